From an optimization exercise on the open Yosys and OpenROAD flow, aimed at small area, a short achievable clock period and few clock cycles per item; shortcuts taken in it are not production practice.
At most, simulation tests tie the RTL to the original design; equivalence was not proved.
Order is by start time. A run may have started before the one above it ended, and the first run may already hold edits.
The series may have gaps, and a smaller design here may also do less where the tests do not look.
For runs 3 to 11, only the layout was checked, not whether the RTL still works.
No driver is modelled on the clock port, so clocking that relies on it looks cheaper here than on a real chip.
Power and IR drop assume default switching activity.

## flow/design.v

```verilog
package rpwl_pkg;
    localparam logic [1:0] MODE_LOAD   = 2'd0;
    localparam logic [1:0] MODE_COMMIT = 2'd1;
    localparam logic [1:0] MODE_READ   = 2'd2;
    localparam logic [1:0] MODE_CLEAR  = 2'd3;
    localparam logic [7:0] ERASED_BYTE = 8'hFF;
    typedef struct packed {
        logic [1:0] mode;
        logic [1:0] container_index;
        logic [3:0] byte_offset;
        logic [7:0] data_in;
    } cmd_t;
    typedef struct packed {
        logic [7:0] data_out;
        logic [2:0] page_slot;
        logic       last;
    } result_t;
endpackage
module rpwl_ram #(
    parameter int DEPTH = 512,
    parameter int AW    = 9
) (
    input  logic          clk,
    input  logic          we,
    input  logic [AW-1:0] waddr,
    input  logic [7:0]    wdata,
    input  logic          re,
    input  logic [AW-1:0] raddr,
    output logic [7:0]    rdata
);
    logic [7:0] mem [DEPTH];
    logic [7:0] rdata_reg;
    always_ff @(posedge clk)
    begin
        if (we)
        begin
            mem[waddr] <= wdata;
        end
        if (re)
        begin
            rdata_reg <= mem[raddr];
        end
    end
    assign rdata = rdata_reg;
endmodule
module rotating_page_wear_leveler #(
    parameter int PAGES               = 8,
    parameter int CONTAINERS_PER_PAGE = 4,
    parameter int CONTAINER_BYTES     = 16
) (
    input  logic              clk,
    input  logic              rst_n,
    input  logic              start,
    input  rpwl_pkg::cmd_t    cmd,
    output logic              busy,
    output logic              strobe,
    output rpwl_pkg::result_t result
);
    localparam int PAGE_BYTES  = CONTAINERS_PER_PAGE * CONTAINER_BYTES;
    localparam int STORE_BYTES = PAGES * PAGE_BYTES;
    localparam int AW  = (STORE_BYTES > 1) ? $clog2(STORE_BYTES) : 1;
    localparam int JW  = (PAGE_BYTES > 1) ? $clog2(PAGE_BYTES) : 1;
    localparam int BIW = (CONTAINER_BYTES > 1) ? $clog2(CONTAINER_BYTES) : 1;
    localparam int CIW = (CONTAINERS_PER_PAGE > 1) ? $clog2(CONTAINERS_PER_PAGE) : 1;
    localparam int PW  = $clog2(PAGES);
    typedef enum logic [1:0] {
        S_IDLE,
        S_COPY,
        S_READ
    } state_t;
    state_t                 state_reg, state_next;
    logic [JW-1:0]          cnt_reg, cnt_next;
    logic [BIW-1:0]         b_reg, b_next;
    logic [CIW-1:0]         c_reg, c_next;
    logic                   issue_reg, issue_next;
    logic [AW-1:0]          base_reg, base_next;
    logic [AW-1:0]          dbase_reg, dbase_next;
    logic [1:0]             idx_reg, idx_next;
    logic                   idx_ok_reg, idx_ok_next;
    logic                   src_ok_reg, src_ok_next;
    logic [PW-1:0]          slot_reg, slot_next;
    logic                   pv_reg, pv_next;
    logic                   plast_reg, plast_next;
    logic                   pbuf_reg, pbuf_next;
    logic [AW-1:0]          pwaddr_reg, pwaddr_next;
    logic [BIW-1:0]         pboff_reg, pboff_next;
    logic                   sbq_ok_reg, sbq_ok_next;
    logic [PW-1:0]          tgt_reg, tgt_next;
    logic [PAGES-1:0]       page_valid_reg, page_valid_next;
    logic [CONTAINER_BYTES-1:0] sb_valid_reg, sb_valid_next;
    logic                   strobe_reg, strobe_next;
    rpwl_pkg::result_t        result_reg, result_next;
    logic                   accept;
    logic [PW-1:0]          src_page;
    logic                   cmd_idx_ok;
    logic                   last_issue;
    logic                   pg_we, pg_re;
    logic [AW-1:0]          pg_waddr, pg_raddr;
    logic [7:0]             pg_wdata, pg_q, pg_data;
    logic                   sb_we, sb_re;
    logic [BIW-1:0]         sb_waddr;
    logic [7:0]             sb_wdata, sb_q, sb_data;
    logic                   load_we;
    assign accept     = start && (state_reg == S_IDLE);
    assign src_page   = (tgt_reg == '0) ? PW'(PAGES - 1) : tgt_reg - PW'(1);
    assign cmd_idx_ok = 32'(cmd.container_index) < CONTAINERS_PER_PAGE;
    assign last_issue = (state_reg == S_COPY) ? (cnt_reg == JW'(PAGE_BYTES - 1))
                                              : (b_reg == BIW'(CONTAINER_BYTES - 1));
    assign pg_data = src_ok_reg ? pg_q : rpwl_pkg::ERASED_BYTE;
    assign sb_data = sbq_ok_reg ? sb_q : 8'h00;
    assign pg_re    = issue_reg && ((state_reg == S_COPY) || idx_ok_reg);
    assign pg_raddr = base_reg + AW'(cnt_reg);
    assign pg_we    = pv_reg && (state_reg == S_COPY);
    assign pg_waddr = pwaddr_reg;
    assign pg_wdata = pbuf_reg ? sb_data : pg_data;
    assign sb_re    = issue_reg && (state_reg == S_COPY);
    assign load_we  = accept && (cmd.mode == rpwl_pkg::MODE_LOAD)
                      && (32'(cmd.byte_offset) < CONTAINER_BYTES);
    assign sb_we    = load_we || (pv_reg && (state_reg == S_READ) && idx_ok_reg);
    assign sb_waddr = load_we ? BIW'(cmd.byte_offset) : pboff_reg;
    assign sb_wdata = load_we ? cmd.data_in : pg_data;
    always_comb
    begin
        state_next      = state_reg;
        cnt_next        = cnt_reg;
        b_next          = b_reg;
        c_next          = c_reg;
        issue_next      = issue_reg;
        base_next       = base_reg;
        dbase_next      = dbase_reg;
        idx_next        = idx_reg;
        idx_ok_next     = idx_ok_reg;
        src_ok_next     = src_ok_reg;
        slot_next       = slot_reg;
        pv_next         = 1'b0;
        plast_next      = plast_reg;
        pbuf_next       = pbuf_reg;
        pwaddr_next     = pwaddr_reg;
        pboff_next      = pboff_reg;
        sbq_ok_next     = sbq_ok_reg;
        tgt_next        = tgt_reg;
        page_valid_next = page_valid_reg;
        sb_valid_next   = sb_valid_reg;
        strobe_next     = 1'b0;
        result_next     = result_reg;
        if (accept)
        begin
            cnt_next    = '0;
            b_next      = '0;
            c_next      = '0;
            idx_next    = cmd.container_index;
            idx_ok_next = cmd_idx_ok;
            src_ok_next = page_valid_reg[src_page];
            case (cmd.mode)
                rpwl_pkg::MODE_COMMIT:
                begin
                    state_next = S_COPY;
                    issue_next = 1'b1;
                    base_next  = AW'(32'(src_page) * PAGE_BYTES);
                    dbase_next = AW'(32'(tgt_reg) * PAGE_BYTES);
                    slot_next  = tgt_reg;
                end
                rpwl_pkg::MODE_READ:
                begin
                    state_next = S_READ;
                    issue_next = 1'b1;
                    base_next  = AW'(32'(src_page) * PAGE_BYTES
                                     + 32'(cmd.container_index) * CONTAINER_BYTES);
                    slot_next  = src_page;
                end
                rpwl_pkg::MODE_CLEAR:
                begin
                    sb_valid_next = '0;
                end
                default:
                begin
                end
            endcase
        end
        if (issue_reg)
        begin
            pv_next     = 1'b1;
            plast_next  = last_issue;
            issue_next  = !last_issue;
            pwaddr_next = dbase_reg + AW'(cnt_reg);
            pboff_next  = b_reg;
            pbuf_next   = 32'(c_reg) == 32'(idx_reg);
            sbq_ok_next = sb_valid_reg[b_reg];
            cnt_next    = cnt_reg + JW'(1);
            if (b_reg == BIW'(CONTAINER_BYTES - 1))
            begin
                b_next = '0;
                c_next = c_reg + CIW'(1);
            end
            else
            begin
                b_next = b_reg + BIW'(1);
            end
        end
        if (sb_we)
        begin
            sb_valid_next[sb_waddr] = 1'b1;
        end
        if (pv_reg)
        begin
            if (state_reg == S_READ)
            begin
                strobe_next          = 1'b1;
                result_next.data_out = idx_ok_reg ? pg_data : 8'h00;
                result_next.page_slot = 3'(slot_reg);
                result_next.last     = plast_reg;
            end
            else if (plast_reg)
            begin
                strobe_next           = 1'b1;
                result_next.data_out  = 8'h00;
                result_next.page_slot = 3'(slot_reg);
                result_next.last      = 1'b1;
                page_valid_next[tgt_reg] = 1'b1;
                if (idx_ok_reg)
                begin
                    tgt_next = (tgt_reg == PW'(PAGES - 1)) ? '0 : tgt_reg + PW'(1);
                end
            end
            if (plast_reg)
            begin
                state_next = S_IDLE;
            end
        end
    end
    always_ff @(posedge clk or negedge rst_n)
    begin
        if (!rst_n)
        begin
            state_reg      <= S_IDLE;
            cnt_reg        <= '0;
            b_reg          <= '0;
            c_reg          <= '0;
            issue_reg      <= 1'b0;
            base_reg       <= '0;
            dbase_reg      <= '0;
            idx_reg        <= '0;
            idx_ok_reg     <= 1'b0;
            src_ok_reg     <= 1'b0;
            slot_reg       <= '0;
            pv_reg         <= 1'b0;
            plast_reg      <= 1'b0;
            pbuf_reg       <= 1'b0;
            pwaddr_reg     <= '0;
            pboff_reg      <= '0;
            sbq_ok_reg     <= 1'b0;
            tgt_reg        <= '0;
            page_valid_reg <= '0;
            sb_valid_reg   <= '0;
            strobe_reg     <= 1'b0;
            result_reg     <= '0;
        end
        else
        begin
            state_reg      <= state_next;
            cnt_reg        <= cnt_next;
            b_reg          <= b_next;
            c_reg          <= c_next;
            issue_reg      <= issue_next;
            base_reg       <= base_next;
            dbase_reg      <= dbase_next;
            idx_reg        <= idx_next;
            idx_ok_reg     <= idx_ok_next;
            src_ok_reg     <= src_ok_next;
            slot_reg       <= slot_next;
            pv_reg         <= pv_next;
            plast_reg      <= plast_next;
            pbuf_reg       <= pbuf_next;
            pwaddr_reg     <= pwaddr_next;
            pboff_reg      <= pboff_next;
            sbq_ok_reg     <= sbq_ok_next;
            tgt_reg        <= tgt_next;
            page_valid_reg <= page_valid_next;
            sb_valid_reg   <= sb_valid_next;
            strobe_reg     <= strobe_next;
            result_reg     <= result_next;
        end
    end
    rpwl_ram #(
        .DEPTH (STORE_BYTES),
        .AW    (AW)
    ) u_page_ram (
        .clk   (clk),
        .we    (pg_we),
        .waddr (pg_waddr),
        .wdata (pg_wdata),
        .re    (pg_re),
        .raddr (pg_raddr),
        .rdata (pg_q)
    );
    rpwl_ram #(
        .DEPTH (CONTAINER_BYTES),
        .AW    (BIW)
    ) u_stage_ram (
        .clk   (clk),
        .we    (sb_we),
        .waddr (sb_waddr),
        .wdata (sb_wdata),
        .re    (sb_re),
        .raddr (b_reg),
        .rdata (sb_q)
    );
    assign busy   = (state_reg != S_IDLE);
    assign strobe = strobe_reg;
    assign result = result_reg;
endmodule
```

## flow/run.sh

```bash
#!/bin/bash
# synth_recipe.tcl (not shown) runs the flow's synth.tcl, then flattens the netlist and writes it again
# the make line also repeats each setting of config.mk as NAME=value (left out here)
make -C /OpenROAD-flow-scripts/flow DESIGN_CONFIG=/design/flow/config.mk WORK_HOME=/design/flow/orfs CLKGATE_MAP_FILE= SYNTH_SCRIPT=/design/flow/synth_recipe.tcl finish
```

## flow/config.mk

```make
export PLATFORM = sky130hd
export DESIGN_NAME = rotating_page_wear_leveler
export DESIGN_NICKNAME = rotating_page_wear_leveler
export VERILOG_FILES = /design/flow/design.v
export SDC_FILE = /design/flow/constraint.sdc
export NUM_CORES = 4
export LEC_CHECK = 0
export CAP_MARGIN = 20
export CORE_MARGIN = 2
export CORE_UTILIZATION = 40
export SLEW_MARGIN = 20
export SYNTH_MEMORY_MAX_BITS = 8192
```

## flow/constraint.sdc

```tcl
create_clock -name core_clock -period 8.0 [get_ports {clk}]
set_input_delay 1.6000 -clock core_clock [delete_from_list [all_inputs] [get_ports {clk}]]
set_output_delay 1.6000 -clock core_clock [all_outputs]
set_load 0.01 [all_outputs]
```

==> out/metrics.cfg, run 1 <==
[status]
status = finished clean

[power]
internal_power_w = 0.0493
pwr-share-clk = 0.268
p_leak_nw = 60.0
p_switching_w = 0.0263
p_sw_frac = 0.348
power_w = 0.0756
ir_drop_mv = 0.443
p_seq_frac = 0.407
combPwrFrac = 0.325
powerDensity_nw_per_um2 = 397

[routing]
viasPerCell = 5.91
via_count = 87900
drtIter0Drc = 11200
wl_mm = 452
drc = 0
dr.pass1.iters = 11
ant_nets = 0
wire_per_inst_um = 30.4

[yosys]
synth_xor_area_frac = 0.000455
muxShareOfSynthArea = 0.143
synth_comb_area_leader = multiplexers
ys_async_sr_fraction = 0.0201
syn-num-nets = 8789
ys_ff_latch = 4327
synthTopCellsByArea = edfxtp_1 75%, mux4_2 8.9%, mux2i_1 4.7%
synth.distinct_cells = 73
synth_top_cell_area_share = 0.747
synth_compound_area_frac = 0.0394
synth_flop_cell = edfxtp_1
netlist_instances = 8754
synth_area_um2 = 170000
yosysSeqAreaShare = 0.760
postSynthAreaPerCell_um2 = 19.5
yosys_warnings = 3
yosysTopAreaCell = edfxtp_1
yosys.area_share.adder = 0.00122
yosys.area_share.simple = 0.0341
synth-edff-count = 4240

[sta]
period_share = 0.643
worst_pin_slew_ns = 1.21
setup_viol = 0
fmax_ghz = 0.194
hold_viol = 0
slew_headroom = 0.194
fin_crit_ns = 5.14
fin_worst_skew_ns = 0.0645
drv_slew = 0
rsz0062_at_grt = false
final.setup.tns_ns = 0

[placement]
io_buffers = 32
place_inst = 14100
place_congestion = 0.973
dp_hpwl_mm = 271

[layout]
nNetsFinal = 8869
drive_gt1_frac = 0.166
largest_reg_flops = 4096
syn_to_final_growth_pct = 11.7
layoutNonFillerInstCount = 14900
fill_cells = 35700

[setup_path]
cp-start-kind = register
path_class = reg2reg
crit_buf_inv = 1
cp_slowest_cell = xnor2_2
worst_path_most_repeated_cell = nand4_1
cpLargestDelayFamily = simple AND/OR/NAND/NOR gates
path_cells = ha_4, fa_1, xnor2_2, nand2_2, buf_4, o21a_1, o32ai_1, nor4_1, nand4_1, nand4_1, and4b_1
crit_path_end_kind = register
max_stage_delay_ns = 0.65
crit_fanout = 29
critical_path_arrival_ns = 5.86
crit_required_ns = 8.72

[cts]
htreeDepth = 5
clock_sink_count = 4327
cts-root-buf = clkbuf_16
clock_latency_ns = 0.99
cts_tree = done
post_cts_buffers = 0
clk_path_buf_depth = 4
clk_pin_slew_ns = 0.06
cts_resized = 0
cts_buffers = 433
holdBufCountCts = 0

[global_routing]
grt_start_max_net_pins = 217
antenna_found_initial = 25
gr-usage-all-layers = 0.204
first_global_vias = 86200
gr-total-overflow = 0
grt_pass1_wl_mm = 641

[floorplanning]
die_area_um2 = 431000
io_pins = 33
dieWidth_um = 657
rows = 239
dieHeight_um = 657
start_util = 0.402
fp.coreArea_um2 = 424000

[run]
maxCapViolations = 0

[min_path]
hold_class = reg2reg

-- cells by family after synthesis --
group / after synthesis
flops: 4327
mux: 1535
simple gates: 1310
compound gates: 996
buf+inv: 562
fa+ha+maj: 16
xor+xnor: 8
-- stage by stage --
step	setup WS, ns	hold WS, ns	area [um^2]	utilization
2_1_floorplan	-1.57	0.352	170000	-
3_3_place_gp	2.67	0.438	176000	0.415
3_5_place_dp	3.00	0.444	176000	0.415
4_1_cts	3.00	0.415	190000	0.449
5_1_grt	2.74	0.463	190000	0.449
6_report	2.86	0.450	190000	0.449
-- worst register-to-register path: stages, from the launching register on --
cell,delay (ns)
dfrtp_1,0.48
ha_4,0.22
fa_1,0.46
xnor2_2,0.65
nand2_2,0.66
buf_4,0.46
o21a_1,0.25
o32ai_1,0.14
nor4_1,0.11
nand4_1,0.41
nand4_1,0.59
and4b_1,0.47
-- layer usage --
layer / global-route usage / part of all wire / routed length, um / vias up
li1: - / - / - / 36300
met1: 0.282 / 0.40 / 182000 / 46700
met2: 0.329 / 0.48 / 217000 / 4165
met3: 0.0366 / 0.082 / 37000 / 721
met4: 0.0639 / 0.034 / 15600 / 14
met5: 0.000332 / 0.00020 / 90 / -
-- cell type report --
| type | count | area [um^2] | share of cell area |
|---|---|---|---|
| clock inverters | 254 | 2750 | 0.0144 |
| multi-input cells | 3865 | 37600 | 0.198 |
| flip-flops and latches | 4327 | 130000 | 0.680 |
| diodes | 9 | 22.5 | 0.000118 |
| well taps | 5663 | 7090 | 0.0372 |
| clock buffers | 531 | 11300 | 0.0596 |
| repair buffers | 187 | 1930 | 0.0101 |
| inverters | 20 | 85.1 | 0.000447 |
-- cell usage after synthesis, types with 8 or more instances --
library cell	instances
edfxtp_1	4240
mux2i_1	806
nor2_1	698
mux4_2	671
clkbuf_1	232
o221ai_1	232
o22ai_1	219
o21ai_0	190
nand2_1	186
a21oi_1	158
nor3_1	154
buf_6	93
nor4_1	91
dfrtp_1	87
buf_2	86
buf_4	58
nand3_1	41
mux4_1	39
nand4_1	35
a221oi_1	31
buf_1	31
a21o_1	29
o21a_1	20
o31ai_1	20
mux2_2	19
buf_8	18
inv_1	18
a31oi_1	17
buf_12	16
nor2b_1	16
or3_1	16
ha_1	15
or4_1	15
o211ai_1	14
o21ai_1	13
and2_1	12
nand2b_1	12
o32ai_1	12
a22oi_1	8
-- final timing paths --
path	slack, ns	from	endpoint	cells past startpoint
setup reg to reg	2.86	cnt_reg[4]	u_page_ram.rdata_reg[0]	11
min in group asynchronous	0.48	rst_n	sb_valid_reg[15]	1
hold / removal	0.45	page_valid_reg[1]	page_valid_reg[1]	1
setup / recovery	2.86	cnt_reg[4]	u_page_ram.rdata_reg[0]	11
hold reg to reg	0.45	page_valid_reg[1]	page_valid_reg[1]	1
max in group asynchronous	6.18	rst_n	cnt_reg[0]	2
-- power groups by stage --
| stage | registers, W | clock network (W) | logic, W |
|---|---|---|---|
| final | 0.0308 | 0.0203 | 0.0245 |
| after global routing | 0.0308 | 0.0214 | 0.0257 |
| after CTS | 0.0308 | 0.0205 | 0.0245 |
| after detailed placement | 0.0312 | 0 | 0.0245 |
| after global placement | 0.0312 | 0 | 0.0240 |
| after floorplan | 0.0331 | 0 | 0.0152 |
-- cells in the final DEF, fill, tap and decap left out, drive strengths merged, types with 17 or more instances in the layout --
master,instances
nor3,154
inv,31
a21oi,158
mux4,710
clkdlybuf4s50,31
nand3,41
nor4,91
edfxtp,4240
a221oi,31
o221ai,239
a21o,29
clkbuf,531
o31ai,20
dfrtp,87
nand2,186
nand4,35
o21a,20
bufinv,52
nor2,698
buf,156
a31oi,17
clkinv,180
o21ai,203
o22ai,220
mux2,19
mux2i,806
Testbench counts, summed over its fixed seeds: cycles 158,387, items 12,000.
==> inputs of run 2 (changes only) <==
==> flow/design.v (replaced) <==
package rpwl_pkg;
    localparam logic [1:0] MODE_LOAD   = 2'd0;
    localparam logic [1:0] MODE_COMMIT = 2'd1;
    localparam logic [1:0] MODE_READ   = 2'd2;
    localparam logic [1:0] MODE_CLEAR  = 2'd3;
    localparam logic [7:0] ERASED_BYTE = 8'hFF;
    typedef struct packed {
        logic [1:0] mode;
        logic [1:0] container_index;
        logic [3:0] byte_offset;
        logic [7:0] data_in;
    } cmd_t;
    typedef struct packed {
        logic [7:0] data_out;
        logic [2:0] page_slot;
        logic       last;
    } result_t;
endpackage
module rpwl_ram #(
    parameter int DEPTH = 512,
    parameter int AW    = 9
) (
    input  logic          clk,
    input  logic          we,
    input  logic [AW-1:0] waddr,
    input  logic [7:0]    wdata,
    input  logic          re,
    input  logic [AW-1:0] raddr,
    output logic [7:0]    rdata
);
    logic [7:0] mem [DEPTH];
    logic [7:0] rdata_reg;
    always_ff @(posedge clk)
    begin
        if (we)
        begin
            mem[waddr] <= wdata;
        end
        if (re)
        begin
            rdata_reg <= mem[raddr];
        end
    end
    assign rdata = rdata_reg;
endmodule
module rotating_page_wear_leveler #(
    parameter int PAGES               = 8,
    parameter int CONTAINERS_PER_PAGE = 4,
    parameter int CONTAINER_BYTES     = 16
) (
    input  logic              clk,
    input  logic              rst_n,
    input  logic              start,
    input  rpwl_pkg::cmd_t    cmd,
    output logic              busy,
    output logic              strobe,
    output rpwl_pkg::result_t result
);
    localparam int PW  = $clog2(PAGES);
    localparam int BIW = $clog2(CONTAINER_BYTES);
    localparam int CIW = $clog2(CONTAINERS_PER_PAGE);
    logic [7:0] page [CONTAINERS_PER_PAGE][CONTAINER_BYTES];
    logic [7:0] stg  [CONTAINER_BYTES];
    logic [CONTAINERS_PER_PAGE-1:0] cval_reg;
    logic [CONTAINER_BYTES-1:0]     sval_reg;
    logic [PW-1:0]                  tgt_reg;
    logic                           rd_reg;
    logic [BIW-1:0]                 cnt_reg;
    logic [CIW-1:0]                 ridx_reg;
    logic                           cp_reg;
    logic [CIW-1:0]                 cidx_reg;
    logic                           strobe_reg;
    rpwl_pkg::result_t              result_reg;
    logic           accept, acc_load, acc_commit, acc_read, acc_clear;
    logic [PW-1:0]  src_page;
    logic [7:0]     first_byte, stream_byte, rd_byte;
    logic [7:0]     stg_eff [CONTAINER_BYTES];
    assign accept     = start && !rd_reg;
    assign acc_load   = accept && (cmd.mode == rpwl_pkg::MODE_LOAD);
    assign acc_commit = accept && (cmd.mode == rpwl_pkg::MODE_COMMIT);
    assign acc_read   = accept && (cmd.mode == rpwl_pkg::MODE_READ);
    assign acc_clear  = accept && (cmd.mode == rpwl_pkg::MODE_CLEAR);
    assign src_page   = tgt_reg - PW'(1);
    always_comb
    begin
        for (int b = 0; b < CONTAINER_BYTES; b++)
        begin
            stg_eff[b] = sval_reg[b] ? stg[b] : 8'h00;
        end
    end
    always_comb
    begin
        if (cp_reg && (cidx_reg == cmd.container_index))
        begin
            first_byte = stg_eff[0];
        end
        else if (cval_reg[cmd.container_index])
        begin
            first_byte = page[cmd.container_index][0];
        end
        else
        begin
            first_byte = rpwl_pkg::ERASED_BYTE;
        end
    end
    assign stream_byte = cval_reg[ridx_reg] ? page[ridx_reg][cnt_reg] : rpwl_pkg::ERASED_BYTE;
    assign rd_byte     = rd_reg ? stream_byte : first_byte;
    always_ff @(posedge clk or negedge rst_n)
    begin
        if (!rst_n)
        begin
            cval_reg   <= '0;
            sval_reg   <= '0;
            tgt_reg    <= '0;
            rd_reg     <= 1'b0;
            cnt_reg    <= '0;
            ridx_reg   <= '0;
            cp_reg     <= 1'b0;
            cidx_reg   <= '0;
            strobe_reg <= 1'b0;
            result_reg <= '0;
        end
        else
        begin
            cp_reg     <= acc_commit;
            strobe_reg <= acc_commit || acc_read || rd_reg;
            if (acc_commit)
            begin
                cidx_reg   <= cmd.container_index;
                tgt_reg    <= tgt_reg + PW'(1);
                result_reg <= {8'h00, tgt_reg, 1'b1};
            end
            if (cp_reg)
            begin
                cval_reg[cidx_reg] <= 1'b1;
            end
            if (acc_clear)
            begin
                sval_reg <= '0;
            end
            if (acc_load)
            begin
                sval_reg[cmd.byte_offset] <= 1'b1;
            end
            if (acc_read)
            begin
                rd_reg     <= 1'b1;
                ridx_reg   <= cmd.container_index;
                cnt_reg    <= BIW'(1);
                sval_reg[0] <= 1'b1;
                result_reg <= {rd_byte, src_page, 1'b0};
            end
            if (rd_reg)
            begin
                cnt_reg    <= cnt_reg + BIW'(1);
                sval_reg[cnt_reg] <= 1'b1;
                result_reg <= {rd_byte, src_page, cnt_reg == BIW'(CONTAINER_BYTES - 1)};
                if (cnt_reg == BIW'(CONTAINER_BYTES - 1))
                begin
                    rd_reg <= 1'b0;
                end
            end
        end
    end
    always_ff @(posedge clk)
    begin
        if (cp_reg)
        begin
            for (int b = 0; b < CONTAINER_BYTES; b++)
            begin
                page[cidx_reg][b] <= stg_eff[b];
            end
        end
        if (acc_load)
        begin
            stg[cmd.byte_offset] <= cmd.data_in;
        end
        if (acc_read)
        begin
            stg[0] <= rd_byte;
        end
        if (rd_reg)
        begin
            stg[cnt_reg] <= rd_byte;
        end
    end
    assign busy   = rd_reg;
    assign strobe = strobe_reg;
    assign result = result_reg;
endmodule
==> out/metrics.cfg, run 2 <==
[status]
status = finished clean

[global_routing]
antenna_found_initial = 2  ; -92%
gr-total-overflow = 0  ; unchanged
grt_pass1_wl_mm = 95.4  ; -85%
gr-usage-all-layers = 0.188  ; -0.0160
first_global_vias = 14000  ; -84%
grt_start_max_net_pins = 93  ; -57%

[routing]
drc = 0  ; unchanged
drtIter0Drc = 1542  ; -86%
via_count = 13800  ; -84%
wl_mm = 65.0  ; -86%
ant_nets = 0  ; unchanged
dr.pass1.iters = 6  ; -5
wire_per_inst_um = 26.9  ; -12%
viasPerCell = 5.70  ; -3.6%

[floorplanning]
rows = 95  ; -60%
dieWidth_um = 265  ; -60%
die_area_um2 = 70100  ; -84%
start_util = 0.404  ; +0.00214
dieHeight_um = 265  ; -60%
fp.coreArea_um2 = 67300  ; -84%
io_pins = 33  ; unchanged

[sta]
slew_headroom = 0.220  ; +0.0264
final.setup.tns_ns = 0  ; unchanged
hold_viol = 0  ; unchanged
fin_crit_ns = 4.09  ; -1.05 ns
fmax_ghz = 0.245  ; +26%
rsz0062_at_grt = false
drv_slew = 0  ; unchanged
fin_worst_skew_ns = 0.0192  ; -0.0452 ns
period_share = 0.511  ; -0.132
worst_pin_slew_ns = 1.17  ; -0.0440 ns
setup_viol = 0  ; unchanged

[layout]
final_cell_mix = 640 x edfxtp_1, 132 x and2_1, 126 x mux4_2
nNetsFinal = 1517  ; -83%
layout.cells.most_common = edfxtp_1
antenna_cells = 0  ; -9
fill_cells = 5667  ; -84%
syn_to_final_growth_pct = 12.9
largest_reg_flops = 512  ; -88%
fin_util = 0.456  ; +0.00742
drive_gt1_frac = 0.179  ; +0.0121

[yosys]
syn-num-nets = 1450  ; -84%
ys_ff_latch = 686  ; -84%
synth_top_cell_area_share = 0.707  ; -0.0401
synth_commonest_cells = 640 x edfxtp_1, 132 x and2_1, 126 x mux4_2
yosysMostFrequentCell = edfxtp_1
synth.distinct_cells = 63  ; -14%
yosysSeqAreaShare = 0.749  ; -0.0105
synthTopCellsByArea = edfxtp_1 71%, mux4_2 10%, dfrtp_1 4.2%
yosys_warnings = 2  ; -1
synth_flop_cell = edfxtp_1
yosysTopAreaCell = edfxtp_1
ys_async_sr_fraction = 0.0671  ; +0.0469
synth-edff-count = 640  ; -85%
synth_area_um2 = 27200  ; -84%
netlist_instances = 1420  ; -84%
postSynthAreaPerCell_um2 = 19.1  ; -1.7%

[cts]
post_cts_buffers = 0  ; unchanged
cts_resized = 0  ; unchanged
cts-root-buf = clkbuf_16
cts_tree = done
holdBufCountCts = 0  ; unchanged
cts_buffers = 69  ; -84%
clk_path_buf_depth = 3  ; -1
clock_latency_ns = 0.61  ; -0.38 ns
htreeDepth = 3  ; -2
clock_sink_count = 686  ; -84%
clk_pin_slew_ns = 0.06  ; about the same

[setup_path]
crit_path_end_kind = register
cp-start-kind = register
r2r_end = stg[4][6]
crit_fanout = 92  ; +220%
crit_required_ns = 8.15  ; -0.57 ns
rr_worst_depth = 7  ; -4
startpoint = cnt_reg[1]
r2r-start = cnt_reg[1]
rrSetupSlack_ns = 3.91  ; +1.05 ns
crit_end = stg[4][6]
path_class = reg2reg
critical_path_arrival_ns = 4.24  ; -1.62 ns

[power]
power_w = 0.0116  ; -85%
p_leak_nw = 10.1  ; -83%
ir_drop_mv = 0.246  ; -44%
powerDensity_nw_per_um2 = 377  ; -4.9%

[run]
maxCapViolations = 0  ; unchanged

[placement]
io_buffers = 32  ; unchanged
place_congestion = 0.850  ; -13%
dp_hpwl_mm = 42.2  ; -84%

[min_path]
hold_class = reg2reg
holdPathStages = 1  ; unchanged
min_from = cval_reg[2]

-- run 2: cell count changes after synthesis, sizes merged, moves of 89 or more --
cell and change:
edfxtp -3600, mux2i -758, nor2 -652, mux4 -581
buf -262, o221ai -229, clkbuf -217, o22ai -217
o21ai -172, nor3 -148, a21oi -138, nand2 -132
and2 +120, nor4 -89
-- run 2: layer usage --
layer / GRT usage / wire, um / part of all wire / up-vias
met5: 0 / 0 / 0 / -
met4: 0.0458 / 1340 / 0.021 / 0
met3: 0.0327 / 4410 / 0.068 / 89
met2: 0.300 / 31000 / 0.48 / 525
met1: 0.270 / 28200 / 0.43 / 7278
li1: - / - / - / 5867
-- run 2: worst min-delay path by stage --
stage,end
6_report,cval_reg[2]
5_1_grt,cval_reg[2]
4_1_cts,cval_reg[2]
3_5_place_dp,cval_reg[2]
3_3_place_gp,cval_reg[0]
2_1_floorplan,cval_reg[2]
-- run 2: report_power, final --
part / switching (W) / internal, W
clock: 0.00133 / 0.00180
combinational: 0.00204 / 0.00125
sequential: 0.000406 / 0.00476
-- run 2: worst max-delay path, stage by stage, from the launching register on --
cell,delay (ns)
dfrtp_4,0.99
buf_12,0.48
mux4_2,0.46
mux4_2,0.50
a2bb2oi_1,0.15
a32o_1,0.36
nand2_1,0.09
nand3_1,0.42
-- run 2: layout make-up --
| class | count | area [um^2] | area share |
|---|---|---|---|
| Sequential cell | 686 | 20400 | 0.664 |
| Clock inverter | 31 | 275 | 0.00897 |
| Clock buffer | 93 | 1890 | 0.0615 |
| Inverter | 19 | 71.3 | 0.00232 |
| Multi-Input combinational cell | 652 | 6460 | 0.211 |
| Timing Repair Buffer | 59 | 531 | 0.0173 |
| Tap cell | 873 | 1090 | 0.0356 |
-- run 2: cell families (layout without fill, tap and decap cells) --
group	count (synthesis)	after routing	share of synthesized area
AOI/OAI and AO/OA	148	148	0.0401
muxes	187	187	0.129
adders and majority gates	11	11	0.00506
buffers and inverters	82	202	0.0149
and+or+nand+nor	298	298	0.0588
DFF	686	686	0.749
xor gates and xnor gates	8	8	0.00258
-- run 2: per-stage QoR --
| stage | setup WS, ns | std cells | area, um^2 | hold WS [ns] |
|---|---|---|---|---|
| 2_1_floorplan | 1.50 | 1420 | 27200 | 0.452 |
| 3_3_place_gp | 2.92 | 2287 | 28500 | 0.473 |
| 3_5_place_dp | 3.02 | 2288 | 28500 | 0.478 |
| 4_1_cts | 3.64 | 2412 | 30700 | 0.502 |
| 5_1_grt | 3.63 | 2413 | 30700 | 0.525 |
| 6_report | 3.91 | 2413 | 30700 | 0.510 |
Testbench counts for the RTL of run 2, summed over its fixed seeds: cycles 23,764, items 12,000.
==> inputs of run 3 (changes only) <==
==> flow/design.v (replaced) <==
package rpwl_pkg;
    localparam logic [1:0] MODE_LOAD   = 2'd0;
    localparam logic [1:0] MODE_COMMIT = 2'd1;
    localparam logic [1:0] MODE_READ   = 2'd2;
    localparam logic [1:0] MODE_CLEAR  = 2'd3;
    localparam logic [7:0] ERASED_BYTE = 8'hFF;
    typedef struct packed {
        logic [1:0] mode;
        logic [1:0] container_index;
        logic [3:0] byte_offset;
        logic [7:0] data_in;
    } cmd_t;
    typedef struct packed {
        logic [7:0] data_out;
        logic [2:0] page_slot;
        logic       last;
    } result_t;
endpackage
module rpwl_ram #(
    parameter int DEPTH = 512,
    parameter int AW    = 9
) (
    input  logic          clk,
    input  logic          we,
    input  logic [AW-1:0] waddr,
    input  logic [7:0]    wdata,
    input  logic          re,
    input  logic [AW-1:0] raddr,
    output logic [7:0]    rdata
);
    logic [7:0] mem [DEPTH];
    logic [7:0] rdata_reg;
    always_ff @(posedge clk)
    begin
        if (we)
        begin
            mem[waddr] <= wdata;
        end
        if (re)
        begin
            rdata_reg <= mem[raddr];
        end
    end
    assign rdata = rdata_reg;
endmodule
module rotating_page_wear_leveler #(
    parameter int PAGES               = 8,
    parameter int CONTAINERS_PER_PAGE = 4,
    parameter int CONTAINER_BYTES     = 16
) (
    input  logic              clk,
    input  logic              rst_n,
    input  logic              start,
    input  rpwl_pkg::cmd_t    cmd,
    output logic              busy,
    output logic              strobe,
    output rpwl_pkg::result_t result
);
    localparam int PW  = $clog2(PAGES);
    localparam int BIW = $clog2(CONTAINER_BYTES);
    localparam int CIW = $clog2(CONTAINERS_PER_PAGE);
    logic [7:0] page [CONTAINERS_PER_PAGE][CONTAINER_BYTES];
    logic [7:0] stg  [CONTAINER_BYTES];
    logic [CONTAINERS_PER_PAGE-1:0] cval_reg;
    logic [CONTAINERS_PER_PAGE-1:0] cwe_reg;
    logic [PW-1:0]                  tgt_reg;
    logic [PW-1:0]                  src_reg;
    logic                           rd_reg;
    logic                           busy_reg;
    logic [BIW-1:0]                 cnt_reg;
    logic [CIW-1:0]                 ridx_reg;
    logic [7:0]                     nb_reg;
    logic [CONTAINER_BYTES-1:0]     wq_we_reg;
    logic                           wq_clr_reg;
    logic [7:0]                     wq_data_reg;
    logic                           strobe_reg;
    rpwl_pkg::result_t              result_reg;
    logic           accept, acc_load, acc_commit, acc_read, acc_clear;
    logic [7:0]     byte0, byte1, stream_byte;
    assign accept     = start && !rd_reg;
    assign acc_load   = accept && (cmd.mode == rpwl_pkg::MODE_LOAD);
    assign acc_commit = accept && (cmd.mode == rpwl_pkg::MODE_COMMIT);
    assign acc_read   = accept && (cmd.mode == rpwl_pkg::MODE_READ);
    assign acc_clear  = accept && (cmd.mode == rpwl_pkg::MODE_CLEAR);
    always_comb
    begin
        if (cwe_reg[cmd.container_index])
        begin
            byte0 = stg[0];
            byte1 = stg[1];
        end
        else if (cval_reg[cmd.container_index])
        begin
            byte0 = page[cmd.container_index][0];
            byte1 = page[cmd.container_index][1];
        end
        else
        begin
            byte0 = rpwl_pkg::ERASED_BYTE;
            byte1 = rpwl_pkg::ERASED_BYTE;
        end
    end
    assign stream_byte = cval_reg[ridx_reg] ? page[ridx_reg][cnt_reg] : rpwl_pkg::ERASED_BYTE;
    always_ff @(posedge clk or negedge rst_n)
    begin
        if (!rst_n)
        begin
            cval_reg    <= '0;
            cwe_reg     <= '0;
            tgt_reg     <= '0;
            src_reg     <= PW'(PAGES - 1);
            rd_reg      <= 1'b0;
            busy_reg    <= 1'b0;
            cnt_reg     <= '0;
            ridx_reg    <= '0;
            wq_we_reg   <= '0;
            wq_clr_reg  <= 1'b0;
            strobe_reg  <= 1'b0;
            result_reg  <= '0;
            for (int b = 0; b < CONTAINER_BYTES; b++)
            begin
                stg[b] <= 8'h00;
            end
        end
        else
        begin
            for (int b = 0; b < CONTAINER_BYTES; b++)
            begin
                if (wq_clr_reg || wq_we_reg[b])
                begin
                    stg[b] <= wq_clr_reg ? 8'h00 : wq_data_reg;
                end
            end
            cval_reg   <= cval_reg | cwe_reg;
            cwe_reg    <= '0;
            wq_we_reg  <= '0;
            wq_clr_reg <= acc_clear;
            strobe_reg <= acc_commit || acc_read || rd_reg;
            if (acc_load)
            begin
                wq_we_reg[cmd.byte_offset] <= 1'b1;
            end
            if (acc_commit)
            begin
                cwe_reg[cmd.container_index] <= 1'b1;
                tgt_reg    <= tgt_reg + PW'(1);
                src_reg    <= tgt_reg;
                result_reg <= {8'h00, tgt_reg, 1'b1};
            end
            if (acc_read)
            begin
                rd_reg       <= 1'b1;
                busy_reg     <= 1'b1;
                ridx_reg     <= cmd.container_index;
                cnt_reg      <= BIW'(2);
                wq_we_reg[0] <= 1'b1;
                result_reg   <= {byte0, src_reg, 1'b0};
            end
            if (rd_reg)
            begin
                cnt_reg            <= cnt_reg + BIW'(1);
                wq_we_reg[cnt_reg - BIW'(1)] <= 1'b1;
                result_reg         <= {nb_reg, src_reg, cnt_reg == BIW'(0)};
                if (cnt_reg == BIW'(0))
                begin
                    rd_reg   <= 1'b0;
                    busy_reg <= 1'b0;
                end
            end
        end
    end
    always_ff @(posedge clk)
    begin
        if (acc_load)
        begin
            wq_data_reg <= cmd.data_in;
        end
        if (acc_read)
        begin
            wq_data_reg <= byte0;
            nb_reg      <= byte1;
        end
        if (rd_reg)
        begin
            wq_data_reg <= nb_reg;
            nb_reg      <= stream_byte;
        end
        for (int k = 0; k < CONTAINERS_PER_PAGE; k++)
        begin
            if (cwe_reg[k])
            begin
                for (int b = 0; b < CONTAINER_BYTES; b++)
                begin
                    page[k][b] <= stg[b];
                end
            end
        end
    end
    assign busy   = busy_reg;
    assign strobe = strobe_reg;
    assign result = result_reg;
endmodule
==> out/metrics.cfg, run 3 <==
[sta]
rsz0062_at_grt = false
fin_worst_skew_ns = 0.0143  ; -0.00488 ns
worst_pin_slew_ns = 1.29  ; +0.120 ns
slew_headroom = 0.140  ; -0.0803
setup_ws_ns = 3.85  ; -0.0568 ns
fin_crit_ns = 4.15  ; +0.0568 ns
final.setup.tns_ns = 0  ; unchanged
period_share = 0.518  ; +0.00710
drv_slew = 0  ; unchanged
fmax_ghz = 0.241  ; -1.4%
setup_viol = 0  ; unchanged
hold_viol = 0  ; unchanged

[layout]
final_area_um2 = 32300  ; +5.4%
final_cell_mix = 528 x edfxtp_1, 190 x nor2_1, 168 x dfrtp_1
layout.cells.most_common = edfxtp_1
fill_cells = 6064  ; +7.0%
largest_reg_flops = 512  ; unchanged
syn_to_final_growth_pct = 13.4
seqCellArea_um2 = 20400  ; about the same
multiInputGateArea_um2 = 7540  ; +17%
drive_gt1_frac = 0.121  ; -0.0572
nNetsFinal = 1993  ; +31%

[run]
maxCapViolations = 0  ; unchanged

[yosys]
synth_commonest_cells = 528 x edfxtp_1, 194 x nor2_1, 177 x dfrtp_1
syn-num-nets = 1957  ; +35%
synth_area_um2 = 28500  ; +4.9%
postSynthAreaPerCell_um2 = 14.8  ; -23%
synth_flop_cell = edfxtp_1
ys_async_sr_fraction = 0.254  ; +0.187
yosysTopAreaCell = edfxtp_1
yosysMostFrequentCell = edfxtp_1
synth_top_cell_area_share = 0.556  ; -0.151
synth-edff-count = 528  ; -18%
ys_ff_latch = 708  ; +3.2%
synthTopCellsByArea = edfxtp_1 56%, dfrtp_1 16%, mux2i_1 5.4%
yosys_warnings = 3  ; +1
synth.distinct_cells = 78  ; +24%
netlist_instances = 1925  ; +36%
yosysSeqAreaShare = 0.714  ; -0.0353

[floorplanning]
dieWidth_um = 271  ; +2.4%
dieHeight_um = 271  ; +2.4%
fp.coreArea_um2 = 70300  ; +4.5%
die_area_um2 = 73400  ; +4.8%
io_pins = 33  ; unchanged
start_util = 0.406  ; +0.00178
rows = 97  ; +2.1%

[setup_path]
r2r-start = ridx_reg[1]
path_class = reg2reg
crit_fanout = 40  ; -57%
cp-start-kind = register
rrSetupSlack_ns = 3.85  ; -0.06 ns
r2r_end = nb_reg[3]
crit_required_ns = 8.34  ; +0.19 ns
critical_path_arrival_ns = 4.48  ; +0.24 ns
crit_end = nb_reg[3]
rr_worst_depth = 8  ; +1
startpoint = ridx_reg[1]
crit_path_end_kind = register

[min_path]
hold_class = reg2reg
min_from = result_reg[2]
holdPathStages = 2  ; +1

[global_routing]
first_global_vias = 18400  ; +31%
antenna_found_initial = 3  ; +1
grt_start_max_net_pins = 81  ; -13%
grt_pass1_wl_mm = 137  ; +44%
gr-total-overflow = 0  ; unchanged
gr-usage-all-layers = 0.261  ; +0.0737

[routing]
dr.pass1.iters = 6  ; unchanged
via_count = 18700  ; +36%
wl_mm = 96.5  ; +49%
wire_per_inst_um = 32.6  ; +21%
viasPerCell = 6.30  ; +10%
drtIter0Drc = 2925  ; +90%
drc = 0  ; unchanged
ant_nets = 0  ; unchanged

[power]
p_leak_nw = 11.3  ; +13%
p_switching_w = 0.00377  ; -0.32%
combPwrFrac = 0.210  ; -0.074
p_seq_frac = 0.479  ; +0.033
pwr-share-clk = 0.311  ; +0.041
internal_power_w = 0.00746  ; -4.4%
p_sw_frac = 0.335  ; +0.00927
ir_drop_mv = 0.165  ; -33%
powerDensity_nw_per_um2 = 347  ; -8.0%

[cts]
cts_resized = 0  ; unchanged
clock_latency_ns = 0.62  ; about the same
holdBufCountCts = 0  ; unchanged
clk_pin_slew_ns = 0.06  ; about the same
cts_buffers = 71  ; +2.9%
clock_sink_count = 708  ; +3.2%
cts_tree = done
htreeDepth = 3  ; unchanged
post_cts_buffers = 0  ; unchanged
clk_path_buf_depth = 3  ; unchanged
cts-root-buf = clkbuf_16

[placement]
dp_hpwl_mm = 62.5  ; +48%
io_buffers = 32  ; unchanged
place_area_um2 = 29900  ; +4.8%
place_congestion = 1.02  ; +20%
dp_slack_ns = 3.34  ; +0.318 ns

[status]
status = finished clean

==> run 3: changes by cell type in the layout (fill, tap and decap cells not counted), sizes merged, moves of 33 or more <==
cell	change
a32oi	+33
dfrtp	+131
nand3	+35
mux4	-113
edfxtp	-112
and2	-122
a22oi	+82
nand2	+52
nor2	+153
mux2i	+107
==> run 3: cell families (layout without fill, tap and decap cells) <==
kind of cell    count (synthesis)  after routing  share of synthesized area
flops                         708            708                      0.714
simple gates                  504            504                     0.0838
compound gates                374            374                     0.0992
mux                           182            182                     0.0714
buf+inv                       136            230                     0.0233
fa+ha+maj                      13             13                    0.00570
xor+xnor                        8              8                    0.00246
other cells                     0              4                          0
==> run 3: area by class of cell <==
type                            count  area share
Multi-Input combinational cell   1081       0.233
Clock buffer                       93      0.0629
Tap cell                          940      0.0364
Inverter                           15     0.00174
Timing Repair Buffer               84      0.0226
Sequential cell                   708       0.630
Antenna cell                        4    0.000309
Clock inverter                     38      0.0128
==> run 3: metrics by stage <==
step | util | std cells | total power [W] | hold slack (ns)
floorplan | - | 1925 | 0.00652 | 0.461
global placement | 0.425 | 2827 | 0.00764 | 0.455
detailed placement | 0.425 | 2828 | 0.00770 | 0.460
CTS | 0.460 | 2959 | 0.0112 | 0.473
global route | 0.460 | 2960 | 0.0115 | 0.494
finish | 0.460 | 2963 | 0.0112 | 0.472
==> run 3: worst max-delay path: stages (launching register included) <==
cell and delay, ns:
dfrtp_4 0.80, buf_4 0.62, nand3b_1 0.41, nor2_1 0.29
a22o_1 0.32, a221oi_1 0.28, nand4_1 0.17, nor4_1 0.77
o2bb2ai_1 0.15
==> run 3: worst min path at each step <==
stage / endpoint
floorplan: tgt_reg[2]
global placement: result_reg[1]
detailed placement: result_reg[2]
CTS: result_reg[2]
global route: result_reg[10]
finish: result_reg[2]
==> run 3: power groups by stage <==
stage                     Sequential [W]  Clock [W]  Combinational (W)
after floorplan                  0.00497          0            0.00155
after detailed placement         0.00543          0            0.00227
final                            0.00538    0.00349            0.00236
after CTS                        0.00536    0.00352            0.00228
after global placement           0.00541          0            0.00223
after global routing             0.00542    0.00367            0.00247
==> run 3: layer usage <==
| metal | share of wire | vias up | track usage |
|---|---|---|---|
| met5 | 0 | - | 0 |
| met4 | 0.057 | 0 | 0.125 |
| met3 | 0.12 | 317 | 0.0731 |
| met2 | 0.45 | 1328 | 0.398 |
| met1 | 0.38 | 9467 | 0.345 |
| li1 | - | 7543 | - |
==> inputs of run 4 (changes only) <==
--- a/flow/design.v
+++ b/flow/design.v
@@ -115,21 +115,10 @@
             ridx_reg    <= '0;
             wq_we_reg   <= '0;
-            wq_clr_reg  <= 1'b0;
+            wq_clr_reg  <= 1'b1;
             strobe_reg  <= 1'b0;
             result_reg  <= '0;
-            for (int b = 0; b < CONTAINER_BYTES; b++)
-            begin
-                stg[b] <= 8'h00;
-            end
         end
         else
         begin
-            for (int b = 0; b < CONTAINER_BYTES; b++)
-            begin
-                if (wq_clr_reg || wq_we_reg[b])
-                begin
-                    stg[b] <= wq_clr_reg ? 8'h00 : wq_data_reg;
-                end
-            end
             cval_reg   <= cval_reg | cwe_reg;
             cwe_reg    <= '0;
@@ -172,4 +161,11 @@
     always_ff @(posedge clk)
     begin
+        for (int b = 0; b < CONTAINER_BYTES; b++)
+        begin
+            if (wq_clr_reg || wq_we_reg[b])
+            begin
+                stg[b] <= wq_clr_reg ? 8'h00 : wq_data_reg;
+            end
+        end
         if (acc_load)
         begin
--- a/flow/config.mk
+++ b/flow/config.mk
@@ -9,4 +9,5 @@
 export CORE_MARGIN = 2
 export CORE_UTILIZATION = 40
+export SETUP_SLACK_MARGIN = 5.0
 export SLEW_MARGIN = 20
 export SYNTH_MEMORY_MAX_BITS = 8192
==> out/metrics.cfg, run 4 <==
[sta]
hold_viol = 0  ; unchanged
setup_viol = 0  ; unchanged
fin_hold_ws_ns = 0.477  ; +0.00580 ns
fmax_ghz = 0.317  ; +31%
period_share = 0.394  ; -0.124
fin_worst_skew_ns = 0.0387  ; +0.0244 ns
slew_headroom = 0.243  ; +0.103
final.setup.tns_ns = 0  ; unchanged
setup_ws_ns = 4.85  ; +0.991 ns
rsz0062_at_grt = true
worst_pin_slew_ns = 1.13  ; -0.155 ns
drv_slew = 0  ; unchanged
fin_crit_ns = 3.15  ; -0.991 ns

[yosys]
synth_xor_area_frac = 0.00290  ; +0.000439
synthTopCellsByArea = edfxtp_1 72%, dfrtp_1 4.4%, a22oi_1 3.8%
muxShareOfSynthArea = 0.0270  ; -0.0444
synth_comb_area_leader = compound AO/OA/AOI/OAI gates
synth_flop_cell = edfxtp_1
synth_top_cell_area_share = 0.724  ; +0.168
syn-num-nets = 1672  ; -15%
synth-edff-count = 656  ; +24%
yosys_warnings = 3  ; unchanged
synth.distinct_cells = 76  ; -2.6%
ys_async_sr_fraction = 0.0734  ; -0.181
yosysSeqAreaShare = 0.772  ; +0.0577
yosys.area_share.simple = 0.0778  ; -0.00602
synth_commonest_cells = 656 x edfxtp_1, 138 x a22oi_1, 119 x nand2_1
netlist_instances = 1640  ; -15%
ys_ff_latch = 708  ; unchanged
yosysTopAreaCell = edfxtp_1
yosysMostFrequentCell = edfxtp_1
yosys.area_share.adder = 0.00598  ; +0.000272
postSynthAreaPerCell_um2 = 16.6  ; +12%
synth_compound_area_frac = 0.0989  ; -0.000277
synth_area_um2 = 27200  ; -4.6%

[placement]
dp_slack_ns = 3.62  ; +0.282 ns
place_congestion = 1.06  ; +3.7%
io_buffers = 32  ; unchanged
place_inst = 2541  ; -10%
dp_hpwl_mm = 63.9  ; +2.3%

[cts]
cts_tree = done
clock_latency_ns = 0.64  ; +0.02 ns
cts_buffers = 71  ; unchanged
clk_pin_slew_ns = 0.06  ; about the same
clk_path_buf_depth = 3  ; unchanged
clock_sink_count = 708  ; unchanged
cts-root-buf = clkbuf_16
htreeDepth = 3  ; unchanged
holdBufCountCts = 0  ; unchanged

[routing]
routed-wl-met3_mm = 13.2  ; +19%
ant_nets = 0  ; unchanged
drc = 0  ; unchanged
met1_length_mm = 36.3  ; -0.70%
via_count = 18000  ; -3.6%
highest_layer = met5
wl_met2_mm = 43.1  ; -0.70%
viasPerCell = 6.55  ; +4.1%
wire_per_inst_um = 36.3  ; +12%
wl_mm = 99.7  ; +3.3%
dr.pass1.iters = 6  ; unchanged
drtIter0Drc = 3043  ; +4.0%

[setup_path]
crit_path_end_kind = register
cp-start-kind = register
rr_worst_depth = 9  ; +1
rrSetupSlack_ns = 4.85  ; +0.99 ns
path_class = reg2reg
r2r_end = nb_reg[6]
critical_path_arrival_ns = 3.49  ; -0.99 ns
crit_fanout = 21  ; -48%
r2r-start = ridx_reg[1]
startpoint = ridx_reg[1]
crit_required_ns = 8.34  ; about the same

[global_routing]
gr-usage-all-layers = 0.279  ; +0.0181
gr-total-overflow = 0  ; unchanged
antenna_found_initial = 3  ; unchanged
first_global_vias = 17100  ; -6.9%
grt_start_max_net_pins = 70  ; -14%
grt_pass1_wl_mm = 136  ; -0.96%

[layout]
multiInputGateArea_um2 = 6460  ; -14%
layoutNonFillerInstCount = 2744  ; -7.4%
largest_reg_flops = 512  ; unchanged
drive_gt1_frac = 0.231  ; +0.110
syn_to_final_growth_pct = 19.8
seqCellArea_um2 = 21000  ; +3.2%
fin_util = 0.485  ; +0.0244
layout.cells.most_common = edfxtp_1
final_cell_mix = 656 x edfxtp_1, 134 x a22oi_1, 116 x nand2_1
fill_cells = 5578  ; -8.0%
nNetsFinal = 1844  ; -7.5%

[run]
maxCapViolations = 0  ; unchanged

[floorplanning]
dieHeight_um = 265  ; -2.3%
fp.coreArea_um2 = 67300  ; -4.3%
die_area_um2 = 70100  ; -4.5%
start_util = 0.405  ; -0.00124
rows = 95  ; -2.1%
dieWidth_um = 265  ; -2.3%
io_pins = 33  ; unchanged

[min_path]
hold_path_end = result_reg[1]
holdPathStages = 2  ; unchanged
hold_class = reg2reg
min_from = result_reg[1]

[power]
powerDensity_nw_per_um2 = 355  ; +2.3%
ir_drop_mv = 0.169  ; +2.2%
p_leak_nw = 10.9  ; -4.0%

[status]
status = finished clean

==> run 4: repair_timing <==
action | CTS | global route
endpoints found under the setup margin | 47 | 26
pin swaps | 11 | 22
setup buffers | 35 | 31
gates cloned | 3 | 2
gates resized for setup | 122 | 58
==> run 4: cells by family after synthesis <==
group,after synthesis
xor gates and xnor gates,9
adders and majority gates,13
muxes,52
AOI/OAI and AO/OA,352
DFF,708
and+or+nand+nor,421
buffers and inverters,85
==> run 4: where the power goes <==
part | leakage [nW] | switching (W) | internal [W] | total (W)
registers | 6.58 | 0.000290 | 0.00466 | 0.00495
logic | 3.14 | 0.00216 | 0.00108 | 0.00324
clock network | 1.14 | 0.00142 | 0.00197 | 0.00339
total | 10.9 | 0.00387 | 0.00771 | 0.0116
==> run 4: worst max path at each step <==
stage,to,cells after the start,slack [ns]
2_1_floorplan,wq_data_reg[1],8,4.80
3_3_place_gp,wq_data_reg[7],8,3.67
3_5_place_dp,wq_data_reg[7],8,3.62
4_1_cts,nb_reg[2],10,4.80
5_1_grt,nb_reg[1],12,4.82
6_report,nb_reg[6],9,4.85
==> run 4: final cells by class <==
cell class / instances / area share
antenna: 1 / 0.0000767
timing repair buffer: 167 / 0.0492
multi-input combinational: 848 / 0.198
clock inverter: 36 / 0.0112
sequential: 708 / 0.645
clock buffer: 95 / 0.0605
inverter: 16 / 0.00234
tap: 873 / 0.0335
==> run 4: routing by layer <==
metal / track usage / vias to the layer above
met4: 0.166 / 4
li1: - / 6964
met2: 0.412 / 1533
met3: 0.0809 / 381
met5: 0 / -
met1: 0.369 / 9104
==> run 4: per-stage QoR <==
step / instance area, um^2 / total power (W)
after global placement: 28900 / 0.00744
after CTS: 32100 / 0.0112
after global routing: 32600 / 0.0118
after floorplan: 27300 / 0.00626
final: 32600 / 0.0116
after detailed placement: 28900 / 0.00747
==> run 4: critical path, cell delays in order (launching register included) <==
cell and delay, ns:
dfrtp_4 0.54, buf_6 0.22, clkinvlp_4 0.17, buf_6 0.22
nor2_1 0.22, a31oi_1 0.25, nand4_1 0.10, or4_4 0.50
nor4_4 0.48, o2bb2ai_1 0.15
==> inputs of run 5 (changes only) <==
--- a/flow/config.mk
+++ b/flow/config.mk
@@ -9,5 +9,5 @@
 export CORE_MARGIN = 2
 export CORE_UTILIZATION = 40
-export SETUP_SLACK_MARGIN = 5.0
+export SETUP_SLACK_MARGIN = 4.5
 export SLEW_MARGIN = 20
 export SYNTH_MEMORY_MAX_BITS = 8192
==> out/metrics.cfg, run 5 <==
[layout]
final_cell_mix = 656 x edfxtp_1, 138 x a22oi_1, 117 x nand2_1
layoutNonFillerInstCount = 2692  ; -1.9%
fin_util = 0.473  ; -0.0121
largest_reg_flops = 512  ; unchanged
syn_to_final_growth_pct = 16.8
seqCellArea_um2 = 21000  ; about the same
nNetsFinal = 1791  ; -2.9%
multiInputGateArea_um2 = 6030  ; -6.7%
layout.cells.most_common = edfxtp_1
drive_gt1_frac = 0.173  ; -0.0577
fill_cells = 5628  ; +0.90%

[global_routing]
grt_util_met1 = 0.351  ; -0.0178
grt_start_max_net_pins = 130  ; +86%
first_global_vias = 16800  ; -1.5%
gr-total-overflow = 0  ; unchanged
met2_usage = 0.390  ; -0.0217
antenna_found_initial = 3  ; unchanged
grt_pass1_wl_mm = 131  ; -3.5%
gr-usage-all-layers = 0.268  ; -0.0111
use_met3 = 0.0878  ; +0.00687
top_usage_layer = met2

[power]
p_seq_frac = 0.436  ; +0.008
internal_power_w = 0.00769  ; -0.26%
powerDensity_nw_per_um2 = 357  ; +0.60%
p_leak_nw = 10.5  ; -3.3%
pwr-share-clk = 0.325  ; +0.033
p_sw_frac = 0.323  ; -0.0112
combPwrFrac = 0.238  ; -0.042
p_switching_w = 0.00367  ; -5.2%
ir_drop_mv = 0.178  ; +5.6%

[yosys]
synth_area_um2 = 27200  ; unchanged
yosys_warnings = 3  ; unchanged
ys_async_sr_fraction = 0.0734  ; unchanged
muxShareOfSynthArea = 0.0270  ; unchanged
ys_ff_latch = 708  ; unchanged
synth_top_cell_area_share = 0.724  ; unchanged
synth.distinct_cells = 76  ; unchanged
synth_xor_area_frac = 0.00290  ; unchanged
synth-edff-count = 656  ; unchanged
yosysMostFrequentCell = edfxtp_1
yosys.area_share.adder = 0.00598  ; unchanged
synth_comb_area_leader = compound AO/OA/AOI/OAI gates
postSynthAreaPerCell_um2 = 16.6  ; unchanged
netlist_instances = 1640  ; unchanged
yosysTopAreaCell = edfxtp_1
yosys.area_share.simple = 0.0778  ; unchanged
synth_commonest_cells = 656 x edfxtp_1, 138 x a22oi_1, 119 x nand2_1
synth_compound_area_frac = 0.0989  ; unchanged
synth_flop_cell = edfxtp_1
syn-num-nets = 1672  ; unchanged
yosysSeqAreaShare = 0.772  ; unchanged
synthTopCellsByArea = edfxtp_1 72%, dfrtp_1 4.4%, a22oi_1 3.8%

[setup_path]
path_class = reg2reg
crit_buf_inv = 1  ; -2
crit_path_end_kind = register
path_cells = buf_12, or3b_2, nor2_1, a32oi_1, nand4_1, nor4_1, and4_1, o2bb2ai_1
cp-start-kind = register
critical_path_arrival_ns = 4.04  ; +0.55 ns
max_stage_delay_ns = 0.88  ; +0.34 ns
rrSetupSlack_ns = 4.43  ; -0.42 ns
crit_required_ns = 8.47  ; +0.13 ns
crit_fanout = 51  ; +140%
cpLargestDelayFamily = simple AND/OR/NAND/NOR gates
cp_slowest_cell = nor2_1

[sta]
fmax_ghz = 0.280  ; -12%
slew_headroom = 0.211  ; -0.0319
final.setup.tns_ns = 0  ; unchanged
fin_hold_ws_ns = 0.484  ; +0.00665 ns
period_share = 0.447  ; +0.0525
rsz0062_at_grt = false
hold_viol = 0  ; unchanged
setup_viol = 0  ; unchanged
drv_slew = 0  ; unchanged
fin_worst_skew_ns = 0.0150  ; -0.0237 ns
worst_pin_slew_ns = 1.18  ; +0.0516 ns
fin_crit_ns = 3.57  ; +0.420 ns

[placement]
place_inst = 2546  ; +0.20%
place_congestion = 1.05  ; -0.56%
dp_hpwl_mm = 61.6  ; -3.6%
io_buffers = 32  ; unchanged

[cts]
cts-root-buf = clkbuf_16
htreeDepth = 3  ; unchanged
clk_path_buf_depth = 3  ; unchanged
clk_pin_slew_ns = 0.06  ; about the same
holdBufCountCts = 0  ; unchanged
clock_latency_ns = 0.63  ; about the same
clock_sink_count = 708  ; unchanged
cts_tree = done
cts_buffers = 74  ; +4.2%

[status]
status = finished clean

[routing]
wl_mm = 94.9  ; -4.9%
viasPerCell = 6.47  ; -1.3%
via_count = 17400  ; -3.2%
drtIter0Drc = 3131  ; +2.9%
dr.pass1.iters = 6  ; unchanged
wire_per_inst_um = 35.2  ; -3.0%
ant_nets = 0  ; unchanged
drc = 0  ; unchanged

[floorplanning]
dieWidth_um = 265  ; unchanged
start_util = 0.405  ; unchanged
rows = 95  ; unchanged
die_area_um2 = 70100  ; unchanged
io_pins = 33  ; unchanged
fp.coreArea_um2 = 67300  ; unchanged
dieHeight_um = 265  ; unchanged

[run]
maxCapViolations = 0  ; unchanged

[min_path]
hold_class = reg2reg

run 5: area by class of cell:
| type | instances | area share |
|---|---|---|
| clock inverters | 44 | 0.0172 |
| well taps | 873 | 0.0344 |
| multi-input cells | 847 | 0.190 |
| inverters | 16 | 0.00212 |
| repair buffers | 112 | 0.0304 |
| flip-flops and latches | 708 | 0.661 |
| clock buffers | 90 | 0.0648 |
| diodes | 2 | 0.000157 |
run 5: metal layers:
metal | share of wire | up-vias
met4 | 0.072 | 2
met2 | 0.43 | 1427
li1 | - | 6844
met1 | 0.36 | 8773
met5 | 0.00018 | -
met3 | 0.13 | 361
run 5: per-stage QoR:
| step | power, W | setup WS (ns) | area, um^2 |
|---|---|---|---|
| floorplan | 0.00624 | 4.59 | 27200 |
| global placement | 0.00742 | 3.17 | 28900 |
| detailed placement | 0.00747 | 3.12 | 28900 |
| CTS | 0.0112 | 4.54 | 31700 |
| global route | 0.0116 | 4.54 | 31800 |
| finish | 0.0114 | 4.43 | 31800 |
run 5: worst reg2reg max path, stage by stage (launching register included):
cell       delay [ns]
dfrtp_2          0.63
buf_12           0.34
or3b_2           0.63
nor2_1           0.88
a32oi_1          0.31
nand4_1          0.16
nor4_1           0.05
and4_1           0.27
o2bb2ai_1        0.16
run 5: worst paths after layout:
kind                                     from       endpoint  cells past startpoint
worst max-delay path              ridx_reg[1]      nb_reg[3]                      8
worst min-delay path            result_reg[6]  result_reg[6]                      1
worst max register to register    ridx_reg[1]      nb_reg[3]                      8
worst min register to register  result_reg[6]  result_reg[6]                      1
max in group asynchronous               rst_n    ridx_reg[0]                      2
min in group asynchronous               rst_n  result_reg[3]                      2
run 5: timing repair:
| action | in CTS | in global routing |
|---|---|---|
| setup endpoints to repair | 27 | 24 |
| gates resized for setup | 37 | 12 |
| pin swaps | 3 | 1 |
| setup buffers | 4 | 6 |
run 5: cells by family (layout without fill, tap and decap cells):
family	Yosys count	after routing
fa+ha+maj	13	13
xor+xnor	9	9
mux	52	52
simple gates	421	421
flops	708	708
buf+inv	85	262
compound gates	352	352
other cells	0	2
run 5: power groups by stage:
stage	clock network, W	logic, W	registers [W]
finish	0.00369	0.00271	0.00496
global route	0.00386	0.00276	0.00498
CTS	0.00371	0.00253	0.00496
detailed placement	0	0.00244	0.00502
global placement	0	0.00241	0.00501
floorplan	0	0.00135	0.00489
==> inputs of run 6 (changes only) <==
--- a/flow/design.v
+++ b/flow/design.v
@@ -78,4 +78,6 @@
     logic           accept, acc_load, acc_commit, acc_read, acc_clear;
     logic [7:0]     byte0, byte1, stream_byte;
+    logic [7:0]     cand0 [CONTAINERS_PER_PAGE];
+    logic [7:0]     cand1 [CONTAINERS_PER_PAGE];
     assign accept     = start && !rd_reg;
     assign acc_load   = accept && (cmd.mode == rpwl_pkg::MODE_LOAD);
@@ -85,20 +87,25 @@
     always_comb
     begin
-        if (cwe_reg[cmd.container_index])
+        for (int k = 0; k < CONTAINERS_PER_PAGE; k++)
         begin
-            byte0 = stg[0];
-            byte1 = stg[1];
-        end
-        else if (cval_reg[cmd.container_index])
-        begin
-            byte0 = page[cmd.container_index][0];
-            byte1 = page[cmd.container_index][1];
-        end
-        else
-        begin
-            byte0 = rpwl_pkg::ERASED_BYTE;
-            byte1 = rpwl_pkg::ERASED_BYTE;
+            if (cwe_reg[k])
+            begin
+                cand0[k] = stg[0];
+                cand1[k] = stg[1];
+            end
+            else if (cval_reg[k])
+            begin
+                cand0[k] = page[k][0];
+                cand1[k] = page[k][1];
+            end
+            else
+            begin
+                cand0[k] = rpwl_pkg::ERASED_BYTE;
+                cand1[k] = rpwl_pkg::ERASED_BYTE;
+            end
         end
     end
+    assign byte0 = cand0[cmd.container_index];
+    assign byte1 = cand1[cmd.container_index];
     assign stream_byte = cval_reg[ridx_reg] ? page[ridx_reg][cnt_reg] : rpwl_pkg::ERASED_BYTE;
     always_ff @(posedge clk or negedge rst_n)
@@ -117,5 +124,4 @@
             wq_clr_reg  <= 1'b1;
             strobe_reg  <= 1'b0;
-            result_reg  <= '0;
         end
         else
@@ -135,5 +141,4 @@
                 tgt_reg    <= tgt_reg + PW'(1);
                 src_reg    <= tgt_reg;
-                result_reg <= {8'h00, tgt_reg, 1'b1};
             end
             if (acc_read)
@@ -144,11 +149,9 @@
                 cnt_reg      <= BIW'(2);
                 wq_we_reg[0] <= 1'b1;
-                result_reg   <= {byte0, src_reg, 1'b0};
             end
             if (rd_reg)
             begin
-                cnt_reg            <= cnt_reg + BIW'(1);
+                cnt_reg <= cnt_reg + BIW'(1);
                 wq_we_reg[cnt_reg - BIW'(1)] <= 1'b1;
-                result_reg         <= {nb_reg, src_reg, cnt_reg == BIW'(0)};
                 if (cnt_reg == BIW'(0))
                 begin
@@ -161,4 +164,16 @@
     always_ff @(posedge clk)
     begin
+        if (rd_reg)
+        begin
+            result_reg  <= {nb_reg, src_reg, cnt_reg == BIW'(0)};
+            wq_data_reg <= nb_reg;
+            nb_reg      <= stream_byte;
+        end
+        else
+        begin
+            result_reg  <= cmd.mode[1] ? {byte0, src_reg, 1'b0} : {8'h00, tgt_reg, 1'b1};
+            wq_data_reg <= cmd.mode[1] ? byte0 : cmd.data_in;
+            nb_reg      <= byte1;
+        end
         for (int b = 0; b < CONTAINER_BYTES; b++)
         begin
@@ -167,18 +182,4 @@
                 stg[b] <= wq_clr_reg ? 8'h00 : wq_data_reg;
             end
-        end
-        if (acc_load)
-        begin
-            wq_data_reg <= cmd.data_in;
-        end
-        if (acc_read)
-        begin
-            wq_data_reg <= byte0;
-            nb_reg      <= byte1;
-        end
-        if (rd_reg)
-        begin
-            wq_data_reg <= nb_reg;
-            nb_reg      <= stream_byte;
         end
         for (int k = 0; k < CONTAINERS_PER_PAGE; k++)
--- a/flow/config.mk
+++ b/flow/config.mk
@@ -9,5 +9,7 @@
 export CORE_MARGIN = 2
 export CORE_UTILIZATION = 40
-export SETUP_SLACK_MARGIN = 4.5
+export CTS_BUF_LIST = sky130_fd_sc_hd__clkbuf_8
+export CTS_CLUSTER_SIZE = 24
+export SETUP_SLACK_MARGIN = 5.0
 export SLEW_MARGIN = 20
 export SYNTH_MEMORY_MAX_BITS = 8192
==> out/metrics.cfg, run 6 <==
[status]
status = finished clean

[power]
power_w = 0.0105  ; -7.3%
powerDensity_nw_per_um2 = 336  ; -5.8%
ir_drop_mv = 0.162  ; -8.9%
p_leak_nw = 10.3  ; -2.0%

[run]
maxCapViolations = 0  ; unchanged

[cts]
holdBufCountCts = 0  ; unchanged
clock_latency_ns = 0.76  ; +0.13 ns
clock_sink_count = 708  ; unchanged
cts_tree = done
clk_pin_slew_ns = 0.06  ; about the same
clk_path_buf_depth = 3  ; unchanged
cts_buffers = 111  ; +50%
cts-root-buf = clkbuf_8
htreeDepth = 3  ; unchanged

[setup_path]
crit_fanout = 51  ; unchanged
worst_path_most_repeated_cell = and2_1
critical_path_arrival_ns = 3.65  ; -0.39 ns
cp_slowest_cell = or4_1
path_cells = buf_12, and2_1, and2_1, a22oi_1, nand2_1, or4_1, a211oi_2, nor2_1
crit_required_ns = 8.64  ; +0.17 ns
crit_path_end_kind = register
path_class = reg2reg
max_stage_delay_ns = 0.69  ; -0.19 ns
cp-start-kind = register

[sta]
period_share = 0.377  ; -0.0696
drv_slew = 0  ; unchanged
fin_hold_ws_ns = 0.493  ; +0.00876 ns
slew_headroom = 0.272  ; +0.0613
fin_worst_skew_ns = 0.0280  ; +0.0129 ns
fmax_ghz = 0.331  ; +18%
rsz0062_at_grt = false
worst_pin_slew_ns = 1.09  ; -0.0907 ns
setup_ws_ns = 4.98  ; +0.556 ns
final.setup.tns_ns = 0  ; unchanged
fin_crit_ns = 3.02  ; -0.556 ns
setup_viol = 0  ; unchanged
hold_viol = 0  ; unchanged

[yosys]
synth_area_um2 = 27100  ; -0.41%
ys_async_sr_fraction = 0.0565  ; -0.0169
postSynthAreaPerCell_um2 = 16.0  ; -3.8%
synthTopCellsByArea = edfxtp_1 71%, dfrtp_1 3.3%, a22oi_1 3.0%
synth_top_cell_area_share = 0.709  ; -0.0148
yosysSeqAreaShare = 0.767  ; -0.00495
synth_flop_cell = edfxtp_1
ys_ff_latch = 708  ; unchanged
synth-edff-count = 640  ; -2.4%
synth_commonest_cells = 640 x edfxtp_1, 108 x a22oi_1, 93 x nand3_1
yosysTopAreaCell = edfxtp_1
synth.distinct_cells = 71  ; -6.6%
yosysMostFrequentCell = edfxtp_1
netlist_instances = 1697  ; +3.5%
yosys_warnings = 5  ; +2
syn-num-nets = 1729  ; +3.4%

[floorplanning]
die_area_um2 = 69900  ; -0.40%
io_pins = 33  ; unchanged
dieHeight_um = 264  ; -0.20%
dieWidth_um = 264  ; -0.20%
fp.coreArea_um2 = 67200  ; -0.18%
start_util = 0.404  ; -0.000942
rows = 95  ; unchanged

[layout]
layout.cells.most_common = edfxtp_1
largest_reg_flops = 512  ; unchanged
syn_to_final_growth_pct = 15.5
final_cell_mix = 640 x edfxtp_1, 119 x clkbuf_8, 108 x a22oi_1
final_area_um2 = 31300  ; -1.5%
nNetsFinal = 1859  ; +3.8%
drive_gt1_frac = 0.182  ; +0.00850

[placement]
place_area_um2 = 28500  ; -1.3%
dp_hpwl_mm = 60.3  ; -2.1%
io_buffers = 32  ; unchanged
place_congestion = 0.991  ; -5.6%
dp_slack_ns = 3.88  ; +0.761 ns

[routing]
drtIter0Drc = 2640  ; -16%
wl_mm = 91.7  ; -3.3%
ant_nets = 0  ; unchanged
wire_per_inst_um = 32.8  ; -6.8%
via_count = 17600  ; +0.96%
viasPerCell = 6.29  ; -2.7%
drc = 0  ; unchanged
dr.pass1.iters = 5  ; -1

[global_routing]
gr-usage-all-layers = 0.257  ; -0.0116
grt_pass1_wl_mm = 126  ; -3.5%
antenna_found_initial = 2  ; -1
gr-total-overflow = 0  ; unchanged
first_global_vias = 16900  ; +0.60%
grt_start_max_net_pins = 69  ; -47%

[min_path]
hold_class = reg2reg

run 6: changes by cell type after synthesis, sizes merged, moves of 13 or more:
cell	before	now
nand3	33	94
clkbuf	33	46
a32oi	35	13
dfxtp	0	28
mux4	16	1
o221ai	11	45
nand4	26	50
nand2	121	84
a22oi	138	108
a221oi	13	28
edfxtp	656	640
nor3	41	19
run 6: worst paths after layout:
kind | start | endpoint | slack [ns] | cells after the start
worst min register to register | tgt_reg[2] | tgt_reg[2] | 0.49 | 1
worst min-delay path | tgt_reg[2] | tgt_reg[2] | 0.49 | 1
worst max-delay path | ridx_reg[1] | nb_reg[6] | 4.98 | 8
min in group asynchronous | rst_n | strobe_reg | 0.99 | 1
worst max register to register | ridx_reg[1] | nb_reg[6] | 4.98 | 8
max in group asynchronous | rst_n | cwe_reg[3] | 6.34 | 1
run 6: area by class of cell:
| type | instances | area (um^2) |
|---|---|---|
| inverter | 15 | 61.3 |
| antenna | 1 | 2.50 |
| clock buffer | 119 | 1640 |
| timing repair buffer | 98 | 922 |
| sequential | 708 | 20800 |
| fill | 5765 | 35800 |
| tap | 873 | 1090 |
| multi-input combinational | 893 | 6240 |
| clock inverter | 86 | 556 |
run 6: critical path, delay by kind of cell (launching register included):
kind            cells  cell delay [ns]
simple gates        5             1.70
compound gates      2             0.57
flops               1             0.41
buf+inv             1             0.20
run 6: report_power, final:
| part | switching, W | leakage (nW) | internal, W |
|---|---|---|---|
| logic | 0.00179 | 2.53 | 0.000817 |
| registers | 0.000282 | 6.53 | 0.00460 |
| clock network | 0.00147 | 1.25 | 0.00158 |
| total | 0.00354 | 10.3 | 0.00699 |
run 6: cell families after synthesis:
kind of cell / after synthesis / share of synthesized area
multiplexers: 33 / 0.0135
buffers and inverters: 97 / 0.0167
adder cells (fa/ha/maj): 13 / 0.00600
AO/OA/AOI/OAI: 358 / 0.100
XOR/XNOR: 8 / 0.00259
AND/OR/NAND/NOR: 480 / 0.0941
flip-flops: 708 / 0.767
run 6: layer usage:
metal  share of wire  GRT usage  vias up  wire length [um]
met1            0.38      0.353     8896             35200
met4           0.054      0.123        2              4910
met2            0.46      0.392     1244             41800
li1                -          -     7177                 -
met5         0.00015          0        -                14
met3            0.11     0.0523      255              9770
run 6: repair_timing:
action,4_1_cts,5_1_grt
pin swaps,4,6
setup buffers,7,12
gates cloned,1,4
resized for setup,98,36
endpoints found under the setup margin,38,22
run 6: per-stage QoR:
stage | instances | util
after floorplan | 1697 | -
after global placement | 2562 | 0.424
after detailed placement | 2563 | 0.424
after CTS | 2776 | 0.463
after global routing | 2792 | 0.466
final | 2793 | 0.466
==> inputs of run 7 (changes only) <==
--- a/flow/config.mk
+++ b/flow/config.mk
@@ -9,6 +9,4 @@
 export CORE_MARGIN = 2
 export CORE_UTILIZATION = 40
-export CTS_BUF_LIST = sky130_fd_sc_hd__clkbuf_8
-export CTS_CLUSTER_SIZE = 24
 export SETUP_SLACK_MARGIN = 5.0
 export SLEW_MARGIN = 20
==> out/metrics.cfg, run 7 <==
[global_routing]
gr-total-overflow = 0  ; unchanged
antenna_found_initial = 0  ; -2
gr-usage-all-layers = 0.255  ; -0.00134
grt_pass1_wl_mm = 125  ; -0.69%
grt_start_max_net_pins = 69  ; unchanged
first_global_vias = 16600  ; -2.0%

[placement]
dp_hpwl_mm = 60.3  ; unchanged
place_area_um2 = 28500  ; unchanged
io_buffers = 32  ; unchanged
place_inst = 2563  ; unchanged
place_congestion = 0.991  ; unchanged

[sta]
fin_worst_skew_ns = 0.0269  ; -0.00105 ns
rsz0062_at_grt = true
setup_viol = 0  ; unchanged
worst_pin_slew_ns = 1.09  ; +0.0000678 ns
final.setup.tns_ns = 0  ; unchanged
fin_crit_ns = 2.97  ; -0.0524 ns
drv_slew = 0  ; unchanged
period_share = 0.371  ; -0.00654
slew_headroom = 0.272  ; about the same
hold_viol = 0  ; unchanged
fmax_ghz = 0.337  ; +1.8%

[setup_path]
crit_fanout = 13  ; -75%
cp_slowest_cell = or4_4
path_class = reg2reg
critical_path_arrival_ns = 3.48  ; -0.17 ns
worst_path_most_repeated_cell = buf_4
cp-start-kind = register
r2r-start = cnt_reg[0]
path_cells = buf_4, ha_4, nor2b_4, buf_4, and3_1, a2111oi_1, nand4_1, or4_4, a211oi_2, nor2_1
cpLargestDelayFamily = simple AND/OR/NAND/NOR gates
crit_path_end_kind = register
max_stage_delay_ns = 0.63  ; -0.06 ns
r2r_end = nb_reg[6]
crit_buf_inv = 2  ; +1
rr_worst_depth = 10  ; +2
crit_required_ns = 8.52  ; -0.12 ns
rrSetupSlack_ns = 5.03  ; +0.05 ns

[floorplanning]
die_area_um2 = 69900  ; unchanged
io_pins = 33  ; unchanged
dieWidth_um = 264  ; unchanged
rows = 95  ; unchanged
fp.coreArea_um2 = 67200  ; unchanged
start_util = 0.404  ; unchanged
dieHeight_um = 264  ; unchanged

[yosys]
synth_area_um2 = 27100  ; unchanged
yosys_warnings = 5  ; unchanged
syn-num-nets = 1729  ; unchanged
synth.distinct_cells = 71  ; unchanged
synth_commonest_cells = 640 x edfxtp_1, 108 x a22oi_1, 93 x nand3_1
synth_top_cell_area_share = 0.709  ; unchanged
yosysMostFrequentCell = edfxtp_1
postSynthAreaPerCell_um2 = 16.0  ; unchanged
synth_flop_cell = edfxtp_1
synthTopCellsByArea = edfxtp_1 71%, dfrtp_1 3.3%, a22oi_1 3.0%
synth-edff-count = 640  ; unchanged
yosysTopAreaCell = edfxtp_1
ys_ff_latch = 708  ; unchanged
netlist_instances = 1697  ; unchanged
ys_async_sr_fraction = 0.0565  ; unchanged
yosysSeqAreaShare = 0.767  ; unchanged

[routing]
drc = 0  ; unchanged
routed-wl-met3_mm = 8.84  ; -9.5%
viasPerCell = 6.36  ; +1.1%
wl_mm = 90.4  ; -1.4%
met1_length_mm = 35.7  ; +1.3%
drtIter0Drc = 2798  ; +6.0%
ant_nets = 0  ; unchanged
wl_met2_mm = 41.3  ; -1.1%
dr.pass1.iters = 6  ; +1
highest_layer = met4
wire_per_inst_um = 33.3  ; +1.4%
via_count = 17300  ; -1.8%

[run]
maxCapViolations = 0  ; unchanged

[layout]
nNetsFinal = 1819  ; -2.2%
final_cell_mix = 640 x edfxtp_1, 108 x a22oi_1, 88 x nand3_1
antenna_cells = 0  ; -1
layout.cells.most_common = edfxtp_1
syn_to_final_growth_pct = 15.4
fill_cells = 5702  ; -1.1%
final_area_um2 = 31300  ; -0.11%
seqCellArea_um2 = 20800  ; about the same
layoutNonFillerInstCount = 2714  ; -2.8%
drive_gt1_frac = 0.163  ; -0.0184
largest_reg_flops = 512  ; unchanged
multiInputGateArea_um2 = 6230  ; -0.18%

[cts]
clk_path_buf_depth = 3  ; unchanged
holdBufCountCts = 0  ; unchanged
cts-root-buf = clkbuf_16
clock_sink_count = 708  ; unchanged
clk_pin_slew_ns = 0.06  ; about the same
clock_latency_ns = 0.64  ; -0.12 ns
cts_buffers = 72  ; -35%
htreeDepth = 3  ; unchanged
cts_tree = done

[min_path]
min_from = tgt_reg[2]
hold_path_end = tgt_reg[2]
hold_class = reg2reg
holdPathStages = 1  ; unchanged

[power]
power_w = 0.0107  ; +1.2%
powerDensity_nw_per_um2 = 341  ; +1.3%
ir_drop_mv = 0.173  ; +6.6%
p_leak_nw = 10.1  ; -1.6%

[status]
status = finished clean

[run 7: area by class of cell]
cell class / instances / share of cell area
clock buffer: 84 / 0.0607
inverter: 15 / 0.00196
sequential: 708 / 0.665
tap: 873 / 0.0349
multi-input combinational: 893 / 0.199
clock inverter: 44 / 0.00964
timing repair buffer: 97 / 0.0286
[run 7: cell families (layout without fill, tap and decap cells)]
logic type | count (synthesis) | in the layout | share of synthesized area
flip-flops | 708 | 708 | 0.767
AO/OA/AOI/OAI | 358 | 358 | 0.100
buffers and inverters | 97 | 240 | 0.0167
adder cells (fa/ha/maj) | 13 | 13 | 0.00600
multiplexers | 33 | 33 | 0.0135
AND/OR/NAND/NOR | 480 | 481 | 0.0941
XOR/XNOR | 8 | 8 | 0.00259
[run 7: report_power, final]
part           internal, W  switching (W)
logic             0.000807        0.00178
clock network      0.00177        0.00143
registers          0.00460       0.000275
total              0.00717        0.00349
[run 7: timing repair]
action / CTS / global route
pin swaps: 1 / 11
setup buffers: 6 / 13
cloned: 1 / 3
setup endpoints to repair: 40 / 20
hold endpoints to repair: 0 / 0
gates resized for setup: 86 / 44
[run 7: metrics by stage]
stage	worst slack, ns	util	hold slack [ns]
after floorplan	5.10	-	0.440
after global placement	3.61	0.424	0.473
after detailed placement	3.88	0.424	0.487
after CTS	5.01	0.462	0.500
after global routing	4.97	0.466	0.516
final	5.03	0.466	0.493
[run 7: worst max-delay path by stage]
| stage | from | endpoint | slack [ns] | depth (start not counted) |
|---|---|---|---|---|
| finish | cnt_reg[0] | nb_reg[6] | 5.03 | 10 |
| global route | cnt_reg[2] | nb_reg[5] | 4.97 | 9 |
| CTS | cnt_reg[1] | nb_reg[2] | 5.01 | 10 |
| detailed placement | cmd[13] | wq_data_reg[1] | 3.88 | 6 |
| global placement | cmd[13] | wq_data_reg[6] | 3.61 | 6 |
| floorplan | cwe_reg[2] | wq_data_reg[5] | 5.10 | 8 |
[run 7: routing by layer]
| metal | vias to the layer above | global-route usage |
|---|---|---|
| met5 | - | 0 |
| met4 | 0 | 0.115 |
| met3 | 210 | 0.0506 |
| met2 | 1108 | 0.395 |
| met1 | 8883 | 0.351 |
| li1 | 7064 | - |
==> inputs of run 8 (changes only) <==
--- a/flow/config.mk
+++ b/flow/config.mk
@@ -9,4 +9,6 @@
 export CORE_MARGIN = 2
 export CORE_UTILIZATION = 40
+export CTS_CLUSTER_DIAMETER = 60
+export CTS_CLUSTER_SIZE = 20
 export SETUP_SLACK_MARGIN = 5.0
 export SLEW_MARGIN = 20
==> out/metrics.cfg, run 8 <==
[yosys]
yosys_warnings = 5  ; unchanged
synth_top_cell_area_share = 0.709  ; unchanged
synth_flop_cell = edfxtp_1
ys_async_sr_fraction = 0.0565  ; unchanged
synth.distinct_cells = 71  ; unchanged
yosysTopAreaCell = edfxtp_1
netlist_instances = 1697  ; unchanged
yosysSeqAreaShare = 0.767  ; unchanged
ys_ff_latch = 708  ; unchanged
yosysMostFrequentCell = edfxtp_1
postSynthAreaPerCell_um2 = 16.0  ; unchanged
synth-edff-count = 640  ; unchanged
syn-num-nets = 1729  ; unchanged
synth_commonest_cells = 640 x edfxtp_1, 108 x a22oi_1, 93 x nand3_1
synth_area_um2 = 27100  ; unchanged
synthTopCellsByArea = edfxtp_1 71%, dfrtp_1 3.3%, a22oi_1 3.0%

[sta]
fin_crit_ns = 3.01  ; +0.0460 ns
fmax_ghz = 0.332  ; -1.5%
hold_viol = 0  ; unchanged
final.setup.tns_ns = 0  ; unchanged
worst_pin_slew_ns = 1.13  ; +0.0342 ns
drv_slew = 0  ; unchanged
setup_viol = 0  ; unchanged
fin_worst_skew_ns = 0.0326  ; +0.00565 ns
slew_headroom = 0.247  ; -0.0256
rsz0062_at_grt = true
fin_hold_ws_ns = 0.494  ; +0.000387 ns
period_share = 0.376  ; +0.00575

[cts]
clk_path_buf_depth = 3  ; unchanged
holdBufCountCts = 0  ; unchanged
clk_pin_slew_ns = 0.08  ; +0.02 ns
cts-root-buf = clkbuf_16
clock_sink_count = 708  ; unchanged
cts_tree = done
htreeDepth = 2  ; -1
cts_buffers = 48  ; -33%
clock_latency_ns = 0.64  ; about the same

[setup_path]
path_class = reg2reg
cp_slowest_cell = nor4_4
cp-start-kind = register
crit_path_end_kind = register
cpLargestDelayFamily = simple AND/OR/NAND/NOR gates
crit_buf_inv = 2  ; unchanged
crit_fanout = 43  ; +30
crit_required_ns = 8.49  ; -0.03 ns
path_cells = buf_12, nand2b_1, nor2_1, buf_4, a221o_1, a221oi_1, nand4_1, nor4_4, a21oi_1
critical_path_arrival_ns = 3.51  ; +0.03 ns
max_stage_delay_ns = 0.45  ; -0.18 ns

[placement]
place_inst = 2563  ; unchanged
dp_hpwl_mm = 60.3  ; unchanged
io_buffers = 32  ; unchanged
place_congestion = 0.991  ; unchanged

[global_routing]
met2_usage = 0.390  ; -0.00484
top_usage_layer = met2
use_met3 = 0.0441  ; -0.00652
grt_util_met1 = 0.354  ; +0.00333
grt_start_max_net_pins = 69  ; unchanged
gr-usage-all-layers = 0.254  ; -0.00165
first_global_vias = 16400  ; -1.3%
grt_pass1_wl_mm = 125  ; -0.35%
antenna_found_initial = 2  ; +2
gr-total-overflow = 0  ; unchanged

[floorplanning]
die_area_um2 = 69900  ; unchanged
fp.coreArea_um2 = 67200  ; unchanged
rows = 95  ; unchanged
start_util = 0.404  ; unchanged
dieWidth_um = 264  ; unchanged
dieHeight_um = 264  ; unchanged
io_pins = 33  ; unchanged

[power]
p_leak_nw = 9.91  ; -2.2%
ir_drop_mv = 0.192  ; +11%
powerDensity_nw_per_um2 = 329  ; -3.5%

[layout]
drive_gt1_frac = 0.163  ; about the same
antenna_cells = 0  ; unchanged
syn_to_final_growth_pct = 14.1
fin_util = 0.460  ; -0.00535
nNetsFinal = 1812  ; -0.38%
layout.cells.most_common = edfxtp_1
largest_reg_flops = 512  ; unchanged
final_cell_mix = 640 x edfxtp_1, 108 x a22oi_1, 83 x nand3_1
fill_cells = 5750  ; +0.84%
layoutNonFillerInstCount = 2684  ; -1.1%

[routing]
via_count = 17300  ; +0.081%
viasPerCell = 6.44  ; +1.2%
wire_per_inst_um = 34.0  ; +2.1%
ant_nets = 0  ; unchanged
drc = 0  ; unchanged
wl_mm = 91.3  ; +1.0%
dr.pass1.iters = 9  ; +3
drtIter0Drc = 2942  ; +5.1%

[status]
status = finished clean

[min_path]
hold_class = reg2reg

[run]
maxCapViolations = 0  ; unchanged

-- run 8: worst reg2reg max path, stage by stage (launching register included) --
cell	delay, ns
dfrtp_1	0.38
buf_12	0.29
nand2b_1	0.39
nor2_1	0.23
buf_4	0.24
a221o_1	0.30
a221oi_1	0.22
nand4_1	0.28
nor4_4	0.45
a21oi_1	0.12
-- run 8: repair_timing --
action,4_1_cts,5_1_grt
pin swaps,8,20
setup buffers,15,17
setup endpoints to repair,40,21
gates cloned,1,7
gates resized for setup,97,51
-- run 8: path summary, 6_finish.rpt --
kind / from / to / slack [ns] / depth (start not counted)
min reg2reg: tgt_reg[2] / tgt_reg[2] / 0.49 / 1
max reg2reg: cnt_reg[3] / nb_reg[7] / 4.99 / 9
min: tgt_reg[2] / tgt_reg[2] / 0.49 / 1
min in group asynchronous: rst_n / cval_reg[0] / 1.12 / 1
max: cnt_reg[3] / nb_reg[7] / 4.99 / 9
max in group asynchronous: rst_n / cwe_reg[0] / 6.19 / 1
-- run 8: where the power goes --
part | switching, W | internal [W]
registers | 0.000282 | 0.00459
logic | 0.00183 | 0.000912
clock network | 0.00133 | 0.00122
total | 0.00344 | 0.00672
-- run 8: layout make-up --
| class | instances | area [um^2] | share of cell area |
|---|---|---|---|
| clock buffers | 57 | 1260 | 0.0406 |
| clock inverters | 24 | 265 | 0.00858 |
| inverters | 15 | 67.6 | 0.00219 |
| multi-input cells | 895 | 6310 | 0.204 |
| flip-flops and latches | 708 | 20800 | 0.673 |
| well taps | 873 | 1090 | 0.0353 |
| repair buffers | 112 | 1120 | 0.0364 |
-- run 8: kinds of logic (layout without fill, tap and decap cells) --
group	Yosys count	after routing	share of synthesized area
flip-flops	708	708	0.767
AND/OR/NAND/NOR	480	483	0.0941
XOR/XNOR	8	8	0.00259
buffers and inverters	97	208	0.0167
AO/OA/AOI/OAI	358	358	0.100
adder cells (fa/ha/maj)	13	13	0.00600
multiplexers	33	33	0.0135
-- run 8: per-layer routing --
metal | vias to the layer above | part of all wire
met5 | - | 0.00014
met2 | 1141 | 0.45
li1 | 7026 | -
met1 | 8881 | 0.39
met4 | 2 | 0.053
met3 | 229 | 0.10
-- run 8: metrics by stage --
| step | setup slack [ns] | power (W) | area, um^2 |
|---|---|---|---|
| 6_report | 4.99 | 0.0102 | 30900 |
| 5_1_grt | 4.92 | 0.0104 | 30900 |
| 4_1_cts | 4.98 | 0.00986 | 30500 |
| 3_5_place_dp | 3.88 | 0.00715 | 28500 |
| 3_3_place_gp | 3.61 | 0.00712 | 28500 |
| 2_1_floorplan | 5.10 | 0.00608 | 27100 |
==> inputs of run 9 (changes only) <==
--- a/flow/design.v
+++ b/flow/design.v
@@ -68,6 +68,6 @@
     logic                           rd_reg;
     logic                           busy_reg;
-    logic [BIW-1:0]                 cnt_reg;
-    logic [CIW-1:0]                 ridx_reg;
+    logic [CONTAINER_BYTES-1:0]     pos_reg;
+    logic [CONTAINERS_PER_PAGE-1:0] rsel_reg;
     logic [7:0]                     nb_reg;
     logic [CONTAINER_BYTES-1:0]     wq_we_reg;
@@ -108,5 +108,18 @@
     assign byte0 = cand0[cmd.container_index];
     assign byte1 = cand1[cmd.container_index];
-    assign stream_byte = cval_reg[ridx_reg] ? page[ridx_reg][cnt_reg] : rpwl_pkg::ERASED_BYTE;
+    always_comb
+    begin
+        stream_byte = ((cval_reg & rsel_reg) == '0) ? rpwl_pkg::ERASED_BYTE : 8'h00;
+        for (int k = 0; k < CONTAINERS_PER_PAGE; k++)
+        begin
+            for (int b = 0; b < CONTAINER_BYTES; b++)
+            begin
+                if (rsel_reg[k] && pos_reg[b])
+                begin
+                    stream_byte = stream_byte | page[k][b];
+                end
+            end
+        end
+    end
     always_ff @(posedge clk or negedge rst_n)
     begin
@@ -119,6 +132,4 @@
             rd_reg      <= 1'b0;
             busy_reg    <= 1'b0;
-            cnt_reg     <= '0;
-            ridx_reg    <= '0;
             wq_we_reg   <= '0;
             wq_clr_reg  <= 1'b1;
@@ -146,13 +157,10 @@
                 rd_reg       <= 1'b1;
                 busy_reg     <= 1'b1;
-                ridx_reg     <= cmd.container_index;
-                cnt_reg      <= BIW'(2);
                 wq_we_reg[0] <= 1'b1;
             end
             if (rd_reg)
             begin
-                cnt_reg <= cnt_reg + BIW'(1);
-                wq_we_reg[cnt_reg - BIW'(1)] <= 1'b1;
-                if (cnt_reg == BIW'(0))
+                wq_we_reg <= {pos_reg[0], pos_reg[CONTAINER_BYTES-1:1]};
+                if (pos_reg[0])
                 begin
                     rd_reg   <= 1'b0;
@@ -166,5 +174,6 @@
         if (rd_reg)
         begin
-            result_reg  <= {nb_reg, src_reg, cnt_reg == BIW'(0)};
+            pos_reg     <= {pos_reg[CONTAINER_BYTES-2:0], pos_reg[CONTAINER_BYTES-1]};
+            result_reg  <= {nb_reg, src_reg, pos_reg[0]};
             wq_data_reg <= nb_reg;
             nb_reg      <= stream_byte;
@@ -175,4 +184,6 @@
             wq_data_reg <= cmd.mode[1] ? byte0 : cmd.data_in;
             nb_reg      <= byte1;
+            pos_reg     <= CONTAINER_BYTES'(4);
+            rsel_reg    <= CONTAINERS_PER_PAGE'(1) << cmd.container_index;
         end
         for (int b = 0; b < CONTAINER_BYTES; b++)
==> flow/flow/run.sh (new file) <==
#!/bin/bash
set -euo pipefail
bash standard.sh finish SETUP_SLACK_MARGIN=5.6 > layout_make.log 2>&1
==> flow/standard.sh (new file) <==
#!/bin/bash
# synth_recipe.tcl (not shown) runs the flow's synth.tcl, then flattens the netlist and writes it again
# the make line also repeats each setting of config.mk as NAME=value (left out here)
make -C /OpenROAD-flow-scripts/flow DESIGN_CONFIG=/design/flow/config.mk WORK_HOME=/design/flow/orfs CLKGATE_MAP_FILE= SYNTH_SCRIPT=/design/flow/synth_recipe.tcl "${@:-finish}"
--- a/flow/config.mk
+++ b/flow/config.mk
@@ -11,5 +11,4 @@
 export CTS_CLUSTER_DIAMETER = 60
 export CTS_CLUSTER_SIZE = 20
-export SETUP_SLACK_MARGIN = 5.0
 export SLEW_MARGIN = 20
 export SYNTH_MEMORY_MAX_BITS = 8192
removed: flow/run.sh
==> out/metrics.cfg, run 9 <==
[setup_path]
max_stage_delay_ns = 0.48  ; +0.03 ns
crit_required_ns = 6.40  ; -2.09 ns
crit_buf_inv = 1  ; -1
path_class = reg2out
cp-start-kind = register
path_cells = buf_6
critical_path_arrival_ns = 1.24  ; -2.27 ns
startpoint = busy_reg
crit_end = busy
cpLargestDelayFamily = flip-flops
crit_fanout = 2  ; -95%
cp_slowest_cell = dfrtp_2
crit_path_end_kind = primary output
rrSetupSlack_ns = 5.65  ; +0.66 ns
cp.depth = 1  ; -8
r2r-start = rsel_reg[2]
rr_worst_depth = 6  ; -3
r2r_end = nb_reg[7]

[sta]
period_share = 0.355  ; -0.0217
setup_viol = 0  ; unchanged
hold_viol = 0  ; unchanged
fin_worst_skew_ns = 0.0245  ; -0.00804 ns
drv_slew = 0  ; unchanged
rsz0062_at_grt = true
fin_crit_ns = 2.84  ; -0.174 ns
worst_pin_slew_ns = 1.05  ; -0.0730 ns
slew_headroom = 0.297  ; +0.0505
final.setup.tns_ns = 0  ; unchanged
fmax_ghz = 0.352  ; +6.1%

[layout]
multiInputGateArea_um2 = 4860  ; -23%
syn_to_final_growth_pct = 12.7
nNetsFinal = 1554  ; -14%
top_register = page
antenna_cells = 0  ; unchanged
largest_reg_flops = 512  ; unchanged
layoutNonFillerInstCount = 2418  ; -9.9%
drive_gt1_frac = 0.152  ; -0.0118
seqCellArea_um2 = 21100  ; +1.5%
fill_cells = 5516  ; -4.1%
final_cell_mix = 644 x edfxtp_1, 158 x a22oi_1, 76 x a22o_1
layout.cells.most_common = edfxtp_1

[cts]
holdBufCountCts = 0  ; unchanged
clock_sink_count = 722  ; +2.0%
clock_latency_ns = 0.60  ; -0.04 ns
cts_tree = done
cts-root-buf = clkbuf_16
htreeDepth = 2  ; unchanged
cts_buffers = 47  ; -2.1%
clk_pin_slew_ns = 0.09  ; about the same
clk_path_buf_depth = 3  ; unchanged

[global_routing]
antenna_found_initial = 0  ; -2
grt_start_max_net_pins = 69  ; unchanged
grt_pass1_wl_mm = 105  ; -16%
gr-total-overflow = 0  ; unchanged
first_global_vias = 14600  ; -11%
gr-usage-all-layers = 0.216  ; -0.0374

[yosys]
synth_comb_area_leader = compound AO/OA/AOI/OAI gates
ys_ff_latch = 722  ; +2.0%
synth_compound_area_frac = 0.130  ; +0.0301
synth_area_um2 = 26200  ; -3.2%
synth.distinct_cells = 59  ; -17%
yosysSeqAreaShare = 0.803  ; +0.0363
synth_flop_cell = edfxtp_1
ys_async_sr_fraction = 0.0471  ; -0.00941
synth_commonest_cells = 644 x edfxtp_1, 160 x a22oi_1, 76 x a22o_1
yosysMostFrequentCell = edfxtp_1
postSynthAreaPerCell_um2 = 17.8  ; +11%
yosys_warnings = 5  ; unchanged
yosysTopAreaCell = edfxtp_1
yosys.area_share.adder = 0.00238  ; -0.00362
synth-edff-count = 644  ; +0.63%
muxShareOfSynthArea = 0.00300  ; -0.0105
synthTopCellsByArea = edfxtp_1 74%, a22oi_1 4.6%, dfxtp_1 3.4%
netlist_instances = 1477  ; -13%
yosys.area_share.simple = 0.0415  ; -0.0526
synth_top_cell_area_share = 0.737  ; +0.0279
syn-num-nets = 1501  ; -13%
synth_xor_area_frac = 0.00134  ; -0.00125

[routing]
dr.pass1.iters = 5  ; -4
ant_nets = 0  ; unchanged
drtIter0Drc = 2223  ; -24%
drc = 0  ; unchanged
via_count = 15000  ; -13%
wl_mm = 73.7  ; -19%
wire_per_inst_um = 30.5  ; -10%
viasPerCell = 6.20  ; -3.7%

[floorplanning]
io_pins = 33  ; unchanged
fp.coreArea_um2 = 64700  ; -3.7%
dieWidth_um = 260  ; -1.6%
rows = 93  ; -2.1%
start_util = 0.406  ; +0.00199
die_area_um2 = 67700  ; -3.1%
dieHeight_um = 260  ; -1.6%

[run]
maxCapViolations = 0  ; unchanged

[placement]
dp_hpwl_mm = 43.0  ; -29%
place_inst = 2314  ; -9.7%
place_congestion = 0.852  ; -14%
io_buffers = 32  ; unchanged

[min_path]
hold_class = reg2reg

[power]
ir_drop_mv = 0.193  ; +0.55%
powerDensity_nw_per_um2 = 319  ; -2.9%
p_leak_nw = 9.43  ; -4.8%

[status]
status = finished clean

-- run 9: cell type report --
| class | instances | area share |
|---|---|---|
| Timing Repair Buffer | 88 | 0.0301 |
| Sequential cell | 722 | 0.714 |
| Clock buffer | 63 | 0.0432 |
| Clock inverter | 19 | 0.0101 |
| Tap cell | 855 | 0.0362 |
| Multi-Input combinational cell | 653 | 0.164 |
| Inverter | 18 | 0.00237 |
-- run 9: report_power, final --
part           total, W  leakage (nW)  internal [W]  switching, W
Sequential      0.00496          6.58       0.00465      0.000314
Combinational   0.00188          2.09      0.000633       0.00125
Clock           0.00260         0.762       0.00134       0.00125
Total           0.00944          9.43       0.00663       0.00282
-- run 9: metrics by stage --
stage	hold slack, ns	util	worst slack [ns]	total power (W)	area, um^2
6_report	0.494	0.457	5.16	0.00944	29600
5_1_grt	0.513	0.457	5.14	0.00974	29600
4_1_cts	0.501	0.455	5.15	0.00944	29500
3_5_place_dp	0.483	0.426	4.49	0.00685	27600
3_3_place_gp	0.466	0.426	4.45	0.00683	27600
2_1_floorplan	0.457	-	5.40	0.00595	26300
-- run 9: layer usage --
layer / wire (um) / track usage / share of wire / vias to the layer above
li1: - / - / - / 6225
met1: 30700 / 0.316 / 0.42 / 7732
met2: 33500 / 0.332 / 0.46 / 910
met3: 7310 / 0.0396 / 0.099 / 118
met4: 2130 / 0.0619 / 0.029 / 0
met5: 0 / 0 / 0 / -
-- run 9: logic make-up after synthesis --
group / after synthesis
AOI/OAI and AO/OA: 439
xor gates and xnor gates: 4
buffers and inverters: 103
adders and majority gates: 5
and+or+nand+nor: 197
muxes: 7
DFF: 722
-- run 9: repair_timing --
item,4_1_cts,5_1_grt
pin swaps,3,4
cloned,1,0
gates resized for setup,121,28
setup buffers,14,7
endpoints found under the setup margin,247,48
-- run 9: how the worst min path moves through the flow --
stage,slack [ns],cells past startpoint,from,to
2_1_floorplan,0.46,1,nb_reg[6],result_reg[10]
3_3_place_gp,0.47,0,stg[12][3],page[44][3]
3_5_place_dp,0.48,0,stg[11][0],page[59][0]
4_1_cts,0.50,0,stg[2][3],page[50][3]
5_1_grt,0.51,0,stg[12][3],page[44][3]
6_report,0.49,0,stg[12][3],page[28][3]
==> inputs of run 10 (changes only) <==
--- a/flow/design.v
+++ b/flow/design.v
@@ -143,4 +143,5 @@
             wq_clr_reg <= acc_clear;
             strobe_reg <= acc_commit || acc_read || rd_reg;
+            busy_reg   <= acc_read || (rd_reg && !pos_reg[0]);
             if (acc_load)
             begin
@@ -156,5 +157,4 @@
             begin
                 rd_reg       <= 1'b1;
-                busy_reg     <= 1'b1;
                 wq_we_reg[0] <= 1'b1;
             end
@@ -165,5 +165,4 @@
                 begin
                     rd_reg   <= 1'b0;
-                    busy_reg <= 1'b0;
                 end
             end
--- a/flow/config.mk
+++ b/flow/config.mk
@@ -9,6 +9,6 @@
 export CORE_MARGIN = 2
 export CORE_UTILIZATION = 40
-export CTS_CLUSTER_DIAMETER = 60
-export CTS_CLUSTER_SIZE = 20
+export CTS_CLUSTER_DIAMETER = 80
+export CTS_CLUSTER_SIZE = 30
 export SLEW_MARGIN = 20
 export SYNTH_MEMORY_MAX_BITS = 8192
==> out/metrics.cfg, run 10 <==
[status]
status = finished clean

[global_routing]
grt_start_max_net_pins = 64  ; -7.2%
grt_pass1_wl_mm = 106  ; +1.1%
first_global_vias = 14700  ; +0.90%
gr-usage-all-layers = 0.221  ; +0.00422
antenna_found_initial = 3  ; +3
gr-total-overflow = 0  ; unchanged

[yosys]
yosysTopAreaCell = edfxtp_1
synth_flop_cell = edfxtp_1
synth_area_um2 = 26000  ; -0.89%
ys_ff_latch = 722  ; unchanged
synth-edff-count = 644  ; unchanged
yosys_warnings = 5  ; unchanged
synth_commonest_cells = 644 x edfxtp_1, 147 x a22oi_1, 94 x o22ai_1
ys_async_sr_fraction = 0.0471  ; unchanged
synth_top_cell_area_share = 0.744  ; +0.00663
netlist_instances = 1472  ; -0.34%
syn-num-nets = 1496  ; -0.33%
synthTopCellsByArea = edfxtp_1 74%, a22oi_1 4.2%, dfxtp_1 3.4%
synth.distinct_cells = 53  ; -10%
yosysMostFrequentCell = edfxtp_1
yosysSeqAreaShare = 0.810  ; +0.00723
postSynthAreaPerCell_um2 = 17.7  ; -0.55%

[power]
ir_drop_mv = 0.152  ; -21%
p_sw_frac = 0.307  ; +0.00889
combPwrFrac = 0.211  ; +0.012
powerDensity_nw_per_um2 = 315  ; -1.3%
pwr-share-clk = 0.247  ; -0.028
p_seq_frac = 0.541  ; +0.015
internal_power_w = 0.00631  ; -4.8%
p_switching_w = 0.00280  ; -0.67%
p_leak_nw = 9.15  ; -3.0%

[run]
maxCapViolations = 0  ; unchanged

[setup_path]
critical_path_arrival_ns = 1.12  ; -0.12 ns
rr_worst_depth = 7  ; +1
crit_path_end_kind = primary output
path_cells = buf_6
crit_fanout = 1  ; -1
rrSetupSlack_ns = 5.66  ; about the same
r2r-start = cwe_reg[3]
cp-start-kind = register
crit_buf_inv = 1  ; unchanged
r2r_end = wq_data_reg[1]
cp_slowest_cell = dfxtp_4
cpLargestDelayFamily = flip-flops
max_stage_delay_ns = 0.41  ; -0.07 ns
crit_required_ns = 6.40  ; about the same
path_class = reg2out

[sta]
drv_slew = 0  ; unchanged
period_share = 0.340  ; -0.0149
fin_worst_skew_ns = 0.0296  ; +0.00508 ns
hold_viol = 0  ; unchanged
rsz0062_at_grt = true
setup_ws_ns = 5.28  ; +0.119 ns
worst_pin_slew_ns = 0.922  ; -0.131 ns
fin_crit_ns = 2.72  ; -0.119 ns
setup_viol = 0  ; unchanged
fmax_ghz = 0.368  ; +4.4%
final.setup.tns_ns = 0  ; unchanged
slew_headroom = 0.385  ; +0.0880

[min_path]
hold_class = reg2reg
min_from = nb_reg[3]
holdPathStages = 2  ; +2
hold_path_end = result_reg[7]

[routing]
via_count = 15000  ; -0.23%
viasPerCell = 6.26  ; +1.0%
wire_per_inst_um = 31.3  ; +2.6%
ant_nets = 0  ; unchanged
wl_mm = 74.7  ; +1.4%
dr.pass1.iters = 5  ; unchanged
drc = 0  ; unchanged
drtIter0Drc = 2146  ; -3.5%

[layout]
syn_to_final_growth_pct = 11.2
drive_gt1_frac = 0.140  ; -0.0120
multiInputGateArea_um2 = 4630  ; -4.6%
final_cell_mix = 644 x edfxtp_1, 147 x a22oi_1, 94 x o22ai_1
largest_reg_flops = 512  ; unchanged
seqCellArea_um2 = 21100  ; about the same
top_register = page
layout.cells.most_common = edfxtp_1
antenna_cells = 0  ; unchanged
nNetsFinal = 1533  ; -1.4%
fill_cells = 5497  ; -0.34%

[cts]
cts_tree = done
htreeDepth = 2  ; unchanged
clk_pin_slew_ns = 0.11  ; +0.02 ns
clock_sink_count = 722  ; unchanged
clock_latency_ns = 0.60  ; about the same
cts_buffers = 34  ; -28%
holdBufCountCts = 0  ; unchanged
clk_path_buf_depth = 3  ; unchanged
cts-root-buf = clkbuf_16

[placement]
dp_slack_ns = 4.19  ; -0.294 ns
io_buffers = 32  ; unchanged
dp_hpwl_mm = 41.6  ; -3.3%
place_congestion = 0.812  ; -4.7%

[floorplanning]
dieWidth_um = 259  ; -0.44%
fp.coreArea_um2 = 64300  ; -0.54%
start_util = 0.404  ; -0.00144
io_pins = 33  ; unchanged
rows = 93  ; unchanged
die_area_um2 = 67100  ; -0.88%
dieHeight_um = 259  ; -0.44%

==> run 10: how the worst max path moves through the flow <==
stage / from / end / slack (ns) / depth (start not counted)
after floorplan: cmd[12] / wq_data_reg[6] / 5.45 / 8
after global placement: cmd[15] / tgt_reg[1] / 4.23 / 4
after detailed placement: cmd[12] / wq_data_reg[6] / 4.19 / 7
after CTS: result_reg[7] / result[7] / 5.25 / 1
after global routing: result_reg[7] / result[7] / 5.27 / 1
final: result_reg[7] / result[7] / 5.28 / 1
==> run 10: timing repair <==
item,CTS,global route
endpoints found under the hold margin,0,0
pin swaps,3,2
setup buffers,11,4
resized for setup,117,23
endpoints found under the setup margin,133,45
==> run 10: area by class of cell <==
| class | count | share of cell area |
|---|---|---|
| well taps | 855 | 0.0370 |
| clock inverters | 21 | 0.0103 |
| repair buffers | 86 | 0.0271 |
| multi-input cells | 646 | 0.160 |
| clock buffers | 39 | 0.0323 |
| flip-flops and latches | 722 | 0.730 |
| inverters | 19 | 0.00260 |
==> run 10: per-stage QoR <==
| stage | hold slack [ns] | utilization | area (um^2) | instances | power [W] |
|---|---|---|---|---|---|
| floorplan | 0.417 | - | 26100 | 1472 | 0.00587 |
| global placement | 0.437 | 0.425 | 27400 | 2312 | 0.00682 |
| detailed placement | 0.434 | 0.425 | 27400 | 2313 | 0.00683 |
| CTS | 0.453 | 0.448 | 28800 | 2384 | 0.00907 |
| global route | 0.470 | 0.449 | 28900 | 2388 | 0.00939 |
| finish | 0.454 | 0.449 | 28900 | 2388 | 0.00911 |
==> run 10: power by group through the flow <==
stage / combinational (W) / sequential [W] / clock, W
after CTS: 0.00188 / 0.00492 / 0.00227
after global placement: 0.00183 / 0.00499 / 0
after global routing: 0.00203 / 0.00497 / 0.00240
after floorplan: 0.00100 / 0.00487 / 0
after detailed placement: 0.00183 / 0.00500 / 0
final: 0.00192 / 0.00493 / 0.00225
==> run 10: logic make-up after synthesis <==
group	share of synthesized area
multiplexers	0.00303
AO/OA/AOI/OAI	0.130
buffers and inverters	0.0170
AND/OR/NAND/NOR	0.0356
XOR/XNOR	0.00135
adder cells (fa/ha/maj)	0.00241
flip-flops	0.810
==> run 10: routing by layer <==
metal,GRT usage,vias to the layer above,routed length (um)
li1,-,6141,-
met1,0.302,7810,29600
met2,0.352,851,35000
met3,0.0369,149,7040
met4,0.0901,0,2960
met5,0,-,0
==> inputs of run 11 (changes only) <==
--- a/flow/config.mk
+++ b/flow/config.mk
@@ -9,6 +9,6 @@
 export CORE_MARGIN = 2
 export CORE_UTILIZATION = 40
-export CTS_CLUSTER_DIAMETER = 80
-export CTS_CLUSTER_SIZE = 30
+export CTS_CLUSTER_DIAMETER = 100
+export CTS_CLUSTER_SIZE = 26
 export SLEW_MARGIN = 20
 export SYNTH_MEMORY_MAX_BITS = 8192
==> out/metrics.cfg, run 11 <==
[setup_path]
crit_path_end_kind = primary output
crit_buf_inv = 1  ; unchanged
crit_required_ns = 6.40  ; about the same
max_stage_delay_ns = 0.38  ; -0.03 ns
path_cells = buf_2
cp-start-kind = register
cpLargestDelayFamily = flip-flops
crit_fanout = 1  ; unchanged
path_class = reg2out
cp_slowest_cell = dfrtp_1
critical_path_arrival_ns = 1.13  ; about the same

[layout]
final_area_um2 = 28600  ; -1.0%
fill_cells = 5524  ; +0.49%
layout.cells.most_common = edfxtp_1
seqCellArea_um2 = 21100  ; unchanged
largest_reg_flops = 512  ; unchanged
nNetsFinal = 1534  ; +0.065%
multiInputGateArea_um2 = 4630  ; -0.19%
antenna_cells = 0  ; unchanged
layoutNonFillerInstCount = 2388  ; unchanged
drive_gt1_frac = 0.128  ; -0.0117
top_register = page
syn_to_final_growth_pct = 10.0
final_cell_mix = 644 x edfxtp_1, 147 x a22oi_1, 94 x o22ai_1

[yosys]
yosysMostFrequentCell = edfxtp_1
postSynthAreaPerCell_um2 = 17.7  ; unchanged
yosysSeqAreaShare = 0.810  ; unchanged
yosysTopAreaCell = edfxtp_1
synthTopCellsByArea = edfxtp_1 74%, a22oi_1 4.2%, dfxtp_1 3.4%
synth.distinct_cells = 53  ; unchanged
synth_flop_cell = edfxtp_1
yosys_warnings = 5  ; unchanged
ys_ff_latch = 722  ; unchanged
synth_commonest_cells = 644 x edfxtp_1, 147 x a22oi_1, 94 x o22ai_1
ys_async_sr_fraction = 0.0471  ; unchanged
synth_top_cell_area_share = 0.744  ; unchanged
synth-edff-count = 644  ; unchanged
synth_area_um2 = 26000  ; unchanged
netlist_instances = 1472  ; unchanged
syn-num-nets = 1496  ; unchanged

[floorplanning]
rows = 93  ; unchanged
die_area_um2 = 67100  ; unchanged
io_pins = 33  ; unchanged
start_util = 0.404  ; unchanged
fp.coreArea_um2 = 64300  ; unchanged
dieWidth_um = 259  ; unchanged
dieHeight_um = 259  ; unchanged

[status]
status = finished clean

[cts]
holdBufCountCts = 0  ; unchanged
clk_path_buf_depth = 3  ; unchanged
cts_buffers = 31  ; -8.8%
cts-root-buf = clkbuf_16
cts_tree = done
htreeDepth = 1  ; -1
clock_sink_count = 722  ; unchanged
clk_pin_slew_ns = 0.10  ; about the same
clock_latency_ns = 0.62  ; +0.02 ns

[sta]
fin_hold_ws_ns = 0.451  ; -0.00315 ns
rsz0062_at_grt = true
hold_viol = 0  ; unchanged
period_share = 0.341  ; +0.00154
setup_viol = 0  ; unchanged
drv_slew = 0  ; unchanged
worst_pin_slew_ns = 0.907  ; -0.0147 ns
fin_crit_ns = 2.73  ; +0.0123 ns
fin_worst_skew_ns = 0.0127  ; -0.0169 ns
setup_ws_ns = 5.27  ; -0.0123 ns
fmax_ghz = 0.366  ; -0.45%
final.setup.tns_ns = 0  ; unchanged
slew_headroom = 0.395  ; +0.00978

[global_routing]
antenna_found_initial = 3  ; unchanged
first_global_vias = 14600  ; -0.66%
gr-total-overflow = 0  ; unchanged
grt_pass1_wl_mm = 106  ; -0.23%
grt_start_max_net_pins = 64  ; unchanged
gr-usage-all-layers = 0.219  ; -0.00178

[placement]
place_congestion = 0.812  ; unchanged
dp_hpwl_mm = 41.6  ; unchanged
place_inst = 2313  ; unchanged
io_buffers = 32  ; unchanged
dp_slack_ns = 4.19  ; unchanged
place_area_um2 = 27400  ; unchanged

[routing]
dr.pass1.iters = 6  ; +1
drc = 0  ; unchanged
drtIter0Drc = 2155  ; +0.42%
wire_per_inst_um = 31.1  ; -0.57%
via_count = 14800  ; -0.88%
wl_mm = 74.2  ; -0.57%
ant_nets = 0  ; unchanged
viasPerCell = 6.21  ; -0.88%

[run]
maxCapViolations = 0  ; unchanged

[power]
p_leak_nw = 9.02  ; -1.4%
ir_drop_mv = 0.197  ; +30%
powerDensity_nw_per_um2 = 305  ; -3.2%

[min_path]
hold_class = reg2reg

[run 11: cell count changes in the layout (fill, tap and decap cells not counted), sizes merged, moves of 3 or more]
| cell | delta |
|---|---|
| inv | -8 |
| clkinv | -5 |
| dlygate4sd2 | -3 |
| clkbuf | +16 |
| bufinv | -4 |
| buf | +3 |
[run 11: power by group]
group	internal, W	switching, W
logic	0.000630	0.00130
registers	0.00464	0.000288
clock network	0.000770	0.00109
total	0.00604	0.00268
[run 11: final timing paths]
kind / depth (start not counted) / start / slack [ns] / to
worst max-delay path: 1 / busy_reg / 5.27 / busy
worst min-delay path: 2 / nb_reg[3] / 0.45 / result_reg[7]
worst max register to register: 7 / rsel_reg[1] / 5.71 / nb_reg[1]
worst min register to register: 2 / nb_reg[3] / 0.45 / result_reg[7]
max in group asynchronous: 2 / rst_n / 6.28 / cwe_reg[1]
min in group asynchronous: 2 / rst_n / 1.38 / wq_we_reg[0]
[run 11: per-stage QoR]
step,power [W],util
floorplan,0.00587,-
global placement,0.00682,0.425
detailed placement,0.00683,0.425
CTS,0.00870,0.443
global route,0.00901,0.445
finish,0.00872,0.445
[run 11: area by class of cell]
cell class                 instances  share of cell area
clock inverter                     2             0.00118
clock buffer                      54              0.0301
inverter                          19             0.00262
timing repair buffer              90              0.0292
sequential                       722               0.738
multi-input combinational        646               0.162
tap                              855              0.0374
[run 11: cell families (layout without fill, tap and decap cells)]
family	after synthesis	in the layout	synth area share
buffers and inverters	104	165	0.0170
AOI/OAI and AO/OA	456	456	0.130
adders and majority gates	5	5	0.00241
muxes	7	7	0.00303
xor gates and xnor gates	4	4	0.00135
and+or+nand+nor	174	174	0.0356
DFF	722	722	0.810
[run 11: layer usage]
| layer | up-vias | wire, um | part of all wire | GRT usage |
|---|---|---|---|---|
| met5 | - | 0 | 0 | 0 |
| met4 | 0 | 3010 | 0.041 | 0.0748 |
| met3 | 139 | 6700 | 0.090 | 0.0331 |
| met2 | 885 | 34900 | 0.47 | 0.354 |
| met1 | 7661 | 29600 | 0.40 | 0.304 |
| li1 | 6134 | - | - | - |
[run 11: repair_timing]
item,in CTS,in global routing
setup buffers,15,4
pin swaps,3,2
resized for setup,114,28
setup endpoints to repair,133,45
==> inputs of run 12 (changes only) <==
--- a/flow/design.v
+++ b/flow/design.v
@@ -70,5 +70,4 @@
     logic [CONTAINER_BYTES-1:0]     pos_reg;
     logic [CONTAINERS_PER_PAGE-1:0] rsel_reg;
-    logic [7:0]                     nb_reg;
     logic [CONTAINER_BYTES-1:0]     wq_we_reg;
     logic                           wq_clr_reg;
@@ -77,7 +76,6 @@
     rpwl_pkg::result_t              result_reg;
     logic           accept, acc_load, acc_commit, acc_read, acc_clear;
-    logic [7:0]     byte0, byte1, stream_byte;
+    logic [7:0]     byte0, stream_byte;
     logic [7:0]     cand0 [CONTAINERS_PER_PAGE];
-    logic [7:0]     cand1 [CONTAINERS_PER_PAGE];
     assign accept     = start && !rd_reg;
     assign acc_load   = accept && (cmd.mode == rpwl_pkg::MODE_LOAD);
@@ -92,20 +90,16 @@
             begin
                 cand0[k] = stg[0];
-                cand1[k] = stg[1];
             end
             else if (cval_reg[k])
             begin
                 cand0[k] = page[k][0];
-                cand1[k] = page[k][1];
             end
             else
             begin
                 cand0[k] = rpwl_pkg::ERASED_BYTE;
-                cand1[k] = rpwl_pkg::ERASED_BYTE;
             end
         end
     end
     assign byte0 = cand0[cmd.container_index];
-    assign byte1 = cand1[cmd.container_index];
     always_comb
     begin
@@ -143,5 +137,5 @@
             wq_clr_reg <= acc_clear;
             strobe_reg <= acc_commit || acc_read || rd_reg;
-            busy_reg   <= acc_read || (rd_reg && !pos_reg[0]);
+            busy_reg   <= acc_read || (rd_reg && !pos_reg[CONTAINER_BYTES-1]);
             if (acc_load)
             begin
@@ -161,6 +155,6 @@
             if (rd_reg)
             begin
-                wq_we_reg <= {pos_reg[0], pos_reg[CONTAINER_BYTES-1:1]};
-                if (pos_reg[0])
+                wq_we_reg <= pos_reg;
+                if (pos_reg[CONTAINER_BYTES-1])
                 begin
                     rd_reg   <= 1'b0;
@@ -173,8 +167,7 @@
         if (rd_reg)
         begin
-            pos_reg     <= {pos_reg[CONTAINER_BYTES-2:0], pos_reg[CONTAINER_BYTES-1]};
-            result_reg  <= {nb_reg, src_reg, pos_reg[0]};
-            wq_data_reg <= nb_reg;
-            nb_reg      <= stream_byte;
+            pos_reg     <= {pos_reg[CONTAINER_BYTES-2:0], 1'b0};
+            result_reg  <= {stream_byte, src_reg, pos_reg[CONTAINER_BYTES-1]};
+            wq_data_reg <= stream_byte;
         end
         else
@@ -182,6 +175,5 @@
             result_reg  <= cmd.mode[1] ? {byte0, src_reg, 1'b0} : {8'h00, tgt_reg, 1'b1};
             wq_data_reg <= cmd.mode[1] ? byte0 : cmd.data_in;
-            nb_reg      <= byte1;
-            pos_reg     <= CONTAINER_BYTES'(4);
+            pos_reg     <= CONTAINER_BYTES'(2);
             rsel_reg    <= CONTAINERS_PER_PAGE'(1) << cmd.container_index;
         end
==> out/metrics.cfg, run 12 <==
[yosys]
synth_commonest_cells = 644 x edfxtp_1, 197 x a22oi_1, 70 x clkbuf_1
syn-num-nets = 1409  ; -5.8%
postSynthAreaPerCell_um2 = 18.3  ; +3.6%
synth_top_cell_area_share = 0.763  ; +0.0191
synthTopCellsByArea = edfxtp_1 76%, a22oi_1 5.8%, dfrtp_1 3.0%
synth.distinct_cells = 55  ; +3.8%
ys_ff_latch = 713  ; -1.2%
yosysTopAreaCell = edfxtp_1
ys_async_sr_fraction = 0.0477  ; +0.000594
synth_flop_cell = edfxtp_1
yosysMostFrequentCell = edfxtp_1
netlist_instances = 1385  ; -5.9%
synth-edff-count = 644  ; unchanged
synth_area_um2 = 25400  ; -2.5%
yosysSeqAreaShare = 0.824  ; +0.0137
yosys_warnings = 4  ; -1

[cts]
clk_path_buf_depth = 3  ; unchanged
cts_buffers = 31  ; unchanged
clk_pin_slew_ns = 0.10  ; about the same
holdBufCountCts = 0  ; unchanged
cts_tree = done
htreeDepth = 1  ; unchanged
clock_sink_count = 713  ; -1.2%
clock_latency_ns = 0.63  ; about the same
cts-root-buf = clkbuf_16

[setup_path]
cpLargestDelayFamily = flip-flops
rrSetupSlack_ns = 5.67  ; -0.04 ns
max_stage_delay_ns = 0.37  ; about the same
r2r-start = pos_reg[11]
cp-start-kind = register
path_class = reg2out
crit_buf_inv = 1  ; unchanged
path_cells = buf_2
crit_fanout = 1  ; unchanged
crit_required_ns = 6.40  ; about the same
r2r_end = wq_data_reg[5]
critical_path_arrival_ns = 1.13  ; about the same
cp_slowest_cell = dfrtp_1
rr_worst_depth = 6  ; -1
crit_path_end_kind = primary output

[sta]
fin_worst_skew_ns = 0.0261  ; +0.0134 ns
final.setup.tns_ns = 0  ; unchanged
hold_viol = 0  ; unchanged
drv_slew = 0  ; unchanged
fin_crit_ns = 2.73  ; -0.00146 ns
slew_headroom = 0.403  ; +0.00833
worst_pin_slew_ns = 0.895  ; -0.0125 ns
fmax_ghz = 0.366  ; about the same
setup_viol = 0  ; unchanged
rsz0062_at_grt = true
fin_hold_ws_ns = 0.501  ; +0.0508 ns
period_share = 0.341  ; about the same

[global_routing]
antenna_found_initial = 0  ; -3
gr-usage-all-layers = 0.191  ; -0.0280
gr-total-overflow = 0  ; unchanged
first_global_vias = 13500  ; -7.6%
grt_start_max_net_pins = 64  ; unchanged
grt_pass1_wl_mm = 92.0  ; -13%

[routing]
drtIter0Drc = 1681  ; -22%
viasPerCell = 5.92  ; -4.6%
via_count = 13500  ; -8.9%
ant_nets = 0  ; unchanged
dr.pass1.iters = 6  ; unchanged
wire_per_inst_um = 28.4  ; -8.6%
wl_mm = 64.8  ; -13%
drc = 0  ; unchanged

[placement]
io_buffers = 32  ; unchanged
place_congestion = 0.812  ; about the same
place_inst = 2227  ; -3.7%
dp_hpwl_mm = 36.1  ; -13%

[layout]
fin_util = 0.445  ; about the same
layoutNonFillerInstCount = 2280  ; -4.5%
drive_gt1_frac = 0.125  ; -0.00294
nNetsFinal = 1445  ; -5.8%
syn_to_final_growth_pct = 10.3
largest_reg_flops = 512  ; unchanged
layout.cells.most_common = edfxtp_1
final_cell_mix = 644 x edfxtp_1, 197 x a22oi_1, 38 x a22o_1

[floorplanning]
io_pins = 33  ; unchanged
die_area_um2 = 65400  ; -2.5%
fp.coreArea_um2 = 62900  ; -2.3%
dieHeight_um = 256  ; -1.2%
rows = 92  ; -1.1%
start_util = 0.403  ; -0.000741
dieWidth_um = 256  ; -1.2%

[status]
status = finished clean

[min_path]
hold_path_end = page[28][6]
min_from = stg[12][6]
holdPathStages = 0  ; -2
hold_class = reg2reg

[run]
maxCapViolations = 0  ; unchanged

==> run 12: cell types whose count changed in the layout (fill, tap and decap cells not counted), moves of 6 or more <==
| cell | previous run | this run |
|---|---|---|
| a21oi_1 | 15 | 35 |
| a221o_1 | 0 | 7 |
| a221oi_1 | 33 | 0 |
| a22o_1 | 65 | 38 |
| a22oi_1 | 147 | 197 |
| a31oi_1 | 12 | 2 |
| buf_4 | 49 | 37 |
| clkbuf_1 | 23 | 12 |
| inv_2 | 9 | 3 |
| nand2_1 | 37 | 31 |
| nand3_1 | 22 | 14 |
| nor3_1 | 11 | 1 |
| o221ai_1 | 0 | 10 |
| o22ai_1 | 94 | 23 |
==> run 12: through the flow <==
step	setup slack (ns)	cell area (um^2)
floorplan	5.50	25500
global placement	4.40	26800
detailed placement	4.39	26800
CTS	5.24	27800
global route	5.22	28000
finish	5.27	28000
==> run 12: what timing repair did <==
action | in CTS | in global routing
setup endpoints to repair | 106 | 45
setup buffers | 2 | 3
gates cloned | 0 | 2
resized for setup | 107 | 23
pin swaps | 3 | 5
hold endpoints to repair | 0 | 0
==> run 12: cell families (layout without fill, tap and decap cells) <==
| logic type | Yosys count | in the layout | synth area share |
|---|---|---|---|
| other cells | 0 | 1 | 0 |
| compound gates | 404 | 404 | 0.119 |
| fa+ha+maj | 5 | 5 | 0.00247 |
| buf+inv | 89 | 137 | 0.0137 |
| mux | 9 | 9 | 0.00390 |
| xor+xnor | 4 | 4 | 0.00138 |
| simple gates | 161 | 161 | 0.0353 |
| flops | 713 | 713 | 0.824 |
==> run 12: worst reg2reg max path, stage by stage (launching register included) <==
cell,delay (ns)
dfxtp_1,0.31
buf_4,0.29
a22oi_1,0.39
a21oi_1,0.12
or4_1,0.57
o41ai_4,0.38
nand3_1,0.15
==> run 12: layout make-up <==
cell class	count	area (um^2)
Sequential cell	713	20900
Clock buffer	43	821
Antenna cell	1	2.50
Tap cell	846	1060
Inverter	13	58.8
Fill cell	5459	34900
Multi-Input combinational cell	583	4290
Clock inverter	2	25.0
Timing Repair Buffer	79	781
==> run 12: worst max path at each step <==
stage,startpoint,end,slack [ns],depth (start not counted)
2_1_floorplan,cmd[12],wq_data_reg[4],5.50,5
3_3_place_gp,cmd[12],wq_data_reg[4],4.40,7
3_5_place_dp,cmd[12],wq_data_reg[4],4.39,7
4_1_cts,busy_reg,busy,5.24,1
5_1_grt,busy_reg,busy,5.22,1
6_report,busy_reg,busy,5.27,1
==> run 12: metal layers <==
layer	track usage	vias up	share of wire
li1	-	5735	-
met1	0.259	7119	0.41
met2	0.327	567	0.49
met3	0.0256	81	0.070
met4	0.0468	0	0.022
met5	0	-	0
Testbench counts for the RTL of run 12, summed over its fixed seeds: cycles 23,764, items 12,000.
Power of run 12 is not shown: the default activity estimate is doubtful for this run.
==> inputs of run 13 (changes only) <==
==> flow/flow/run.sh (replaced) <==
#!/bin/bash
set -euo pipefail
bash standard.sh finish SETUP_SLACK_MARGIN=5.8 > layout_make.log 2>&1
--- a/flow/config.mk
+++ b/flow/config.mk
@@ -8,5 +8,5 @@
 export CAP_MARGIN = 20
 export CORE_MARGIN = 2
-export CORE_UTILIZATION = 40
+export CORE_UTILIZATION = 55
 export CTS_CLUSTER_DIAMETER = 100
 export CTS_CLUSTER_SIZE = 26
==> out/metrics.cfg, run 13 <==
[min_path]
hold_class = reg2reg
min_from = tgt_reg[2]
holdPathStages = 1  ; +1
hold_path_end = tgt_reg[2]

[sta]
fin_crit_ns = 2.74  ; +0.0104 ns
setup_viol = 0  ; unchanged
worst_pin_slew_ns = 0.999  ; +0.104 ns
rsz0062_at_grt = true
slew_headroom = 0.334  ; -0.0693
fin_worst_skew_ns = 0.0303  ; +0.00424 ns
drv_slew = 0  ; unchanged
hold_viol = 0  ; unchanged
final.setup.tns_ns = 0  ; unchanged
fmax_ghz = 0.365  ; -0.38%
period_share = 0.342  ; +0.00130

[setup_path]
r2r-start = rsel_reg[2]
path_class = reg2out
crit_buf_inv = 1  ; unchanged
crit_fanout = 1  ; unchanged
max_stage_delay_ns = 0.38  ; about the same
cp_slowest_cell = dfrtp_1
r2r_end = result_reg[5]
rrSetupSlack_ns = 5.74  ; +0.07 ns
cpLargestDelayFamily = flip-flops
crit_required_ns = 6.40  ; about the same
cp-start-kind = register
path_cells = buf_2
cp.depth = 1  ; unchanged
rr_worst_depth = 10  ; +4
critical_path_arrival_ns = 1.14  ; about the same
crit_path_end_kind = primary output

[routing]
drc = 0  ; unchanged
ant_nets = 0  ; unchanged
wl_mm = 66.8  ; +3.1%
via_count = 13700  ; +1.6%
drtIter0Drc = 1953  ; +16%
dr.pass1.iters = 6  ; unchanged
viasPerCell = 6.59  ; +11%
wire_per_inst_um = 32.1  ; +13%

[layout]
antenna_cells = 0  ; -1
multiInputGateArea_um2 = 4410  ; +2.7%
seqCellArea_um2 = 20900  ; about the same
drive_gt1_frac = 0.159  ; +0.0344
nNetsFinal = 1481  ; +2.5%
syn_to_final_growth_pct = 11.8
layout.cells.most_common = edfxtp_1
layoutNonFillerInstCount = 2081  ; -8.7%
fill_cells = 3289  ; -40%
largest_reg_flops = 512  ; unchanged
final_cell_mix = 644 x edfxtp_1, 194 x a22oi_1, 44 x buf_4

[floorplanning]
dieHeight_um = 219  ; -14%
die_area_um2 = 47800  ; -27%
rows = 78  ; -15%
fp.coreArea_um2 = 45500  ; -28%
io_pins = 33  ; unchanged
start_util = 0.558  ; +0.154
dieWidth_um = 219  ; -14%

[yosys]
synth_commonest_cells = 644 x edfxtp_1, 197 x a22oi_1, 70 x clkbuf_1
synthTopCellsByArea = edfxtp_1 76%, a22oi_1 5.8%, dfrtp_1 3.0%
yosys_warnings = 4  ; unchanged
synth_top_cell_area_share = 0.763  ; unchanged
synth_comb_area_leader = compound AO/OA/AOI/OAI gates
netlist_instances = 1385  ; unchanged
ys_ff_latch = 713  ; unchanged
synth.distinct_cells = 55  ; unchanged
yosysTopAreaCell = edfxtp_1
yosys.area_share.simple = 0.0353  ; unchanged
synth_flop_cell = edfxtp_1
yosysSeqAreaShare = 0.824  ; unchanged
muxShareOfSynthArea = 0.00390  ; unchanged
ys_async_sr_fraction = 0.0477  ; unchanged
synth-edff-count = 644  ; unchanged
postSynthAreaPerCell_um2 = 18.3  ; unchanged
yosys.area_share.adder = 0.00247  ; unchanged
synth_area_um2 = 25400  ; unchanged
synth_compound_area_frac = 0.119  ; unchanged
syn-num-nets = 1409  ; unchanged
synth_xor_area_frac = 0.00138  ; unchanged
yosysMostFrequentCell = edfxtp_1

[global_routing]
grt_pass1_wl_mm = 93.4  ; +1.6%
gr-total-overflow = 0  ; unchanged
grt_start_max_net_pins = 66  ; +3.1%
antenna_found_initial = 0  ; unchanged
gr-usage-all-layers = 0.277  ; +0.0864
first_global_vias = 13500  ; -0.28%

[cts]
cts_tree = done
clock_latency_ns = 0.63  ; about the same
cts_buffers = 31  ; unchanged
clock_sink_count = 713  ; unchanged
clk_path_buf_depth = 3  ; unchanged
clk_pin_slew_ns = 0.10  ; about the same
cts-root-buf = clkbuf_16
htreeDepth = 1  ; unchanged

[placement]
place_inst = 1981  ; -11%
io_buffers = 32  ; unchanged
place_congestion = 0.824  ; +1.4%
dp_hpwl_mm = 35.6  ; -1.5%

[run]
maxCapViolations = 0  ; unchanged

[status]
status = finished clean

[run 13: what timing repair did]
item	CTS	global route
endpoints found under the setup margin	241	95
setup buffers	25	13
hold buffers	0	0
cloned	4	1
pin swaps	17	24
gates resized for setup	149	58
endpoints found under the hold margin	0	0
[run 13: worst register-to-register path, stage by stage (launching register included)]
cell	delay (ns)
edfxtp_1	0.41
buf_6	0.14
buf_12	0.13
buf_6	0.11
buf_8	0.13
a22o_1	0.21
a222oi_1	0.34
o2111ai_2	0.20
nor4_2	0.18
buf_4	0.17
o21ai_0	0.07
[run 13: final cells by class]
class                      count  area share
inverter                      13     0.00274
clock inverter                 1    0.000574
timing repair buffer         115      0.0454
tap                          600      0.0265
multi-input combinational    583       0.156
sequential                   713       0.739
clock buffer                  56      0.0307
[run 13: cells by family after synthesis]
family          count (synthesis)
flops                         713
buf+inv                        89
simple gates                  161
compound gates                404
xor+xnor                        4
fa+ha+maj                       5
mux                             9
[run 13: worst max path at each step]
stage	start	to	slack (ns)
2_1_floorplan	cmd[12]	wq_data_reg[4]	5.50
5_1_grt	strobe_reg	strobe	5.23
3_5_place_dp	cmd[12]	wq_data_reg[4]	4.32
4_1_cts	busy_reg	busy	5.24
3_3_place_gp	cmd[12]	wq_data_reg[4]	4.41
6_report	busy_reg	busy	5.26
[run 13: per-layer routing]
metal / vias to the layer above / wire length, um / global-route usage
li1: 5824 / - / -
met1: 7136 / 27200 / 0.406
met2: 678 / 31900 / 0.442
met3: 85 / 5880 / 0.0444
met4: 0 / 1710 / 0.0678
met5: - / 0 / 0
[run 13: metrics by stage]
stage	utilization	instance area, um^2	worst slack (ns)	hold slack (ns)
after floorplan	-	25600	5.50	0.459
after global placement	0.585	26600	4.41	0.466
after detailed placement	0.585	26600	4.32	0.470
after CTS	0.617	28000	5.24	0.494
after global routing	0.623	28300	5.23	0.525
final	0.623	28300	5.26	0.499
Power of run 13 is not shown: the default activity estimate is doubtful for this run.
==> inputs of run 14 (changes only) <==
--- a/flow/design.v
+++ b/flow/design.v
@@ -65,5 +65,5 @@
     logic [CONTAINERS_PER_PAGE-1:0] cwe_reg;
     logic [PW-1:0]                  tgt_reg;
-    logic [PW-1:0]                  src_reg;
+    logic [PW-1:0]                  src_page;
     logic                           rd_reg;
     logic                           busy_reg;
@@ -79,4 +79,5 @@
     logic [7:0]     cand0 [CONTAINERS_PER_PAGE];
     assign accept     = start && !rd_reg;
+    assign src_page   = tgt_reg - PW'(1);
     assign acc_load   = accept && (cmd.mode == rpwl_pkg::MODE_LOAD);
     assign acc_commit = accept && (cmd.mode == rpwl_pkg::MODE_COMMIT);
@@ -123,8 +124,6 @@
             cwe_reg     <= '0;
             tgt_reg     <= '0;
-            src_reg     <= PW'(PAGES - 1);
             rd_reg      <= 1'b0;
             busy_reg    <= 1'b0;
-            wq_we_reg   <= '0;
             wq_clr_reg  <= 1'b1;
             strobe_reg  <= 1'b0;
@@ -134,26 +133,18 @@
             cval_reg   <= cval_reg | cwe_reg;
             cwe_reg    <= '0;
-            wq_we_reg  <= '0;
             wq_clr_reg <= acc_clear;
             strobe_reg <= acc_commit || acc_read || rd_reg;
             busy_reg   <= acc_read || (rd_reg && !pos_reg[CONTAINER_BYTES-1]);
-            if (acc_load)
-            begin
-                wq_we_reg[cmd.byte_offset] <= 1'b1;
-            end
             if (acc_commit)
             begin
                 cwe_reg[cmd.container_index] <= 1'b1;
                 tgt_reg    <= tgt_reg + PW'(1);
-                src_reg    <= tgt_reg;
             end
             if (acc_read)
             begin
                 rd_reg       <= 1'b1;
-                wq_we_reg[0] <= 1'b1;
             end
             if (rd_reg)
             begin
-                wq_we_reg <= pos_reg;
                 if (pos_reg[CONTAINER_BYTES-1])
                 begin
@@ -165,13 +156,26 @@
     always_ff @(posedge clk)
     begin
+        wq_we_reg <= '0;
         if (rd_reg)
         begin
+            wq_we_reg <= pos_reg;
+        end
+        else if (acc_load)
+        begin
+            wq_we_reg[cmd.byte_offset] <= 1'b1;
+        end
+        else if (acc_read)
+        begin
+            wq_we_reg[0] <= 1'b1;
+        end
+        if (rd_reg)
+        begin
             pos_reg     <= {pos_reg[CONTAINER_BYTES-2:0], 1'b0};
-            result_reg  <= {stream_byte, src_reg, pos_reg[CONTAINER_BYTES-1]};
+            result_reg  <= {stream_byte, src_page, pos_reg[CONTAINER_BYTES-1]};
             wq_data_reg <= stream_byte;
         end
         else
         begin
-            result_reg  <= cmd.mode[1] ? {byte0, src_reg, 1'b0} : {8'h00, tgt_reg, 1'b1};
+            result_reg  <= cmd.mode[1] ? {byte0, src_page, 1'b0} : {8'h00, tgt_reg, 1'b1};
             wq_data_reg <= cmd.mode[1] ? byte0 : cmd.data_in;
             pos_reg     <= CONTAINER_BYTES'(2);
==> flow/flow/run.sh (replaced) <==
#!/bin/bash
set -euo pipefail
bash standard.sh finish SETUP_SLACK_MARGIN=5.3 > layout_make.log 2>&1
==> out/metrics.cfg, run 14 <==
[setup_path]
crit_required_ns = 6.40  ; about the same
cp_slowest_cell = dfrtp_1
cpLargestDelayFamily = flip-flops
critical_path_arrival_ns = 1.13  ; about the same
path_class = reg2out
crit_fanout = 1  ; unchanged
path_cells = buf_2
crit_buf_inv = 1  ; unchanged
crit_path_end_kind = primary output
max_stage_delay_ns = 0.37  ; about the same
cp-start-kind = register

[routing]
ant_nets = 0  ; unchanged
viasPerCell = 6.60  ; about the same
dr.pass1.iters = 6  ; unchanged
wl_mm = 64.2  ; -3.9%
drtIter0Drc = 1823  ; -6.7%
drc = 0  ; unchanged
via_count = 13400  ; -2.3%
wire_per_inst_um = 31.6  ; -1.5%

[yosys]
postSynthAreaPerCell_um2 = 18.2  ; -0.74%
yosysTopAreaCell = edfxtp_1
synth_flop_cell = edfxtp_1
yosys_warnings = 4  ; unchanged
synth.distinct_cells = 54  ; -1.8%
synth_area_um2 = 25200  ; -0.67%
synthTopCellsByArea = edfxtp_1 77%, a22oi_1 5.9%, dfxtp_1 4.1%
yosysMostFrequentCell = edfxtp_1
syn-num-nets = 1411  ; +0.14%
synth-edff-count = 644  ; unchanged
synth_commonest_cells = 644 x edfxtp_1, 198 x a22oi_1, 69 x clkbuf_1
yosysSeqAreaShare = 0.823  ; about the same
netlist_instances = 1386  ; +0.072%
synth_top_cell_area_share = 0.768  ; +0.00511
ys_ff_latch = 710  ; -0.42%
ys_async_sr_fraction = 0.0211  ; -0.0266

[layout]
antenna_cells = 0  ; unchanged
nNetsFinal = 1444  ; -2.5%
fill_cells = 3352  ; +1.9%
layout.cells.most_common = edfxtp_1
syn_to_final_growth_pct = 8.42
multiInputGateArea_um2 = 4220  ; -4.3%
seqCellArea_um2 = 20800  ; -0.79%
drive_gt1_frac = 0.104  ; -0.0552
final_cell_mix = 644 x edfxtp_1, 198 x a22oi_1, 43 x dfxtp_1
largest_reg_flops = 512  ; unchanged

[sta]
fmax_ghz = 0.366  ; +0.18%
fin_worst_skew_ns = 0.0225  ; -0.00785 ns
rsz0062_at_grt = true
final.setup.tns_ns = 0  ; unchanged
setup_viol = 0  ; unchanged
fin_crit_ns = 2.73  ; -0.00501 ns
period_share = 0.342  ; -0.000626
drv_slew = 0  ; unchanged
worst_pin_slew_ns = 0.901  ; -0.0976 ns
hold_viol = 0  ; unchanged
slew_headroom = 0.397  ; +0.0632

[cts]
cts_buffers = 31  ; unchanged
holdBufCountCts = 0  ; unchanged
cts-root-buf = clkbuf_16
cts_tree = done
clock_latency_ns = 0.64  ; about the same
clk_pin_slew_ns = 0.10  ; about the same
clock_sink_count = 710  ; -0.42%
clk_path_buf_depth = 3  ; unchanged
htreeDepth = 1  ; unchanged

[global_routing]
antenna_found_initial = 1  ; +1
gr-total-overflow = 0  ; unchanged
gr-usage-all-layers = 0.271  ; -0.00584
grt_start_max_net_pins = 64  ; -3.0%
first_global_vias = 12900  ; -4.2%
grt_pass1_wl_mm = 91.1  ; -2.5%

[floorplanning]
die_area_um2 = 47500  ; -0.65%
dieWidth_um = 218  ; -0.33%
io_pins = 33  ; unchanged
dieHeight_um = 218  ; -0.33%
start_util = 0.556  ; -0.00133
fp.coreArea_um2 = 45300  ; -0.43%
rows = 78  ; unchanged

[placement]
io_buffers = 32  ; unchanged
place_congestion = 0.855  ; +3.8%
dp_hpwl_mm = 36.7  ; +3.2%

[status]
status = finished clean

[min_path]
hold_class = reg2reg

[run]
maxCapViolations = 0  ; unchanged

[run 14: stage by stage]
| step | instances | instance area [um^2] | hold slack [ns] | utilization | worst slack [ns] |
|---|---|---|---|---|---|
| after floorplan | 1386 | 25200 | 0.459 | - | 5.38 |
| after global placement | 1981 | 26300 | 0.465 | 0.580 | 4.22 |
| after detailed placement | 1981 | 26300 | 0.481 | 0.580 | 4.13 |
| after CTS | 2029 | 27200 | 0.498 | 0.600 | 5.24 |
| after global routing | 2031 | 27300 | 0.519 | 0.603 | 5.23 |
| final | 2031 | 27300 | 0.499 | 0.603 | 5.27 |
[run 14: layout make-up]
cell class | count | area share
clock inverter | 2 | 0.00105
inverter | 17 | 0.00261
clock buffer | 43 | 0.0301
timing repair buffer | 74 | 0.0240
tap | 600 | 0.0275
multi-input combinational | 585 | 0.155
sequential | 710 | 0.760
[run 14: final timing paths]
check,end,cells past startpoint,start,slack [ns]
setup / recovery,busy,1,busy_reg,5.27
hold / removal,pos_reg[12],1,pos_reg[11],0.50
setup reg to reg,wq_data_reg[7],7,rsel_reg[0],5.46
hold reg to reg,pos_reg[12],1,pos_reg[11],0.50
max in group asynchronous,cwe_reg[2],1,rst_n,5.88
min in group asynchronous,cval_reg[1],1,rst_n,1.47
[run 14: layer usage]
metal	GRT usage	wire length [um]	up-vias
li1	-	-	5722
met1	0.405	27400	6971
met2	0.420	30100	630
met3	0.0448	5110	82
met4	0.0739	1590	0
met5	0	0	-
[run 14: timing repair]
item	CTS	global route
setup buffers	3	2
gates resized for setup	85	20
pin swaps	0	1
setup endpoints to repair	53	98
[run 14: cells by family (layout without fill, tap and decap cells)]
kind of cell | count (synthesis) | after routing | share of synthesized area
adders and majority gates | 6 | 6 | 0.00298
buffers and inverters | 91 | 136 | 0.0141
and+or+nand+nor | 164 | 164 | 0.0362
xor gates and xnor gates | 6 | 6 | 0.00209
muxes | 3 | 3 | 0.00124
AOI/OAI and AO/OA | 406 | 406 | 0.120
DFF | 710 | 710 | 0.823
Testbench counts for the RTL of run 14, summed over its fixed seeds: cycles 23,764, items 12,000.
Power of run 14 is not shown: the default activity estimate is doubtful for this run.
==> inputs of run 15 (changes only) <==
==> flow/flow/run.sh (replaced) <==
#!/bin/bash
set -euo pipefail
bash standard.sh finish SETUP_SLACK_MARGIN=5.6 > layout_make.log 2>&1
==> out/metrics.cfg, run 15 <==
[cts]
clock_latency_ns = 0.62  ; -0.02 ns
clk_pin_slew_ns = 0.09  ; about the same
clk_path_buf_depth = 3  ; unchanged
clock_sink_count = 710  ; unchanged
cts_buffers = 31  ; unchanged
cts-root-buf = clkbuf_16
htreeDepth = 1  ; unchanged
cts_tree = done

[global_routing]
gr-total-overflow = 0  ; unchanged
first_global_vias = 13200  ; +1.8%
antenna_found_initial = 3  ; +2
grt_pass1_wl_mm = 93.7  ; +2.8%
grt_start_max_net_pins = 74  ; +16%
gr-usage-all-layers = 0.279  ; +0.00779

[layout]
fill_cells = 3303  ; -1.5%
largest_reg_flops = 512  ; unchanged
nNetsFinal = 1454  ; +0.69%
syn_to_final_growth_pct = 9.38
final_cell_mix = 644 x edfxtp_1, 197 x a22oi_1, 44 x dfxtp_1
drive_gt1_frac = 0.120  ; +0.0156
layout.cells.most_common = edfxtp_1
antenna_cells = 0  ; unchanged

[yosys]
netlist_instances = 1386  ; unchanged
yosys.area_share.adder = 0.00298  ; unchanged
synthTopCellsByArea = edfxtp_1 77%, a22oi_1 5.9%, dfxtp_1 4.1%
synth_comb_area_leader = compound AO/OA/AOI/OAI gates
synth_area_um2 = 25200  ; unchanged
ys_async_sr_fraction = 0.0211  ; unchanged
synth_xor_area_frac = 0.00209  ; unchanged
synth_top_cell_area_share = 0.768  ; unchanged
synth.distinct_cells = 54  ; unchanged
ys_ff_latch = 710  ; unchanged
yosysSeqAreaShare = 0.823  ; unchanged
yosysTopAreaCell = edfxtp_1
synth_commonest_cells = 644 x edfxtp_1, 198 x a22oi_1, 69 x clkbuf_1
synth_flop_cell = edfxtp_1
yosys_warnings = 4  ; unchanged
synth_compound_area_frac = 0.120  ; unchanged
muxShareOfSynthArea = 0.00124  ; unchanged
postSynthAreaPerCell_um2 = 18.2  ; unchanged
syn-num-nets = 1411  ; unchanged
yosysMostFrequentCell = edfxtp_1
yosys.area_share.simple = 0.0362  ; unchanged
synth-edff-count = 644  ; unchanged

[routing]
ant_nets = 0  ; unchanged
viasPerCell = 6.60  ; about the same
dr.pass1.iters = 6  ; unchanged
wire_per_inst_um = 32.2  ; +2.0%
drtIter0Drc = 1951  ; +7.0%
drc = 0  ; unchanged
via_count = 13500  ; +1.1%
wl_mm = 66.2  ; +3.1%

[floorplanning]
dieWidth_um = 218  ; unchanged
start_util = 0.556  ; unchanged
io_pins = 33  ; unchanged
rows = 78  ; unchanged
fp.coreArea_um2 = 45300  ; unchanged
die_area_um2 = 47500  ; unchanged
dieHeight_um = 218  ; unchanged

[sta]
hold_viol = 0  ; unchanged
slew_headroom = 0.314  ; -0.0838
rsz0062_at_grt = true
fmax_ghz = 0.368  ; +0.61%
setup_viol = 0  ; unchanged
fin_worst_skew_ns = 0.0187  ; -0.00383 ns
fin_crit_ns = 2.72  ; -0.0166 ns
period_share = 0.340  ; -0.00208
final.setup.tns_ns = 0  ; unchanged
worst_pin_slew_ns = 1.03  ; +0.128 ns
drv_slew = 0  ; unchanged

[status]
status = finished clean

[setup_path]
rrSetupSlack_ns = 5.66  ; +0.20 ns
crit_path_end_kind = primary output
cp_slowest_cell = dfrtp_1
crit_required_ns = 6.40  ; about the same
max_stage_delay_ns = 0.37  ; about the same
crit_buf_inv = 1  ; unchanged
path_cells = buf_2
critical_path_arrival_ns = 1.12  ; about the same
cp-start-kind = register
path_class = reg2out
cpLargestDelayFamily = flip-flops
crit_fanout = 1  ; unchanged

[placement]
place_congestion = 0.842  ; -1.5%
dp_hpwl_mm = 36.7  ; -0.14%
io_buffers = 32  ; unchanged

[run]
maxCapViolations = 0  ; unchanged

[min_path]
hold_class = reg2reg

## run 15: cell counts after synthesis
Identical to the previous run, type by type.
## run 15: logic make-up after synthesis
kind of cell    count (synthesis)
simple gates                  164
buf+inv                        91
xor+xnor                        6
fa+ha+maj                       6
mux                             3
flops                         710
compound gates                406
## run 15: routing by layer
metal	global-route usage	share of wire	vias up
li1	-	-	5752
met1	0.417	0.42	7100
met2	0.434	0.47	619
met3	0.0487	0.088	75
met4	0.0651	0.023	0
met5	0	0	-
## run 15: what timing repair did
action / CTS / global route
pin swaps: 6 / 2
hold endpoints to repair: 0 / 0
setup buffers: 11 / 5
hold buffers: 0 / 0
resized for setup: 115 / 17
endpoints found under the setup margin: 294 / 43
cloned: 0 / 1
## run 15: stage by stage
stage / area, um^2 / hold slack [ns] / worst slack, ns / cells / util
final: 27500 / 0.495 / 5.28 / 2053 / 0.608
after global routing: 27500 / 0.509 / 5.25 / 2053 / 0.608
after CTS: 27400 / 0.501 / 5.25 / 2047 / 0.605
after detailed placement: 26300 / 0.483 / 4.25 / 1979 / 0.581
after global placement: 26300 / 0.470 / 4.24 / 1979 / 0.581
after floorplan: 25300 / 0.459 / 5.49 / 1386 / -
## run 15: path summary, 6_finish.rpt
| kind | start | to | depth (start not counted) |
|---|---|---|---|
| max in group asynchronous | rst_n | cwe_reg[2] | 1 |
| worst max-delay path | busy_reg | busy | 1 |
| min in group asynchronous | rst_n | cval_reg[1] | 1 |
| worst min-delay path | pos_reg[11] | pos_reg[12] | 1 |
| worst min register to register | pos_reg[11] | pos_reg[12] | 1 |
| worst max register to register | rsel_reg[2] | wq_data_reg[5] | 8 |
## run 15: final cells by class
class                      instances  area, um^2  share of cell area
sequential                       710       20800               0.754
multi-input combinational        585        4290               0.156
clock buffer                      55         866              0.0314
timing repair buffer              84         776              0.0282
tap                              600         751              0.0273
inverter                          17        76.3             0.00277
clock inverter                     2        25.0            0.000908
Power of run 15 is not shown: the default activity estimate is doubtful for this run.
==> inputs of run 16 (changes only) <==
==> flow/flow/run.sh (replaced) <==
#!/bin/bash
set -euo pipefail
bash standard.sh finish SETUP_SLACK_MARGIN=5.5 > layout_make.log 2>&1
--- a/flow/config.mk
+++ b/flow/config.mk
@@ -8,5 +8,5 @@
 export CAP_MARGIN = 20
 export CORE_MARGIN = 2
-export CORE_UTILIZATION = 55
+export CORE_UTILIZATION = 70
 export CTS_CLUSTER_DIAMETER = 100
 export CTS_CLUSTER_SIZE = 26
==> out/metrics.cfg, run 16 <==
[min_path]
min_from = stg[8][0]
holdPathStages = 0  ; -1
hold_class = reg2reg
hold_path_end = page[40][0]

[floorplanning]
dieHeight_um = 194  ; -11%
rows = 69  ; -12%
start_util = 0.710  ; +0.154
fp.coreArea_um2 = 35500  ; -22%
dieWidth_um = 194  ; -11%
die_area_um2 = 37500  ; -21%
io_pins = 33  ; unchanged

[routing]
wire_per_inst_um = 33.9  ; +5.1%
via_count = 14000  ; +3.5%
wl_mm = 64.7  ; -2.2%
drc = 0  ; unchanged
drtIter0Drc = 2275  ; +17%
ant_nets = 0  ; unchanged
dr.pass1.iters = 5  ; -1
viasPerCell = 7.33  ; +11%

[yosys]
yosys_warnings = 4  ; unchanged
yosysSeqAreaShare = 0.823  ; unchanged
netlist_instances = 1386  ; unchanged
syn-num-nets = 1411  ; unchanged
synth_flop_cell = edfxtp_1
synthTopCellsByArea = edfxtp_1 77%, a22oi_1 5.9%, dfxtp_1 4.1%
synth.distinct_cells = 54  ; unchanged
ys_async_sr_fraction = 0.0211  ; unchanged
postSynthAreaPerCell_um2 = 18.2  ; unchanged
synth-edff-count = 644  ; unchanged
synth_commonest_cells = 644 x edfxtp_1, 198 x a22oi_1, 69 x clkbuf_1
yosysMostFrequentCell = edfxtp_1
synth_area_um2 = 25200  ; unchanged
yosysTopAreaCell = edfxtp_1
synth_top_cell_area_share = 0.768  ; unchanged
ys_ff_latch = 710  ; unchanged

[sta]
drv_slew = 0  ; unchanged
period_share = 0.341  ; +0.00161
final.setup.tns_ns = 0  ; unchanged
slew_headroom = 0.278  ; -0.0358
fin_worst_skew_ns = 0.0214  ; +0.00272 ns
worst_pin_slew_ns = 1.08  ; +0.0537 ns
setup_ws_ns = 5.27  ; -0.0129 ns
rsz0062_at_grt = true
setup_viol = 0  ; unchanged
fin_crit_ns = 2.73  ; +0.0129 ns
fmax_ghz = 0.366  ; -0.47%
hold_viol = 0  ; unchanged

[run]
maxCapViolations = 0  ; unchanged

[setup_path]
max_stage_delay_ns = 0.37  ; about the same
r2r_end = wq_data_reg[5]
cp-start-kind = register
crit_buf_inv = 1  ; unchanged
rr_worst_depth = 8  ; unchanged
crit_path_end_kind = primary output
crit_required_ns = 6.40  ; about the same
critical_path_arrival_ns = 1.13  ; about the same
cpLargestDelayFamily = flip-flops
path_class = reg2out
cp_slowest_cell = dfrtp_1
crit_fanout = 1  ; unchanged
path_cells = buf_2
rrSetupSlack_ns = 5.54  ; -0.12 ns
r2r-start = rsel_reg[2]

[layout]
nNetsFinal = 1462  ; +0.55%
layout.cells.most_common = edfxtp_1
drive_gt1_frac = 0.126  ; +0.00654
largest_reg_flops = 512  ; unchanged
syn_to_final_growth_pct = 9.10
final_cell_mix = 644 x edfxtp_1, 197 x a22oi_1, 41 x buf_4
fill_cells = 1931  ; -42%
layoutNonFillerInstCount = 1911  ; -6.9%

[placement]
place_congestion = 0.884  ; +5.0%
dp_slack_ns = 4.13  ; -0.116 ns
io_buffers = 32  ; unchanged
place_inst = 1842  ; -6.9%
dp_hpwl_mm = 35.7  ; -2.7%

[cts]
htreeDepth = 1  ; unchanged
cts_buffers = 31  ; unchanged
cts-root-buf = clkbuf_16
clock_latency_ns = 0.62  ; about the same
clock_sink_count = 710  ; unchanged
clk_path_buf_depth = 3  ; unchanged
holdBufCountCts = 0  ; unchanged
clk_pin_slew_ns = 0.10  ; about the same
cts_tree = done

[global_routing]
grt_pass1_wl_mm = 90.7  ; -3.1%
gr-total-overflow = 0  ; unchanged
antenna_found_initial = 1  ; -2
first_global_vias = 13600  ; +3.7%
gr-usage-all-layers = 0.337  ; +0.0575
grt_start_max_net_pins = 76  ; +2.7%

[status]
status = finished clean

-- run 16: cell counts after synthesis --
Identical to the previous run, type by type.
-- run 16: repair_timing --
action	4_1_cts	5_1_grt
pin swaps	2	4
endpoints found under the setup margin	210	75
setup buffers	3	16
cloned	0	4
gates resized for setup	114	30
-- run 16: area by class of cell --
cell class                      count  area [um^2]  area share
Antenna cell                        1         2.50   0.0000911
Multi-Input combinational cell    585         4250       0.155
Inverter                           17         71.3     0.00260
Sequential cell                   710        20800       0.756
Clock inverter                      2         28.8     0.00105
Tap cell                          461          577      0.0210
Clock buffer                       43          821      0.0299
Timing Repair Buffer               92          963      0.0351
-- run 16: routing by layer --
| metal | track usage | vias to the layer above | share of wire |
|---|---|---|---|
| li1 | - | 5759 | - |
| met4 | 0.120 | 0 | 0.041 |
| met2 | 0.518 | 1029 | 0.47 |
| met5 | 0 | - | 0 |
| met1 | 0.495 | 7066 | 0.37 |
| met3 | 0.0663 | 163 | 0.12 |
-- run 16: how the worst max path moves through the flow --
stage                     end     start  slack (ns)  depth (start not counted)
4_1_cts                  busy  busy_reg        5.26                          1
6_report                 busy  busy_reg        5.27                          1
3_3_place_gp       tgt_reg[1]   cmd[15]        4.20                          4
5_1_grt                  busy  busy_reg        5.24                          1
2_1_floorplan  wq_data_reg[1]   cmd[12]        5.49                          5
3_5_place_dp       tgt_reg[1]   cmd[15]        4.13                          4
-- run 16: kinds of logic (layout without fill, tap and decap cells) --
| logic type | after synthesis | count (layout) | synth area share |
|---|---|---|---|
| simple gates | 164 | 164 | 0.0362 |
| flops | 710 | 710 | 0.823 |
| other cells | 0 | 1 | 0 |
| xor+xnor | 6 | 6 | 0.00209 |
| buf+inv | 91 | 154 | 0.0141 |
| mux | 3 | 3 | 0.00124 |
| fa+ha+maj | 6 | 6 | 0.00298 |
| compound gates | 406 | 406 | 0.120 |
-- run 16: metrics by stage --
step,hold WS [ns],cell area (um^2),util
CTS,0.501,27100,0.764
global placement,0.462,26100,0.736
detailed placement,0.484,26100,0.736
finish,0.507,27500,0.774
floorplan,0.459,25200,-
global route,0.526,27500,0.774
Power of run 16 is not shown: the default activity estimate is doubtful for this run.
==> inputs of run 17 (changes only) <==
==> flow/flow/run.sh (replaced) <==
#!/bin/bash
set -euo pipefail
R=orfs/results/sky130hd/rotating_page_wear_leveler/base
bash standard.sh cts SETUP_SLACK_MARGIN=5.6 > layout_make_cts.log 2>&1
openroad -no_init -exit flow/shorten_clock.tcl > shorten_clock.log 2>&1
bash standard.sh finish SETUP_SLACK_MARGIN=5.6 > layout_make_finish.log 2>&1
==> flow/flow/shorten_clock.tcl (new file) <==
# Remove the branch stage of the clock tree: the loads of each buffer driven by
# the root clock buffer move to the root buffer's net.
set r orfs/results/sky130hd/rotating_page_wear_leveler/base
read_db $r/4_cts.odb
set block [ord::get_db_block]
set root [$block findInst clkbuf_0_clk]
set rootnet [[$root findITerm X] getNet]
set moved 0
foreach it [$rootnet getITerms] {
  set inst [$it getInst]
  if {[$inst getName] eq [$root getName]} { continue }
  if {![string match "sky130_fd_sc_hd__clkbuf_*" [[$inst getMaster] getName]]} { continue }
  set outnet [[$inst findITerm X] getNet]
  foreach lit [$outnet getITerms] {
    if {[[$lit getInst] getName] eq [$inst getName]} { continue }
    $lit disconnect
    $lit connect $rootnet
    incr moved
  }
  puts "removing [$inst getName]"
  odb::dbInst_destroy $inst
  odb::dbNet_destroy $outnet
}
puts "moved $moved loads to [$rootnet getName]"
write_db $r/4_cts.odb
--- a/flow/config.mk
+++ b/flow/config.mk
@@ -8,5 +8,5 @@
 export CAP_MARGIN = 20
 export CORE_MARGIN = 2
-export CORE_UTILIZATION = 70
+export CORE_UTILIZATION = 55
 export CTS_CLUSTER_DIAMETER = 100
 export CTS_CLUSTER_SIZE = 26
==> out/metrics.cfg, run 17 <==
[status]
status = finished clean

[cts]
holdBufCountCts = 0  ; unchanged
clock_latency_ns = 0.65  ; +0.03 ns
cts_tree = done
cts-root-buf = clkbuf_16
clk_path_buf_depth = 3  ; unchanged
htreeDepth = 1  ; unchanged
clk_pin_slew_ns = 0.10  ; about the same
clock_sink_count = 710  ; unchanged
cts_buffers = 31  ; unchanged

[global_routing]
gr-total-overflow = 0  ; unchanged
antenna_found_initial = 3  ; +2
first_global_vias = 13100  ; -3.6%
grt_pass1_wl_mm = 93.5  ; +3.0%
grt_start_max_net_pins = 74  ; -2.6%
gr-usage-all-layers = 0.287  ; -0.0501

[yosys]
synth_area_um2 = 25200  ; unchanged
synth-edff-count = 644  ; unchanged
yosys_warnings = 4  ; unchanged
ys_ff_latch = 710  ; unchanged
yosysTopAreaCell = edfxtp_1
synthTopCellsByArea = edfxtp_1 77%, a22oi_1 5.9%, dfxtp_1 4.1%
synth_top_cell_area_share = 0.768  ; unchanged
yosysMostFrequentCell = edfxtp_1
synth_commonest_cells = 644 x edfxtp_1, 198 x a22oi_1, 69 x clkbuf_1
ys_async_sr_fraction = 0.0211  ; unchanged
synth_flop_cell = edfxtp_1
syn-num-nets = 1411  ; unchanged
yosysSeqAreaShare = 0.823  ; unchanged
netlist_instances = 1386  ; unchanged
postSynthAreaPerCell_um2 = 18.2  ; unchanged
synth.distinct_cells = 54  ; unchanged

[sta]
worst_pin_slew_ns = 1.04  ; -0.0395 ns
slew_headroom = 0.304  ; +0.0263
period_share = 0.344  ; +0.00221
fin_worst_skew_ns = 0.0192  ; -0.00218 ns
setup_viol = 0  ; unchanged
rsz0062_at_grt = true
hold_viol = 0  ; unchanged
fmax_ghz = 0.364  ; -0.64%
final.setup.tns_ns = 0  ; unchanged
fin_crit_ns = 2.75  ; +0.0176 ns
drv_slew = 0  ; unchanged

[floorplanning]
die_area_um2 = 47500  ; +27%
dieHeight_um = 218  ; +13%
fp.coreArea_um2 = 45300  ; +28%
rows = 78  ; +13%
start_util = 0.556  ; -0.154
dieWidth_um = 218  ; +13%
io_pins = 33  ; unchanged

[run]
maxCapViolations = 0  ; unchanged

[setup_path]
critical_path_arrival_ns = 1.15  ; +0.02 ns
cp-start-kind = register
crit_fanout = 1  ; unchanged
crit_required_ns = 6.40  ; about the same
r2r-start = rsel_reg[0]
path_cells = buf_2
max_stage_delay_ns = 0.37  ; about the same
rr_worst_depth = 8  ; unchanged
rrSetupSlack_ns = 5.68  ; +0.14 ns
r2r_end = result_reg[8]
cpLargestDelayFamily = flip-flops
crit_buf_inv = 1  ; unchanged
cp_slowest_cell = dfrtp_1
crit_path_end_kind = primary output
path_class = reg2out

[layout]
largest_reg_flops = 512  ; unchanged
final_cell_mix = 644 x edfxtp_1, 197 x a22oi_1, 44 x dfxtp_1
layout.cells.most_common = edfxtp_1
drive_gt1_frac = 0.118  ; -0.00844
syn_to_final_growth_pct = 9.16  ; about the same
nNetsFinal = 1452  ; -0.68%
fill_cells = 3309  ; +71%
seqCellArea_um2 = 20800  ; about the same
multiInputGateArea_um2 = 4280  ; +0.77%

[placement]
io_buffers = 32  ; unchanged
dp_hpwl_mm = 36.7  ; +2.8%
place_congestion = 0.842  ; -4.8%

[routing]
via_count = 13600  ; -3.0%
wl_mm = 66.2  ; +2.3%
drc = 0  ; unchanged
dr.pass1.iters = 5  ; unchanged
ant_nets = 0  ; unchanged
drtIter0Drc = 1934  ; -15%
viasPerCell = 6.62  ; -9.7%
wire_per_inst_um = 32.3  ; -4.8%

[min_path]
holdPathStages = 0  ; unchanged
min_from = stg[11][5]
hold_class = reg2reg
hold_path_end = page[27][5]

==> run 17: changes by cell type in the layout (fill, tap and decap cells not counted), sizes merged <==
| cell | previous run | this run |
|---|---|---|
| dlymetal6s2s | 3 | 2 |
| clkdlybuf4s15 | 0 | 1 |
| clkbuf | 48 | 54 |
| clkinv | 0 | 2 |
| inv | 17 | 15 |
| buf | 71 | 67 |
==> run 17: logic make-up after synthesis <==
| logic type | after synthesis | synth area share |
|---|---|---|
| mux | 3 | 0.00124 |
| simple gates | 164 | 0.0362 |
| fa+ha+maj | 6 | 0.00298 |
| flops | 710 | 0.823 |
| compound gates | 406 | 0.120 |
| buf+inv | 91 | 0.0141 |
| xor+xnor | 6 | 0.00209 |
==> run 17: worst max path at each step <==
stage	start	endpoint	slack, ns	depth (start not counted)
global placement	cmd[15]	tgt_reg[1]	4.24	4
floorplan	cmd[12]	wq_data_reg[1]	5.49	5
CTS	busy_reg	busy	5.25	1
global route	busy_reg	busy	5.21	1
finish	busy_reg	busy	5.25	1
detailed placement	cmd[15]	tgt_reg[1]	4.25	4
==> run 17: area by class of cell <==
class | instances | area share
Timing Repair Buffer | 84 | 0.0284
Tap cell | 600 | 0.0273
Sequential cell | 710 | 0.755
Inverter | 17 | 0.00278
Antenna cell | 1 | 0.0000910
Multi-Input combinational cell | 585 | 0.156
Clock inverter | 2 | 0.000910
Clock buffer | 53 | 0.0297
==> run 17: what timing repair did <==
action                     in CTS  in global routing
setup endpoints to repair     294                 75
setup buffers                  11                  5
resized for setup             115                 17
cloned                          0                  1
pin swaps                       6                  2
==> run 17: stage by stage <==
stage          setup slack, ns  instances  area, um^2  hold WS, ns   util
3_3_place_gp              4.24       1979       26300        0.470  0.581
2_1_floorplan             5.49       1386       25300        0.459      -
5_1_grt                   5.21       2051       27500        0.509  0.607
4_1_cts                   5.25       2047       27400        0.501  0.605
3_5_place_dp              4.25       1979       26300        0.483  0.581
6_report                  5.25       2052       27500        0.496  0.607
==> run 17: per-layer routing <==
metal / GRT usage / routed length, um / up-vias
met5: 0 / 0 / -
met4: 0.0980 / 1500 / 0
met3: 0.0629 / 5970 / 74
met2: 0.433 / 31000 / 636
met1: 0.418 / 27700 / 7139
li1: - / - / 5745
Power of run 17 is not shown: the default activity estimate is doubtful for this run.
==> inputs of run 18 (changes only) <==
==> flow/flow/run.sh (replaced) <==
#!/bin/bash
set -euo pipefail
bash standard.sh cts SETUP_SLACK_MARGIN=5.6 > layout_make_cts.log 2>&1
openroad -no_init -exit flow/shorten_clock.tcl > shorten_clock.log 2>&1
bash standard.sh finish SETUP_SLACK_MARGIN=5.6 > layout_make_finish.log 2>&1
==> flow/flow/shorten_clock.tcl (replaced) <==
# Remove the root buffer of the clock tree: its loads, the branch buffers,
# move to the clock port's net.
set r orfs/results/sky130hd/rotating_page_wear_leveler/base
read_db $r/4_cts.odb
set block [ord::get_db_block]
set root [$block findInst clkbuf_0_clk]
set rootnet [[$root findITerm X] getNet]
set clknet [[$root findITerm A] getNet]
set moved 0
foreach it [$rootnet getITerms] {
  if {[[$it getInst] getName] eq [$root getName]} { continue }
  $it disconnect
  $it connect $clknet
  incr moved
}
puts "moving $moved loads of [$rootnet getName] to [$clknet getName]"
odb::dbInst_destroy $root
odb::dbNet_destroy $rootnet
set n 0
foreach it [$clknet getITerms] { incr n }
puts "[$clknet getName] now has $n cell pins"
if {$n > 4} { error "clock port would feed $n cell pins" }
write_db $r/4_cts.odb
==> out/metrics.cfg, run 18 <==
[status]
status = finished clean

[floorplanning]
rows = 78  ; unchanged
dieHeight_um = 218  ; unchanged
fp.coreArea_um2 = 45300  ; unchanged
dieWidth_um = 218  ; unchanged
start_util = 0.556  ; unchanged
die_area_um2 = 47500  ; unchanged
io_pins = 33  ; unchanged

[cts]
cts_tree = done
clock_latency_ns = 0.48  ; -0.17 ns
holdBufCountCts = 0  ; unchanged
clock_sink_count = 710  ; unchanged
clk_pin_slew_ns = 0.10  ; about the same
cts-root-buf = clkbuf_16
htreeDepth = 1  ; unchanged
cts_buffers = 31  ; unchanged
clk_path_buf_depth = 3  ; unchanged

[placement]
io_buffers = 32  ; unchanged
dp_hpwl_mm = 36.7  ; unchanged
place_congestion = 0.842  ; unchanged
dp_slack_ns = 4.25  ; unchanged

[yosys]
synth-edff-count = 644  ; unchanged
synth.distinct_cells = 54  ; unchanged
postSynthAreaPerCell_um2 = 18.2  ; unchanged
yosysSeqAreaShare = 0.823  ; unchanged
syn-num-nets = 1411  ; unchanged
yosys_warnings = 4  ; unchanged
synth_flop_cell = edfxtp_1
synth_top_cell_area_share = 0.768  ; unchanged
synth_area_um2 = 25200  ; unchanged
ys_async_sr_fraction = 0.0211  ; unchanged
yosysMostFrequentCell = edfxtp_1
synth_commonest_cells = 644 x edfxtp_1, 198 x a22oi_1, 69 x clkbuf_1
ys_ff_latch = 710  ; unchanged
yosysTopAreaCell = edfxtp_1
synthTopCellsByArea = edfxtp_1 77%, a22oi_1 5.9%, dfxtp_1 4.1%
netlist_instances = 1386  ; unchanged

[setup_path]
startpoint = busy_reg
crit_end = busy
r2r_end = result_reg[8]
path_class = reg2out
critical_path_arrival_ns = 0.98  ; -0.17 ns
max_stage_delay_ns = 0.37  ; about the same
crit_buf_inv = 1  ; unchanged
rr_worst_depth = 8  ; unchanged
cp.depth = 1  ; unchanged
cpLargestDelayFamily = flip-flops
cp_slowest_cell = dfrtp_1
rrSetupSlack_ns = 5.67  ; about the same
cp-start-kind = register
crit_fanout = 1  ; unchanged
crit_required_ns = 6.40  ; about the same
r2r-start = rsel_reg[0]
path_cells = buf_2
crit_path_end_kind = primary output

[sta]
drv_slew = 0  ; unchanged
worst_pin_slew_ns = 1.05  ; +0.00701 ns
final.setup.tns_ns = 0  ; unchanged
fin_worst_skew_ns = 0.0197  ; +0.000447 ns
fin_crit_ns = 2.58  ; -0.173 ns
setup_ws_ns = 5.42  ; +0.173 ns
slew_headroom = 0.299  ; -0.00467
period_share = 0.322  ; -0.0216
setup_viol = 0  ; unchanged
rsz0062_at_grt = true
hold_viol = 0  ; unchanged
fmax_ghz = 0.388  ; +6.7%

[global_routing]
first_global_vias = 13200  ; +0.068%
grt_start_max_net_pins = 74  ; unchanged
gr-usage-all-layers = 0.278  ; -0.00828
gr-total-overflow = 0  ; unchanged
antenna_found_initial = 3  ; unchanged
grt_pass1_wl_mm = 93.6  ; about the same

[min_path]
hold_class = reg2reg
holdPathStages = 1  ; +1

[layout]
layout.cells.most_common = edfxtp_1
nNetsFinal = 1457  ; +0.34%
fill_cells = 3311  ; +0.060%
antenna_cells = 0  ; -1
syn_to_final_growth_pct = 9.46
final_cell_mix = 644 x edfxtp_1, 197 x a22oi_1, 46 x buf_4
drive_gt1_frac = 0.124  ; +0.00646
seqCellArea_um2 = 20800  ; unchanged
multiInputGateArea_um2 = 4320  ; +0.79%
largest_reg_flops = 512  ; unchanged

[routing]
wl_mm = 66.3  ; +0.18%
ant_nets = 0  ; unchanged
dr.pass1.iters = 6  ; +1
via_count = 13600  ; -0.066%
drc = 0  ; unchanged
drtIter0Drc = 1982  ; +2.5%
viasPerCell = 6.61  ; -0.26%
wire_per_inst_um = 32.3  ; about the same

[run]
maxCapViolations = 0  ; unchanged

[run 18: cell counts after synthesis]
Identical to the previous run, type by type.
[run 18: metrics by stage]
stage,instances,util,instance area [um^2],hold slack [ns]
after global routing,2056,0.609,27600,0.509
after floorplan,1386,-,25300,0.459
final,2056,0.609,27600,0.497
after CTS,2047,0.605,27400,0.501
after global placement,1979,0.581,26300,0.470
after detailed placement,1979,0.581,26300,0.483
[run 18: how the worst min path moves through the flow]
stage                 from     endpoint  slack (ns)
6_report       pos_reg[11]  pos_reg[12]        0.50
5_1_grt         stg[11][5]  page[27][5]        0.51
4_1_cts        pos_reg[11]  pos_reg[12]        0.50
3_5_place_dp   pos_reg[11]  pos_reg[12]        0.48
3_3_place_gp    stg[15][7]  page[47][7]        0.47
2_1_floorplan   stg[10][0]  page[10][0]        0.46
[run 18: routing by layer]
metal / share of wire / global-route usage / vias to the layer above
met3: 0.088 / 0.0457 / 78
met5: 0 / 0 / -
met4: 0.024 / 0.0637 / 0
li1: - / - / 5757
met2: 0.47 / 0.434 / 651
met1: 0.42 / 0.417 / 7099
[run 18: final cells by class]
cell class,count,share of cell area
Clock inverter,2,0.000908
Tap cell,600,0.0272
Sequential cell,710,0.753
Multi-Input combinational cell,585,0.157
Timing Repair Buffer,88,0.0290
Inverter,17,0.00277
Clock buffer,54,0.0305
[run 18: timing repair]
action	4_1_cts	5_1_grt
cloned	0	1
resized for setup	115	28
setup buffers	11	9
pin swaps	6	4
setup endpoints to repair	294	53
hold endpoints to repair	0	0
[run 18: cell families (layout without fill, tap and decap cells)]
group / Yosys count / count (layout) / share of synthesized area
compound gates: 406 / 406 / 0.120
flops: 710 / 710 / 0.823
fa+ha+maj: 6 / 6 / 0.00298
mux: 3 / 3 / 0.00124
simple gates: 164 / 164 / 0.0362
buf+inv: 91 / 161 / 0.0141
xor+xnor: 6 / 6 / 0.00209
Power of run 18 is not shown: the default activity estimate is doubtful for this run.
==> inputs of run 19 (changes only) <==
==> flow/flow/shorten_clock.tcl (replaced) <==
# Remove the root buffer of the clock tree: its loads, the branch buffers, move
# to the clock port's net. Then split each branch buffer in two: the leaf
# buffers it drives are divided at the median along the longer side of their
# spread, and the half away from the branch buffer moves to a new buffer of the
# same kind placed at that half's centre. Detailed placement legalises it.
set r orfs/results/sky130hd/rotating_page_wear_leveler/base
read_db $r/4_cts.odb
set block [ord::get_db_block]
set root [$block findInst clkbuf_0_clk]
set rootnet [[$root findITerm X] getNet]
set clknet [[$root findITerm A] getNet]
set branches {}
foreach it [$rootnet getITerms] {
  if {[[$it getInst] getName] eq [$root getName]} { continue }
  lappend branches [$it getInst]
  $it disconnect
  $it connect $clknet
}
odb::dbInst_destroy $root
odb::dbNet_destroy $rootnet
set k 0
foreach b $branches {
  set bnet [[$b findITerm X] getNet]
  set leaves {}
  foreach it [$bnet getITerms] {
    if {[[$it getInst] getName] eq [$b getName]} { continue }
    set loc [[$it getInst] getLocation]
    lappend leaves [list $it [lindex $loc 0] [lindex $loc 1]]
  }
  set xs [lmap l $leaves {lindex $l 1}]
  set ys [lmap l $leaves {lindex $l 2}]
  set dx [expr {[tcl::mathfunc::max {*}$xs] - [tcl::mathfunc::min {*}$xs]}]
  set dy [expr {[tcl::mathfunc::max {*}$ys] - [tcl::mathfunc::min {*}$ys]}]
  set axis [expr {$dx >= $dy ? 1 : 2}]
  set sorted [lsort -integer -index $axis $leaves]
  set half [expr {[llength $sorted] / 2}]
  set lo [lrange $sorted 0 [expr {$half - 1}]]
  set hi [lrange $sorted $half end]
  # The half farther from the branch buffer moves to the new buffer.
  set bloc [$b getLocation]
  set bpos [lindex $bloc [expr {$axis - 1}]]
  set lomid [lindex [lindex $lo end] $axis]
  set himid [lindex [lindex $hi 0] $axis]
  if {abs($bpos - $lomid) < abs($bpos - $himid)} { set keep $lo; set move $hi } else { set keep $hi; set move $lo }
  set cx 0; set cy 0
  foreach l $move { incr cx [lindex $l 1]; incr cy [lindex $l 2] }
  set cx [expr {$cx / [llength $move]}]
  set cy [expr {$cy / [llength $move]}]
  set name "clkbuf_split_${k}_clk"
  set nb [odb::dbInst_create $block [$b getMaster] $name]
  $nb setLocation $cx $cy
  $nb setPlacementStatus PLACED
  set nn [odb::dbNet_create $block "clknet_split_${k}_clk"]
  $nn setSigType CLOCK
  [$nb findITerm A] connect $clknet
  [$nb findITerm X] connect $nn
  foreach l $move {
    set it [lindex $l 0]
    $it disconnect
    $it connect $nn
  }
  # Power pins of the new buffer, as the others have them.
  foreach mt [[$nb getMaster] getMTerms] {
    set sig [$mt getSigType]
    if {$sig eq "POWER" || $sig eq "GROUND"} {
      set pin [$nb findITerm [$mt getName]]
      set ref [$b findITerm [$mt getName]]
      if {$ref ne "NULL" && [$ref getNet] ne "NULL"} { $pin connect [$ref getNet] }
    }
  }
  puts "[$b getName]: kept [llength $keep] leaves, moved [llength $move] to $name at $cx $cy"
  incr k
}
set n 0
foreach it [$clknet getITerms] { incr n }
puts "[$clknet getName] now has $n cell pins"
if {$n > 4} { error "clock port would feed $n cell pins" }
detailed_placement
check_placement -verbose
write_db $r/4_cts.odb
==> out/metrics.cfg, run 19 <==
[yosys]
synth_flop_cell = edfxtp_1
synth_top_cell_area_share = 0.768  ; unchanged
yosys_warnings = 4  ; unchanged
yosysSeqAreaShare = 0.823  ; unchanged
synth_xor_area_frac = 0.00209  ; unchanged
postSynthAreaPerCell_um2 = 18.2  ; unchanged
yosysMostFrequentCell = edfxtp_1
ys_async_sr_fraction = 0.0211  ; unchanged
yosysTopAreaCell = edfxtp_1
muxShareOfSynthArea = 0.00124  ; unchanged
synthTopCellsByArea = edfxtp_1 77%, a22oi_1 5.9%, dfxtp_1 4.1%
synth.distinct_cells = 54  ; unchanged
netlist_instances = 1386  ; unchanged
syn-num-nets = 1411  ; unchanged
synth_comb_area_leader = compound AO/OA/AOI/OAI gates
yosys.area_share.adder = 0.00298  ; unchanged
synth_compound_area_frac = 0.120  ; unchanged
yosys.area_share.simple = 0.0362  ; unchanged
synth_area_um2 = 25200  ; unchanged
synth-edff-count = 644  ; unchanged
synth_commonest_cells = 644 x edfxtp_1, 198 x a22oi_1, 69 x clkbuf_1
ys_ff_latch = 710  ; unchanged

[layout]
nNetsFinal = 1462  ; +0.34%
drive_gt1_frac = 0.129  ; +0.00505
syn_to_final_growth_pct = 9.78
final_cell_mix = 644 x edfxtp_1, 197 x a22oi_1, 48 x buf_4
layout.cells.most_common = edfxtp_1
largest_reg_flops = 512  ; unchanged
antenna_cells = 0  ; unchanged
fill_cells = 3304  ; -0.21%

[setup_path]
cpLargestDelayFamily = flip-flops
crit_buf_inv = 1  ; unchanged
path_cells = buf_2
max_stage_delay_ns = 0.37  ; about the same
path_class = reg2out
crit_fanout = 1  ; unchanged
crit_path_end_kind = primary output
cp-start-kind = register
critical_path_arrival_ns = 0.88  ; -0.10 ns
crit_required_ns = 6.40  ; about the same
cp_slowest_cell = dfrtp_1

[routing]
drc = 0  ; unchanged
wire_per_inst_um = 32.1  ; -0.38%
dr.pass1.iters = 5  ; -1
viasPerCell = 6.60  ; -0.10%
drtIter0Drc = 2018  ; +1.8%
via_count = 13600  ; +0.14%
ant_nets = 0  ; unchanged
wl_mm = 66.2  ; -0.14%

[floorplanning]
start_util = 0.556  ; unchanged
dieHeight_um = 218  ; unchanged
die_area_um2 = 47500  ; unchanged
io_pins = 33  ; unchanged
rows = 78  ; unchanged
fp.coreArea_um2 = 45300  ; unchanged
dieWidth_um = 218  ; unchanged

[sta]
period_share = 0.310  ; -0.0121
slew_headroom = 0.293  ; -0.00666
final.setup.tns_ns = 0  ; unchanged
worst_pin_slew_ns = 1.06  ; +0.00998 ns
fmax_ghz = 0.403  ; +3.9%
drv_slew = 0  ; unchanged
fin_crit_ns = 2.48  ; -0.0969 ns
fin_worst_skew_ns = 0.0248  ; +0.00515 ns
hold_viol = 0  ; unchanged
setup_viol = 0  ; unchanged
rsz0062_at_grt = true

[placement]
place_congestion = 0.842  ; unchanged
dp_hpwl_mm = 36.7  ; unchanged
io_buffers = 32  ; unchanged

[global_routing]
gr-total-overflow = 0  ; unchanged
grt_pass1_wl_mm = 93.7  ; +0.11%
antenna_found_initial = 3  ; unchanged
first_global_vias = 13200  ; +0.29%
grt_start_max_net_pins = 74  ; unchanged
gr-usage-all-layers = 0.280  ; +0.00131

[cts]
clock_sink_count = 710  ; unchanged
cts-root-buf = clkbuf_16
htreeDepth = 1  ; unchanged
cts_buffers = 31  ; unchanged
clk_path_buf_depth = 3  ; unchanged
cts_tree = done
clock_latency_ns = 0.38  ; -0.10 ns
clk_pin_slew_ns = 0.09  ; about the same

[min_path]
hold_class = reg2reg

[run]
maxCapViolations = 0  ; unchanged

[status]
status = finished clean

[run 19: cell counts after synthesis]
No cell type changed its count.
[run 19: what timing repair did]
item | 4_1_cts | 5_1_grt
endpoints found under the hold margin | 0 | 0
resized for setup | 115 | 37
pin swaps | 6 | 4
cloned | 0 | 1
setup buffers | 11 | 12
endpoints found under the setup margin | 294 | 61
hold buffers | 0 | 0
[run 19: worst paths after layout]
| kind | startpoint | end | slack, ns | cells after the start |
|---|---|---|---|---|
| worst max-delay path | busy_reg | busy | 5.52 | 1 |
| worst min-delay path | pos_reg[11] | pos_reg[12] | 0.50 | 1 |
| worst max register to register | rsel_reg[2] | wq_data_reg[5] | 5.67 | 8 |
| worst min register to register | pos_reg[11] | pos_reg[12] | 0.50 | 1 |
| max in group asynchronous | rst_n | cwe_reg[2] | 6.10 | 1 |
| min in group asynchronous | rst_n | cval_reg[1] | 1.30 | 1 |
[run 19: logic make-up after synthesis]
logic type | after synthesis
simple gates | 164
compound gates | 406
buf+inv | 91
fa+ha+maj | 6
mux | 3
xor+xnor | 6
flops | 710
[run 19: cell type report]
cell class / instances / area [um^2] / area share
Timing Repair Buffer: 91 / 830 / 0.0300
Clock buffer: 54 / 841 / 0.0304
Tap cell: 600 / 751 / 0.0272
Buffer: 2 / 50.0 / 0.00181
Clock inverter: 2 / 25.0 / 0.000905
Inverter: 17 / 81.3 / 0.00294
Sequential cell: 710 / 20800 / 0.751
Multi-Input combinational cell: 585 / 4310 / 0.156
[run 19: per-stage QoR]
step	util	hold WS, ns	setup WS, ns	std cells	instance area, um^2
2_1_floorplan	-	0.459	5.49	1386	25300
3_3_place_gp	0.581	0.470	4.24	1979	26300
3_5_place_dp	0.581	0.483	4.25	1979	26300
4_1_cts	0.605	0.501	5.25	2047	27400
5_1_grt	0.611	0.508	5.50	2061	27700
6_report	0.611	0.497	5.52	2061	27700
[run 19: layer usage]
layer  wire, um  up-vias  global-route usage
met5          0        -                   0
met4       1690        0              0.0723
met3       5880       82              0.0453
met2      31000      659               0.434
met1      27700     7093               0.418
li1           -     5770                   -
Power of run 19 is not shown: the default activity estimate is doubtful for this run.

## afterwards: timing with drivers on the ports
How much do the figures lean on ideal ports? The routed layouts below were timed once more, with nothing changed but the port constraints.
Step 1 sets driving cells, clkbuf_16 on the clock port and buf_2 on the other inputs (assumed; they add their load-dependent delay and slew).
Step 2 times the ports against the registers' clock, not the clock port: input delays grow and output delays shrink by t, the midpoint of the rising clock arrivals with the driver on.
Three values: ideal, step 1, step 2; two values: the first two.
| run | t, ns | setup WS [ns] | pins driven straight from the clock port |
|---|---|---|---|
| run 1 | 1.069 | 2.857 / 2.857 / 2.857 | 1 |
| run 2 | 0.657 | 3.911 / 3.911 / 3.318 | 1 |
| run 3 | 0.671 | 3.855 / 3.855 / 3.272 | 1 |
| run 4 | 0.678 | 4.846 / 4.846 / 4.438 | 1 |
| run 5 | 0.678 | 4.426 / 4.426 / 4.006 | 1 |
| run 6 | 0.797 | 4.982 / 4.982 / 4.310 | 1 |
| run 7 | 0.686 | 5.035 / 5.035 / 4.582 | 1 |
| run 8 | 0.685 | 4.989 / 4.989 / 4.548 | 1 |
| run 9 | 0.655 | 5.162 / 5.101 / 4.982 | 1 |
| run 10 | 0.641 | 5.281 / 5.227 / 5.023 | 1 |
| run 11 | 0.665 | 5.269 / 5.217 / 5.006 | 1 |
| run 12 | 0.674 | 5.271 / 5.213 / 5.080 | 1 |
| run 13 | 0.669 | 5.260 / 5.205 / 5.181 | 1 |
| run 14 | 0.689 | 5.265 / 5.204 / 4.656 | 1 |
| run 15 | 0.673 | 5.282 / 5.220 / 4.977 | 1 |
| run 16 | 0.672 | 5.269 / 5.209 / 4.906 | 1 |
| run 17 | 0.704 | 5.251 / 5.191 / 4.973 | 1 |
| run 18 | 0.547 | 5.424 / 5.347 / 5.167 | 2 |
| run 19 | 0.484 | 5.521 / 5.406 / 5.226 | 4 |
After both steps setup and hold are still met in every run listed. For run 6, which loses most, drivers alone change the setup slack by 0.000 ns; drivers and shift together by -0.672 ns.
